What follows belongs to an exercise in optimizing a design on an open flow for small area, a short achievable clock period and few clock cycles per item; a production flow would make more cautious choices.
At most, simulation tests tie the RTL to the original design; equivalence was not proved.
Order is by start time. A run may have started before the one above it ended, and the first run may already hold edits.
Not every run is shown, and edits may drop behaviour that the tests do not exercise.
Only the layout flow was run in runs 3 to 6 and 14; the RTL was not checked for function there.
Power figures rest on the tool's default switching activity, not on a simulated workload.

## design.v

```verilog
package mpc_pkg;
   localparam int TAG_W        = 31;
   localparam int CNT_W        = 32;
   localparam int SIZE_CFG_W   = 5;
   localparam int OCC_OUT_W    = 5;
   localparam int DATA_W       = 32;
   localparam int ADDR_W       = 3;
   localparam int DEF_SLOTS    = 16;
   localparam logic [SIZE_CFG_W-1:0] ACTIVE_SIZE_RESET = 5'd16;
   localparam logic [CNT_W-1:0]      CNT_RESET         = 32'd1;
   localparam logic [CNT_W-1:0]      CNT_MAX           = 32'hFFFF_FFFF;
   localparam logic REG_ACTIVE_SIZE = 1'b0;
   typedef enum logic [1:0] {
      KIND_LOOKUP = 2'd0,
      KIND_INSERT = 2'd1,
      KIND_REMOVE = 2'd2,
      KIND_DROP   = 2'd3
   } kind_type;
   typedef enum logic [1:0] {
      ST_IDLE  = 2'd0,
      ST_CMP   = 2'd1,
      ST_APPLY = 2'd2
   } state_type;
   typedef struct packed {
      logic     cmp_en;
      logic     apply_en;
      logic     trim_en;
      kind_type kind;
   } cell_ctl_type;
   function automatic logic [CNT_W-1:0] sat_inc(input logic [CNT_W-1:0] v);
      sat_inc = (v == CNT_MAX) ? v : v + CNT_W'(1);
   endfunction
endpackage
module mpc_cell #(
   parameter int SLOTS  = mpc_pkg::DEF_SLOTS,
   parameter int INDEX  = 0,
   parameter int SIZE_W = $clog2(SLOTS + 1)
) (
   input  logic                     clock,
   input  logic                     reset,
   input  mpc_pkg::cell_ctl_type    ctl,
   input  logic [SIZE_W-1:0]        eff_size,
   input  logic [mpc_pkg::TAG_W-1:0] op_tag,
   input  logic [mpc_pkg::TAG_W-1:0] prev_tag,
   input  logic                     prev_valid,
   input  logic [mpc_pkg::TAG_W-1:0] next_tag,
   input  logic                     next_valid,
   input  logic                     above_in,
   input  logic                     hit_any,
   output logic                     above_out,
   output logic [mpc_pkg::TAG_W-1:0] tag_out,
   output logic                     valid_out
);
   logic [mpc_pkg::TAG_W-1:0] tag_ff;
   logic                      valid_ff;
   logic                      match_ff;
   logic                      in_size;
   assign in_size   = SIZE_W'(INDEX) < eff_size;
   assign above_out = above_in | match_ff;
   assign tag_out   = tag_ff;
   assign valid_out = valid_ff;
   always_ff @(posedge clock) begin
      if (ctl.cmp_en) begin
         match_ff <= valid_ff && (tag_ff == op_tag);
      end
   end
   always_ff @(posedge clock) begin
      if (reset) begin
         valid_ff <= 1'b0;
      end else if (ctl.trim_en) begin
         if (!in_size) begin
            valid_ff <= 1'b0;
         end
      end else if (ctl.apply_en) begin
         unique case (ctl.kind)
            mpc_pkg::KIND_LOOKUP: begin
            end
            mpc_pkg::KIND_INSERT: begin
               if (in_size) begin
                  valid_ff <= prev_valid;
               end
            end
            mpc_pkg::KIND_REMOVE: begin
               if (above_out) begin
                  valid_ff <= next_valid;
               end
            end
            mpc_pkg::KIND_DROP: begin
               valid_ff <= 1'b0;
            end
            default: begin
            end
         endcase
      end
   end
   always_ff @(posedge clock) begin
      if (ctl.apply_en) begin
         unique case (ctl.kind)
            mpc_pkg::KIND_LOOKUP: begin
               if (hit_any && !above_in) begin
                  tag_ff <= prev_tag;
               end
            end
            mpc_pkg::KIND_INSERT: begin
               if (in_size) begin
                  tag_ff <= prev_tag;
               end
            end
            mpc_pkg::KIND_REMOVE: begin
               if (above_out) begin
                  tag_ff <= next_tag;
               end
            end
            mpc_pkg::KIND_DROP: begin
            end
            default: begin
            end
         endcase
      end
   end
endmodule
module mru_page_tag_cache #(
   parameter int SLOTS = mpc_pkg::DEF_SLOTS
) (
   input  logic                              clock,
   input  logic                              reset,
   input  logic                              req_valid,
   output logic                              req_stall,
   input  logic [1:0]                        req_kind,
   input  logic [mpc_pkg::TAG_W-1:0]         req_page_offset,
   output logic                              rsp_valid,
   input  logic                              rsp_stall,
   output logic                              rsp_hit,
   output logic                              rsp_writeback_valid,
   output logic [mpc_pkg::TAG_W-1:0]         rsp_writeback_offset,
   output logic [mpc_pkg::CNT_W-1:0]         rsp_hit_count,
   output logic [mpc_pkg::CNT_W-1:0]         rsp_attempt_count,
   output logic [mpc_pkg::OCC_OUT_W-1:0]     rsp_occupancy,
   input  logic                              psel,
   input  logic                              penable,
   input  logic                              pwrite,
   input  logic [mpc_pkg::ADDR_W-1:0]        paddr,
   input  logic [mpc_pkg::DATA_W-1:0]        pwdata,
   output logic [mpc_pkg::DATA_W-1:0]        prdata,
   output logic                              pready
);
   localparam int SIZE_W = $clog2(SLOTS + 1);
   localparam int IDX_W  = $clog2(SLOTS);
   mpc_pkg::state_type state_ff, state_in;
   mpc_pkg::kind_type  kind_ff;
   logic [mpc_pkg::TAG_W-1:0]      op_tag_ff;
   logic [mpc_pkg::SIZE_CFG_W-1:0] active_size_ff;
   logic                           trim_pend_ff;
   logic [SIZE_W-1:0]              occ_ff, occ_in;
   logic [mpc_pkg::CNT_W-1:0]      hit_total_ff, hit_total_in;
   logic [mpc_pkg::CNT_W-1:0]      attempt_total_ff, attempt_total_in;
   logic                           rsp_valid_ff;
   logic                           rsp_hit_ff, rsp_hit_in;
   logic                           rsp_wb_valid_ff, rsp_wb_valid_in;
   logic [mpc_pkg::TAG_W-1:0]      rsp_wb_offset_ff, rsp_wb_offset_in;
   logic [mpc_pkg::OCC_OUT_W-1:0]  rsp_occ_ff;
   logic [SIZE_W-1:0]              eff_size;
   logic [IDX_W-1:0]               last_idx;
   logic                           req_accept, rsp_accept, csr_write, load_rsp;
   mpc_pkg::cell_ctl_type          ctl;
   logic [mpc_pkg::TAG_W-1:0]      tag_q [SLOTS];
   logic [SLOTS-1:0]               valid_q;
   logic [SLOTS:0]                 above;
   logic                           hit_any;
   assign pready     = 1'b1;
   assign prdata     = mpc_pkg::DATA_W'(active_size_ff);
   assign csr_write  = psel && penable && pwrite && (paddr[2] == mpc_pkg::REG_ACTIVE_SIZE);
   assign req_stall  = (state_ff != mpc_pkg::ST_IDLE);
   assign req_accept = req_valid && !req_stall;
   assign rsp_accept = rsp_valid_ff && !rsp_stall;
   always_comb begin
      if (active_size_ff == '0) begin
         eff_size = SIZE_W'(1);
      end else if (int'(active_size_ff) > SLOTS) begin
         eff_size = SIZE_W'(SLOTS);
      end else begin
         eff_size = SIZE_W'(active_size_ff);
      end
   end
   assign last_idx = IDX_W'(eff_size - SIZE_W'(1));
   assign ctl.cmp_en   = (state_ff == mpc_pkg::ST_CMP);
   assign ctl.apply_en = load_rsp;
   assign ctl.trim_en  = trim_pend_ff;
   assign ctl.kind     = kind_ff;
   assign above[0] = 1'b0;
   assign hit_any  = above[SLOTS];
   for (genvar i = 0; i < SLOTS; i++) begin : g_cell
      logic [mpc_pkg::TAG_W-1:0] prev_tag, next_tag;
      logic                      prev_valid, next_valid;
      if (i == 0) begin : g_first
         assign prev_tag   = op_tag_ff;
         assign prev_valid = 1'b1;
      end else begin : g_mid
         assign prev_tag   = tag_q[i-1];
         assign prev_valid = valid_q[i-1];
      end
      if (i == SLOTS - 1) begin : g_last
         assign next_tag   = '0;
         assign next_valid = 1'b0;
      end else begin : g_inner
         assign next_tag   = tag_q[i+1];
         assign next_valid = valid_q[i+1];
      end
      mpc_cell #(
         .SLOTS  (SLOTS),
         .INDEX  (i),
         .SIZE_W (SIZE_W)
      ) u_cell (
         .clock      (clock),
         .reset      (reset),
         .ctl        (ctl),
         .eff_size   (eff_size),
         .op_tag     (op_tag_ff),
         .prev_tag   (prev_tag),
         .prev_valid (prev_valid),
         .next_tag   (next_tag),
         .next_valid (next_valid),
         .above_in   (above[i]),
         .hit_any    (hit_any),
         .above_out  (above[i+1]),
         .tag_out    (tag_q[i]),
         .valid_out  (valid_q[i])
      );
   end
   always_comb begin
      state_in = state_ff;
      load_rsp = 1'b0;
      unique case (state_ff)
         mpc_pkg::ST_IDLE: begin
            if (req_accept) begin
               state_in = mpc_pkg::ST_CMP;
            end
         end
         mpc_pkg::ST_CMP: begin
            state_in = mpc_pkg::ST_APPLY;
         end
         mpc_pkg::ST_APPLY: begin
            if (!rsp_valid_ff || !rsp_stall) begin
               load_rsp = 1'b1;
               state_in = mpc_pkg::ST_IDLE;
            end
         end
         default: begin
            state_in = mpc_pkg::ST_IDLE;
         end
      endcase
   end
   always_comb begin
      occ_in           = occ_ff;
      hit_total_in     = hit_total_ff;
      attempt_total_in = attempt_total_ff;
      rsp_hit_in       = 1'b0;
      rsp_wb_valid_in  = 1'b0;
      rsp_wb_offset_in = '0;
      unique case (kind_ff)
         mpc_pkg::KIND_LOOKUP: begin
            attempt_total_in = mpc_pkg::sat_inc(attempt_total_ff);
            if (hit_any) begin
               rsp_hit_in   = 1'b1;
               hit_total_in = mpc_pkg::sat_inc(hit_total_ff);
            end
         end
         mpc_pkg::KIND_INSERT: begin
            if (valid_q[last_idx]) begin
               rsp_wb_valid_in  = 1'b1;
               rsp_wb_offset_in = tag_q[last_idx];
            end
            if (occ_ff < eff_size) begin
               occ_in = occ_ff + SIZE_W'(1);
            end
         end
         mpc_pkg::KIND_REMOVE: begin
            if (hit_any) begin
               rsp_wb_valid_in  = 1'b1;
               rsp_wb_offset_in = op_tag_ff;
               occ_in           = occ_ff - SIZE_W'(1);
            end
         end
         mpc_pkg::KIND_DROP: begin
            occ_in = '0;
         end
         default: begin
         end
      endcase
   end
   always_ff @(posedge clock) begin
      if (reset) begin
         state_ff         <= mpc_pkg::ST_IDLE;
         rsp_valid_ff     <= 1'b0;
         active_size_ff   <= mpc_pkg::ACTIVE_SIZE_RESET;
         trim_pend_ff     <= 1'b0;
         occ_ff           <= '0;
         hit_total_ff     <= mpc_pkg::CNT_RESET;
         attempt_total_ff <= mpc_pkg::CNT_RESET;
      end else begin
         state_ff     <= state_in;
         trim_pend_ff <= csr_write;
         if (csr_write) begin
            active_size_ff <= pwdata[mpc_pkg::SIZE_CFG_W-1:0];
         end
         if (trim_pend_ff) begin
            if (occ_ff > eff_size) begin
               occ_ff <= eff_size;
            end
         end else if (load_rsp) begin
            occ_ff           <= occ_in;
            hit_total_ff     <= hit_total_in;
            attempt_total_ff <= attempt_total_in;
         end
         if (load_rsp) begin
            rsp_valid_ff <= 1'b1;
         end else if (rsp_accept) begin
            rsp_valid_ff <= 1'b0;
         end
      end
   end
   always_ff @(posedge clock) begin
      if (req_accept) begin
         kind_ff   <= mpc_pkg::kind_type'(req_kind);
         op_tag_ff <= req_page_offset;
      end
      if (load_rsp) begin
         rsp_hit_ff       <= rsp_hit_in;
         rsp_wb_valid_ff  <= rsp_wb_valid_in;
         rsp_wb_offset_ff <= rsp_wb_offset_in;
         rsp_occ_ff       <= mpc_pkg::OCC_OUT_W'(occ_in);
      end
   end
   assign rsp_valid            = rsp_valid_ff;
   assign rsp_hit              = rsp_hit_ff;
   assign rsp_writeback_valid  = rsp_wb_valid_ff;
   assign rsp_writeback_offset = rsp_wb_offset_ff;
   assign rsp_hit_count        = hit_total_ff;
   assign rsp_attempt_count    = attempt_total_ff;
   assign rsp_occupancy        = rsp_occ_ff;
endmodule
```

## run.sh

```bash
#!/bin/bash
# synth_recipe.tcl (not shown) runs the flow's synth.tcl, then flattens the netlist and writes it again
# the make line also repeats each setting of config.mk as NAME=value (left out here)
make -C /OpenROAD-flow-scripts/flow DESIGN_CONFIG=/design/flow/config.mk WORK_HOME=/design/flow/orfs CLKGATE_MAP_FILE= SYNTH_SCRIPT=/design/flow/synth_recipe.tcl finish
```

## config.mk

```make
export PLATFORM = sky130hd
export DESIGN_NAME = mru_page_tag_cache
export DESIGN_NICKNAME = mru_page_tag_cache
export VERILOG_FILES = /design/flow/design.v
export SDC_FILE = /design/flow/constraint.sdc
export NUM_CORES = 4
export LEC_CHECK = 0
export CAP_MARGIN = 20
export CORE_MARGIN = 2
export CORE_UTILIZATION = 40
export SLEW_MARGIN = 20
```

## constraint.sdc

```tcl
create_clock -name core_clock -period 5.5 [get_ports {clock}]
set_input_delay 1.1000 -clock core_clock [delete_from_list [all_inputs] [get_ports {clock}]]
set_output_delay 1.1000 -clock core_clock [all_outputs]
set_load 0.01 [all_outputs]
```

==> results of run 1 <==
[per-stage QoR]
step,TNS (ps),hold WS [ps]
5_1_grt,0,544.3
3_5_place_dp,0,506.8
3_3_place_gp,0,485.5
6_report,0,515.5
4_1_cts,0,514.3
2_1_floorplan,-2333,465.2
[sequential cells by signal, summed over array words and instances (netlist names), 2 cells and up]
name,count
state_ff,2
occ_ff,5
g_cell.u_cell.tag_ff,496
op_tag_ff,31
g_cell.u_cell.valid_ff,16
rsp_occ_ff,5
rsp_wb_offset_ff,31
hit_total_ff,32
attempt_total_ff,32
active_size_ff,5
kind_ff,2
g_cell.u_cell.match_ff,16
[final timing paths]
check	from	to
min reg2reg	attempt_total_ff[21]	attempt_total_ff[21]
min	attempt_total_ff[21]	attempt_total_ff[21]
max reg2reg	active_size_ff[4]	rsp_wb_offset_ff[20]
max	active_size_ff[4]	rsp_wb_offset_ff[20]
[cell families (layout without fill, tap and decap cells)]
kind of cell | after synthesis | after routing
adders and majority gates | 19 | 19
DFF | 677 | 677
muxes | 473 | 473
buffers and inverters | 291 | 434
and+or+nand+nor | 668 | 668
AOI/OAI and AO/OA | 487 | 487
xor gates and xnor gates | 550 | 550
other | 2 | 28
[area by class of cell]
class / instances / area [sq um]
fill: 8684 / 50800
sequential: 677 / 19390
timing repair buffer: 253 / 2377
tap: 1265 / 1583
multi-input combinational: 2225 / 17970
clock buffer: 105 / 2232
clock inverter: 38 / 369.1
inverter: 38 / 142.6
[per-layer routing]
metal  vias up  global-route usage (%)  routed length (microns)
met5         -                       0                        0
met4         0                   14.63                     8515
met3       345                   5.631                    14560
met2      1819                   44.80                    65560
met1     14540                   37.98                    56500
li1      12190                       -                        -
[tightest hold or removal path, cell delays in order, from the launching register on]
cell	delay, ps
sky130_fd_sc_hd__dfxtp_1	330
sky130_fd_sc_hd__o21ai_0	80
sky130_fd_sc_hd__a21oi_1	60
[power by group through the flow]
stage                     clock [uW]  sequential [uW]  combinational [uW]
final                           5460             5870                1290
after global routing            5700             5880                1330
after CTS                       5520             5870                1250
after detailed placement           0             5980                1240
after global placement             0             5980                1230
after floorplan                    0             5880                 810
[cell usage in the layout (no fill, tap or decap), types with 9 or more instances in the layout]
cell,n
sky130_fd_sc_hd__edfxtp_1,583
sky130_fd_sc_hd__mux2_2,462
sky130_fd_sc_hd__xor2_1,421
sky130_fd_sc_hd__clkdlybuf4s50_1,153
sky130_fd_sc_hd__nor2_1,149
sky130_fd_sc_hd__xnor2_1,129
sky130_fd_sc_hd__nor4_1,118
sky130_fd_sc_hd__nand2_1,100
sky130_fd_sc_hd__dfxtp_1,94
sky130_fd_sc_hd__buf_4,93
sky130_fd_sc_hd__clkbuf_16,84
sky130_fd_sc_hd__a22oi_1,81
sky130_fd_sc_hd__a22o_1,69
sky130_fd_sc_hd__nand4_1,65
sky130_fd_sc_hd__nand3_1,55
sky130_fd_sc_hd__a21oi_1,49
sky130_fd_sc_hd__o22ai_1,46
sky130_fd_sc_hd__a221oi_1,40
sky130_fd_sc_hd__inv_1,37
sky130_fd_sc_hd__o21ai_0,35
sky130_fd_sc_hd__nor2b_1,32
sky130_fd_sc_hd__a222oi_1,30
sky130_fd_sc_hd__conb_1,28
sky130_fd_sc_hd__and3_1,26
sky130_fd_sc_hd__nor3_1,24
sky130_fd_sc_hd__a211oi_1,19
sky130_fd_sc_hd__nand2b_1,18
sky130_fd_sc_hd__and2_1,18
sky130_fd_sc_hd__o31ai_1,18
sky130_fd_sc_hd__a32o_1,15
sky130_fd_sc_hd__and4_1,15
sky130_fd_sc_hd__clkbuf_1,15
sky130_fd_sc_hd__ha_1,14
sky130_fd_sc_hd__clkinv_2,14
sky130_fd_sc_hd__clkinv_1,13
sky130_fd_sc_hd__or3_1,11
sky130_fd_sc_hd__a31oi_1,11
sky130_fd_sc_hd__a2111oi_0,9
==> flow_summary_export.csv, run 1 <==
group,metric,value,unit
finish,layout.nets,3369,
power,cellPowerDensity,286.4,nW/um^2
power,vdd.ir_drop.worst,0.2191,mV
critical_path,cp_max_fo,35,
global_routing,antenna_found_initial,2,
power,seq_power_share,46.5,%
timing,finalWorstPathRequiredPeriod,4340,ps
cts,cts.path.max_buffers,3,
cts,postCtsSetupBuffers,0,
power,power.combinational.fraction,10.2,%
die,die_area,98150,sq um
critical_path,path_delay_family,"compound AO/OA/AOI/OAI gates",
routing,drtPass1Iterations,7,
critical_path,path_buf_inv,3,
critical_path,slowest_stage,"sky130_fd_sc_hd__a222oi_1",
cts,ctsHtreeMaxLevel,3,
placed_design,io_buffers,154,
logic_synthesis,yosysTopAreaCell,"sky130_fd_sc_hd__edfxtp_1",
critical_path,worst-endpoint-arrival,4720,ps
outcome,status,"complete, no violations",
logic_synthesis,synth.yosys.seq_area_share,50.67,%
logic_synthesis,synth-compound-area-share,9.679,%
logic_synthesis,synth.area.mux_share,14.02,%
min_path,hp_class,"register to register",
timing,timing.fmax,0.2304,GHz
timing,hold_viol_final,0,
logic_synthesis,post_synth_num_cell_types,78,
cts,worst_skew_pair.late_latency,670,ps
finish,post_route_cells_drive_above_1_share,21.79,%
power,power.switching,3249,uW
die,initial_utilization,40.33,%
logic_synthesis,synthesis.area_per_instance,12.08,sq um
die,die_w,313.3,microns
die,core.rowCount,113,
logic_synthesis,synth_edf_count,583,
timing,max_slew_headroom,21.03,%
critical_path,r2r_slack,1160,ps
finish,finalNonFillerCells,4601,
cts,cts_resized,0,
critical_path,timing.setup.critical_path_class,"register to register",
routing,detail-route-antenna-nets,0,
routing,drc_markers,0,
run,max_cap_viol_count,0,
logic_synthesis,netlist_area,38260,sq um
logic_synthesis,synthDominantCellAreaShare,45.75,%
power,power_switching_share,25.74,%
cts,cts_tree,"done",
logic_synthesis,synth-xor-area-share,12.59,%
timing,setup_repair_after_global_routing_missed_its_margin,"false",
logic_synthesis,flip_flop_and_latch_count_after_synthesis,677,
global_routing,global_route_wire_length_before_repair,204100,microns
logic_synthesis,synth_ff_type,"sky130_fd_sc_hd__edfxtp_1",
placed_design,final_weighted_congestion_of_routability_driven_global_placement,0.9737,
logic_synthesis,post_synthesis_cells,3167,
finish,finalInstanceArea,44070,sq um
cts,cts_num_sinks,677,
timing,finalCritPeriodShare,78.91,%
critical_path,timing.critical_path.depth,10,
logic_synthesis,synth_comb_area_leader,"multiplexers",
logic_synthesis,ys_top_cells_by_area,"sky130_fd_sc_hd__edfxtp_1 46%, sky130_fd_sc_hd__mux2_2 14%, sky130_fd_sc_hd__xor2_1 9.6%",
power,p_int,9371,uW
cts,cts.reportedPaths.clkPinSlew,60,ps
routing,vias,28900,
timing,setup_viol,0,
cts,cts_made_buffers,80,
logic_synthesis,yosys.cell_count.top_type,"sky130_fd_sc_hd__edfxtp_1",
critical_path,number_of_cells_on_the_worst_reg_to_reg_path,10,
timing,timing.final.max_slew_violations,0,
logic_synthesis,basic_gate_share_of_the_synthesized_area_counting_and_or_nand_and_nor_cells,9.234,%
global_routing,first_global_vias,27310,
global_routing,overflow,0,
timing,finClkSkew,44.45,ps
timing,final.setup.worst_slack,1160,ps
critical_path,critical_path.startpoint_type,"register",
routing,detail_route.vias_per_cell,6.280,
logic_synthesis,yosysWarningCount,18,
timing,tightest_slew,1174,ps
placed_design,dpl_cell_area,41430,sq um
critical_path,cp-end-kind,"register",
cts,cts_hold_buf,0,
power,design_power_total,12620,uW
die,floorplan.core_area,94870,sq um
die,design.portCount,212,
die,die_y_extent,313.3,microns
global_routing,grt_util_all_layers,28.70,%
global_routing,pin_count_of_the_biggest_net_entering_global_routing,169,
logic_synthesis,post_synth_fa_ha_maj_area_fraction,0.6213,%
min_path,min_delay_path_depth,2,
critical_path,critical_path_required_time,5880,ps
routing,routed_wire_length,145100,microns
power,power_frac_clock,43.2,%
routing,initialDrtViolationCount,4376,
critical_path,critical_path.cell_chain,"clkinv_1, nand2_1, inv_1, ha_4, buf_12, a222oi_1, o22ai_1, or4_1, a221oi_1, o21ai_0",
placed_design,place_hpwl,104300,microns
logic_synthesis,async_flop_share,0,%
placed_design,numPlacedInstances,4457,
placed_design,dp_slack,1335,ps
cts,root_buffer,"sky130_fd_sc_hd__clkbuf_16",
critical_path,crit_path_max_incr_delay,750,ps
routing,detail_route.wl_per_cell,31.54,microns
power,power.leakage,0.01470,uW
finish,final_core_utilization,46.45,%
finish,flow.area_growth_from_synthesis,15.17,%
logic_synthesis,synth_top_cells_by_count,"583 x sky130_fd_sc_hd__edfxtp_1, 462 x sky130_fd_sc_hd__mux2_2, 421 x sky130_fd_sc_hd__xor2_1, 179 x sky130_fd_sc_hd__clkbuf_1, 156 x sky130_fd_sc_hd__nor2_1",
finish,diodes,0,
Testbench counts, summed over its fixed seeds: cycles 14,424, items 4,800.
==> run 2: changes to the inputs <==
==> design.v (replaced) <==
package mpc_pkg;
   localparam int TAG_W        = 31;
   localparam int CNT_W        = 32;
   localparam int SIZE_CFG_W   = 5;
   localparam int OCC_OUT_W    = 5;
   localparam int DATA_W       = 32;
   localparam int ADDR_W       = 3;
   localparam int DEF_SLOTS    = 16;
   localparam logic [SIZE_CFG_W-1:0] ACTIVE_SIZE_RESET = 5'd16;
   localparam logic [CNT_W-1:0]      CNT_RESET         = 32'd1;
   localparam logic [CNT_W-1:0]      CNT_MAX           = 32'hFFFF_FFFF;
   localparam logic REG_ACTIVE_SIZE = 1'b0;
   typedef enum logic [1:0] {
      KIND_LOOKUP = 2'd0,
      KIND_INSERT = 2'd1,
      KIND_REMOVE = 2'd2,
      KIND_DROP   = 2'd3
   } kind_type;
   typedef struct packed {
      logic                 hit;
      logic                 lookup;
      logic                 wb_valid;
      logic [TAG_W-1:0]     wb_offset;
      logic [OCC_OUT_W-1:0] occ;
   } rsp_type;
   function automatic logic [CNT_W-1:0] sat_inc(input logic [CNT_W-1:0] v);
      sat_inc = (v == CNT_MAX) ? v : v + CNT_W'(1);
   endfunction
endpackage
module mpc_cell (
   input  logic                      clock,
   input  logic                      reset,
   input  logic                      hold_match,   
   input  logic                      take_prev,    
   input  logic                      take_next,    
   input  logic                      set_valid,    
   input  logic                      new_valid,
   input  logic [mpc_pkg::TAG_W-1:0] req_tag,      
   input  logic [mpc_pkg::TAG_W-1:0] prev_tag,
   input  logic                      prev_cmp,
   input  logic [mpc_pkg::TAG_W-1:0] next_tag,
   input  logic                      next_cmp,
   output logic [mpc_pkg::TAG_W-1:0] tag_out,
   output logic                      valid_out,
   output logic                      match_out,    
   output logic                      cmp_out       
);
   logic [mpc_pkg::TAG_W-1:0] tag_ff;
   logic                      valid_ff;
   logic                      match_ff;
   assign tag_out   = tag_ff;
   assign valid_out = valid_ff;
   assign match_out = match_ff;
   assign cmp_out   = (tag_ff == req_tag);
   always_ff @(posedge clock) begin
      if (take_prev) begin
         tag_ff <= prev_tag;
      end else if (take_next) begin
         tag_ff <= next_tag;
      end
   end
   always_ff @(posedge clock) begin
      if (!hold_match) begin
         if (take_prev) begin
            match_ff <= prev_cmp;
         end else if (take_next) begin
            match_ff <= next_cmp;
         end else begin
            match_ff <= cmp_out;
         end
      end
   end
   always_ff @(posedge clock) begin
      if (reset) begin
         valid_ff <= 1'b0;
      end else if (set_valid) begin
         valid_ff <= new_valid;
      end
   end
endmodule
module mru_page_tag_cache #(
   parameter int SLOTS = mpc_pkg::DEF_SLOTS
) (
   input  logic                              clock,
   input  logic                              reset,
   input  logic                              req_valid,
   output logic                              req_stall,
   input  logic [1:0]                        req_kind,
   input  logic [mpc_pkg::TAG_W-1:0]         req_page_offset,
   output logic                              rsp_valid,
   input  logic                              rsp_stall,
   output logic                              rsp_hit,
   output logic                              rsp_writeback_valid,
   output logic [mpc_pkg::TAG_W-1:0]         rsp_writeback_offset,
   output logic [mpc_pkg::CNT_W-1:0]         rsp_hit_count,
   output logic [mpc_pkg::CNT_W-1:0]         rsp_attempt_count,
   output logic [mpc_pkg::OCC_OUT_W-1:0]     rsp_occupancy,
   input  logic                              psel,
   input  logic                              penable,
   input  logic                              pwrite,
   input  logic [mpc_pkg::ADDR_W-1:0]        paddr,
   input  logic [mpc_pkg::DATA_W-1:0]        pwdata,
   output logic [mpc_pkg::DATA_W-1:0]        prdata,
   output logic                              pready
);
   localparam int SIZE_W = $clog2(SLOTS + 1);
   localparam int IDX_W  = $clog2(SLOTS);
   localparam int TAG_W  = mpc_pkg::TAG_W;
   logic [mpc_pkg::SIZE_CFG_W-1:0] active_size_ff;
   logic                           trim_pend_ff;
   logic [SIZE_W-1:0]              eff_size;
   logic [IDX_W-1:0]               last_idx;
   logic [SLOTS-1:0]               in_size;
   logic                           csr_write;
   logic                           x_valid_ff;
   mpc_pkg::kind_type              x_kind_ff;
   logic [TAG_W-1:0]               x_tag_ff;
   logic [SIZE_W-1:0]              occ_ff;
   logic                           x_go, x_hold;
   logic                           req_accept;
   logic                           req_stall_ff;
   logic [TAG_W-1:0]               tag_q [SLOTS];
   logic [SLOTS-1:0]               valid_q, match_q, cmp_q;
   logic [SLOTS-1:0]               hit_vec;
   logic [SLOTS:0]                 above;
   logic                           hit_any;
   logic [SLOTS-1:0]               take_prev, take_next, set_valid, new_valid;
   logic                           cmp_x;
   logic                           is_lookup, is_insert, is_remove, is_drop;
   mpc_pkg::rsp_type               x_rsp;
   mpc_pkg::rsp_type               q0_ff, q1_ff;
   logic                           q0_valid_ff, q1_valid_ff;
   logic                           q0_valid_in, q1_valid_in;
   logic                           take, q0_load;
   mpc_pkg::rsp_type               q0_in;
   logic [mpc_pkg::CNT_W-1:0]      hit_total_ff, attempt_total_ff;
   logic [SIZE_W-1:0]              occ_in;
   assign pready    = 1'b1;
   assign prdata    = mpc_pkg::DATA_W'(active_size_ff);
   assign csr_write = psel && penable && pwrite && (paddr[2] == mpc_pkg::REG_ACTIVE_SIZE);
   always_comb begin
      if (active_size_ff == '0) begin
         eff_size = SIZE_W'(1);
      end else if (int'(active_size_ff) > SLOTS) begin
         eff_size = SIZE_W'(SLOTS);
      end else begin
         eff_size = SIZE_W'(active_size_ff);
      end
   end
   assign last_idx = IDX_W'(eff_size - SIZE_W'(1));
   for (genvar i = 0; i < SLOTS; i++) begin : g_size
      assign in_size[i] = SIZE_W'(i) < eff_size;
   end
   assign req_stall  = req_stall_ff;
   assign req_accept = req_valid && !req_stall_ff;
   assign x_hold     = x_valid_ff && q0_valid_ff && q1_valid_ff;
   assign x_go       = x_valid_ff && !(q0_valid_ff && q1_valid_ff);
   assign take       = q0_valid_ff && !rsp_stall;
   assign is_lookup = x_go && (x_kind_ff == mpc_pkg::KIND_LOOKUP);
   assign is_insert = x_go && (x_kind_ff == mpc_pkg::KIND_INSERT);
   assign is_remove = x_go && (x_kind_ff == mpc_pkg::KIND_REMOVE);
   assign is_drop   = x_go && (x_kind_ff == mpc_pkg::KIND_DROP);
   assign hit_vec  = match_q & valid_q;
   assign above[0] = 1'b0;
   for (genvar i = 0; i < SLOTS; i++) begin : g_above
      assign above[i+1] = above[i] | hit_vec[i];
   end
   assign hit_any = above[SLOTS];
   for (genvar i = 0; i < SLOTS; i++) begin : g_ctl
      assign take_prev[i] = (is_lookup && hit_any && !above[i]) || (is_insert && in_size[i]);
      assign take_next[i] = is_remove && above[i+1];
      always_comb begin
         set_valid[i] = 1'b0;
         new_valid[i] = 1'b0;
         if (trim_pend_ff) begin
            set_valid[i] = !in_size[i];
            new_valid[i] = 1'b0;
         end else if (is_drop) begin
            set_valid[i] = 1'b1;
            new_valid[i] = 1'b0;
         end else if (is_insert && in_size[i]) begin
            set_valid[i] = 1'b1;
            new_valid[i] = (i == 0) ? 1'b1 : valid_q[(i == 0) ? 0 : i-1];
         end else if (is_remove && above[i+1]) begin
            set_valid[i] = 1'b1;
            new_valid[i] = (i == SLOTS - 1) ? 1'b0 : valid_q[(i == SLOTS - 1) ? i : i+1];
         end
      end
   end
   assign cmp_x = (x_tag_ff == req_page_offset);
   for (genvar i = 0; i < SLOTS; i++) begin : g_cell
      logic [TAG_W-1:0] prev_tag, next_tag;
      logic             prev_cmp, next_cmp;
      if (i == 0) begin : g_first
         assign prev_tag = x_tag_ff;
         assign prev_cmp = cmp_x;
      end else begin : g_mid
         assign prev_tag = tag_q[i-1];
         assign prev_cmp = cmp_q[i-1];
      end
      if (i == SLOTS - 1) begin : g_last
         assign next_tag = '0;
         assign next_cmp = 1'b0;
      end else begin : g_inner
         assign next_tag = tag_q[i+1];
         assign next_cmp = cmp_q[i+1];
      end
      mpc_cell u_cell (
         .clock      (clock),
         .reset      (reset),
         .hold_match (x_hold),
         .take_prev  (take_prev[i]),
         .take_next  (take_next[i]),
         .set_valid  (set_valid[i]),
         .new_valid  (new_valid[i]),
         .req_tag    (req_page_offset),
         .prev_tag   (prev_tag),
         .prev_cmp   (prev_cmp),
         .next_tag   (next_tag),
         .next_cmp   (next_cmp),
         .tag_out    (tag_q[i]),
         .valid_out  (valid_q[i]),
         .match_out  (match_q[i]),
         .cmp_out    (cmp_q[i])
      );
   end
   always_comb begin
      occ_in         = occ_ff;
      x_rsp          = '0;
      x_rsp.lookup   = (x_kind_ff == mpc_pkg::KIND_LOOKUP);
      unique case (x_kind_ff)
         mpc_pkg::KIND_LOOKUP: begin
            x_rsp.hit = hit_any;
         end
         mpc_pkg::KIND_INSERT: begin
            if (valid_q[last_idx]) begin
               x_rsp.wb_valid  = 1'b1;
               x_rsp.wb_offset = tag_q[last_idx];
            end
            if (occ_ff < eff_size) begin
               occ_in = occ_ff + SIZE_W'(1);
            end
         end
         mpc_pkg::KIND_REMOVE: begin
            if (hit_any) begin
               x_rsp.wb_valid  = 1'b1;
               x_rsp.wb_offset = x_tag_ff;
               occ_in          = occ_ff - SIZE_W'(1);
            end
         end
         mpc_pkg::KIND_DROP: begin
            occ_in = '0;
         end
         default: begin
         end
      endcase
      x_rsp.occ = mpc_pkg::OCC_OUT_W'(occ_in);
   end
   always_ff @(posedge clock) begin
      if (reset) begin
         active_size_ff <= mpc_pkg::ACTIVE_SIZE_RESET;
         trim_pend_ff   <= 1'b0;
         occ_ff         <= '0;
         x_valid_ff     <= 1'b0;
      end else begin
         trim_pend_ff <= csr_write;
         if (csr_write) begin
            active_size_ff <= pwdata[mpc_pkg::SIZE_CFG_W-1:0];
         end
         if (trim_pend_ff) begin
            if (occ_ff > eff_size) begin
               occ_ff <= eff_size;
            end
         end else if (x_go) begin
            occ_ff <= occ_in;
         end
         x_valid_ff <= x_hold || req_accept;
      end
   end
   always_ff @(posedge clock) begin
      if (!x_hold) begin
         x_kind_ff <= mpc_pkg::kind_type'(req_kind);
         x_tag_ff  <= req_page_offset;
      end
   end
   always_comb begin
      q0_load     = 1'b0;
      q0_in       = x_rsp;
      q0_valid_in = q0_valid_ff;
      q1_valid_in = q1_valid_ff;
      if (!q0_valid_ff || take) begin
         if (q1_valid_ff) begin
            q0_load     = 1'b1;
            q0_in       = q1_ff;
            q0_valid_in = 1'b1;
            q1_valid_in = 1'b0;
         end else if (x_go) begin
            q0_load     = 1'b1;
            q0_valid_in = 1'b1;
         end else begin
            q0_valid_in = 1'b0;
         end
      end else if (x_go) begin
         q1_valid_in = 1'b1;
      end
   end
   always_ff @(posedge clock) begin
      if (reset) begin
         q0_valid_ff      <= 1'b0;
         q1_valid_ff      <= 1'b0;
         req_stall_ff     <= 1'b0;
         hit_total_ff     <= mpc_pkg::CNT_RESET;
         attempt_total_ff <= mpc_pkg::CNT_RESET;
      end else begin
         q0_valid_ff  <= q0_valid_in;
         q1_valid_ff  <= q1_valid_in;
         req_stall_ff <= (x_hold || req_accept) && q0_valid_in && q1_valid_in;
         if (q0_load) begin
            if (q0_in.hit) begin
               hit_total_ff <= mpc_pkg::sat_inc(hit_total_ff);
            end
            if (q0_in.lookup) begin
               attempt_total_ff <= mpc_pkg::sat_inc(attempt_total_ff);
            end
         end
      end
   end
   always_ff @(posedge clock) begin
      if (q0_load) begin
         q0_ff <= q0_in;
      end
      if (x_go && q0_valid_ff && !take && !q1_valid_ff) begin
         q1_ff <= x_rsp;
      end
   end
   assign rsp_valid            = q0_valid_ff;
   assign rsp_hit              = q0_ff.hit;
   assign rsp_writeback_valid  = q0_ff.wb_valid;
   assign rsp_writeback_offset = q0_ff.wb_offset;
   assign rsp_hit_count        = hit_total_ff;
   assign rsp_attempt_count    = attempt_total_ff;
   assign rsp_occupancy        = q0_ff.occ;
endmodule
==> flow_summary_export.csv, run 2 <==
group,metric,value,unit
logic_synthesis,synth_top_cells_by_count,"622 x sky130_fd_sc_hd__edfxtp_1, 470 x sky130_fd_sc_hd__mux2_2, 299 x sky130_fd_sc_hd__xor2_1, 282 x sky130_fd_sc_hd__xnor2_1, 191 x sky130_fd_sc_hd__nand2_1",
critical_path,critical_path_required_time,5930,ps
cts,postCtsSetupBuffers,0,
finish,diodes,0,
critical_path,worst-endpoint-arrival,5250,ps
finish,largest_registers,"g_cell.u_cell.tag_ff: 496 flops, q1_ff: 39 flops, q0_ff: 38 flops",
die,floorplan.core_area,101900,sq um
finish,largest_register_ff_count,496,
timing,hold_viol_final,0,
cts,root_buffer,"sky130_fd_sc_hd__clkbuf_16",
timing,tightest_slew,1147,ps
global_routing,peak_usage_layer_in_the_global_routing_report,"met2",
global_routing,overflow,0,
routing,drc_markers,0,
critical_path,timing.setup.critical_path_class,"register to register",
finish,max_flop_register,"g_cell.u_cell.tag_ff",
logic_synthesis,netlist_area,41170,sq um
global_routing,global_route_wire_length_before_repair,223100,microns
routing,detail_route.vias_per_cell,6.280,
cts,worst_skew_pair.late_latency,690,ps
logic_synthesis,yosys.cell_count.top_type,"sky130_fd_sc_hd__edfxtp_1",
run,max_cap_viol_count,0,
finish,flow.area_growth_from_synthesis,15.54,%
power,vdd.ir_drop.worst,0.2112,mV
power,design_power_total,12870,uW
global_routing,antenna_found_initial,3,
timing,max_slew_headroom,23.55,%
die,die_area,105500,sq um
logic_synthesis,synth.yosys.seq_area_share,49.99,%
placed_design,final_weighted_congestion_of_routability_driven_global_placement,0.9713,
timing,setup_viol,0,
power,power.leakage,0.01609,uW
logic_synthesis,synthDominantCellAreaShare,45.37,%
logic_synthesis,ys_top_cells_by_area,"sky130_fd_sc_hd__edfxtp_1 45%, sky130_fd_sc_hd__mux2_2 13%, sky130_fd_sc_hd__xor2_1 6.4%",
global_routing,pin_count_of_the_biggest_net_entering_global_routing,86,
critical_path,cp_max_fo,12,
global_routing,globalRouteMet1Util,39.25,%
logic_synthesis,synthesis.area_per_instance,12.01,sq um
timing,finalCritPeriodShare,87.72,%
logic_synthesis,flip_flop_and_latch_count_after_synthesis,717,
cts,cts.path.max_buffers,3,
logic_synthesis,yosysWarningCount,3,
min_path,hp_class,"register to register",
cts,cts_num_sinks,717,
cts,cts_made_buffers,83,
logic_synthesis,async_flop_share,0,%
die,design.portCount,212,
routing,initialDrtViolationCount,4614,
finish,post_route_cells_drive_above_1_share,23.01,%
timing,timing.final.max_slew_violations,0,
placed_design,place_hpwl,116600,microns
routing,detail-route-antenna-nets,0,
placed_design,dp_slack,765.3,ps
die,die_w,324.8,microns
die,die_y_extent,324.8,microns
cts,cts_tree,"done",
critical_path,cp-end-kind,"register",
routing,drtPass1Iterations,8,
placed_design,dpl_cell_area,44880,sq um
die,initial_utilization,40.41,%
critical_path,critical_path.startpoint_type,"register",
global_routing,first_global_vias,29670,
timing,final.setup.worst_slack,675.6,ps
cts,cts.reportedPaths.clkPinSlew,60,ps
timing,timing.fmax,0.2073,GHz
die,core.rowCount,117,
timing,setup_repair_after_global_routing_missed_its_margin,"false",
cts,cts_resized,0,
finish,finalInstanceArea,47570,sq um
routing,vias,31580,
timing,finClkSkew,36.32,ps
finish,layout.nets,3684,
outcome,status,"complete, no violations",
logic_synthesis,post_synth_num_cell_types,86,
power,cellPowerDensity,270.6,nW/um^2
placed_design,io_buffers,154,
logic_synthesis,post_synthesis_cells,3429,
finish,num-fill-cells,9409,
routing,routed_wire_length,158500,microns
cts,ctsHtreeMaxLevel,3,
global_routing,grtUsageMet2,44.22,%
logic_synthesis,synth_ff_type,"sky130_fd_sc_hd__edfxtp_1",
global_routing,grt_util_all_layers,28.97,%
finish,mostFrequentLayoutCells,"622 x sky130_fd_sc_hd__edfxtp_1, 470 x sky130_fd_sc_hd__mux2_2, 299 x sky130_fd_sc_hd__xor2_1, 282 x sky130_fd_sc_hd__xnor2_1, 190 x sky130_fd_sc_hd__nand2_1",
finish,layout_commonest_cell,"sky130_fd_sc_hd__edfxtp_1",
cts,cts_hold_buf,0,
logic_synthesis,synth_edf_count,622,
timing,finalWorstPathRequiredPeriod,4824,ps
logic_synthesis,yosysTopAreaCell,"sky130_fd_sc_hd__edfxtp_1",
timing,fin_tns_setup,0,ps
routing,detail_route.wl_per_cell,31.53,microns
global_routing,met3_usage,8.128,%
[run 2: changes by cell type after synthesis, moves of 27 or more]
cell	previous run	this run
sky130_fd_sc_hd__mux2_4	0	28
sky130_fd_sc_hd__xnor2_1	129	282
sky130_fd_sc_hd__buf_2	6	46
sky130_fd_sc_hd__xor2_1	421	299
sky130_fd_sc_hd__buf_1	39	12
sky130_fd_sc_hd__nor4_1	120	92
sky130_fd_sc_hd__nand2_1	100	191
sky130_fd_sc_hd__edfxtp_1	583	622
sky130_fd_sc_hd__o22ai_1	46	14
sky130_fd_sc_hd__nand4_1	65	144
[run 2: worst paths after layout]
path / from / endpoint / slack [ps] / cells past startpoint
worst min register to register: hit_total_ff[21] / hit_total_ff[21] / 500 / 2
worst min-delay path: hit_total_ff[21] / hit_total_ff[21] / 500 / 2
worst max register to register: active_size_ff[0] / q0_ff[23] / 680 / 15
worst max-delay path: active_size_ff[0] / q0_ff[23] / 680 / 15
[run 2: worst max-delay path: stages (launching register included)]
cell and delay (ps):
sky130_fd_sc_hd__dfxtp_1 660, sky130_fd_sc_hd__inv_1 210, sky130_fd_sc_hd__o21ai_2 180, sky130_fd_sc_hd__inv_1 110, sky130_fd_sc_hd__ha_1 350, sky130_fd_sc_hd__buf_4 250
sky130_fd_sc_hd__or4bb_1 300, sky130_fd_sc_hd__o311ai_1 170, sky130_fd_sc_hd__buf_4 230, sky130_fd_sc_hd__and2_1 270, sky130_fd_sc_hd__buf_4 220, sky130_fd_sc_hd__buf_4 180
sky130_fd_sc_hd__a2111oi_0 800, sky130_fd_sc_hd__buf_4 220, sky130_fd_sc_hd__o21ai_0 110, sky130_fd_sc_hd__mux2_2 310
[run 2: stage by stage]
step / instances / util, % / hold slack, ps
after floorplan: 3455 / - / 485.4
after detailed placement: 4877 / 44.05 / 499.1
after global routing: 5028 / 46.69 / 524.1
after CTS: 5027 / 46.67 / 505.9
after global placement: 4877 / 44.04 / 485.1
final: 5028 / 46.69 / 503.8
[run 2: layer usage]
layer | share of wire, % | vias up
li1 | - | 13320
met1 | 40 | 15980
met2 | 44 | 1985
met3 | 11 | 291
met4 | 3.9 | 0
met5 | 0 | -
[run 2: cell families after synthesis]
kind of cell	after synthesis	synth area share, %
other	2	0.01824
multiplexers	519	14.51
adder cells (fa/ha/maj)	14	0.4255
AO/OA/AOI/OAI	487	9.139
buffers and inverters	290	3.185
flip-flops	717	49.99
XOR/XNOR	581	12.36
AND/OR/NAND/NOR	819	10.37
[run 2: where the power goes]
group	switching, uW	total, uW	leakage [uW]	internal, uW
clock network	2420	5650	0.00130	3230
registers	127	6120	0.00659	6000
logic	690	1100	0.00820	409
total	3230	12900	0.0161	9640
[run 2: area by class of cell]
cell class                 count  area, sq um  share of cell area, %
tap                         1368         1712                  3.598
clock buffer                 103         2173                  4.569
clock inverter                47        495.5                  1.042
sequential                   717        20580                  43.26
timing repair buffer         317         2825                  5.939
multi-input combinational   2448        19680                  41.37
inverter                      28        105.1                 0.2209
Testbench counts for the RTL of run 2, summed over its fixed seeds: cycles 4,848, items 4,800.
==> run 3: changes to the inputs <==
--- a/design.v
+++ b/design.v
@@ -25,4 +25,17 @@
    } rsp_type;
-   function automatic logic [CNT_W-1:0] sat_inc(input logic [CNT_W-1:0] v);
-      sat_inc = (v == CNT_MAX) ? v : v + CNT_W'(1);
+   function automatic logic [OCC_OUT_W-1:0] occ_inc(input logic [OCC_OUT_W-1:0] v);
+      logic c;
+      c = 1'b1;
+      for (int i = 0; i < OCC_OUT_W; i++) begin
+         occ_inc[i] = v[i] ^ c;
+         c          = c & v[i];
+      end
+   endfunction
+   function automatic logic [OCC_OUT_W-1:0] occ_dec(input logic [OCC_OUT_W-1:0] v);
+      logic b;
+      b = 1'b1;
+      for (int i = 0; i < OCC_OUT_W; i++) begin
+         occ_dec[i] = v[i] ^ b;
+         b          = b & !v[i];
+      end
    endfunction
@@ -111,4 +124,6 @@
    logic [SIZE_W-1:0]              eff_size;
-   logic [IDX_W-1:0]               last_idx;
-   logic [SLOTS-1:0]               in_size;
+   logic [SLOTS-1:0]               in_size, last_oh;
+   logic [SLOTS-1:1]               in_size_ff;
+   logic                           full;
+   logic [TAG_W-1:0]               last_tag;
    logic                           csr_write;
@@ -149,5 +164,18 @@
    end
-   assign last_idx = IDX_W'(eff_size - SIZE_W'(1));
-   for (genvar i = 0; i < SLOTS; i++) begin : g_size
-      assign in_size[i] = SIZE_W'(i) < eff_size;
+   assign in_size = {in_size_ff, 1'b1};
+   for (genvar i = 0; i < SLOTS; i++) begin : g_last
+      if (i == SLOTS - 1) begin : g_top
+         assign last_oh[i] = in_size[i];
+      end else begin : g_low
+         assign last_oh[i] = in_size[i] && !in_size[i+1];
+      end
+   end
+   always_ff @(posedge clock) begin
+      if (reset) begin
+         in_size_ff <= '1;
+      end else if (csr_write) begin
+         for (int i = 1; i < SLOTS; i++) begin
+            in_size_ff[i] <= pwdata[mpc_pkg::SIZE_CFG_W-1:0] > mpc_pkg::SIZE_CFG_W'(i);
+         end
+      end
    end
@@ -227,2 +255,10 @@
    always_comb begin
+      full     = 1'b0;
+      last_tag = '0;
+      for (int i = 0; i < SLOTS; i++) begin
+         full     = full | (last_oh[i] & valid_q[i]);
+         last_tag = last_tag | ({TAG_W{last_oh[i] & valid_q[i]}} & tag_q[i]);
+      end
+   end
+   always_comb begin
       occ_in         = occ_ff;
@@ -235,8 +271,6 @@
          mpc_pkg::KIND_INSERT: begin
-            if (valid_q[last_idx]) begin
-               x_rsp.wb_valid  = 1'b1;
-               x_rsp.wb_offset = tag_q[last_idx];
-            end
-            if (occ_ff < eff_size) begin
-               occ_in = occ_ff + SIZE_W'(1);
+            x_rsp.wb_valid  = full;
+            x_rsp.wb_offset = last_tag;
+            if (!full) begin
+               occ_in = mpc_pkg::occ_inc(occ_ff);
             end
@@ -247,3 +281,3 @@
                x_rsp.wb_offset = x_tag_ff;
-               occ_in          = occ_ff - SIZE_W'(1);
+               occ_in          = mpc_pkg::occ_dec(occ_ff);
             end
@@ -319,6 +353,6 @@
             if (q0_in.hit) begin
-               hit_total_ff <= mpc_pkg::sat_inc(hit_total_ff);
+               hit_total_ff <= hit_inc;
             end
             if (q0_in.lookup) begin
-               attempt_total_ff <= mpc_pkg::sat_inc(attempt_total_ff);
+               attempt_total_ff <= attempt_inc;
             end
@@ -334,2 +368,12 @@
       end
+   end
+   logic [mpc_pkg::CNT_W-1:0] hit_inc, attempt_inc;
+   for (genvar i = 0; i < mpc_pkg::CNT_W; i++) begin : g_inc
+      if (i == 0) begin : g_lsb
+         assign hit_inc[i]     = hit_total_ff[i] ^ ~&hit_total_ff;
+         assign attempt_inc[i] = attempt_total_ff[i] ^ ~&attempt_total_ff;
+      end else begin : g_bit
+         assign hit_inc[i]     = hit_total_ff[i] ^ (&hit_total_ff[i-1:0] & ~&hit_total_ff);
+         assign attempt_inc[i] = attempt_total_ff[i] ^ (&attempt_total_ff[i-1:0] & ~&attempt_total_ff);
+      end
    end
==> flow_summary_export.csv, run 3 <==
group,metric,value,unit
outcome,status,"complete, no violations",
routing,initialDrtViolationCount,5318,
cts,postCtsSetupBuffers,0,
routing,vias,30800,
global_routing,overflow,0,
logic_synthesis,synthDominantCellAreaShare,46.34,%
die,die_w,321.4,microns
routing,detail_route.wl_per_cell,34.82,microns
logic_synthesis,yosysWarningCount,3,
run,max_cap_viol_count,0,
global_routing,first_global_vias,28670,
placed_design,io_buffers,154,
timing,fin_tns_setup,0,ps
routing,met1_wire_length,64060,microns
critical_path,critical_path_required_time,6010,ps
min_path,hp_class,"register to register",
power,cellPowerDensity,279.5,nW/um^2
global_routing,pin_count_of_the_biggest_net_entering_global_routing,57,
timing,hold_viol_final,0,
finish,area.sequential,20880,sq um
global_routing,global_route_wire_length_before_repair,229800,microns
finish,final_core_utilization,46.25,%
cts,cts.path.max_buffers,3,
power,design_power_total,12930,uW
logic_synthesis,basic_gate_share_of_the_synthesized_area_counting_and_or_nand_and_nor_cells,9.490,%
critical_path,worst_path_most_repeated_cell,"sky130_fd_sc_hd__nor4_1",
finish,num-fill-cells,9094,
timing,tightest_slew,1242,ps
critical_path,timing.critical_path.depth,8,
logic_synthesis,synth-xor-area-share,12.47,%
cts,cts_resized,0,
routing,detailroute.wirelength.met3,20250,microns
cts,cts_hold_buf,0,
die,design.portCount,212,
cts,cts.reportedPaths.clkPinSlew,60,ps
timing,finalWorstPathRequiredPeriod,4217,ps
cts,worst_skew_pair.late_latency,680,ps
routing,drc_markers,0,
critical_path,critical_path.startpoint_type,"primary input",
critical_path,crit_path_max_incr_delay,1000,ps
finish,diodes,0,
logic_synthesis,yosys.cell_count.top_type,"sky130_fd_sc_hd__edfxtp_1",
finish,finalInstanceArea,46250,sq um
routing,detail-route-antenna-nets,0,
finish,largest_register_ff_count,496,
logic_synthesis,synth_top_cells_by_count,"622 x sky130_fd_sc_hd__edfxtp_1, 408 x sky130_fd_sc_hd__mux2_2, 340 x sky130_fd_sc_hd__xor2_1, 234 x sky130_fd_sc_hd__xnor2_1, 179 x sky130_fd_sc_hd__clkbuf_1",
logic_synthesis,synth_edf_count,622,
critical_path,cp_max_fo,10,
routing,top_layer_used,"met5",
die,floorplan.core_area,100000,sq um
finish,multi_input_comb_area,18460,sq um
critical_path,number_of_cells_on_the_worst_reg_to_reg_path,7,
logic_synthesis,synth_comb_area_leader,"multiplexers",
timing,max_slew_headroom,17.22,%
timing,setup_repair_after_global_routing_missed_its_margin,"false",
critical_path,slowest_stage,"sky130_fd_sc_hd__clkdlybuf4s50_1",
timing,finalCritPeriodShare,76.68,%
cts,cts_made_buffers,85,
timing,finClkSkew,25.80,ps
min_path,min_delay_path_depth,2,
cts,cts_tree,"done",
timing,timing.final.max_slew_violations,0,
routing,met2WireLength,71580,microns
logic_synthesis,synth.yosys.seq_area_share,51.81,%
die,core.rowCount,116,
placed_design,final_weighted_congestion_of_routability_driven_global_placement,1.053,
timing,timing.fmax,0.2371,GHz
finish,layout.nets,3537,
finish,max_flop_register,"g_cell.u_cell.tag_ff",
global_routing,grt_util_all_layers,31.62,%
logic_synthesis,synth.area.mux_share,14.42,%
finish,flow.area_growth_from_synthesis,14.76,%
routing,routed_wire_length,167400,microns
logic_synthesis,synthesis.area_per_instance,12.18,sq um
logic_synthesis,yosysTopAreaCell,"sky130_fd_sc_hd__edfxtp_1",
critical_path,cp-end-kind,"register",
cts,cts_num_sinks,732,
logic_synthesis,flip_flop_and_latch_count_after_synthesis,732,
timing,fin_worst_hold_slack,492.5,ps
critical_path,critical_path.cell_chain,"clkdlybuf4s50_1, xor2_1, nor4_1, nand4_1, nor4_1, buf_4, mux2i_1, a21oi_1",
die,die_area,103300,sq um
logic_synthesis,synth-compound-area-share,8.345,%
logic_synthesis,async_flop_share,0,%
timing,setup_viol,0,
finish,largest_registers,"g_cell.u_cell.tag_ff: 496 flops, q1_ff: 39 flops, q0_ff: 38 flops",
logic_synthesis,ys_top_cells_by_area,"sky130_fd_sc_hd__edfxtp_1 46%, sky130_fd_sc_hd__mux2_2 11%, sky130_fd_sc_hd__xor2_1 7.4%",
finish,mostFrequentLayoutCells,"622 x sky130_fd_sc_hd__edfxtp_1, 408 x sky130_fd_sc_hd__mux2_2, 340 x sky130_fd_sc_hd__xor2_1, 234 x sky130_fd_sc_hd__xnor2_1, 164 x sky130_fd_sc_hd__nand2_1",
routing,detail_route.vias_per_cell,6.404,
logic_synthesis,post_synth_fa_ha_maj_area_fraction,0.4036,%
die,die_y_extent,321.4,microns
placed_design,place_hpwl,121200,microns
critical_path,timing.setup.critical_path_class,"primary input to register",
logic_synthesis,post_synthesis_cells,3309,
routing,drtPass1Iterations,7,
logic_synthesis,post_synth_num_cell_types,76,
critical_path,path_buf_inv,2,
logic_synthesis,synth_ff_type,"sky130_fd_sc_hd__edfxtp_1",
logic_synthesis,netlist_area,40300,sq um
finish,post_route_cells_drive_above_1_share,20.05,%
power,power.leakage,0.01557,uW
die,initial_utilization,40.30,%
cts,ctsHtreeMaxLevel,3,
critical_path,path_delay_family,"simple AND/OR/NAND/NOR gates",
critical_path,worst-endpoint-arrival,4730,ps
power,vdd.ir_drop.worst,0.2459,mV
finish,layout_commonest_cell,"sky130_fd_sc_hd__edfxtp_1",
cts,root_buffer,"sky130_fd_sc_hd__clkbuf_16",
global_routing,antenna_found_initial,4,
placed_design,dpl_cell_area,43550,sq um
critical_path,r2r_slack,1490,ps
==> run 3: cell type report <==
| cell class | count | area share, % |
|---|---|---|
| inverters | 26 | 0.2110 |
| clock buffers | 112 | 5.132 |
| repair buffers | 281 | 5.432 |
| clock inverters | 37 | 0.6600 |
| flip-flops and latches | 732 | 45.14 |
| well taps | 1298 | 3.511 |
| multi-input cells | 2323 | 39.91 |
==> run 3: final timing paths <==
path | to | startpoint
hold reg to reg | active_size_ff[0] | active_size_ff[0]
setup / recovery | g_cell[14].u_cell.match_ff | req_page_offset[18]
hold / removal | active_size_ff[0] | active_size_ff[0]
setup reg to reg | g_cell[9].u_cell.tag_ff[22] | g_cell[0].u_cell.match_ff
==> run 3: routing by layer <==
layer / global-route usage [%] / vias to the layer above
met5: 0 / -
met4: 17.10 / 4
met3: 9.520 / 450
met2: 47.04 / 2179
met1: 41.18 / 15400
li1: - / 12760
==> run 3: kinds of logic after synthesis <==
family,after synthesis
and+or+nand+nor,725
muxes,518
adders and majority gates,13
buffers and inverters,280
other,2
DFF,732
xor gates and xnor gates,574
AOI/OAI and AO/OA,465
==> run 3: per-stage QoR <==
step	setup slack [ps]	instances
floorplan	1607	3335
global placement	980.1	4659
detailed placement	1010	4659
CTS	1516	4808
global route	1365	4809
finish	1283	4809
==> run 3: tightest hold or removal path, stage by stage, from the launching register on <==
cell	delay, ps
sky130_fd_sc_hd__dfxtp_1	330
sky130_fd_sc_hd__nand2_1	60
sky130_fd_sc_hd__a21oi_1	50
==> run 3: power by group <==
part	switching [uW]	total, uW	internal (uW)
logic	678	1040	361
clock network	2430	5640	3220
registers	136	6240	6110
total	3240	12900	9680
==> run 4: changes to the inputs <==
--- a/config.mk
+++ b/config.mk
@@ -10,2 +10,3 @@
 export CORE_UTILIZATION = 40
+export SETUP_SLACK_MARGIN = 3.2
 export SLEW_MARGIN = 20
==> flow_summary_export.csv, run 4 <==
group,metric,value,unit
outcome,status,"complete, no violations",
logic_synthesis,synth_edf_count,622,
critical_path,timing.setup.critical_path_class,"register to register",
die,design.portCount,212,
cts,root_buffer,"sky130_fd_sc_hd__clkbuf_16",
die,die_y_extent,321.4,microns
power,power.leakage,0.02060,uW
finish,mostFrequentLayoutCells,"622 x sky130_fd_sc_hd__edfxtp_1, 332 x sky130_fd_sc_hd__xor2_1, 314 x sky130_fd_sc_hd__mux2_2, 279 x sky130_fd_sc_hd__buf_4, 226 x sky130_fd_sc_hd__xnor2_1",
cts,cts_made_buffers,82,
run,max_cap_viol_count,0,
timing,final.setup.worst_slack,2212,ps
routing,drc_markers,0,
power,power_frac_clock,42.0,%
cts,cts_hold_buf,0,
placed_design,final_weighted_congestion_of_routability_driven_global_placement,1.020,
finish,largest_register_ff_count,496,
die,floorplan.core_area,100000,sq um
timing,max_slew_headroom,24.17,%
global_routing,antenna_found_initial,11,
finish,layout.nets,4012,
placed_design,dp_slack,1038,ps
cts,cts.path.max_buffers,3,
power,seq_power_share,46.8,%
power,cellPowerDensity,238.4,nW/um^2
power,power.combinational.fraction,11.2,%
finish,flow.area_growth_from_synthesis,38.92,%
logic_synthesis,basic_gate_share_of_the_synthesized_area_counting_and_or_nand_and_nor_cells,9.490,%
min_path,min_from,"active_size_ff[1]",
critical_path,critical_path.startpoint_type,"register",
logic_synthesis,netlist_area,40300,sq um
critical_path,worstSetupStartpoint,"g_cell[0].u_cell.valid_ff",
timing,fin_tns_setup,0,ps
critical_path,worst-endpoint-arrival,3700,ps
critical_path,worst_path_most_repeated_cell,"sky130_fd_sc_hd__buf_12",
timing,setup_viol,0,
logic_synthesis,yosysTopAreaCell,"sky130_fd_sc_hd__edfxtp_1",
power,design_power_total,13350,uW
cts,cts_tree,"done",
logic_synthesis,synthDominantCellAreaShare,46.34,%
routing,routed_wire_length,213200,microns
power,p_int,9817,uW
critical_path,critical_path.cell_chain,"nor2b_4, buf_12, buf_12, buf_16, buf_4, a222oi_1, nand4_1, o21ai_2, nand2_2, mux2_2",
logic_synthesis,synth_comb_area_leader,"multiplexers",
logic_synthesis,synth_ff_type,"sky130_fd_sc_hd__edfxtp_1",
routing,initialDrtViolationCount,6837,
die,die_w,321.4,microns
critical_path,cp_max_fo,4,
logic_synthesis,synthesis.area_per_instance,12.18,sq um
logic_synthesis,synth.area.mux_share,14.42,%
cts,cts_num_sinks,732,
logic_synthesis,synth_top_cells_by_count,"622 x sky130_fd_sc_hd__edfxtp_1, 408 x sky130_fd_sc_hd__mux2_2, 340 x sky130_fd_sc_hd__xor2_1, 234 x sky130_fd_sc_hd__xnor2_1, 179 x sky130_fd_sc_hd__clkbuf_1",
critical_path,slowest_stage,"sky130_fd_sc_hd__a222oi_1",
timing,setup_repair_after_global_routing_missed_its_margin,"true",
critical_path,crit-reg2reg-launch,"g_cell[0].u_cell.valid_ff",
global_routing,first_global_vias,33050,
logic_synthesis,yosysWarningCount,3,
timing,finClkSkew,37.99,ps
timing,tightest_slew,1138,ps
cts,worst_skew_pair.late_latency,680,ps
logic_synthesis,post_synth_fa_ha_maj_area_fraction,0.4036,%
logic_synthesis,synth-compound-area-share,8.345,%
global_routing,grt_util_all_layers,38.09,%
critical_path,r2r_slack,2210,ps
die,initial_utilization,40.30,%
routing,drtPass1Iterations,11,
power,power_switching_share,26.45,%
power,vdd.ir_drop.worst,0.2345,mV
global_routing,overflow,0,
logic_synthesis,flip_flop_and_latch_count_after_synthesis,732,
critical_path,crit_path_max_incr_delay,1000,ps
logic_synthesis,post_synth_num_cell_types,76,
finish,post_route_cells_drive_above_1_share,44.84,%
power,power.switching,3530,uW
finish,layout_commonest_cell,"sky130_fd_sc_hd__edfxtp_1",
logic_synthesis,ys_top_cells_by_area,"sky130_fd_sc_hd__edfxtp_1 46%, sky130_fd_sc_hd__mux2_2 11%, sky130_fd_sc_hd__xor2_1 7.4%",
cts,cts.reportedPaths.clkPinSlew,60,ps
timing,timing.fmax,0.3042,GHz
routing,detail_route.wl_per_cell,40.22,microns
critical_path,cp-end-kind,"register",
logic_synthesis,synth.yosys.seq_area_share,51.81,%
min_path,hp_class,"register to register",
logic_synthesis,synth-xor-area-share,12.47,%
cts,ctsHtreeMaxLevel,3,
global_routing,global_route_wire_length_before_repair,272200,microns
timing,hold_viol_final,0,
global_routing,pin_count_of_the_biggest_net_entering_global_routing,66,
die,core.rowCount,116,
placed_design,place_hpwl,121000,microns
logic_synthesis,post_synthesis_cells,3309,
die,die_area,103300,sq um
timing,finalWorstPathRequiredPeriod,3288,ps
finish,max_flop_register,"g_cell.u_cell.tag_ff",
timing,finalCritPeriodShare,59.78,%
critical_path,critical_path_required_time,5910,ps
routing,vias,36620,
routing,detail_route.vias_per_cell,6.909,
routing,detail-route-antenna-nets,0,
finish,num-fill-cells,8109,
placed_design,io_buffers,154,
timing,fin_worst_hold_slack,483.5,ps
logic_synthesis,async_flop_share,0,%
logic_synthesis,yosys.cell_count.top_type,"sky130_fd_sc_hd__edfxtp_1",
timing,timing.final.max_slew_violations,0,
finish,largest_registers,"g_cell.u_cell.tag_ff: 496 flops, q1_ff: 39 flops, q0_ff: 38 flops",
==> run 4: layout make-up <==
class | instances | area (sq um) | area share [%]
diodes | 10 | 25.02 | 0.04469
flip-flops and latches | 732 | 21080 | 37.65
clock inverters | 50 | 377.9 | 0.6749
well taps | 1298 | 1624 | 2.901
multi-input cells | 2361 | 21710 | 38.77
inverters | 26 | 106.4 | 0.1899
repair buffers | 720 | 8800 | 15.72
clock buffers | 102 | 2262 | 4.040
repair inverters | 1 | 7.507 | 0.01341
==> run 4: path summary, 6_finish.rpt <==
path                                          end  cells after the start
worst min-delay path            active_size_ff[1]                      2
worst max-delay path                    q0_ff[19]                     10
worst max register to register          q0_ff[19]                     10
worst min register to register  active_size_ff[1]                      2
==> run 4: cell families after synthesis <==
kind of cell / count (synthesis)
fa+ha+maj: 13
compound gates: 465
buf+inv: 280
flops: 732
mux: 518
other cells: 2
xor+xnor: 574
simple gates: 725
==> run 4: per-stage QoR <==
step	cell area, sq um	std cells	util [%]
3_5_place_dp	44130	4638	44.13
6_report	55990	5300	55.99
2_1_floorplan	42290	3335	-
4_1_cts	53480	5175	53.48
5_1_grt	55970	5293	55.97
3_3_place_gp	44080	4636	44.08
==> run 4: critical path, delay by kind of cell, from the launching register on <==
kind            cells  cell delay (ps)
compound gates      2             1310
buf+inv             4              590
flops               1              350
mux                 1              280
simple gates        3              500
==> run 4: power groups by stage <==
stage | Combinational, uW | Clock, uW | Sequential [uW]
6_report | 1490 | 5610 | 6240
5_1_grt | 1480 | 5820 | 6250
4_1_cts | 1290 | 5600 | 6230
3_5_place_dp | 998 | 0 | 6360
3_3_place_gp | 993 | 0 | 6360
2_1_floorplan | 679 | 0 | 6300
==> run 4: repair_timing <==
item | CTS | global route
cloned | 86 | 26
setup buffers | 299 | 88
resized for setup | 1291 | 311
setup endpoints to repair | 1300 | 1225
pin swaps | 162 | 124
==> run 4: layer usage <==
metal	part of all wire, %	vias up	track usage, %
met2	39	3573	52.15
li1	-	13830	-
met5	0.36	-	3.593
met3	17	1073	18.59
met4	9.9	23	27.17
met1	34	18120	46.00
==> run 5: changes to the inputs <==
--- a/config.mk
+++ b/config.mk
@@ -9,4 +9,5 @@
 export CORE_MARGIN = 2
-export CORE_UTILIZATION = 40
-export SETUP_SLACK_MARGIN = 3.2
+export CORE_UTILIZATION = 60
+export SETUP_SLACK_MARGIN = 2.8
 export SLEW_MARGIN = 20
+export TNS_END_PERCENT = 5
==> flow_summary_export.csv, run 5 <==
group,metric,value,unit
cts,ctsHtreeMaxLevel,3,
timing,setup_viol,0,
finish,max_flop_register,"g_cell.u_cell.tag_ff",
routing,detail_route.vias_per_cell,7.612,
timing,hold_viol_final,0,
critical_path,critical_path_required_time,5910,ps
routing,detail-route-antenna-nets,0,
timing,finalWorstPathRequiredPeriod,3238,ps
finish,largest_register_ff_count,496,
run,max_cap_viol_count,0,
critical_path,slowest_stage,"sky130_fd_sc_hd__a222oi_1",
cts,worst_skew_pair.late_latency,660,ps
min_path,hp_class,"register to register",
timing,setup_repair_after_global_routing_missed_its_margin,"true",
global_routing,antenna_found_initial,15,
die,core.rowCount,95,
critical_path,timing.critical_path.depth,5,
global_routing,pin_count_of_the_biggest_net_entering_global_routing,61,
critical_path,path_delay_family,"compound AO/OA/AOI/OAI gates",
placed_design,numPlacedInstances,4232,
timing,timing.final.max_slew_violations,0,
routing,met2WireLength,72280,microns
logic_synthesis,synthesis.area_per_instance,12.18,sq um
logic_synthesis,yosysWarningCount,3,
routing,met1_wire_length,58530,microns
critical_path,cp_max_fo,3,
logic_synthesis,async_flop_share,0,%
power,design_power_total,13020,uW
critical_path,cp-end-kind,"register",
logic_synthesis,ys_top_cells_by_area,"sky130_fd_sc_hd__edfxtp_1 46%, sky130_fd_sc_hd__mux2_2 11%, sky130_fd_sc_hd__xor2_1 7.4%",
routing,detail_route.wl_per_cell,40.41,microns
global_routing,global_route_wire_length_before_repair,242000,microns
die,die_area,69260,sq um
timing,fin_worst_hold_slack,483.6,ps
timing,finalCritPeriodShare,58.87,%
logic_synthesis,synth_edf_count,622,
timing,max_slew_headroom,12.40,%
outcome,status,"complete, no violations",
timing,fin_tns_setup,0,ps
critical_path,critical_path.cell_chain,"a222oi_1, nand4_1, o21ai_4, nand2_2, mux2_4",
critical_path,crit_path_max_incr_delay,1090,ps
die,initial_utilization,60.33,%
cts,cts_made_buffers,80,
global_routing,grt_util_all_layers,50.01,%
finish,num-fill-cells,4513,
global_routing,overflow,0,
logic_synthesis,synth.yosys.seq_area_share,51.81,%
power,vdd.ir_drop.worst,0.2564,mV
routing,top_layer_used,"met5",
die,design.portCount,212,
finish,layout.nets,3655,
logic_synthesis,yosysTopAreaCell,"sky130_fd_sc_hd__edfxtp_1",
die,die_y_extent,263.2,microns
cts,cts.reportedPaths.clkPinSlew,60,ps
power,power.leakage,0.01665,uW
critical_path,number_of_cells_on_the_worst_reg_to_reg_path,5,
critical_path,critical_path.startpoint_type,"register",
power,cellPowerDensity,269.2,nW/um^2
logic_synthesis,post_synthesis_cells,3309,
placed_design,io_buffers,154,
logic_synthesis,yosys.cell_count.top_type,"sky130_fd_sc_hd__edfxtp_1",
finish,area.sequential,20900,sq um
routing,drtPass1Iterations,10,
finish,post_route_cells_drive_above_1_share,26.92,%
cts,cts_hold_buf,0,
global_routing,first_global_vias,31490,
finish,flow.area_growth_from_synthesis,20.01,%
placed_design,final_weighted_congestion_of_routability_driven_global_placement,1.127,
routing,vias,34330,
routing,detailroute.wirelength.met3,32600,microns
critical_path,timing.setup.critical_path_class,"register to register",
cts,cts_tree,"done",
finish,largest_registers,"g_cell.u_cell.tag_ff: 496 flops, q1_ff: 39 flops, q0_ff: 38 flops",
routing,initialDrtViolationCount,7010,
critical_path,worst-endpoint-arrival,3640,ps
finish,finalNonFillerCells,4510,
logic_synthesis,post_synth_num_cell_types,76,
routing,drc_markers,0,
timing,tightest_slew,1314,ps
finish,layout_commonest_cell,"sky130_fd_sc_hd__edfxtp_1",
routing,routed_wire_length,182300,microns
logic_synthesis,netlist_area,40300,sq um
finish,final_core_utilization,72.40,%
logic_synthesis,synth_top_cells_by_count,"622 x sky130_fd_sc_hd__edfxtp_1, 408 x sky130_fd_sc_hd__mux2_2, 340 x sky130_fd_sc_hd__xor2_1, 234 x sky130_fd_sc_hd__xnor2_1, 179 x sky130_fd_sc_hd__clkbuf_1",
critical_path,path_buf_inv,0,
timing,finClkSkew,27.98,ps
finish,multi_input_comb_area,19420,sq um
cts,root_buffer,"sky130_fd_sc_hd__clkbuf_16",
logic_synthesis,flip_flop_and_latch_count_after_synthesis,732,
placed_design,place_hpwl,117200,microns
die,die_w,263.2,microns
timing,timing.fmax,0.3089,GHz
logic_synthesis,synth_ff_type,"sky130_fd_sc_hd__edfxtp_1",
finish,mostFrequentLayoutCells,"622 x sky130_fd_sc_hd__edfxtp_1, 406 x sky130_fd_sc_hd__mux2_2, 334 x sky130_fd_sc_hd__xor2_1, 228 x sky130_fd_sc_hd__xnor2_1",
cts,cts.path.max_buffers,3,
cts,cts_num_sinks,732,
die,floorplan.core_area,66800,sq um
logic_synthesis,synthDominantCellAreaShare,46.34,%
min_path,min_delay_path_depth,2,
## run 5: cell counts after synthesis
Identical to the previous run, type by type.
## run 5: cells by family (layout without fill, tap and decap cells)
kind of cell	Yosys count	in the layout	synth area share, %
and+or+nand+nor	725	730	9.490
xor gates and xnor gates	574	574	12.47
buffers and inverters	280	565	3.042
adders and majority gates	13	13	0.4036
AOI/OAI and AO/OA	465	469	8.345
muxes	518	518	14.42
other	2	36	0.01863
DFF	732	732	51.81
## run 5: power breakdown
part / switching, uW / internal (uW)
clock: 2390 / 3180
sequential: 149 / 6100
combinational: 769 / 426
total: 3310 / 9710
## run 5: stage by stage
| stage | setup WS [ps] | instance area (sq um) |
|---|---|---|
| finish | 2262 | 48370 |
| global route | 2313 | 48350 |
| CTS | 2631 | 47150 |
| detailed placement | 1044 | 43020 |
| global placement | 1011 | 43020 |
| floorplan | 2212 | 40420 |
## run 5: worst min-delay path, delay by kind of cell (launching register included)
| family | cells | cell delay (ps) |
|---|---|---|
| AOI/OAI and AO/OA | 1 | 50 |
| DFF | 1 | 330 |
| and+or+nand+nor | 1 | 60 |
## run 5: per-layer routing
metal	vias up	global-route usage, %
met5	-	2.841
met4	20	33.42
met3	1007	25.05
met2	3560	69.93
met1	16670	60.31
li1	13070	-
## run 5: path summary, 6_finish.rpt
| path | startpoint | to | slack, ps |
|---|---|---|---|
| max reg2reg | g_cell[15].u_cell.tag_ff[8] | q0_ff[13] | 2260 |
| min reg2reg | active_size_ff[0] | active_size_ff[0] | 480 |
| min | active_size_ff[0] | active_size_ff[0] | 480 |
| max | g_cell[15].u_cell.tag_ff[8] | q0_ff[13] | 2260 |
## run 5: final cells by class
cell class              instances  area share [%]
clock inverters                42          0.9080
multi-input cells            2332           40.15
well taps                     873           2.258
diodes                          8         0.04139
inverters                      26          0.2069
flip-flops and latches        732           43.21
repair buffers                395           8.656
clock buffers                 102           4.568
## run 5: repair_timing
item                                     CTS  global route
cloned                                    15            11
setup buffers                             39            58
endpoints found under the setup margin  1181          1125
gates resized for setup                  328           167
pin swaps                                 41            44
==> run 6: changes to the inputs <==
--- a/design.v
+++ b/design.v
@@ -67,7 +67,28 @@
    assign cmp_out   = (tag_ff == req_tag);
+   logic                      keep;
+   logic [mpc_pkg::TAG_W-1:0] tag_in;
+   assign keep   = !take_prev && !take_next;
+   assign tag_in = ({mpc_pkg::TAG_W{take_prev}} & prev_tag)
+                 | ({mpc_pkg::TAG_W{take_next}} & next_tag)
+                 | ({mpc_pkg::TAG_W{keep}} & tag_ff);
    always_ff @(posedge clock) begin
+      tag_ff <= tag_in;
+   end
+   logic valid_in;
+   logic match_in;
+   always_comb begin
+      valid_in = valid_ff;
+      if (reset) begin
+         valid_in = 1'b0;
+      end else if (set_valid) begin
+         valid_in = new_valid;
+      end
+   end
+   always_comb begin
       if (take_prev) begin
-         tag_ff <= prev_tag;
+         match_in = prev_cmp;
       end else if (take_next) begin
-         tag_ff <= next_tag;
+         match_in = next_cmp;
+      end else begin
+         match_in = cmp_out;
       end
@@ -76,9 +97,3 @@
       if (!hold_match) begin
-         if (take_prev) begin
-            match_ff <= prev_cmp;
-         end else if (take_next) begin
-            match_ff <= next_cmp;
-         end else begin
-            match_ff <= cmp_out;
-         end
+         match_ff <= match_in && valid_in;
       end
@@ -86,7 +101,3 @@
    always_ff @(posedge clock) begin
-      if (reset) begin
-         valid_ff <= 1'b0;
-      end else if (set_valid) begin
-         valid_ff <= new_valid;
-      end
+      valid_ff <= valid_in;
    end
@@ -190,3 +201,3 @@
    assign is_drop   = x_go && (x_kind_ff == mpc_pkg::KIND_DROP);
-   assign hit_vec  = match_q & valid_q;
+   assign hit_vec  = match_q;   
    assign above[0] = 1'b0;
@@ -259,3 +270,3 @@
          full     = full | (last_oh[i] & valid_q[i]);
-         last_tag = last_tag | ({TAG_W{last_oh[i] & valid_q[i]}} & tag_q[i]);
+         last_tag = last_tag | ({TAG_W{last_oh[i]}} & tag_q[i]);
       end
@@ -272,3 +283,3 @@
             x_rsp.wb_valid  = full;
-            x_rsp.wb_offset = last_tag;
+            x_rsp.wb_offset = full ? last_tag : '0;
             if (!full) begin
@@ -361,6 +372,10 @@
    end
+   logic q0_from_q1, q0_from_x, q0_keep;
+   assign q0_from_q1 = q0_load && q1_valid_ff;
+   assign q0_from_x  = q0_load && !q1_valid_ff;
+   assign q0_keep    = !q0_load;
    always_ff @(posedge clock) begin
-      if (q0_load) begin
-         q0_ff <= q0_in;
-      end
+      q0_ff <= ({$bits(q0_ff){q0_from_q1}} & q1_ff)
+             | ({$bits(q0_ff){q0_from_x}} & x_rsp)
+             | ({$bits(q0_ff){q0_keep}} & q0_ff);
       if (x_go && q0_valid_ff && !take && !q1_valid_ff) begin
==> flow_summary_export.csv, run 6 <==
group,metric,value,unit
critical_path,path_buf_inv,1,
timing,timing.fmax,0.3541,GHz
routing,met2WireLength,67180,microns
critical_path,worst-endpoint-arrival,3360,ps
routing,detail_route.wl_per_cell,31.64,microns
critical_path,cp_max_fo,32,
logic_synthesis,async_flop_share,0,%
die,core.rowCount,91,
routing,detail-route-antenna-nets,0,
logic_synthesis,synth.yosys.seq_area_share,41.32,%
finish,max_flop_register,"g_cell.u_cell.tag_ff",
finish,layout_commonest_cell,"sky130_fd_sc_hd__nand2_1",
timing,setup_viol,0,
logic_synthesis,post_synth_num_cell_types,83,
global_routing,overflow,0,
finish,flow.area_growth_from_synthesis,17.68,%
routing,routed_wire_length,169100,microns
cts,cts_tree,"done",
routing,detailroute.wirelength.met3,25830,microns
finish,largest_registers,"g_cell.u_cell.tag_ff: 496 flops, q1_ff: 39 flops, q0_ff: 38 flops",
finish,finalNonFillerCells,5343,
die,initial_utilization,60.82,%
die,die_area,64690,sq um
finish,num-fill-cells,4791,
critical_path,cp-end-kind,"register",
global_routing,antenna_found_initial,12,
die,design.portCount,212,
logic_synthesis,post_synth_fa_ha_maj_area_fraction,0.4326,%
routing,initialDrtViolationCount,7191,
logic_synthesis,synth_edf_count,88,
global_routing,pin_count_of_the_biggest_net_entering_global_routing,62,
finish,post_route_cells_drive_above_1_share,11.36,%
critical_path,critical_path.cell_chain,"nor2b_2, clkbuf_8, a22oi_1, nand4_1, nand4b_1, a22o_1, a21o_1",
power,power.leakage,0.01849,uW
finish,mostFrequentLayoutCells,"1065 x sky130_fd_sc_hd__nand2_1, 640 x sky130_fd_sc_hd__dfxtp_1, 623 x sky130_fd_sc_hd__a22oi_1, 346 x sky130_fd_sc_hd__xor2_1, 214 x sky130_fd_sc_hd__xnor2_1",
finish,layout.nets,4522,
logic_synthesis,synth-compound-area-share,20.69,%
routing,met1_wire_length,61250,microns
cts,cts_hold_buf,0,
critical_path,crit_path_max_incr_delay,690,ps
cts,cts_num_sinks,732,
routing,detail_route.vias_per_cell,7.042,
timing,tightest_slew,1076,ps
timing,finalCritPeriodShare,51.34,%
logic_synthesis,basic_gate_share_of_the_synthesized_area_counting_and_or_nand_and_nor_cells,19.07,%
routing,drtPass1Iterations,10,
critical_path,path_delay_family,"compound AO/OA/AOI/OAI gates",
finish,area.sequential,15540,sq um
logic_synthesis,synth_top_cells_by_count,"1068 x sky130_fd_sc_hd__nand2_1, 644 x sky130_fd_sc_hd__dfxtp_1, 623 x sky130_fd_sc_hd__a22oi_1, 348 x sky130_fd_sc_hd__xor2_1, 235 x sky130_fd_sc_hd__xnor2_1",
global_routing,global_route_wire_length_before_repair,235100,microns
die,die_y_extent,254.3,microns
min_path,hp_class,"register to register",
finish,multi_input_comb_area,21390,sq um
placed_design,numPlacedInstances,5132,
cts,root_buffer,"sky130_fd_sc_hd__clkbuf_16",
placed_design,place_hpwl,120200,microns
logic_synthesis,synthDominantCellAreaShare,34.29,%
timing,finClkSkew,36.50,ps
logic_synthesis,netlist_area,37600,sq um
placed_design,final_weighted_congestion_of_routability_driven_global_placement,1.062,
global_routing,grt_util_all_layers,50.14,%
power,vdd.ir_drop.worst,0.2647,mV
timing,fin_tns_setup,0,ps
logic_synthesis,yosysWarningCount,3,
die,die_w,254.3,microns
die,floorplan.core_area,61830,sq um
global_routing,first_global_vias,32950,
critical_path,critical_path_required_time,6040,ps
timing,hold_viol_final,0,
critical_path,timing.setup.critical_path_class,"register to register",
logic_synthesis,synth_ff_type,"sky130_fd_sc_hd__dfxtp_1",
logic_synthesis,ys_top_cells_by_area,"sky130_fd_sc_hd__dfxtp_1 34%, sky130_fd_sc_hd__a22oi_1 12%, sky130_fd_sc_hd__nand2_1 11%",
timing,timing.final.max_slew_violations,0,
cts,ctsHtreeMaxLevel,3,
finish,largest_register_ff_count,496,
cts,cts.reportedPaths.clkPinSlew,60,ps
timing,finalWorstPathRequiredPeriod,2824,ps
placed_design,io_buffers,154,
outcome,status,"complete, no violations",
cts,worst_skew_pair.late_latency,660,ps
critical_path,critical_path.startpoint_type,"register",
critical_path,slowest_stage,"sky130_fd_sc_hd__a22oi_1",
routing,vias,37630,
routing,drc_markers,0,
logic_synthesis,flip_flop_and_latch_count_after_synthesis,732,
power,cellPowerDensity,314.9,nW/um^2
logic_synthesis,yosysTopAreaCell,"sky130_fd_sc_hd__dfxtp_1",
cts,cts_made_buffers,79,
run,max_cap_viol_count,0,
logic_synthesis,yosys.cell_count.top_type,"sky130_fd_sc_hd__nand2_1",
timing,max_slew_headroom,28.29,%
logic_synthesis,synth-xor-area-share,13.58,%
routing,top_layer_used,"met5",
cts,cts.path.max_buffers,3,
logic_synthesis,synth.area.mux_share,0.4193,%
logic_synthesis,post_synthesis_cells,4323,
logic_synthesis,synth_comb_area_leader,"compound AO/OA/AOI/OAI gates",
logic_synthesis,synthesis.area_per_instance,8.698,sq um
timing,setup_repair_after_global_routing_missed_its_margin,"true",
[run 6: cell types whose count changed after synthesis, moves of 29 or more]
cell                       previous run  this run
sky130_fd_sc_hd__dfxtp_1            110       644
sky130_fd_sc_hd__buf_4               29        60
sky130_fd_sc_hd__clkbuf_1           179       208
sky130_fd_sc_hd__nand4b_1             2        32
sky130_fd_sc_hd__nand2_1            167      1068
sky130_fd_sc_hd__edfxtp_1           622        88
sky130_fd_sc_hd__a21o_1               5        37
sky130_fd_sc_hd__o21ai_0             95        37
sky130_fd_sc_hd__mux2_2             408         6
sky130_fd_sc_hd__a22oi_1            162       623
sky130_fd_sc_hd__a22o_1               3       104
sky130_fd_sc_hd__and2_1              42        13
sky130_fd_sc_hd__mux2_1              93         0
[run 6: what timing repair did]
action,4_1_cts,5_1_grt
endpoints found under the setup margin,698,660
setup buffers,20,31
cloned,2,4
resized for setup,148,236
pin swaps,8,22
endpoints found under the hold margin,0,0
[run 6: worst paths after layout]
path / startpoint / to / slack [ps] / cells past startpoint
min reg2reg: q1_ff[36] / q0_ff[36] / 480 / 2
max reg2reg: in_size_ff[12] / q0_ff[33] / 2680 / 7
min: q1_ff[36] / q0_ff[36] / 480 / 2
max: in_size_ff[12] / q0_ff[33] / 2680 / 7
[run 6: through the flow]
| stage | setup slack (ps) | power (uW) | area [sq um] | hold WS [ps] | util (%) |
|---|---|---|---|---|---|
| floorplan | 2508 | 7198 | 37700 | 452.9 | - |
| global placement | 1083 | 8007 | 39920 | 451.0 | 64.56 |
| detailed placement | 1043 | 8043 | 39920 | 469.9 | 64.56 |
| CTS | 2539 | 13660 | 43320 | 484.5 | 70.06 |
| global route | 2686 | 14140 | 44240 | 495.8 | 71.55 |
| finish | 2676 | 13930 | 44250 | 478.9 | 71.57 |
[run 6: routing by layer]
metal,GRT usage (%),up-vias
met5,2.782,-
met2,69.09,3376
met3,18.19,728
met1,65.38,17700
met4,33.13,12
li1,-,15810
[run 6: power breakdown]
group	internal, uW	switching [uW]	total [uW]	leakage (uW)
registers	5770	779	6540	0.00609
clock network	3380	2330	5720	0.00135
logic	606	1070	1670	0.0110
[run 6: cell families (layout without fill, tap and decap cells)]
family,Yosys count,count (layout)
simple gates,1610,1611
mux,15,15
flops,732,732
fa+ha+maj,13,13
compound gates,1004,1006
other cells,2,36
xor+xnor,583,583
buf+inv,364,510
[run 6: cell type report]
type	count	share of cell area [%]
clock inverters	33	0.9444
inverters	22	0.1979
clock buffers	112	5.276
diodes	8	0.04524
repair buffers	343	7.705
flip-flops and latches	732	35.13
multi-input cells	3256	48.34
well taps	837	2.367
[run 6: worst register-to-register path, stage by stage, from the launching register on]
cell,delay (ps)
sky130_fd_sc_hd__dfxtp_1,380
sky130_fd_sc_hd__nor2b_2,180
sky130_fd_sc_hd__clkbuf_8,280
sky130_fd_sc_hd__a22oi_1,740
sky130_fd_sc_hd__nand4_1,230
sky130_fd_sc_hd__nand4b_1,410
sky130_fd_sc_hd__a22o_1,340
sky130_fd_sc_hd__a21o_1,150
==> run 7: changes to the inputs <==
--- a/design.v
+++ b/design.v
@@ -132,2 +132,3 @@
    localparam int TAG_W  = mpc_pkg::TAG_W;
+   localparam int RSP_W  = 3 + mpc_pkg::TAG_W + mpc_pkg::OCC_OUT_W;
    logic [mpc_pkg::SIZE_CFG_W-1:0] active_size_ff;
@@ -377,5 +378,5 @@
    always_ff @(posedge clock) begin
-      q0_ff <= ({$bits(q0_ff){q0_from_q1}} & q1_ff)
-             | ({$bits(q0_ff){q0_from_x}} & x_rsp)
-             | ({$bits(q0_ff){q0_keep}} & q0_ff);
+      q0_ff <= ({RSP_W{q0_from_q1}} & q1_ff)
+             | ({RSP_W{q0_from_x}} & x_rsp)
+             | ({RSP_W{q0_keep}} & q0_ff);
       if (x_go && q0_valid_ff && !take && !q1_valid_ff) begin
==> flow_summary_export.csv, run 7 <==
group,metric,value,unit
outcome,status,"complete, no violations",
finish,post_route_cells_drive_above_1_share,11.36,%
die,die_w,254.3,microns
critical_path,slowest_stage,"sky130_fd_sc_hd__a22oi_1",
die,floorplan.core_area,61830,sq um
routing,detail_route.vias_per_cell,7.042,
placed_design,final_weighted_congestion_of_routability_driven_global_placement,1.062,
logic_synthesis,post_synth_fa_ha_maj_area_fraction,0.4326,%
logic_synthesis,synth_comb_area_leader,"compound AO/OA/AOI/OAI gates",
logic_synthesis,post_synthesis_cells,4323,
timing,setup_viol,0,
logic_synthesis,synth_ff_type,"sky130_fd_sc_hd__dfxtp_1",
timing,fin_tns_setup,0,ps
critical_path,path_delay_family,"compound AO/OA/AOI/OAI gates",
cts,cts_num_sinks,732,
timing,finalWorstPathRequiredPeriod,2824,ps
critical_path,worst-endpoint-arrival,3360,ps
global_routing,overflow,0,
critical_path,cp-end-kind,"register",
die,die_y_extent,254.3,microns
logic_synthesis,synth.yosys.seq_area_share,41.32,%
finish,largest_register_ff_count,496,
timing,setup_repair_after_global_routing_missed_its_margin,"true",
critical_path,critical_path_required_time,6040,ps
critical_path,number_of_cells_on_the_worst_reg_to_reg_path,7,
logic_synthesis,netlist_area,37600,sq um
die,design.portCount,212,
logic_synthesis,synth_edf_count,88,
logic_synthesis,synth_top_cells_by_count,"1068 x sky130_fd_sc_hd__nand2_1, 644 x sky130_fd_sc_hd__dfxtp_1, 623 x sky130_fd_sc_hd__a22oi_1, 348 x sky130_fd_sc_hd__xor2_1, 235 x sky130_fd_sc_hd__xnor2_1",
die,die_area,64690,sq um
logic_synthesis,yosysWarningCount,3,
placed_design,io_buffers,154,
timing,hold_viol_final,0,
global_routing,grt_util_all_layers,50.14,%
finish,layout.nets,4522,
routing,drtPass1Iterations,10,
finish,mostFrequentLayoutCells,"1065 x sky130_fd_sc_hd__nand2_1, 640 x sky130_fd_sc_hd__dfxtp_1, 623 x sky130_fd_sc_hd__a22oi_1, 346 x sky130_fd_sc_hd__xor2_1, 214 x sky130_fd_sc_hd__xnor2_1",
critical_path,timing.setup.critical_path_class,"register to register",
cts,cts_tree,"done",
routing,routed_wire_length,169100,microns
power,cellPowerDensity,314.9,nW/um^2
logic_synthesis,flip_flop_and_latch_count_after_synthesis,732,
power,power.leakage,0.01849,uW
die,core.rowCount,91,
logic_synthesis,ys_top_cells_by_area,"sky130_fd_sc_hd__dfxtp_1 34%, sky130_fd_sc_hd__a22oi_1 12%, sky130_fd_sc_hd__nand2_1 11%",
cts,cts.path.max_buffers,3,
finish,final_core_utilization,71.57,%
logic_synthesis,basic_gate_share_of_the_synthesized_area_counting_and_or_nand_and_nor_cells,19.07,%
logic_synthesis,synth-compound-area-share,20.69,%
timing,tightest_slew,1076,ps
finish,num-fill-cells,4791,
timing,fin_worst_hold_slack,478.9,ps
timing,finalCritPeriodShare,51.34,%
die,initial_utilization,60.82,%
critical_path,critical_path.cell_chain,"nor2b_2, clkbuf_8, a22oi_1, nand4_1, nand4b_1, a22o_1, a21o_1",
cts,worst_skew_pair.late_latency,660,ps
finish,multi_input_comb_area,21390,sq um
critical_path,path_buf_inv,1,
logic_synthesis,synthesis.area_per_instance,8.698,sq um
finish,max_flop_register,"g_cell.u_cell.tag_ff",
power,vdd.ir_drop.worst,0.2647,mV
critical_path,critical_path.reg2reg.endpoint,"q0_ff[33]",
global_routing,global_route_wire_length_before_repair,235100,microns
logic_synthesis,synth-xor-area-share,13.58,%
min_path,min_from,"q1_ff[36]",
critical_path,crit_path_max_incr_delay,690,ps
min_path,hp_class,"register to register",
min_path,min_delay_path_depth,2,
timing,timing.fmax,0.3541,GHz
logic_synthesis,post_synth_num_cell_types,83,
logic_synthesis,yosys.cell_count.top_type,"sky130_fd_sc_hd__nand2_1",
global_routing,pin_count_of_the_biggest_net_entering_global_routing,62,
global_routing,first_global_vias,32950,
run,max_cap_viol_count,0,
logic_synthesis,synthDominantCellAreaShare,34.29,%
critical_path,cp_max_fo,32,
cts,cts.reportedPaths.clkPinSlew,60,ps
finish,largest_registers,"g_cell.u_cell.tag_ff: 496 flops, q1_ff: 39 flops, q0_ff: 38 flops",
critical_path,crit-reg2reg-launch,"in_size_ff[12]",
cts,root_buffer,"sky130_fd_sc_hd__clkbuf_16",
logic_synthesis,yosysTopAreaCell,"sky130_fd_sc_hd__dfxtp_1",
finish,flow.area_growth_from_synthesis,17.68,%
min_path,hold-path-endpoint,"q0_ff[36]",
cts,ctsHtreeMaxLevel,3,
timing,max_slew_headroom,28.29,%
logic_synthesis,synth.area.mux_share,0.4193,%
logic_synthesis,async_flop_share,0,%
routing,initialDrtViolationCount,7191,
cts,cts_hold_buf,0,
routing,detail-route-antenna-nets,0,
critical_path,timing.critical_path.depth,7,
timing,timing.final.max_slew_violations,0,
routing,vias,37630,
cts,cts_made_buffers,79,
timing,finClkSkew,36.50,ps
critical_path,critical_path.startpoint_type,"register",
finish,area.sequential,15540,sq um
critical_path,r2r_slack,2680,ps
placed_design,place_hpwl,120200,microns
routing,detail_route.wl_per_cell,31.64,microns
finish,layout_commonest_cell,"sky130_fd_sc_hd__nand2_1",
global_routing,antenna_found_initial,12,
routing,drc_markers,0,
[run 7: worst reg2reg max path, cell delays in order (launching register included)]
cell and delay, ps:
sky130_fd_sc_hd__dfxtp_1 380, sky130_fd_sc_hd__nor2b_2 180, sky130_fd_sc_hd__clkbuf_8 280, sky130_fd_sc_hd__a22oi_1 740, sky130_fd_sc_hd__nand4_1 230, sky130_fd_sc_hd__nand4b_1 410
sky130_fd_sc_hd__a22o_1 340, sky130_fd_sc_hd__a21o_1 150
[run 7: how the worst max path moves through the flow]
stage / start / end / slack, ps
detailed placement: req_page_offset[21] / g_cell[9].u_cell.match_ff / 1040
floorplan: req_page_offset[23] / g_cell[8].u_cell.match_ff / 2510
global route: attempt_total_ff[19] / attempt_total_ff[1] / 2690
finish: in_size_ff[12] / q0_ff[33] / 2680
CTS: req_page_offset[19] / g_cell[6].u_cell.match_ff / 2540
global placement: req_page_offset[17] / g_cell[13].u_cell.match_ff / 1080
[run 7: through the flow]
step | total power [uW] | std cells | setup WS (ps) | cell area (sq um)
floorplan | 7198 | 4349 | 2508 | 37700
global placement | 8007 | 5132 | 1083 | 39920
detailed placement | 8043 | 5132 | 1043 | 39920
CTS | 13660 | 5299 | 2539 | 43320
global route | 14140 | 5339 | 2686 | 44240
finish | 13930 | 5343 | 2676 | 44250
[run 7: report_power, final]
group          internal (uW)  switching [uW]  leakage [uW]
Combinational            606            1070        0.0110
Sequential              5770             779       0.00609
Clock                   3380            2330       0.00135
[run 7: per-layer routing]
| metal | vias to the layer above | routed length (microns) | track usage [%] |
|---|---|---|---|
| met3 | 728 | 25830 | 18.19 |
| li1 | 15810 | - | - |
| met4 | 12 | 14490 | 33.13 |
| met1 | 17700 | 61250 | 65.38 |
| met2 | 3376 | 67180 | 69.09 |
| met5 | - | 323 | 2.782 |
[run 7: final cells by class]
type                       count  area share [%]
timing repair buffer         343           7.705
clock buffer                 112           5.276
tap                          837           2.367
inverter                      22          0.1979
sequential                   732           35.13
multi-input combinational   3256           48.34
clock inverter                33          0.9444
antenna                        8         0.04524
[run 7: logic make-up (layout without fill, tap and decap cells)]
logic type | count (synthesis) | in the layout
AO/OA/AOI/OAI | 1004 | 1006
AND/OR/NAND/NOR | 1610 | 1611
multiplexers | 15 | 15
XOR/XNOR | 583 | 583
flip-flops | 732 | 732
buffers and inverters | 364 | 510
adder cells (fa/ha/maj) | 13 | 13
other | 2 | 36
[run 7: what timing repair did]
| item | CTS | global route |
|---|---|---|
| pin swaps | 8 | 22 |
| setup buffers | 20 | 31 |
| setup endpoints to repair | 698 | 660 |
| endpoints found under the hold margin | 0 | 0 |
| resized for setup | 148 | 236 |
| gates cloned | 2 | 4 |
Testbench counts for the RTL of run 7, summed over its fixed seeds: cycles 4,848, items 4,800.
==> run 8: changes to the inputs <==
--- a/config.mk
+++ b/config.mk
@@ -9,4 +9,4 @@
 export CORE_MARGIN = 2
-export CORE_UTILIZATION = 60
-export SETUP_SLACK_MARGIN = 2.8
+export CORE_UTILIZATION = 50
+export SETUP_SLACK_MARGIN = 3.1
 export SLEW_MARGIN = 20
==> flow_summary_export.csv, run 8 <==
group,metric,value,unit
timing,final.setup.worst_slack,2760,ps
routing,initialDrtViolationCount,5714,
die,initial_utilization,50.51,%
logic_synthesis,post_synthesis_cells,4323,
global_routing,global_route_wire_length_before_repair,248900,microns
cts,cts.path.max_buffers,3,
min_path,hp_class,"register to register",
cts,root_buffer,"sky130_fd_sc_hd__clkbuf_16",
power,power_frac_clock,40.7,%
finish,largest_registers,"g_cell.u_cell.tag_ff: 496 flops, q1_ff: 39 flops, q0_ff: 38 flops",
routing,drc_markers,0,
die,die_w,278.2,microns
logic_synthesis,synthDominantCellAreaShare,34.29,%
logic_synthesis,ys_top_cells_by_area,"sky130_fd_sc_hd__dfxtp_1 34%, sky130_fd_sc_hd__a22oi_1 12%, sky130_fd_sc_hd__nand2_1 11%",
critical_path,r2r_slack,2810,ps
logic_synthesis,yosysTopAreaCell,"sky130_fd_sc_hd__dfxtp_1",
critical_path,worst-endpoint-arrival,3270,ps
finish,max_flop_register,"g_cell.u_cell.tag_ff",
cts,ctsHtreeMaxLevel,3,
power,power.combinational.fraction,12.6,%
cts,worst_skew_pair.late_latency,670,ps
finish,layout.nets,4608,
critical_path,critical_path_required_time,6030,ps
finish,diodes,0,
logic_synthesis,async_flop_share,0,%
placed_design,dp_slack,1081,ps
routing,detail_route.wl_per_cell,32.40,microns
logic_synthesis,synthesis.area_per_instance,8.698,sq um
run,max_cap_viol_count,0,
finish,largest_register_ff_count,496,
logic_synthesis,flip_flop_and_latch_count_after_synthesis,732,
die,die_y_extent,278.2,microns
routing,drtPass1Iterations,10,
logic_synthesis,post_synth_num_cell_types,83,
power,power.switching,4253,uW
finish,finalNonFillerCells,5554,
power,design_power_total,13950,uW
timing,setup_repair_after_global_routing_missed_its_margin,"true",
logic_synthesis,synth_edf_count,88,
timing,fin_worst_hold_slack,474.8,ps
timing,fin_tns_setup,0,ps
finish,mostFrequentLayoutCells,"1053 x sky130_fd_sc_hd__nand2_1, 612 x sky130_fd_sc_hd__dfxtp_1, 611 x sky130_fd_sc_hd__a22oi_1, 344 x sky130_fd_sc_hd__xor2_1, 212 x sky130_fd_sc_hd__xnor2_1",
finish,post_route_cells_drive_above_1_share,14.44,%
timing,finClkSkew,28.91,ps
timing,hold_viol_final,0,
placed_design,final_weighted_congestion_of_routability_driven_global_placement,1.046,
logic_synthesis,synth_top_cells_by_count,"1068 x sky130_fd_sc_hd__nand2_1, 644 x sky130_fd_sc_hd__dfxtp_1, 623 x sky130_fd_sc_hd__a22oi_1, 348 x sky130_fd_sc_hd__xor2_1, 235 x sky130_fd_sc_hd__xnor2_1",
cts,cts_made_buffers,83,
finish,flow.area_growth_from_synthesis,21.77,%
power,seq_power_share,46.7,%
timing,timing.fmax,0.3649,GHz
cts,cts_hold_buf,0,
power,p_int,9695,uW
logic_synthesis,synth_ff_type,"sky130_fd_sc_hd__dfxtp_1",
timing,tightest_slew,996.8,ps
power,vdd.ir_drop.worst,0.2949,mV
routing,detail-route-antenna-nets,0,
logic_synthesis,yosysWarningCount,3,
critical_path,cp_max_fo,10,
die,floorplan.core_area,74450,sq um
global_routing,overflow,0,
global_routing,first_global_vias,33470,
finish,layout_commonest_cell,"sky130_fd_sc_hd__nand2_1",
outcome,status,"complete, no violations",
routing,routed_wire_length,180000,microns
timing,setup_viol,0,
placed_design,place_hpwl,124100,microns
critical_path,critical_path.startpoint_type,"primary input",
routing,detail_route.vias_per_cell,6.698,
power,power_switching_share,30.49,%
die,design.portCount,212,
global_routing,pin_count_of_the_biggest_net_entering_global_routing,79,
timing,finalCritPeriodShare,49.82,%
finish,num-fill-cells,6595,
logic_synthesis,synth.yosys.seq_area_share,41.32,%
critical_path,timing.setup.critical_path_class,"primary input to register",
timing,max_slew_headroom,33.48,%
timing,timing.final.max_slew_violations,0,
cts,cts_tree,"done",
critical_path,number_of_cells_on_the_worst_reg_to_reg_path,7,
die,die_area,77410,sq um
logic_synthesis,yosys.cell_count.top_type,"sky130_fd_sc_hd__nand2_1",
cts,cts.reportedPaths.clkPinSlew,60,ps
global_routing,grt_util_all_layers,44.10,%
timing,finalWorstPathRequiredPeriod,2740,ps
min_path,min_delay_path_depth,1,
power,cellPowerDensity,304.6,nW/um^2
placed_design,numPlacedInstances,5254,
die,core.rowCount,100,
critical_path,cp-end-kind,"register",
power,power.leakage,0.01954,uW
cts,cts_num_sinks,732,
placed_design,io_buffers,154,
logic_synthesis,netlist_area,37600,sq um
routing,vias,37200,
global_routing,antenna_found_initial,4,
[run 8: cell counts after synthesis]
No cell type changed its count.
[run 8: kinds of logic (layout without fill, tap and decap cells)]
logic type	count (synthesis)	after routing	share of synthesized area, %
flops	732	732	41.32
simple gates	1610	1618	19.07
mux	15	15	0.4193
xor+xnor	583	583	13.58
compound gates	1004	1004	20.69
fa+ha+maj	13	13	0.4326
buf+inv	364	592	4.472
other cells	2	28	0.01997
[run 8: power groups by stage]
| stage | clock network [uW] | registers (uW) | logic [uW] |
|---|---|---|---|
| after CTS | 5690 | 6470 | 1560 |
| after floorplan | 0 | 6260 | 957 |
| after global placement | 0 | 6590 | 1470 |
| after detailed placement | 0 | 6580 | 1480 |
| after global routing | 5890 | 6520 | 1820 |
| final | 5670 | 6510 | 1760 |
[run 8: path summary, 6_finish.rpt]
kind,start,endpoint
setup reg to reg,in_size_ff[4],q0_ff[18]
hold reg to reg,q0_ff[38],q0_ff[38]
hold / removal,q0_ff[38],q0_ff[38]
setup / recovery,req_page_offset[28],g_cell[14].u_cell.match_ff
[run 8: worst max-delay path, cell delays in order]
cell and delay (ps):
sky130_fd_sc_hd__buf_6 150, sky130_fd_sc_hd__buf_8 170, sky130_fd_sc_hd__xor2_1 180, sky130_fd_sc_hd__nor4_2 330, sky130_fd_sc_hd__nand4_1 370, sky130_fd_sc_hd__nor4_4 500
sky130_fd_sc_hd__buf_4 180, sky130_fd_sc_hd__mux2_2 140, sky130_fd_sc_hd__o211a_1 130
[run 8: what timing repair did]
item                                   in CTS  in global routing
gates resized for setup                   381                228
pin swaps                                  47                 57
setup buffers                              58                 68
cloned                                     10                 13
endpoints found under the hold margin       0                  0
setup endpoints to repair                 823                759
[run 8: through the flow]
stage,util (%),cell area [sq um]
6_report,61.50,45790
5_1_grt,61.50,45790
4_1_cts,59.23,44090
3_5_place_dp,53.81,40060
3_3_place_gp,53.82,40070
2_1_floorplan,-,37880
[run 8: area by class of cell]
cell class / count / area [sq um] / share of cell area, %
multi-input cells: 3261 / 21740 / 47.49
flip-flops and latches: 732 / 15580 / 34.03
repair buffers: 420 / 4449 / 9.717
clock buffers: 120 / 2407 / 5.258
well taps: 969 / 1212 / 2.648
clock inverters: 30 / 310.3 / 0.6777
inverters: 22 / 82.58 / 0.1804
[run 8: per-layer routing]
layer  track usage, %  vias up  wire, microns
li1                 -    15940              -
met4            29.48        6          15790
met2            64.61     2671          74200
met3            11.24      663          22460
met5                0        -             32
met1            57.27    17930          67490
==> run 9: changes to the inputs <==
--- a/design.v
+++ b/design.v
@@ -196,8 +196,27 @@
    assign x_hold     = x_valid_ff && q0_valid_ff && q1_valid_ff;
-   assign x_go       = x_valid_ff && !(q0_valid_ff && q1_valid_ff);
+   assign x_go       = go_lookup_ff || go_insert_ff || go_remove_ff || go_drop_ff;
    assign take       = q0_valid_ff && !rsp_stall;
-   assign is_lookup = x_go && (x_kind_ff == mpc_pkg::KIND_LOOKUP);
-   assign is_insert = x_go && (x_kind_ff == mpc_pkg::KIND_INSERT);
-   assign is_remove = x_go && (x_kind_ff == mpc_pkg::KIND_REMOVE);
-   assign is_drop   = x_go && (x_kind_ff == mpc_pkg::KIND_DROP);
+   logic              go_lookup_ff, go_insert_ff, go_remove_ff, go_drop_ff;
+   logic              x_valid_in, x_go_in;
+   mpc_pkg::kind_type kind_in;
+   assign is_lookup  = go_lookup_ff;
+   assign is_insert  = go_insert_ff;
+   assign is_remove  = go_remove_ff;
+   assign is_drop    = go_drop_ff;
+   assign x_valid_in = x_hold || req_accept;
+   assign x_go_in    = x_valid_in && !(q0_valid_in && q1_valid_in);
+   assign kind_in    = x_hold ? x_kind_ff : mpc_pkg::kind_type'(req_kind);
+   always_ff @(posedge clock) begin
+      if (reset) begin
+         go_lookup_ff <= 1'b0;
+         go_insert_ff <= 1'b0;
+         go_remove_ff <= 1'b0;
+         go_drop_ff   <= 1'b0;
+      end else begin
+         go_lookup_ff <= x_go_in && (kind_in == mpc_pkg::KIND_LOOKUP);
+         go_insert_ff <= x_go_in && (kind_in == mpc_pkg::KIND_INSERT);
+         go_remove_ff <= x_go_in && (kind_in == mpc_pkg::KIND_REMOVE);
+         go_drop_ff   <= x_go_in && (kind_in == mpc_pkg::KIND_DROP);
+      end
+   end
    assign hit_vec  = match_q;   
@@ -274,30 +293,19 @@
    end
+   logic ins_wb, rem_wb;
+   assign ins_wb = is_insert && full;
+   assign rem_wb = is_remove && hit_any;
    always_comb begin
-      occ_in         = occ_ff;
-      x_rsp          = '0;
-      x_rsp.lookup   = (x_kind_ff == mpc_pkg::KIND_LOOKUP);
-      unique case (x_kind_ff)
-         mpc_pkg::KIND_LOOKUP: begin
-            x_rsp.hit = hit_any;
-         end
-         mpc_pkg::KIND_INSERT: begin
-            x_rsp.wb_valid  = full;
-            x_rsp.wb_offset = full ? last_tag : '0;
-            if (!full) begin
-               occ_in = mpc_pkg::occ_inc(occ_ff);
-            end
-         end
-         mpc_pkg::KIND_REMOVE: begin
-            if (hit_any) begin
-               x_rsp.wb_valid  = 1'b1;
-               x_rsp.wb_offset = x_tag_ff;
-               occ_in          = mpc_pkg::occ_dec(occ_ff);
-            end
-         end
-         mpc_pkg::KIND_DROP: begin
-            occ_in = '0;
-         end
-         default: begin
-         end
-      endcase
+      x_rsp.hit       = is_lookup && hit_any;
+      x_rsp.lookup    = is_lookup;
+      x_rsp.wb_valid  = ins_wb || rem_wb;
+      x_rsp.wb_offset = ({TAG_W{ins_wb}} & last_tag) | ({TAG_W{rem_wb}} & x_tag_ff);
+      if (is_insert && !full) begin
+         occ_in = mpc_pkg::occ_inc(occ_ff);
+      end else if (rem_wb) begin
+         occ_in = mpc_pkg::occ_dec(occ_ff);
+      end else if (is_drop) begin
+         occ_in = '0;
+      end else begin
+         occ_in = occ_ff;
+      end
       x_rsp.occ = mpc_pkg::OCC_OUT_W'(occ_in);
@@ -322,3 +330,3 @@
          end
-         x_valid_ff <= x_hold || req_accept;
+         x_valid_ff <= x_valid_in;
       end
==> flow_summary_export.csv, run 9 <==
group,metric,value,unit
logic_synthesis,async_flop_share,0,%
min_path,hp_class,"register to register",
finish,flow.area_growth_from_synthesis,21.31,%
critical_path,crit-reg2reg-launch,"in_size_ff[1]",
routing,drc_markers,0,
outcome,status,"complete, no violations",
timing,fin_tns_setup,0,ps
critical_path,critical_path.cell_chain,"clkinv_8, nor2_4, buf_12, a222oi_1, nand4_1, nand4b_1, a22o_1, o21a_1",
logic_synthesis,basic_gate_share_of_the_synthesized_area_counting_and_or_nand_and_nor_cells,20.18,%
logic_synthesis,synthDominantCellAreaShare,34.18,%
finish,layout_commonest_cell,"sky130_fd_sc_hd__nand2_1",
placed_design,io_buffers,154,
placed_design,final_weighted_congestion_of_routability_driven_global_placement,0.9975,
finish,area.sequential,15640,sq um
finish,largest_registers,"g_cell.u_cell.tag_ff: 496 flops, q1_ff: 39 flops, q0_ff: 38 flops",
routing,routed_wire_length,174600,microns
cts,ctsHtreeMaxLevel,3,
finish,layout.nets,4711,
power,cellPowerDensity,310.9,nW/um^2
logic_synthesis,yosysTopAreaCell,"sky130_fd_sc_hd__dfxtp_1",
routing,detail-route-antenna-nets,0,
die,initial_utilization,50.29,%
timing,setup_repair_after_global_routing_missed_its_margin,"true",
cts,cts_made_buffers,83,
timing,max_slew_headroom,15.90,%
die,die_w,279.9,microns
finish,mostFrequentLayoutCells,"1100 x sky130_fd_sc_hd__nand2_1, 627 x sky130_fd_sc_hd__dfxtp_1, 611 x sky130_fd_sc_hd__a22oi_1, 346 x sky130_fd_sc_hd__xor2_1, 207 x sky130_fd_sc_hd__xnor2_1",
power,power.switching,4389,uW
critical_path,worst-endpoint-arrival,3380,ps
routing,vias,37140,
routing,detail_route.vias_per_cell,6.558,
critical_path,critical_path_required_time,6040,ps
finish,post_route_cells_drive_above_1_share,12.89,%
logic_synthesis,synth-xor-area-share,13.44,%
finish,num-fill-cells,6657,
finish,max_flop_register,"g_cell.u_cell.tag_ff",
cts,cts_tree,"done",
logic_synthesis,flip_flop_and_latch_count_after_synthesis,736,
timing,finalWorstPathRequiredPeriod,2845,ps
logic_synthesis,synth.yosys.seq_area_share,40.97,%
finish,finalNonFillerCells,5663,
run,max_cap_viol_count,0,
global_routing,overflow,0,
power,p_int,9970,uW
global_routing,global_route_wire_length_before_repair,244200,microns
timing,finClkSkew,33.07,ps
logic_synthesis,yosysWarningCount,3,
critical_path,worstSetupStartpoint,"in_size_ff[1]",
logic_synthesis,synthesis.area_per_instance,8.528,sq um
logic_synthesis,synth_top_cells_by_count,"1103 x sky130_fd_sc_hd__nand2_1, 650 x sky130_fd_sc_hd__dfxtp_1, 612 x sky130_fd_sc_hd__a22oi_1, 368 x sky130_fd_sc_hd__xor2_1, 255 x sky130_fd_sc_hd__clkbuf_1",
critical_path,cp-end-kind,"register",
finish,largest_register_ff_count,496,
placed_design,place_hpwl,123900,microns
placed_design,numPlacedInstances,5401,
die,die_y_extent,279.9,microns
die,die_area,78360,sq um
finish,multi_input_comb_area,22220,sq um
routing,detail_route.wl_per_cell,30.83,microns
die,floorplan.core_area,75700,sq um
logic_synthesis,synth_ff_type,"sky130_fd_sc_hd__dfxtp_1",
routing,drtPass1Iterations,10,
critical_path,critical_path.startpoint_type,"register",
logic_synthesis,synth.area.mux_share,0.8020,%
logic_synthesis,synth-compound-area-share,19.83,%
critical_path,crit_path_max_incr_delay,770,ps
critical_path,path_delay_family,"compound AO/OA/AOI/OAI gates",
critical_path,path_buf_inv,2,
timing,timing.fmax,0.3515,GHz
placed_design,dpl_cell_area,40760,sq um
min_path,min_from,"q0_ff[38]",
global_routing,antenna_found_initial,2,
logic_synthesis,post_synthesis_cells,4464,
logic_synthesis,post_synth_num_cell_types,79,
power,power.leakage,0.01925,uW
power,power_switching_share,30.57,%
cts,root_buffer,"sky130_fd_sc_hd__clkbuf_16",
finish,finalInstanceArea,46180,sq um
global_routing,first_global_vias,33150,
critical_path,timing.setup.critical_path_class,"register to register",
routing,initialDrtViolationCount,5574,
cts,cts.path.max_buffers,3,
cts,worst_skew_pair.late_latency,660,ps
global_routing,pin_count_of_the_biggest_net_entering_global_routing,75,
die,design.portCount,212,
logic_synthesis,yosys.cell_count.top_type,"sky130_fd_sc_hd__nand2_1",
timing,finalCritPeriodShare,51.73,%
cts,cts_num_sinks,736,
critical_path,cp_max_fo,16,
cts,cts.reportedPaths.clkPinSlew,60,ps
cts,cts_hold_buf,0,
power,power.combinational.fraction,14.1,%
timing,hold_viol_final,0,
timing,tightest_slew,1262,ps
global_routing,grt_util_all_layers,42.86,%
logic_synthesis,synth_edf_count,86,
logic_synthesis,netlist_area,38070,sq um
timing,setup_viol,0,
die,core.rowCount,101,
logic_synthesis,post_synth_fa_ha_maj_area_fraction,0.4273,%
critical_path,slowest_stage,"sky130_fd_sc_hd__a222oi_1",
logic_synthesis,ys_top_cells_by_area,"sky130_fd_sc_hd__dfxtp_1 34%, sky130_fd_sc_hd__a22oi_1 12%, sky130_fd_sc_hd__nand2_1 11%",
timing,timing.final.max_slew_violations,0,
logic_synthesis,synth_comb_area_leader,"simple AND/OR/NAND/NOR gates",
power,vdd.ir_drop.worst,0.2466,mV
power,seq_power_share,46.7,%
power,power_frac_clock,39.2,%
## run 9: changes by cell type in the layout (fill, tap and decap cells not counted), moves of 13 or more
cell | before | now
sky130_fd_sc_hd__o21a_1 | 3 | 42
sky130_fd_sc_hd__o32ai_1 | 2 | 35
sky130_fd_sc_hd__dfxtp_1 | 612 | 627
sky130_fd_sc_hd__mux2i_1 | 8 | 26
sky130_fd_sc_hd__o21ai_0 | 33 | 57
sky130_fd_sc_hd__a22o_1 | 102 | 50
sky130_fd_sc_hd__a21o_1 | 37 | 4
sky130_fd_sc_hd__buf_8 | 10 | 23
sky130_fd_sc_hd__xnor2_2 | 21 | 8
sky130_fd_sc_hd__buf_4 | 171 | 151
sky130_fd_sc_hd__nor2_1 | 108 | 170
sky130_fd_sc_hd__nand2_1 | 1053 | 1100
## run 9: final cells by class
class / count / area share [%]
clock buffer: 123 / 5.175
sequential: 736 / 33.86
antenna: 1 / 0.005419
clock inverter: 23 / 0.5961
tap: 978 / 2.650
multi-input combinational: 3375 / 48.11
timing repair buffer: 404 / 9.383
inverter: 23 / 0.2195
## run 9: kinds of logic (layout without fill, tap and decap cells)
group,count (synthesis),in the layout
AOI/OAI and AO/OA,994,996
adders and majority gates,13,13
buffers and inverters,385,573
muxes,30,30
other,2,29
xor gates and xnor gates,584,584
and+or+nand+nor,1720,1724
DFF,736,736
## run 9: metal layers
metal | global-route usage [%] | up-vias | part of all wire (%)
met2 | 58.63 | 2676 | 39
met5 | 0 | - | 0.0092
met4 | 22.62 | 2 | 6.4
met3 | 16.45 | 422 | 14
met1 | 57.92 | 17720 | 40
li1 | - | 16320 | -
## run 9: final timing paths
path	end	slack (ps)	depth (start not counted)
worst max-delay path	q0_ff[6]	2650	8
worst min-delay path	q0_ff[38]	450	1
worst max register to register	q0_ff[6]	2650	8
worst min register to register	q0_ff[38]	450	1
## run 9: timing repair
item / CTS / global route
gates cloned: 9 / 5
pin swaps: 83 / 13
setup buffers: 89 / 12
gates resized for setup: 620 / 31
setup endpoints to repair: 810 / 761
## run 9: through the flow
step | hold WS (ps) | setup WS [ps] | total power (uW) | util [%]
after global routing | 471.9 | 2762 | 14690 | 61.00
after detailed placement | 444.0 | 1017 | 8532 | 53.85
final | 451.1 | 2655 | 14360 | 61.01
after global placement | 435.5 | 973.3 | 8512 | 53.85
after floorplan | 439.1 | 2744 | 7503 | -
after CTS | 457.5 | 2830 | 14230 | 60.59
## run 9: power by group through the flow
| stage | Sequential, uW | Clock [uW] | Combinational, uW |
|---|---|---|---|
| floorplan | 6430 | 0 | 1070 |
| global placement | 6720 | 0 | 1790 |
| detailed placement | 6720 | 0 | 1810 |
| CTS | 6620 | 5640 | 1970 |
| global route | 6720 | 5850 | 2130 |
| finish | 6700 | 5630 | 2030 |
Testbench counts for the RTL of run 9, summed over its fixed seeds: cycles 4,848, items 4,800.
==> run 10: changes to the inputs <==
--- a/config.mk
+++ b/config.mk
@@ -10,2 +10,4 @@
 export CORE_UTILIZATION = 50
+export CTS_CLUSTER_DIAMETER = 90
+export CTS_CLUSTER_SIZE = 20
 export SETUP_SLACK_MARGIN = 3.1
==> flow_summary_export.csv, run 10 <==
group,metric,value,unit
critical_path,crit-reg2reg-launch,"in_size_ff[2]",
critical_path,cp_max_fo,16,
global_routing,first_global_vias,32860,
die,initial_utilization,50.29,%
global_routing,overflow,0,
timing,finalCritPeriodShare,52.80,%
power,cellPowerDensity,269.4,nW/um^2
cts,cts.reportedPaths.clkPinSlew,90,ps
timing,finClkSkew,29.64,ps
timing,timing.final.max_slew_violations,0,
logic_synthesis,synth_ff_type,"sky130_fd_sc_hd__dfxtp_1",
finish,largest_registers,"g_cell.u_cell.tag_ff: 496 flops, q1_ff: 39 flops, q0_ff: 38 flops",
logic_synthesis,synth_top_cells_by_count,"1103 x sky130_fd_sc_hd__nand2_1, 650 x sky130_fd_sc_hd__dfxtp_1, 612 x sky130_fd_sc_hd__a22oi_1, 368 x sky130_fd_sc_hd__xor2_1, 255 x sky130_fd_sc_hd__clkbuf_1",
logic_synthesis,yosys.cell_count.top_type,"sky130_fd_sc_hd__nand2_1",
cts,worst_skew_pair.late_latency,640,ps
logic_synthesis,async_flop_share,0,%
global_routing,pin_count_of_the_biggest_net_entering_global_routing,75,
run,max_cap_viol_count,0,
timing,finalWorstPathRequiredPeriod,2904,ps
routing,detail-route-antenna-nets,0,
logic_synthesis,yosysWarningCount,3,
cts,cts_made_buffers,43,
min_path,min_delay_path_depth,1,
critical_path,slowest_stage,"sky130_fd_sc_hd__a222oi_1",
critical_path,critical_path.startpoint_type,"register",
logic_synthesis,post_synth_num_cell_types,79,
timing,tightest_slew,1243,ps
routing,initialDrtViolationCount,6002,
finish,final_core_utilization,60.47,%
critical_path,path_delay_family,"compound AO/OA/AOI/OAI gates",
placed_design,dpl_cell_area,40760,sq um
logic_synthesis,flip_flop_and_latch_count_after_synthesis,736,
die,die_w,279.9,microns
timing,max_slew_headroom,17.17,%
cts,cts.path.max_buffers,3,
min_path,hp_class,"register to register",
placed_design,dp_slack,1017,ps
die,design.portCount,212,
cts,ctsHtreeMaxLevel,2,
timing,setup_repair_after_global_routing_missed_its_margin,"true",
die,floorplan.core_area,75700,sq um
logic_synthesis,yosysTopAreaCell,"sky130_fd_sc_hd__dfxtp_1",
critical_path,cp-end-kind,"register",
logic_synthesis,synthesis.area_per_instance,8.528,sq um
power,vdd.ir_drop.worst,0.1901,mV
placed_design,place_hpwl,123900,microns
finish,max_flop_register,"g_cell.u_cell.tag_ff",
min_path,hold-path-endpoint,"q0_ff[38]",
finish,flow.area_growth_from_synthesis,20.24,%
finish,layout.nets,4708,
die,die_y_extent,279.9,microns
finish,layout_commonest_cell,"sky130_fd_sc_hd__nand2_1",
routing,drtPass1Iterations,9,
routing,detail_route.wl_per_cell,31.85,microns
die,core.rowCount,101,
timing,hold_viol_final,0,
timing,fin_worst_hold_slack,458.0,ps
logic_synthesis,ys_top_cells_by_area,"sky130_fd_sc_hd__dfxtp_1 34%, sky130_fd_sc_hd__a22oi_1 12%, sky130_fd_sc_hd__nand2_1 11%",
critical_path,critical_path_required_time,6030,ps
placed_design,io_buffers,154,
critical_path,worst-endpoint-arrival,3430,ps
critical_path,critical_path.cell_chain,"nor2_4, buf_12, a222oi_1, nand4_1, nand4b_1, a22o_1, o21a_1",
placed_design,final_weighted_congestion_of_routability_driven_global_placement,0.9975,
finish,mostFrequentLayoutCells,"1066 x sky130_fd_sc_hd__nand2_1, 610 x sky130_fd_sc_hd__a22oi_1, 604 x sky130_fd_sc_hd__dfxtp_1, 352 x sky130_fd_sc_hd__xor2_1, 208 x sky130_fd_sc_hd__xnor2_1",
global_routing,antenna_found_initial,1,
logic_synthesis,post_synthesis_cells,4464,
cts,cts_num_sinks,736,
global_routing,grt_util_all_layers,43.38,%
global_routing,global_route_wire_length_before_repair,246200,microns
critical_path,path_buf_inv,1,
cts,cts_hold_buf,0,
timing,final.setup.worst_slack,2596,ps
logic_synthesis,netlist_area,38070,sq um
cts,cts_tree,"done",
min_path,min_from,"q0_ff[38]",
finish,post_route_cells_drive_above_1_share,13.68,%
critical_path,critical_path.reg2reg.endpoint,"q0_ff[6]",
die,die_area,78360,sq um
timing,setup_viol,0,
finish,diodes,0,
critical_path,timing.setup.critical_path_class,"register to register",
logic_synthesis,synth.yosys.seq_area_share,40.97,%
timing,fin_tns_setup,0,ps
cts,root_buffer,"sky130_fd_sc_hd__clkbuf_16",
routing,detail_route.vias_per_cell,6.616,
routing,drc_markers,0,
logic_synthesis,synthDominantCellAreaShare,34.18,%
critical_path,r2r_slack,2600,ps
finish,finalInstanceArea,45770,sq um
power,power.leakage,0.01887,uW
routing,vias,37170,
critical_path,number_of_cells_on_the_worst_reg_to_reg_path,7,
logic_synthesis,synth_edf_count,86,
timing,timing.fmax,0.3443,GHz
routing,routed_wire_length,179000,microns
finish,largest_register_ff_count,496,
critical_path,crit_path_max_incr_delay,760,ps
outcome,status,"complete, no violations",
[run 10: cell counts after synthesis]
Identical to the previous run, type by type.
[run 10: power breakdown]
group | internal (uW) | switching [uW] | leakage [uW]
registers | 5850 | 845 | 0.00620
clock network | 1580 | 1980 | 0.000613
logic | 863 | 1210 | 0.0121
[run 10: layer usage]
metal  track usage [%]  part of all wire (%)  wire, microns
met1             58.61                    39          69450
met2             60.04                    40          71680
met3             15.27                    14          25040
met4             23.65                   7.1          12790
met5                 0                0.0089             16
[run 10: worst max path at each step]
| stage | startpoint | to | slack (ps) | cells past startpoint |
|---|---|---|---|---|
| after floorplan | req_page_offset[15] | g_cell[9].u_cell.match_ff | 2740 | 9 |
| after global placement | req_page_offset[2] | g_cell[4].u_cell.match_ff | 970 | 10 |
| after detailed placement | req_page_offset[2] | g_cell[3].u_cell.match_ff | 1020 | 10 |
| after CTS | hit_total_ff[13] | rsp_hit_count[13] | 2830 | 1 |
| after global routing | req_page_offset[15] | g_cell[3].u_cell.match_ff | 2700 | 10 |
| final | in_size_ff[2] | q0_ff[6] | 2600 | 7 |
[run 10: worst register-to-register path, stage by stage (launching register included)]
cell and delay, ps:
sky130_fd_sc_hd__dfxtp_2 420, sky130_fd_sc_hd__nor2_4 100, sky130_fd_sc_hd__buf_12 170, sky130_fd_sc_hd__a222oi_1 780, sky130_fd_sc_hd__nand4_1 430, sky130_fd_sc_hd__nand4b_1 440, sky130_fd_sc_hd__a22o_1 290, sky130_fd_sc_hd__o21a_1 170
[run 10: timing repair]
action,4_1_cts,5_1_grt
cloned,19,11
gates resized for setup,609,103
setup buffers,94,28
endpoints found under the setup margin,810,760
pin swaps,90,50
[run 10: cell type report]
cell class	instances	area (sq um)
well taps	978	1224
repair buffers	440	5172
inverters	23	103.9
clock buffers	63	1245
multi-input cells	3376	22350
flip-flops and latches	736	15670
fillers	6671	29920
clock inverters	3	18.77
[run 10: stage by stage]
step           std cells  total power, uW
6_report            5619            12330
5_1_grt             5619            12610
4_1_cts             5580            12150
3_5_place_dp        5401             8532
3_3_place_gp        5401             8512
2_1_floorplan       4490             7503
[run 10: cells by family after synthesis]
group	after synthesis	synth area share, %
buffers and inverters	385	4.342
flip-flops	736	40.97
adder cells (fa/ha/maj)	13	0.4273
AO/OA/AOI/OAI	994	19.83
other	2	0.01973
AND/OR/NAND/NOR	1720	20.18
XOR/XNOR	584	13.44
multiplexers	30	0.8020
==> run 11: changes to the inputs <==
==> flow/run.sh (new file) <==
#!/bin/bash
# The standard layout (standard.sh), with one change: the timing repair may
# swap a cell for any cell of the same function, not only one of the same
# footprint, so that the port buffers and complex gates can be resized.
set -euo pipefail
grep -q 'CLKGATE_MAP_FILE= ' standard.sh
sed 's|CLKGATE_MAP_FILE= |CLKGATE_MAP_FILE= MATCH_CELL_FOOTPRINT=0 |' standard.sh > standard_any_footprint.sh
bash standard_any_footprint.sh > layout.log 2>&1
test -f out/final.def
==> standard.sh (new file) <==
#!/bin/bash
# synth_recipe.tcl (not shown) runs the flow's synth.tcl, then flattens the netlist and writes it again
# the make line also repeats each setting of config.mk as NAME=value (left out here)
make -C /OpenROAD-flow-scripts/flow DESIGN_CONFIG=/design/flow/config.mk WORK_HOME=/design/flow/orfs CLKGATE_MAP_FILE= SYNTH_SCRIPT=/design/flow/synth_recipe.tcl "${@:-finish}"
--- a/config.mk
+++ b/config.mk
@@ -10,4 +10,2 @@
 export CORE_UTILIZATION = 50
-export CTS_CLUSTER_DIAMETER = 90
-export CTS_CLUSTER_SIZE = 20
 export SETUP_SLACK_MARGIN = 3.1
removed: run.sh
==> flow_summary_export.csv, run 11 <==
group,metric,value,unit
cts,worst_skew_pair.late_latency,650,ps
die,die_area,78360,sq um
timing,setup_repair_after_global_routing_missed_its_margin,"true",
critical_path,r2r_slack,2620,ps
timing,finalCritPeriodShare,52.42,%
logic_synthesis,synth_top_cells_by_count,"1103 x sky130_fd_sc_hd__nand2_1, 650 x sky130_fd_sc_hd__dfxtp_1, 612 x sky130_fd_sc_hd__a22oi_1, 368 x sky130_fd_sc_hd__xor2_1, 255 x sky130_fd_sc_hd__clkbuf_1",
critical_path,path_buf_inv,2,
finish,layout.nets,4781,
finish,largest_registers,"g_cell.u_cell.tag_ff: 496 flops, q1_ff: 39 flops, q0_ff: 38 flops",
logic_synthesis,synthesis.area_per_instance,8.528,sq um
global_routing,pin_count_of_the_biggest_net_entering_global_routing,71,
placed_design,io_buffers,154,
logic_synthesis,async_flop_share,0,%
die,design.portCount,212,
cts,ctsHtreeMaxLevel,3,
power,power.switching,4465,uW
timing,setup_viol,0,
routing,vias,38050,
finish,flow.area_growth_from_synthesis,25.38,%
power,power.combinational.fraction,14.5,%
min_path,hp_class,"register to register",
finish,largest_register_ff_count,496,
cts,cts_made_buffers,84,
timing,fin_tns_setup,0,ps
die,floorplan.core_area,75700,sq um
finish,mostFrequentLayoutCells,"1077 x sky130_fd_sc_hd__nand2_1, 637 x sky130_fd_sc_hd__dfxtp_1, 604 x sky130_fd_sc_hd__a22oi_1, 355 x sky130_fd_sc_hd__xor2_1, 207 x sky130_fd_sc_hd__xnor2_1",
logic_synthesis,yosys.cell_count.top_type,"sky130_fd_sc_hd__nand2_1",
power,p_int,10040,uW
finish,layout_commonest_cell,"sky130_fd_sc_hd__nand2_1",
logic_synthesis,synthDominantCellAreaShare,34.18,%
critical_path,crit_path_end,"q0_ff[6]",
power,vdd.ir_drop.worst,0.2252,mV
critical_path,critical_path.startpoint_type,"register",
critical_path,cp-end-kind,"register",
routing,detail_route.wl_per_cell,32.04,microns
critical_path,worstSetupStartpoint,"in_size_ff[1]",
power,seq_power_share,46.2,%
logic_synthesis,synth_edf_count,86,
cts,root_buffer,"sky130_fd_sc_hd__clkbuf_16",
timing,max_slew_headroom,13.24,%
timing,tightest_slew,1301,ps
cts,cts.reportedPaths.clkPinSlew,60,ps
critical_path,critical_path_required_time,6040,ps
critical_path,critical_path.cell_chain,"clkinv_8, buf_16, a222oi_1, nand4_1, nand4b_1, a22o_1, o21a_1",
logic_synthesis,post_synth_num_cell_types,79,
critical_path,slowest_stage,"sky130_fd_sc_hd__a222oi_1",
timing,finClkSkew,23.67,ps
timing,timing.fmax,0.3469,GHz
global_routing,grt_util_all_layers,43.69,%
die,core.rowCount,101,
critical_path,cp_max_fo,6,
timing,hold_viol_final,0,
logic_synthesis,yosysWarningCount,3,
routing,drtPass1Iterations,9,
logic_synthesis,synth_ff_type,"sky130_fd_sc_hd__dfxtp_1",
logic_synthesis,netlist_area,38070,sq um
run,max_cap_viol_count,0,
global_routing,antenna_found_initial,3,
finish,max_flop_register,"g_cell.u_cell.tag_ff",
cts,cts_num_sinks,736,
routing,detail_route.vias_per_cell,6.635,
global_routing,global_route_wire_length_before_repair,248200,microns
logic_synthesis,flip_flop_and_latch_count_after_synthesis,736,
power,cellPowerDensity,303.8,nW/um^2
global_routing,first_global_vias,33380,
critical_path,crit-reg2reg-launch,"in_size_ff[1]",
finish,post_route_cells_drive_above_1_share,14.87,%
cts,cts_tree,"done",
routing,routed_wire_length,183800,microns
critical_path,crit_path_max_incr_delay,800,ps
routing,detail-route-antenna-nets,0,
timing,finalWorstPathRequiredPeriod,2883,ps
power,design_power_total,14500,uW
critical_path,number_of_cells_on_the_worst_reg_to_reg_path,7,
placed_design,final_weighted_congestion_of_routability_driven_global_placement,1.007,
routing,drc_markers,0,
logic_synthesis,ys_top_cells_by_area,"sky130_fd_sc_hd__dfxtp_1 34%, sky130_fd_sc_hd__a22oi_1 12%, sky130_fd_sc_hd__nand2_1 11%",
die,initial_utilization,50.29,%
die,die_y_extent,279.9,microns
placed_design,place_hpwl,122800,microns
outcome,status,"complete, no violations",
power,power.leakage,0.01969,uW
cts,cts_hold_buf,0,
logic_synthesis,post_synthesis_cells,4464,
critical_path,timing.critical_path.depth,7,
timing,timing.final.max_slew_violations,0,
logic_synthesis,synth.yosys.seq_area_share,40.97,%
critical_path,path_delay_family,"compound AO/OA/AOI/OAI gates",
critical_path,critical_path.reg2reg.endpoint,"q0_ff[6]",
power,power_frac_clock,39.4,%
global_routing,overflow,0,
logic_synthesis,yosysTopAreaCell,"sky130_fd_sc_hd__dfxtp_1",
power,power_switching_share,30.79,%
critical_path,timing.setup.critical_path_class,"register to register",
routing,initialDrtViolationCount,5970,
cts,cts.path.max_buffers,3,
critical_path,worst-endpoint-arrival,3430,ps
die,die_w,279.9,microns
==> run 11: changes by cell type in the layout (fill, tap and decap cells not counted), sizes merged, moves of 4 or more <==
cell           previous run  this run
clkbuf                   72       168
dlygate4sd2              41         0
clkdlybuf4s50            81       119
buf                     296       311
bufbuf                   13         0
clkinv                    2        15
bufinv                    0         4
dlymetal6s2s              0         4
==> run 11: per-stage QoR <==
step	hold WS (ps)	utilization (%)	cell area [sq um]	setup slack (ps)	std cells
floorplan	439.1	-	38440	2775	4490
global placement	433.8	53.91	40810	1049	5401
detailed placement	443.1	53.91	40810	996.8	5401
CTS	456.4	61.23	46350	2728	5668
global route	484.0	63.05	47730	2639	5735
finish	452.0	63.05	47730	2617	5735
==> run 11: cells by family (layout without fill, tap and decap cells) <==
| group | count (synthesis) | count (layout) | share of synthesized area [%] |
|---|---|---|---|
| buffers and inverters | 385 | 647 | 4.342 |
| muxes | 30 | 30 | 0.8020 |
| other | 2 | 30 | 0.01973 |
| adders and majority gates | 13 | 13 | 0.4273 |
| DFF | 736 | 736 | 40.97 |
| xor gates and xnor gates | 584 | 584 | 13.44 |
| AOI/OAI and AO/OA | 994 | 995 | 19.83 |
| and+or+nand+nor | 1720 | 1722 | 20.18 |
==> run 11: timing repair <==
item                       4_1_cts  5_1_grt
gates cloned                    23       21
setup endpoints to repair      776      808
resized for setup              482      120
pin swaps                      101       36
setup buffers                   96       44
==> run 11: worst min path at each step <==
stage / startpoint / endpoint / slack, ps / cells past startpoint
2_1_floorplan: q1_ff[2] / q0_ff[2] / 440 / 2
3_3_place_gp: q0_ff[38] / q0_ff[38] / 430 / 1
3_5_place_dp: q0_ff[38] / q0_ff[38] / 440 / 1
4_1_cts: q0_ff[38] / q0_ff[38] / 460 / 1
5_1_grt: q0_ff[38] / q0_ff[38] / 480 / 1
6_report: q0_ff[38] / q0_ff[38] / 450 / 1
==> run 11: metal layers <==
layer | vias up | global-route usage (%) | routed length (microns)
li1 | 16470 | - | -
met1 | 18180 | 58.64 | 70280
met2 | 2800 | 61.59 | 74130
met3 | 600 | 15.07 | 25030
met4 | 0 | 22.93 | 14320
met5 | - | 0 | 0
==> run 11: layout make-up <==
cell class,instances,area [sq um]
multi-input cells,3372,22380
flip-flops and latches,736,15620
fillers,6429,27970
inverters,23,98.84
clock buffers,126,2486
well taps,978,1224
repair buffers,476,5677
diodes,2,5.005
clock inverters,22,242.7
==> run 11: power by group through the flow <==
| stage | clock, uW | combinational [uW] | sequential [uW] |
|---|---|---|---|
| after floorplan | 0 | 1070 | 6430 |
| after global placement | 0 | 1790 | 6710 |
| after detailed placement | 0 | 1810 | 6720 |
| after CTS | 5710 | 1970 | 6610 |
| after global routing | 5900 | 2190 | 6720 |
| final | 5710 | 2100 | 6690 |
==> run 12: changes to the inputs <==
==> run.sh (new file) <==
#!/bin/bash
# synth_recipe.tcl (not shown) runs the flow's synth.tcl, then flattens the netlist and writes it again
# the make line also repeats each setting of config.mk as NAME=value (left out here)
make -C /OpenROAD-flow-scripts/flow DESIGN_CONFIG=/design/flow/config.mk WORK_HOME=/design/flow/orfs CLKGATE_MAP_FILE= SYNTH_SCRIPT=/design/flow/synth_recipe.tcl finish
--- a/config.mk
+++ b/config.mk
@@ -10,2 +10,4 @@
 export CORE_UTILIZATION = 50
+export CTS_CLUSTER_DIAMETER = 70
+export CTS_CLUSTER_SIZE = 24
 export SETUP_SLACK_MARGIN = 3.1
removed: flow/run.sh
removed: standard.sh
==> flow_summary_export.csv, run 12 <==
group,metric,value,unit
routing,initialDrtViolationCount,5711,
finish,largest_register_ff_count,496,
timing,fin_tns_setup,0,ps
critical_path,crit_path_end,"q0_ff[6]",
timing,setup_viol,0,
global_routing,pin_count_of_the_biggest_net_entering_global_routing,75,
routing,drc_markers,0,
critical_path,path_buf_inv,2,
placed_design,final_weighted_congestion_of_routability_driven_global_placement,0.9975,
routing,vias,36920,
global_routing,overflow,0,
logic_synthesis,post_synth_num_cell_types,79,
critical_path,critical_path.startpoint_type,"register",
critical_path,timing.setup.critical_path_class,"register to register",
logic_synthesis,synth_comb_area_leader,"simple AND/OR/NAND/NOR gates",
routing,detail_route.wl_per_cell,31.09,microns
die,die_area,78360,sq um
power,vdd.ir_drop.worst,0.2945,mV
die,design.portCount,212,
critical_path,critical_path.reg2reg.endpoint,"q0_ff[6]",
critical_path,crit_path_max_incr_delay,800,ps
logic_synthesis,post_synth_fa_ha_maj_area_fraction,0.4273,%
min_path,hp_class,"register to register",
cts,cts.path.max_buffers,3,
timing,finalWorstPathRequiredPeriod,2750,ps
placed_design,dp_slack,1017,ps
finish,flow.area_growth_from_synthesis,19.17,%
critical_path,cp-end-kind,"register",
cts,cts_tree,"done",
global_routing,global_route_wire_length_before_repair,240800,microns
critical_path,critical_path.cell_chain,"inv_8, buf_16, a222oi_1, nand4_1, nand4b_1, a22o_1, o21a_1",
timing,fin_worst_hold_slack,458.8,ps
global_routing,first_global_vias,32450,
logic_synthesis,yosys.cell_count.top_type,"sky130_fd_sc_hd__nand2_1",
finish,layout_commonest_cell,"sky130_fd_sc_hd__nand2_1",
logic_synthesis,ys_top_cells_by_area,"sky130_fd_sc_hd__dfxtp_1 34%, sky130_fd_sc_hd__a22oi_1 12%, sky130_fd_sc_hd__nand2_1 11%",
logic_synthesis,synth_ff_type,"sky130_fd_sc_hd__dfxtp_1",
logic_synthesis,netlist_area,38070,sq um
run,max_cap_viol_count,0,
logic_synthesis,synthesis.area_per_instance,8.528,sq um
timing,hold_viol_final,0,
routing,detail-route-antenna-nets,0,
logic_synthesis,yosysWarningCount,3,
die,core.rowCount,101,
cts,root_buffer,"sky130_fd_sc_hd__clkbuf_16",
finish,largest_registers,"g_cell.u_cell.tag_ff: 496 flops, q1_ff: 39 flops, q0_ff: 38 flops",
finish,layout.nets,4696,
logic_synthesis,synth-xor-area-share,13.44,%
logic_synthesis,basic_gate_share_of_the_synthesized_area_counting_and_or_nand_and_nor_cells,20.18,%
outcome,status,"complete, no violations",
critical_path,timing.critical_path.depth,7,
critical_path,r2r_slack,2750,ps
logic_synthesis,synth_edf_count,86,
cts,ctsHtreeMaxLevel,2,
routing,detail_route.vias_per_cell,6.563,
logic_synthesis,synth.yosys.seq_area_share,40.97,%
placed_design,io_buffers,154,
finish,max_flop_register,"g_cell.u_cell.tag_ff",
critical_path,worst-endpoint-arrival,3290,ps
critical_path,number_of_cells_on_the_worst_reg_to_reg_path,7,
timing,max_slew_headroom,25.22,%
finish,post_route_cells_drive_above_1_share,13.09,%
timing,timing.fmax,0.3636,GHz
global_routing,grt_util_all_layers,42.18,%
cts,cts_num_sinks,736,
timing,timing.final.max_slew_violations,0,
cts,worst_skew_pair.late_latency,640,ps
critical_path,crit-reg2reg-launch,"in_size_ff[1]",
critical_path,path_delay_family,"compound AO/OA/AOI/OAI gates",
min_path,min_delay_path_depth,1,
finish,num-fill-cells,6736,
timing,tightest_slew,1122,ps
power,cellPowerDensity,282.1,nW/um^2
logic_synthesis,synth_top_cells_by_count,"1103 x sky130_fd_sc_hd__nand2_1, 650 x sky130_fd_sc_hd__dfxtp_1, 612 x sky130_fd_sc_hd__a22oi_1, 368 x sky130_fd_sc_hd__xor2_1, 255 x sky130_fd_sc_hd__clkbuf_1",
placed_design,place_hpwl,123900,microns
critical_path,cp_max_fo,6,
finish,final_core_utilization,59.93,%
logic_synthesis,async_flop_share,0,%
logic_synthesis,synthDominantCellAreaShare,34.18,%
die,initial_utilization,50.29,%
finish,mostFrequentLayoutCells,"1098 x sky130_fd_sc_hd__nand2_1, 609 x sky130_fd_sc_hd__a22oi_1, 605 x sky130_fd_sc_hd__dfxtp_1, 355 x sky130_fd_sc_hd__xor2_1, 208 x sky130_fd_sc_hd__xnor2_1",
cts,cts.reportedPaths.clkPinSlew,90,ps
cts,cts_made_buffers,48,
logic_synthesis,synth.area.mux_share,0.8020,%
timing,setup_repair_after_global_routing_missed_its_margin,"true",
global_routing,antenna_found_initial,1,
timing,finalCritPeriodShare,50.01,%
logic_synthesis,flip_flop_and_latch_count_after_synthesis,736,
routing,drtPass1Iterations,10,
critical_path,slowest_stage,"sky130_fd_sc_hd__a222oi_1",
logic_synthesis,yosysTopAreaCell,"sky130_fd_sc_hd__dfxtp_1",
routing,routed_wire_length,174900,microns
timing,finClkSkew,22.92,ps
critical_path,critical_path_required_time,6040,ps
die,die_w,279.9,microns
logic_synthesis,post_synthesis_cells,4464,
die,die_y_extent,279.9,microns
die,floorplan.core_area,75700,sq um
critical_path,worstSetupStartpoint,"in_size_ff[1]",
power,power.leakage,0.01888,uW
logic_synthesis,synth-compound-area-share,19.83,%
timing,final.setup.worst_slack,2750,ps
-- run 12: timing repair --
item,CTS,global route
setup endpoints to repair,810,760
pin swaps,84,24
hold buffers,0,0
endpoints found under the hold margin,0,0
gates cloned,8,11
resized for setup,571,73
setup buffers,69,47
-- run 12: report_power, final --
group          internal (uW)  leakage, uW  switching (uW)
Sequential              5850      0.00620             833
Combinational            821       0.0119            1190
Clock                   1860     0.000811            2240
-- run 12: kinds of logic after synthesis --
family,Yosys count
compound gates,994
xor+xnor,584
fa+ha+maj,13
buf+inv,385
flops,736
mux,30
other cells,2
simple gates,1720
-- run 12: area by class of cell --
type	count	area, sq um	area share [%]
Multi-Input combinational cell	3376	22160	48.86
Sequential cell	736	15670	34.54
Timing Repair Buffer	423	4542	10.01
Clock buffer	56	1316	2.901
Tap cell	978	1224	2.697
Clock inverter	32	350.3	0.7722
Inverter	23	98.84	0.2179
Antenna cell	1	2.502	0.005516
-- run 12: routing by layer --
layer	GRT usage, %	wire (microns)
met1	57.94	69560
met2	59.19	71030
met5	0	0
met4	18.54	10040
met3	15.00	24250
-- run 12: worst min-delay path by stage --
stage | startpoint | endpoint | slack, ps
detailed placement | q0_ff[38] | q0_ff[38] | 440
CTS | q0_ff[38] | q0_ff[38] | 460
global route | q0_ff[38] | q0_ff[38] | 480
floorplan | q1_ff[2] | q0_ff[2] | 440
finish | q0_ff[38] | q0_ff[38] | 460
global placement | q0_ff[38] | q0_ff[38] | 440
-- run 12: per-stage QoR --
step	area [sq um]	power (uW)	instances
6_report	45370	12800	5625
5_1_grt	45360	13110	5624
4_1_cts	44430	12650	5566
3_5_place_dp	40760	8532	5401
3_3_place_gp	40760	8512	5401
2_1_floorplan	38410	7503	4490
==> run 13: changes to the inputs <==
--- a/config.mk
+++ b/config.mk
@@ -12,2 +12,3 @@
 export CTS_CLUSTER_SIZE = 24
+export PLACE_DENSITY = 0.75
 export SETUP_SLACK_MARGIN = 3.1
==> flow_summary_export.csv, run 13 <==
group,metric,value,unit
outcome,status,"complete, no violations",
die,die_area,78360,sq um
timing,finClkSkew,51.94,ps
timing,setup_viol,0,
logic_synthesis,synth.yosys.seq_area_share,40.97,%
placed_design,place_hpwl,116200,microns
critical_path,slowest_stage,"sky130_fd_sc_hd__a22oi_1",
global_routing,pin_count_of_the_biggest_net_entering_global_routing,78,
timing,timing.fmax,0.3536,GHz
routing,drc_markers,0,
logic_synthesis,yosysWarningCount,3,
die,core.rowCount,101,
die,floorplan.core_area,75700,sq um
power,power.switching,4165,uW
critical_path,critical_path.cell_chain,"nor2b_2, buf_4, a22oi_1, nand4_1, nand4b_1, a22o_1, o21a_1",
logic_synthesis,flip_flop_and_latch_count_after_synthesis,736,
placed_design,numPlacedInstances,5394,
critical_path,critical_path.startpoint_type,"register",
timing,tightest_slew,851.6,ps
cts,ctsHtreeMaxLevel,2,
logic_synthesis,netlist_area,38070,sq um
logic_synthesis,ys_top_cells_by_area,"sky130_fd_sc_hd__dfxtp_1 34%, sky130_fd_sc_hd__a22oi_1 12%, sky130_fd_sc_hd__nand2_1 11%",
placed_design,dp_slack,960.3,ps
finish,num-fill-cells,6556,
power,design_power_total,12580,uW
logic_synthesis,post_synthesis_cells,4464,
logic_synthesis,synth_top_cells_by_count,"1103 x sky130_fd_sc_hd__nand2_1, 650 x sky130_fd_sc_hd__dfxtp_1, 612 x sky130_fd_sc_hd__a22oi_1, 368 x sky130_fd_sc_hd__xor2_1, 255 x sky130_fd_sc_hd__clkbuf_1",
critical_path,path_delay_family,"simple AND/OR/NAND/NOR gates",
placed_design,final_weighted_congestion_of_routability_driven_global_placement,1.067,
power,vdd.ir_drop.worst,0.2540,mV
critical_path,worst-endpoint-arrival,3370,ps
logic_synthesis,synth_edf_count,86,
die,die_y_extent,279.9,microns
cts,cts_num_sinks,736,
power,p_int,8413,uW
finish,layout_commonest_cell,"sky130_fd_sc_hd__nand2_1",
finish,flow.area_growth_from_synthesis,18.05,%
timing,max_slew_headroom,43.23,%
cts,cts_tree,"done",
power,cellPowerDensity,279.9,nW/um^2
finish,largest_register_ff_count,496,
routing,detail_route.vias_per_cell,6.682,
timing,fin_tns_setup,0,ps
die,die_w,279.9,microns
power,power_switching_share,33.12,%
finish,finalNonFillerCells,5598,
finish,max_flop_register,"g_cell.u_cell.tag_ff",
finish,mostFrequentLayoutCells,"1082 x sky130_fd_sc_hd__nand2_1, 613 x sky130_fd_sc_hd__dfxtp_1, 606 x sky130_fd_sc_hd__a22oi_1, 367 x sky130_fd_sc_hd__xor2_1, 211 x sky130_fd_sc_hd__xnor2_1",
global_routing,antenna_found_initial,5,
finish,post_route_cells_drive_above_1_share,12.36,%
routing,detail-route-antenna-nets,0,
global_routing,grt_util_all_layers,39.18,%
logic_synthesis,synthesis.area_per_instance,8.528,sq um
cts,cts_made_buffers,45,
routing,routed_wire_length,166000,microns
logic_synthesis,yosys.cell_count.top_type,"sky130_fd_sc_hd__nand2_1",
critical_path,cp-end-kind,"register",
global_routing,first_global_vias,32710,
cts,cts_hold_buf,0,
power,power.leakage,0.01871,uW
logic_synthesis,synthDominantCellAreaShare,34.18,%
timing,finalCritPeriodShare,51.41,%
cts,cts.reportedPaths.clkPinSlew,90,ps
logic_synthesis,yosysTopAreaCell,"sky130_fd_sc_hd__dfxtp_1",
cts,cts.path.max_buffers,3,
finish,layout.nets,4672,
critical_path,timing.setup.critical_path_class,"register to register",
critical_path,critical_path_required_time,6040,ps
timing,finalWorstPathRequiredPeriod,2828,ps
routing,vias,37410,
critical_path,cp_max_fo,31,
finish,multi_input_comb_area,22050,sq um
finish,area.sequential,15650,sq um
logic_synthesis,synth_ff_type,"sky130_fd_sc_hd__dfxtp_1",
min_path,hp_class,"register to register",
run,max_cap_viol_count,0,
cts,worst_skew_pair.late_latency,660,ps
power,seq_power_share,53.2,%
global_routing,overflow,0,
die,initial_utilization,50.29,%
power,power_frac_clock,31.2,%
timing,hold_viol_final,0,
timing,timing.final.max_slew_violations,0,
global_routing,global_route_wire_length_before_repair,228200,microns
routing,detail_route.wl_per_cell,29.66,microns
cts,root_buffer,"sky130_fd_sc_hd__clkbuf_16",
finish,final_core_utilization,59.37,%
logic_synthesis,post_synth_num_cell_types,79,
timing,final.setup.worst_slack,2672,ps
critical_path,crit_path_max_incr_delay,520,ps
die,design.portCount,212,
routing,initialDrtViolationCount,6110,
logic_synthesis,async_flop_share,0,%
placed_design,io_buffers,154,
power,power.combinational.fraction,15.6,%
routing,drtPass1Iterations,12,
finish,largest_registers,"g_cell.u_cell.tag_ff: 496 flops, q1_ff: 39 flops, q0_ff: 38 flops",
critical_path,path_buf_inv,1,
timing,setup_repair_after_global_routing_missed_its_margin,"true",
==> run 13: cell counts after synthesis <==
No cell type changed its count.
==> run 13: power groups by stage <==
| stage | registers [uW] | clock network (uW) | logic, uW |
|---|---|---|---|
| floorplan | 6430 | 0 | 1070 |
| global placement | 6710 | 0 | 1740 |
| detailed placement | 6730 | 0 | 1770 |
| CTS | 6610 | 3920 | 1830 |
| global route | 6710 | 4090 | 2050 |
| finish | 6700 | 3920 | 1960 |
==> run 13: layout make-up <==
| cell class | count | area share, % |
|---|---|---|
| clock inverter | 25 | 0.7518 |
| antenna | 2 | 0.01114 |
| clock buffer | 56 | 2.715 |
| tap | 978 | 2.723 |
| timing repair buffer | 402 | 9.678 |
| sequential | 736 | 34.83 |
| inverter | 23 | 0.2116 |
| timing repair inverter | 1 | 0.01671 |
| multi-input combinational | 3375 | 49.06 |
==> run 13: kinds of logic after synthesis <==
logic type,after synthesis,synth area share (%)
other,2,0.01973
buffers and inverters,385,4.342
multiplexers,30,0.8020
AO/OA/AOI/OAI,994,19.83
AND/OR/NAND/NOR,1720,20.18
XOR/XNOR,584,13.44
adder cells (fa/ha/maj),13,0.4273
flip-flops,736,40.97
==> run 13: worst paths after layout <==
check | endpoint | start | slack, ps | cells after the start
worst min-delay path | q0_ff[38] | q0_ff[38] | 470 | 1
worst min register to register | q0_ff[38] | q0_ff[38] | 470 | 1
worst max-delay path | q0_ff[23] | in_size_ff[8] | 2670 | 7
worst max register to register | q0_ff[23] | in_size_ff[8] | 2670 | 7
==> run 13: per-layer routing <==
layer  GRT usage (%)  up-vias  share of wire, %
met2           52.93     2874                39
met4           21.20        6               7.4
met5               0        -             0.034
met3           16.29      560                15
li1                -    16220                 -
met1           52.46    17740                38
==> run 13: metrics by stage <==
| stage | instance area (sq um) | hold slack (ps) |
|---|---|---|
| global route | 44930 | 484.5 |
| CTS | 43520 | 470.9 |
| detailed placement | 40720 | 449.7 |
| global placement | 40720 | 432.3 |
| floorplan | 38410 | 439.1 |
| finish | 44940 | 466.6 |
==> run 13: repair_timing <==
action                                  4_1_cts  5_1_grt
pin swaps                                    62       59
cloned                                        7       19
setup buffers                                54       40
endpoints found under the hold margin         0        0
gates resized for setup                     453      161
endpoints found under the setup margin      782      809
==> run 14: changes to the inputs <==
--- a/design.v
+++ b/design.v
@@ -177,9 +177,6 @@
    assign in_size = {in_size_ff, 1'b1};
-   for (genvar i = 0; i < SLOTS; i++) begin : g_last
-      if (i == SLOTS - 1) begin : g_top
-         assign last_oh[i] = in_size[i];
-      end else begin : g_low
-         assign last_oh[i] = in_size[i] && !in_size[i+1];
-      end
-   end
+   logic [SLOTS-1:0] last_oh_ff;
+   logic [mpc_pkg::SIZE_CFG_W-1:0] size_wr;
+   assign last_oh = last_oh_ff;
+   assign size_wr = pwdata[mpc_pkg::SIZE_CFG_W-1:0];
    always_ff @(posedge clock) begin
@@ -187,5 +184,15 @@
          in_size_ff <= '1;
+         last_oh_ff <= SLOTS'(1) << (SLOTS - 1);
       end else if (csr_write) begin
          for (int i = 1; i < SLOTS; i++) begin
-            in_size_ff[i] <= pwdata[mpc_pkg::SIZE_CFG_W-1:0] > mpc_pkg::SIZE_CFG_W'(i);
+            in_size_ff[i] <= size_wr > mpc_pkg::SIZE_CFG_W'(i);
+         end
+         for (int i = 0; i < SLOTS; i++) begin
+            if (i == 0) begin
+               last_oh_ff[i] <= size_wr <= mpc_pkg::SIZE_CFG_W'(1);
+            end else if (i == SLOTS - 1) begin
+               last_oh_ff[i] <= size_wr >= mpc_pkg::SIZE_CFG_W'(SLOTS);
+            end else begin
+               last_oh_ff[i] <= size_wr == mpc_pkg::SIZE_CFG_W'(i + 1);
+            end
          end
--- a/config.mk
+++ b/config.mk
@@ -12,3 +12,2 @@
 export CTS_CLUSTER_SIZE = 24
-export PLACE_DENSITY = 0.75
 export SETUP_SLACK_MARGIN = 3.1
==> flow_summary_export.csv, run 14 <==
group,metric,value,unit
routing,met1_wire_length,67860,microns
critical_path,worstSetupStartpoint,"last_oh_ff[5]",
routing,detail_route.wl_per_cell,32.53,microns
min_path,hp_class,"register to register",
critical_path,slowest_stage,"sky130_fd_sc_hd__dfxtp_1",
run,max_cap_viol_count,0,
timing,timing.fmax,0.3339,GHz
cts,cts_made_buffers,49,
die,floorplan.core_area,75820,sq um
finish,largest_registers,"g_cell.u_cell.tag_ff: 496 flops, q1_ff: 39 flops, q0_ff: 38 flops",
die,design.portCount,212,
critical_path,critical_path_required_time,6050,ps
cts,worst_skew_pair.late_latency,680,ps
routing,routed_wire_length,183600,microns
critical_path,crit_path_max_incr_delay,630,ps
routing,met2WireLength,76540,microns
logic_synthesis,netlist_area,38220,sq um
logic_synthesis,synth_ff_type,"sky130_fd_sc_hd__dfxtp_1",
finish,layout.nets,4714,
logic_synthesis,post_synthesis_cells,4487,
logic_synthesis,yosysWarningCount,3,
logic_synthesis,post_synth_num_cell_types,65,
global_routing,first_global_vias,33210,
cts,cts_hold_buf,0,
critical_path,worst-endpoint-arrival,3540,ps
timing,tightest_slew,982.9,ps
routing,vias,37710,
power,cellPowerDensity,278.1,nW/um^2
critical_path,worst_path_most_repeated_cell,"sky130_fd_sc_hd__a22o_1",
die,die_area,78660,sq um
logic_synthesis,ys_top_cells_by_area,"sky130_fd_sc_hd__dfxtp_1 35%, sky130_fd_sc_hd__nand2_1 11%, sky130_fd_sc_hd__a22oi_1 11%",
critical_path,cp_max_fo,12,
critical_path,crit_path_end,"q0_ff[19]",
global_routing,grt_util_all_layers,43.73,%
logic_synthesis,synth.yosys.seq_area_share,41.64,%
timing,hold_viol_final,0,
finish,largest_register_ff_count,496,
cts,cts_tree,"done",
finish,max_flop_register,"g_cell.u_cell.tag_ff",
logic_synthesis,synthesis.area_per_instance,8.517,sq um
power,power.leakage,0.01886,uW
routing,drtPass1Iterations,8,
timing,fin_worst_hold_slack,469.6,ps
outcome,status,"complete, no violations",
critical_path,timing.setup.critical_path_class,"register to register",
placed_design,place_hpwl,129000,microns
global_routing,pin_count_of_the_biggest_net_entering_global_routing,73,
critical_path,cp-end-kind,"register",
timing,fin_tns_setup,0,ps
finish,flow.area_growth_from_synthesis,20.40,%
logic_synthesis,flip_flop_and_latch_count_after_synthesis,752,
critical_path,critical_path.cell_chain,"buf_4, a22o_1, a221oi_1, nand4_1, a22o_1, a22oi_1, o21ai_0",
timing,setup_viol,0,
placed_design,io_buffers,154,
finish,mostFrequentLayoutCells,"1064 x sky130_fd_sc_hd__nand2_1, 656 x sky130_fd_sc_hd__dfxtp_1, 544 x sky130_fd_sc_hd__a22oi_1, 361 x sky130_fd_sc_hd__xor2_1, 202 x sky130_fd_sc_hd__buf_4",
routing,drc_markers,0,
routing,detail-route-antenna-nets,0,
cts,root_buffer,"sky130_fd_sc_hd__clkbuf_16",
critical_path,critical_path.reg2reg.endpoint,"q0_ff[19]",
finish,layout_commonest_cell,"sky130_fd_sc_hd__nand2_1",
timing,max_slew_headroom,34.25,%
logic_synthesis,yosys.cell_count.top_type,"sky130_fd_sc_hd__nand2_1",
routing,detail_route.vias_per_cell,6.678,
timing,finClkSkew,41.48,ps
die,initial_utilization,50.40,%
die,die_y_extent,280.5,microns
timing,finalCritPeriodShare,54.45,%
global_routing,overflow,0,
logic_synthesis,synth_top_cells_by_count,"1103 x sky130_fd_sc_hd__nand2_1, 666 x sky130_fd_sc_hd__dfxtp_1, 544 x sky130_fd_sc_hd__a22oi_1, 372 x sky130_fd_sc_hd__xor2_1, 342 x sky130_fd_sc_hd__clkbuf_1",
power,design_power_total,12800,uW
placed_design,final_weighted_congestion_of_routability_driven_global_placement,1.049,
global_routing,antenna_found_initial,5,
routing,top_layer_used,"met5",
die,core.rowCount,101,
finish,post_route_cells_drive_above_1_share,13.78,%
cts,cts.path.max_buffers,3,
cts,cts.reportedPaths.clkPinSlew,100,ps
logic_synthesis,synth_edf_count,86,
routing,detailroute.wirelength.met3,21490,microns
logic_synthesis,synthDominantCellAreaShare,34.89,%
global_routing,global_route_wire_length_before_repair,248200,microns
critical_path,r2r_slack,2510,ps
cts,ctsHtreeMaxLevel,2,
timing,finalWorstPathRequiredPeriod,2995,ps
power,vdd.ir_drop.worst,0.2780,mV
finish,num-fill-cells,6700,
logic_synthesis,yosysTopAreaCell,"sky130_fd_sc_hd__dfxtp_1",
critical_path,crit-reg2reg-launch,"last_oh_ff[5]",
timing,timing.final.max_slew_violations,0,
placed_design,dpl_cell_area,41100,sq um
min_path,min_from,"q1_ff[19]",
cts,cts_num_sinks,752,
timing,setup_repair_after_global_routing_missed_its_margin,"true",
finish,finalInstanceArea,46010,sq um
die,die_w,280.5,microns
critical_path,number_of_cells_on_the_worst_reg_to_reg_path,7,
logic_synthesis,async_flop_share,0,%
routing,initialDrtViolationCount,5764,
critical_path,critical_path.startpoint_type,"register",
## run 14: repair_timing
action | CTS | global route
setup buffers | 45 | 61
gates cloned | 8 | 17
resized for setup | 313 | 259
pin swaps | 35 | 82
endpoints found under the setup margin | 835 | 807
## run 14: how the worst min path moves through the flow
stage	endpoint	cells past startpoint
3_3_place_gp	q0_ff[36]	2
2_1_floorplan	q0_ff[10]	2
6_report	q0_ff[19]	2
5_1_grt	q0_ff[4]	1
4_1_cts	q0_ff[19]	2
3_5_place_dp	q0_ff[8]	2
## run 14: cell type report
class                           count  area (sq um)  share of cell area (%)
Clock buffer                       57          1319                   2.866
Timing Repair Buffer              436          4573                   9.939
Clock inverter                     33         421.7                  0.9164
Antenna cell                        3         7.507                 0.01632
Inverter                           33         131.4                  0.2855
Multi-Input combinational cell   3354         22400                   48.69
Tap cell                          978          1224                   2.659
Sequential cell                   752         15930                   34.63
## run 14: cells by family (layout without fill, tap and decap cells)
| family | Yosys count | count (layout) | share of synthesized area (%) |
|---|---|---|---|
| buffers and inverters | 412 | 559 | 4.328 |
| AOI/OAI and AO/OA | 1088 | 1093 | 21.36 |
| other | 2 | 31 | 0.01965 |
| muxes | 28 | 28 | 0.7563 |
| DFF | 752 | 752 | 41.64 |
| xor gates and xnor gates | 575 | 575 | 13.18 |
| and+or+nand+nor | 1617 | 1617 | 18.29 |
| adders and majority gates | 13 | 13 | 0.4256 |
## run 14: per-stage QoR
| step | instances | setup WS, ps | utilization [%] |
|---|---|---|---|
| global placement | 5422 | 940.8 | 54.20 |
| finish | 5646 | 2505 | 60.68 |
| global route | 5644 | 2559 | 60.68 |
| detailed placement | 5422 | 955.4 | 54.20 |
| floorplan | 4513 | 2753 | - |
| CTS | 5565 | 2684 | 58.31 |
## run 14: metal layers
metal | global-route usage [%] | up-vias
met1 | 56.93 | 18090
met2 | 63.46 | 2631
met5 | 2.314 | -
met3 | 10.18 | 590
met4 | 31.06 | 8
li1 | - | 16380
## run 14: critical path: cells and delay by family (launching register included)
family | cells | cell delay (ps)
DFF | 1 | 630
AOI/OAI and AO/OA | 5 | 1420
and+or+nand+nor | 1 | 420
buffers and inverters | 1 | 380
## run 14: report_power, final
part	leakage, uW	switching, uW	internal [uW]	total (uW)
combinational	0.0117	1160	651	1810
clock	0.000850	2310	2010	4320
sequential	0.00635	758	5910	6670
total	0.0189	4230	8570	12800
==> run 15: changes to the inputs <==
--- a/design.v
+++ b/design.v
@@ -177,6 +177,9 @@
    assign in_size = {in_size_ff, 1'b1};
-   logic [SLOTS-1:0] last_oh_ff;
-   logic [mpc_pkg::SIZE_CFG_W-1:0] size_wr;
-   assign last_oh = last_oh_ff;
-   assign size_wr = pwdata[mpc_pkg::SIZE_CFG_W-1:0];
+   for (genvar i = 0; i < SLOTS; i++) begin : g_last
+      if (i == SLOTS - 1) begin : g_top
+         assign last_oh[i] = in_size[i];
+      end else begin : g_low
+         assign last_oh[i] = in_size[i] && !in_size[i+1];
+      end
+   end
    always_ff @(posedge clock) begin
@@ -184,15 +187,5 @@
          in_size_ff <= '1;
-         last_oh_ff <= SLOTS'(1) << (SLOTS - 1);
       end else if (csr_write) begin
          for (int i = 1; i < SLOTS; i++) begin
-            in_size_ff[i] <= size_wr > mpc_pkg::SIZE_CFG_W'(i);
-         end
-         for (int i = 0; i < SLOTS; i++) begin
-            if (i == 0) begin
-               last_oh_ff[i] <= size_wr <= mpc_pkg::SIZE_CFG_W'(1);
-            end else if (i == SLOTS - 1) begin
-               last_oh_ff[i] <= size_wr >= mpc_pkg::SIZE_CFG_W'(SLOTS);
-            end else begin
-               last_oh_ff[i] <= size_wr == mpc_pkg::SIZE_CFG_W'(i + 1);
-            end
+            in_size_ff[i] <= pwdata[mpc_pkg::SIZE_CFG_W-1:0] > mpc_pkg::SIZE_CFG_W'(i);
          end
--- a/config.mk
+++ b/config.mk
@@ -12,3 +12,3 @@
 export CTS_CLUSTER_SIZE = 24
-export SETUP_SLACK_MARGIN = 3.1
+export SETUP_SLACK_MARGIN = 3.3
 export SLEW_MARGIN = 20
==> flow_summary_export.csv, run 15 <==
group,metric,value,unit
critical_path,critical_path_required_time,6040,ps
routing,vias,36970,
cts,cts_made_buffers,48,
finish,layout_commonest_cell,"sky130_fd_sc_hd__nand2_1",
timing,fin_worst_hold_slack,453.8,ps
placed_design,dp_slack,1017,ps
run,max_cap_viol_count,0,
global_routing,overflow,0,
routing,detail_route.wl_per_cell,31.25,microns
logic_synthesis,synth_edf_count,86,
power,power.leakage,0.01918,uW
critical_path,crit-reg2reg-launch,"in_size_ff[1]",
logic_synthesis,synth_ff_type,"sky130_fd_sc_hd__dfxtp_1",
critical_path,critical_path.startpoint_type,"register",
cts,root_buffer,"sky130_fd_sc_hd__clkbuf_16",
cts,cts.path.max_buffers,3,
finish,final_core_utilization,60.48,%
min_path,min_from,"q0_ff[38]",
global_routing,grt_util_all_layers,42.78,%
finish,largest_register_ff_count,496,
finish,mostFrequentLayoutCells,"1053 x sky130_fd_sc_hd__nand2_1, 606 x sky130_fd_sc_hd__a22oi_1, 605 x sky130_fd_sc_hd__dfxtp_1, 355 x sky130_fd_sc_hd__xor2_1, 206 x sky130_fd_sc_hd__xnor2_1",
timing,finalCritPeriodShare,52.04,%
min_path,hp_class,"register to register",
critical_path,cp-end-kind,"register",
die,design.portCount,212,
die,floorplan.core_area,75700,sq um
timing,timing.final.max_slew_violations,0,
timing,fin_tns_setup,0,ps
timing,hold_viol_final,0,
timing,max_slew_headroom,26.41,%
routing,routed_wire_length,175700,microns
logic_synthesis,yosysTopAreaCell,"sky130_fd_sc_hd__dfxtp_1",
power,vdd.ir_drop.worst,0.2897,mV
placed_design,final_weighted_congestion_of_routability_driven_global_placement,0.9975,
logic_synthesis,flip_flop_and_latch_count_after_synthesis,736,
logic_synthesis,async_flop_share,0,%
routing,initialDrtViolationCount,5964,
critical_path,r2r_slack,2640,ps
logic_synthesis,yosysWarningCount,3,
routing,detail_route.vias_per_cell,6.574,
placed_design,place_hpwl,123900,microns
cts,cts_hold_buf,0,
die,die_w,279.9,microns
routing,detail-route-antenna-nets,0,
critical_path,critical_path.reg2reg.endpoint,"q0_ff[6]",
finish,post_route_cells_drive_above_1_share,14.14,%
global_routing,antenna_found_initial,3,
logic_synthesis,synth_top_cells_by_count,"1103 x sky130_fd_sc_hd__nand2_1, 650 x sky130_fd_sc_hd__dfxtp_1, 612 x sky130_fd_sc_hd__a22oi_1, 368 x sky130_fd_sc_hd__xor2_1, 255 x sky130_fd_sc_hd__clkbuf_1",
outcome,status,"complete, no violations",
die,die_area,78360,sq um
critical_path,number_of_cells_on_the_worst_reg_to_reg_path,8,
critical_path,cp_max_fo,16,
finish,largest_registers,"g_cell.u_cell.tag_ff: 496 flops, q1_ff: 39 flops, q0_ff: 38 flops",
min_path,min_delay_path_depth,1,
logic_synthesis,ys_top_cells_by_area,"sky130_fd_sc_hd__dfxtp_1 34%, sky130_fd_sc_hd__a22oi_1 12%, sky130_fd_sc_hd__nand2_1 11%",
global_routing,global_route_wire_length_before_repair,244100,microns
timing,finClkSkew,27.79,ps
finish,finalInstanceArea,45780,sq um
cts,cts_num_sinks,736,
critical_path,worstSetupStartpoint,"in_size_ff[1]",
finish,max_flop_register,"g_cell.u_cell.tag_ff",
cts,cts.reportedPaths.clkPinSlew,100,ps
cts,worst_skew_pair.late_latency,650,ps
timing,setup_repair_after_global_routing_missed_its_margin,"true",
timing,tightest_slew,1104,ps
routing,drc_markers,0,
logic_synthesis,synthesis.area_per_instance,8.528,sq um
power,cellPowerDensity,280.4,nW/um^2
logic_synthesis,synthDominantCellAreaShare,34.18,%
timing,final.setup.worst_slack,2638,ps
global_routing,pin_count_of_the_biggest_net_entering_global_routing,75,
cts,cts_tree,"done",
finish,flow.area_growth_from_synthesis,20.26,%
logic_synthesis,post_synth_num_cell_types,79,
finish,layout.nets,4696,
critical_path,timing.setup.critical_path_class,"register to register",
timing,timing.fmax,0.3494,GHz
logic_synthesis,yosys.cell_count.top_type,"sky130_fd_sc_hd__nand2_1",
logic_synthesis,netlist_area,38070,sq um
die,core.rowCount,101,
timing,setup_viol,0,
timing,finalWorstPathRequiredPeriod,2862,ps
finish,diodes,0,
critical_path,worst-endpoint-arrival,3400,ps
die,initial_utilization,50.29,%
placed_design,io_buffers,154,
global_routing,first_global_vias,32860,
routing,drtPass1Iterations,10,
die,die_y_extent,279.9,microns
logic_synthesis,synth.yosys.seq_area_share,40.97,%
placed_design,dpl_cell_area,40760,sq um
min_path,hold-path-endpoint,"q0_ff[38]",
logic_synthesis,post_synthesis_cells,4464,
cts,ctsHtreeMaxLevel,2,
==> run 15: power by group <==
part           internal (uW)  switching, uW  total (uW)
registers               5850            844        6690
clock network           1860           2250        4120
logic                    826           1200        2030
total                   8540           4300       12800
==> run 15: layout make-up <==
type	count	area, sq um
fillers	6651	29910
multi-input cells	3374	22340
flip-flops and latches	736	15670
repair buffers	425	4781
clock buffers	56	1316
well taps	978	1224
clock inverters	32	350.3
inverters	23	101.3
==> run 15: cells by family after synthesis <==
kind of cell    after synthesis  share of synthesized area, %
other cells                   2                       0.01973
simple gates               1720                         20.18
flops                       736                         40.97
mux                          30                        0.8020
buf+inv                     385                         4.342
fa+ha+maj                    13                        0.4273
xor+xnor                    584                         13.44
compound gates              994                         19.83
==> run 15: what timing repair did <==
| item | 4_1_cts | 5_1_grt |
|---|---|---|
| setup buffers | 88 | 21 |
| cloned | 17 | 9 |
| resized for setup | 671 | 97 |
| pin swaps | 85 | 48 |
| setup endpoints to repair | 818 | 805 |
==> run 15: through the flow <==
| step | total power (uW) | instances |
|---|---|---|
| 6_report | 12840 | 5624 |
| 5_1_grt | 13130 | 5624 |
| 4_1_cts | 12670 | 5594 |
| 3_5_place_dp | 8532 | 5401 |
| 3_3_place_gp | 8512 | 5401 |
| 2_1_floorplan | 7503 | 4490 |
==> run 15: worst max-delay path, cell delays in order (launching register included) <==
cell                       delay [ps]
sky130_fd_sc_hd__dfxtp_4          380
sky130_fd_sc_hd__clkinv_8          60
sky130_fd_sc_hd__nor2_4            70
sky130_fd_sc_hd__buf_12           170
sky130_fd_sc_hd__a222oi_1         800
sky130_fd_sc_hd__nand4_1          410
sky130_fd_sc_hd__nand4b_1         420
sky130_fd_sc_hd__a22o_1           280
sky130_fd_sc_hd__o21a_1           170
==> run 15: worst max-delay path by stage <==
| stage | endpoint | cells after the start |
|---|---|---|
| 3_3_place_gp | g_cell[4].u_cell.match_ff | 10 |
| 3_5_place_dp | g_cell[3].u_cell.match_ff | 10 |
| 2_1_floorplan | g_cell[9].u_cell.match_ff | 9 |
| 6_report | q0_ff[6] | 8 |
| 5_1_grt | q0_ff[6] | 7 |
| 4_1_cts | q0_ff[6] | 8 |
==> run 15: metal layers <==
layer | track usage [%] | wire length (microns)
met1 | 58.60 | 69830
met2 | 59.21 | 70470
met3 | 14.90 | 24270
met5 | 0 | 27
met4 | 21.47 | 11150
Testbench counts for the RTL of run 15, summed over its fixed seeds: cycles 4,848, items 4,800.
==> run 16: changes to the inputs <==
--- a/config.mk
+++ b/config.mk
@@ -9,6 +9,6 @@
 export CORE_MARGIN = 2
-export CORE_UTILIZATION = 50
+export CORE_UTILIZATION = 60
 export CTS_CLUSTER_DIAMETER = 70
 export CTS_CLUSTER_SIZE = 24
-export SETUP_SLACK_MARGIN = 3.3
+export SETUP_SLACK_MARGIN = 3.1
 export SLEW_MARGIN = 20
==> flow_summary_export.csv, run 16 <==
group,metric,value,unit
min_path,hold-path-endpoint,"q0_ff[38]",
timing,hold_viol_final,0,
finish,post_route_cells_drive_above_1_share,13.06,%
logic_synthesis,post_synthesis_cells,4464,
die,die_w,255.9,microns
power,vdd.ir_drop.worst,0.3838,mV
logic_synthesis,synth.yosys.seq_area_share,40.97,%
logic_synthesis,synthDominantCellAreaShare,34.18,%
logic_synthesis,async_flop_share,0,%
placed_design,numPlacedInstances,5263,
min_path,min_from,"q0_ff[38]",
power,power.leakage,0.01865,uW
routing,detail_route.wl_per_cell,32.21,microns
critical_path,timing.setup.critical_path_class,"register to register",
cts,cts.path.max_buffers,3,
global_routing,antenna_found_initial,17,
logic_synthesis,basic_gate_share_of_the_synthesized_area_counting_and_or_nand_and_nor_cells,20.18,%
cts,cts_made_buffers,45,
global_routing,peak_usage_layer_in_the_global_routing_report,"met2",
power,cellPowerDensity,281.7,nW/um^2
timing,max_slew_headroom,6.217,%
logic_synthesis,synthesis.area_per_instance,8.528,sq um
global_routing,met3_usage,19.44,%
placed_design,io_buffers,154,
timing,tightest_slew,1407,ps
logic_synthesis,post_synth_fa_ha_maj_area_fraction,0.4273,%
cts,cts.reportedPaths.clkPinSlew,90,ps
routing,detail_route.vias_per_cell,7.094,
critical_path,crit_path_max_incr_delay,1110,ps
routing,drtPass1Iterations,13,
finish,flow.area_growth_from_synthesis,18.48,%
global_routing,global_route_wire_length_before_repair,247900,microns
critical_path,cp_max_fo,32,
die,initial_utilization,60.57,%
die,die_area,65480,sq um
global_routing,globalRouteMet1Util,61.77,%
timing,finClkSkew,39.44,ps
die,floorplan.core_area,62850,sq um
finish,largest_register_ff_count,496,
global_routing,first_global_vias,34730,
finish,mostFrequentLayoutCells,"1100 x sky130_fd_sc_hd__nand2_1, 610 x sky130_fd_sc_hd__dfxtp_1, 603 x sky130_fd_sc_hd__a22oi_1, 363 x sky130_fd_sc_hd__xor2_1, 207 x sky130_fd_sc_hd__xnor2_1",
min_path,hp_class,"register to register",
placed_design,place_hpwl,120300,microns
timing,timing.final.max_slew_violations,0,
cts,root_buffer,"sky130_fd_sc_hd__clkbuf_16",
critical_path,r2r_slack,2420,ps
routing,initialDrtViolationCount,7344,
logic_synthesis,synth.area.mux_share,0.8020,%
timing,finalCritPeriodShare,56.00,%
global_routing,pin_count_of_the_biggest_net_entering_global_routing,88,
finish,layout_commonest_cell,"sky130_fd_sc_hd__nand2_1",
critical_path,slowest_stage,"sky130_fd_sc_hd__a22oi_1",
critical_path,worst-endpoint-arrival,3660,ps
run,max_cap_viol_count,0,
placed_design,final_weighted_congestion_of_routability_driven_global_placement,1.091,
die,design.portCount,212,
logic_synthesis,synth_ff_type,"sky130_fd_sc_hd__dfxtp_1",
critical_path,cp-end-kind,"register",
logic_synthesis,post_synth_num_cell_types,79,
global_routing,grtUsageMet2,73.28,%
global_routing,grt_util_all_layers,51.25,%
finish,max_flop_register,"g_cell.u_cell.tag_ff",
critical_path,critical_path_required_time,6080,ps
routing,drc_markers,0,
routing,detail-route-antenna-nets,0,
cts,cts_tree,"done",
logic_synthesis,synth_comb_area_leader,"simple AND/OR/NAND/NOR gates",
finish,finalNonFillerCells,5494,
timing,timing.fmax,0.3247,GHz
finish,layout.nets,4684,
routing,vias,38980,
finish,num-fill-cells,4945,
cts,cts_num_sinks,736,
timing,finalWorstPathRequiredPeriod,3080,ps
logic_synthesis,yosys.cell_count.top_type,"sky130_fd_sc_hd__nand2_1",
critical_path,number_of_cells_on_the_worst_reg_to_reg_path,7,
logic_synthesis,flip_flop_and_latch_count_after_synthesis,736,
min_path,min_delay_path_depth,1,
cts,ctsHtreeMaxLevel,2,
logic_synthesis,ys_top_cells_by_area,"sky130_fd_sc_hd__dfxtp_1 34%, sky130_fd_sc_hd__a22oi_1 12%, sky130_fd_sc_hd__nand2_1 11%",
cts,worst_skew_pair.late_latency,690,ps
logic_synthesis,yosysTopAreaCell,"sky130_fd_sc_hd__dfxtp_1",
critical_path,critical_path.reg2reg.endpoint,"q0_ff[18]",
logic_synthesis,synth_top_cells_by_count,"1103 x sky130_fd_sc_hd__nand2_1, 650 x sky130_fd_sc_hd__dfxtp_1, 612 x sky130_fd_sc_hd__a22oi_1, 368 x sky130_fd_sc_hd__xor2_1, 255 x sky130_fd_sc_hd__clkbuf_1",
timing,setup_repair_after_global_routing_missed_its_margin,"true",
critical_path,critical_path.startpoint_type,"register",
logic_synthesis,yosysWarningCount,3,
logic_synthesis,synth-compound-area-share,19.83,%
critical_path,critical_path.cell_chain,"nor2b_2, buf_12, a22oi_1, nand4_1, nand4b_1, a22o_1, o21a_1",
die,die_y_extent,255.9,microns
logic_synthesis,synth_edf_count,86,
routing,routed_wire_length,177000,microns
critical_path,crit-reg2reg-launch,"in_size_ff[13]",
global_routing,overflow,0,
timing,setup_viol,0,
logic_synthesis,synth-xor-area-share,13.44,%
logic_synthesis,netlist_area,38070,sq um
die,core.rowCount,92,
outcome,status,"complete, no violations",
finish,largest_registers,"g_cell.u_cell.tag_ff: 496 flops, q1_ff: 39 flops, q0_ff: 38 flops",
timing,fin_tns_setup,0,ps
## run 16: cell count changes in the layout (fill, tap and decap cells not counted), sizes merged, moves of 2 or more
cell / change
clkinv: -10
buf: -6
dlymetal6s2s: +10
clkinvlp: +4
bufbuf: -4
dlygate4sd2: -109
clkbuf: +2
clkdlybuf4s50: +99
diode: +15
## run 16: area by class of cell
type / count / area, sq um / share of cell area [%]
diodes: 15 / 37.54 / 0.08322
flip-flops and latches: 736 / 15670 / 34.74
clock inverters: 26 / 301.5 / 0.6686
well taps: 846 / 1059 / 2.347
repair inverters: 1 / 7.507 / 0.01664
clock buffers: 58 / 1279 / 2.835
repair buffers: 415 / 4471 / 9.912
inverters: 23 / 97.59 / 0.2164
multi-input cells: 3374 / 22180 / 49.18
## run 16: report_power, final
part | switching [uW] | internal, uW | total [uW]
Sequential | 841 | 5850 | 6690
Combinational | 1190 | 840 | 2030
Clock | 2200 | 1790 | 3990
## run 16: logic make-up (layout without fill, tap and decap cells)
group,Yosys count,after routing
compound gates,994,995
mux,30,30
xor+xnor,584,584
flops,736,736
other cells,2,43
simple gates,1720,1724
buf+inv,385,523
fa+ha+maj,13,13
## run 16: timing repair
action,CTS,global route
pin swaps,76,52
endpoints found under the setup margin,800,764
gates resized for setup,398,170
cloned,10,11
setup buffers,76,33
hold buffers,0,0
## run 16: routing by layer
| metal | wire length, microns | vias to the layer above |
|---|---|---|
| met2 | 71550 | 3400 |
| li1 | - | 16210 |
| met4 | 18190 | 12 |
| met3 | 26460 | 1007 |
| met1 | 60440 | 18350 |
| met5 | 315 | - |
## run 16: worst max path at each step
stage                                endpoint                 from  slack [ps]
floorplan           g_cell[9].u_cell.match_ff  req_page_offset[15]        2740
global placement    g_cell[1].u_cell.match_ff   req_page_offset[0]        1090
detailed placement  g_cell[1].u_cell.match_ff   req_page_offset[0]        1060
CTS                                 q0_ff[26]       in_size_ff[15]        2720
global route                        q0_ff[18]       in_size_ff[13]        2520
finish                              q0_ff[18]       in_size_ff[13]        2420
## run 16: worst max-delay path: cells and delay by family, from the launching register on
| family | cells | cell delay, ps |
|---|---|---|
| AO/OA/AOI/OAI | 3 | 1650 |
| AND/OR/NAND/NOR | 3 | 750 |
| flip-flops | 1 | 380 |
| buffers and inverters | 1 | 190 |
## run 16: metrics by stage
step / hold slack, ps / total power, uW / setup WS (ps) / cell area [sq um] / util [%]
floorplan: 439.1 / 7503 / 2744 / 38410 / -
global placement: 433.2 / 8429 / 1095 / 40550 / 64.52
detailed placement: 449.4 / 8456 / 1059 / 40550 / 64.52
CTS: 470.6 / 12430 / 2715 / 43970 / 69.97
global route: 503.3 / 12920 / 2524 / 45070 / 71.71
finish: 467.9 / 12710 / 2420 / 45100 / 71.76
==> run 17: changes to the inputs <==
--- a/config.mk
+++ b/config.mk
@@ -9,3 +9,3 @@
 export CORE_MARGIN = 2
-export CORE_UTILIZATION = 60
+export CORE_UTILIZATION = 50
 export CTS_CLUSTER_DIAMETER = 70
@@ -14,2 +14,2 @@
 export SLEW_MARGIN = 20
-export TNS_END_PERCENT = 5
+export TNS_END_PERCENT = 20
==> flow_summary_export.csv, run 17 <==
group,metric,value,unit
outcome,status,"complete, no violations",
power,design_power_total,12990,uW
power,power.switching,4385,uW
routing,vias,37820,
logic_synthesis,ys_top_cells_by_area,"sky130_fd_sc_hd__dfxtp_1 34%, sky130_fd_sc_hd__a22oi_1 12%, sky130_fd_sc_hd__nand2_1 11%",
logic_synthesis,synth-xor-area-share,13.44,%
power,power_switching_share,33.76,%
logic_synthesis,synth_top_cells_by_count,"1103 x sky130_fd_sc_hd__nand2_1, 650 x sky130_fd_sc_hd__dfxtp_1, 612 x sky130_fd_sc_hd__a22oi_1, 368 x sky130_fd_sc_hd__xor2_1, 255 x sky130_fd_sc_hd__clkbuf_1",
cts,cts_tree,"done",
logic_synthesis,yosys.cell_count.top_type,"sky130_fd_sc_hd__nand2_1",
logic_synthesis,basic_gate_share_of_the_synthesized_area_counting_and_or_nand_and_nor_cells,20.18,%
finish,max_flop_register,"g_cell.u_cell.tag_ff",
placed_design,numPlacedInstances,5401,
logic_synthesis,synth-compound-area-share,19.83,%
die,die_area,78360,sq um
logic_synthesis,flip_flop_and_latch_count_after_synthesis,736,
finish,multi_input_comb_area,22760,sq um
power,power.leakage,0.01953,uW
timing,fin_worst_hold_slack,457.0,ps
critical_path,cp-end-kind,"register",
critical_path,critical_path_required_time,6050,ps
critical_path,critical_path.startpoint_type,"register",
logic_synthesis,post_synthesis_cells,4464,
routing,initialDrtViolationCount,6189,
die,floorplan.core_area,75700,sq um
finish,finalNonFillerCells,5681,
logic_synthesis,async_flop_share,0,%
logic_synthesis,synthDominantCellAreaShare,34.18,%
placed_design,place_hpwl,123900,microns
logic_synthesis,synth.yosys.seq_area_share,40.97,%
critical_path,crit-reg2reg-launch,"in_size_ff[2]",
min_path,min_delay_path_depth,1,
die,design.portCount,212,
finish,layout_commonest_cell,"sky130_fd_sc_hd__nand2_1",
critical_path,worst-endpoint-arrival,3410,ps
min_path,hp_class,"register to register",
finish,num-fill-cells,6560,
logic_synthesis,post_synth_fa_ha_maj_area_fraction,0.4273,%
finish,flow.area_growth_from_synthesis,23.66,%
logic_synthesis,synthesis.area_per_instance,8.528,sq um
power,power_frac_clock,31.8,%
power,p_int,8603,uW
critical_path,cp_max_fo,12,
logic_synthesis,yosysWarningCount,3,
logic_synthesis,synth_comb_area_leader,"simple AND/OR/NAND/NOR gates",
min_path,min_from,"q0_ff[38]",
power,cellPowerDensity,275.9,nW/um^2
finish,largest_registers,"g_cell.u_cell.tag_ff: 496 flops, q1_ff: 39 flops, q0_ff: 38 flops",
timing,tightest_slew,1150,ps
global_routing,antenna_found_initial,2,
logic_synthesis,post_synth_num_cell_types,79,
timing,fin_tns_setup,0,ps
routing,detail-route-antenna-nets,0,
power,vdd.ir_drop.worst,0.2937,mV
routing,detail_route.wl_per_cell,32.20,microns
timing,timing.final.max_slew_violations,0,
run,max_cap_viol_count,0,
finish,mostFrequentLayoutCells,"974 x sky130_fd_sc_hd__nand2_1, 605 x sky130_fd_sc_hd__dfxtp_1, 592 x sky130_fd_sc_hd__a22oi_1, 355 x sky130_fd_sc_hd__xor2_1, 208 x sky130_fd_sc_hd__xnor2_1",
cts,worst_skew_pair.late_latency,660,ps
critical_path,timing.setup.critical_path_class,"register to register",
timing,hold_viol_final,0,
timing,setup_repair_after_global_routing_missed_its_margin,"true",
global_routing,overflow,0,
routing,drc_markers,0,
critical_path,path_delay_family,"compound AO/OA/AOI/OAI gates",
finish,largest_register_ff_count,496,
global_routing,grt_util_all_layers,43.22,%
die,die_w,279.9,microns
routing,detail_route.vias_per_cell,6.657,
routing,drtPass1Iterations,8,
power,seq_power_share,51.8,%
die,core.rowCount,101,
die,die_y_extent,279.9,microns
die,initial_utilization,50.29,%
timing,finalWorstPathRequiredPeriod,2859,ps
placed_design,io_buffers,154,
timing,finalCritPeriodShare,51.99,%
timing,finClkSkew,27.70,ps
critical_path,critical_path.reg2reg.endpoint,"q0_ff[6]",
logic_synthesis,synth_ff_type,"sky130_fd_sc_hd__dfxtp_1",
finish,area.sequential,15670,sq um
cts,ctsHtreeMaxLevel,2,
critical_path,path_buf_inv,1,
logic_synthesis,yosysTopAreaCell,"sky130_fd_sc_hd__dfxtp_1",
timing,timing.fmax,0.3497,GHz
logic_synthesis,netlist_area,38070,sq um
critical_path,number_of_cells_on_the_worst_reg_to_reg_path,7,
finish,post_route_cells_drive_above_1_share,17.10,%
placed_design,final_weighted_congestion_of_routability_driven_global_placement,0.9975,
global_routing,first_global_vias,32950,
cts,cts.reportedPaths.clkPinSlew,100,ps
logic_synthesis,synth_edf_count,86,
critical_path,r2r_slack,2640,ps
power,power.combinational.fraction,16.4,%
cts,root_buffer,"sky130_fd_sc_hd__clkbuf_16",
global_routing,pin_count_of_the_biggest_net_entering_global_routing,75,
logic_synthesis,synth.area.mux_share,0.8020,%
global_routing,global_route_wire_length_before_repair,245900,microns
cts,cts.path.max_buffers,3,
cts,cts_num_sinks,736,
timing,setup_viol,0,
critical_path,crit_path_max_incr_delay,800,ps
timing,max_slew_headroom,23.34,%
finish,layout.nets,4752,
critical_path,slowest_stage,"sky130_fd_sc_hd__a222oi_1",
cts,cts_made_buffers,48,
min_path,hold-path-endpoint,"q0_ff[38]",
routing,routed_wire_length,183000,microns
critical_path,critical_path.cell_chain,"nor2_4, buf_12, a222oi_1, nand4_1, nand4b_1, a22o_1, o21a_1",
[run 17: cell counts after synthesis]
No cell type changed its count.
[run 17: worst max-delay path by stage]
stage	end	depth (start not counted)	slack, ps	from
finish	q0_ff[6]	7	2640	in_size_ff[2]
global route	g_cell[2].u_cell.tag_ff[9]	13	2710	g_cell[4].u_cell.match_ff
CTS	rsp_hit_count[30]	1	2830	hit_total_ff[30]
detailed placement	g_cell[3].u_cell.match_ff	10	1020	req_page_offset[2]
global placement	g_cell[4].u_cell.match_ff	10	970	req_page_offset[2]
floorplan	g_cell[9].u_cell.match_ff	9	2740	req_page_offset[15]
[run 17: repair_timing]
action                                  4_1_cts  5_1_grt
resized for setup                           649      220
endpoints found under the setup margin      810      762
setup buffers                                92       55
gates cloned                                 22       22
pin swaps                                   114      106
hold buffers                                  0        0
[run 17: kinds of logic (layout without fill, tap and decap cells)]
kind of cell,count (synthesis),in the layout
and+or+nand+nor,1720,1725
muxes,30,30
DFF,736,736
xor gates and xnor gates,584,584
other,2,29
AOI/OAI and AO/OA,994,996
buffers and inverters,385,590
adders and majority gates,13,13
[run 17: per-layer routing]
| metal | GRT usage, % | share of wire [%] | routed length, microns |
|---|---|---|---|
| met5 | 1.251 | 0.072 | 132 |
| met4 | 22.58 | 7.2 | 13220 |
| met3 | 15.12 | 13 | 24660 |
| met2 | 60.18 | 41 | 74350 |
| met1 | 58.43 | 39 | 70600 |
[run 17: final cells by class]
type / instances / share of cell area (%)
flip-flops and latches: 736 / 33.28
well taps: 978 / 2.599
clock buffers: 56 / 2.796
repair buffers: 479 / 12.01
diodes: 1 / 0.005316
multi-input cells: 3376 / 48.34
inverters: 23 / 0.2206
clock inverters: 32 / 0.7442
[run 17: stage by stage]
step                      area, sq um  util [%]  worst slack [ps]
after floorplan                 38410         -              2744
after global placement          40760     53.85             973.3
after detailed placement        40760     53.85              1017
after CTS                       45330     59.88              2828
after global routing            47070     62.18              2706
final                           47070     62.19              2641
[run 17: power groups by stage]
stage | Clock, uW | Combinational [uW] | Sequential [uW]
2_1_floorplan | 0 | 1070 | 6430
3_3_place_gp | 0 | 1790 | 6720
3_5_place_dp | 0 | 1810 | 6720
4_1_cts | 4110 | 1970 | 6610
5_1_grt | 4290 | 2220 | 6750
6_report | 4130 | 2130 | 6730
==> run 18: changes to the inputs <==
==> design.v: back to that of run 7 <==
--- a/config.mk
+++ b/config.mk
@@ -14,2 +14,2 @@
 export SLEW_MARGIN = 20
-export TNS_END_PERCENT = 20
+export TNS_END_PERCENT = 5
==> flow_summary_export.csv, run 18 <==
group,metric,value,unit
finish,post_route_cells_drive_above_1_share,14.26,%
finish,largest_registers,"g_cell.u_cell.tag_ff: 496 flops, q1_ff: 39 flops, q0_ff: 38 flops",
power,vdd.ir_drop.worst,0.3357,mV
timing,timing.fmax,0.3702,GHz
critical_path,critical_path.startpoint_type,"primary input",
global_routing,first_global_vias,33140,
logic_synthesis,async_flop_share,0,%
logic_synthesis,basic_gate_share_of_the_synthesized_area_counting_and_or_nand_and_nor_cells,19.07,%
finish,layout.nets,4579,
die,core.rowCount,100,
cts,cts_tree,"done",
run,max_cap_viol_count,0,
cts,ctsHtreeMaxLevel,2,
logic_synthesis,synth.yosys.seq_area_share,41.32,%
global_routing,grt_util_all_layers,43.72,%
finish,mostFrequentLayoutCells,"1060 x sky130_fd_sc_hd__nand2_1, 617 x sky130_fd_sc_hd__a22oi_1, 587 x sky130_fd_sc_hd__dfxtp_1, 345 x sky130_fd_sc_hd__xor2_1, 205 x sky130_fd_sc_hd__xnor2_1",
logic_synthesis,synth_ff_type,"sky130_fd_sc_hd__dfxtp_1",
routing,drc_markers,0,
routing,initialDrtViolationCount,6042,
logic_synthesis,post_synth_fa_ha_maj_area_fraction,0.4326,%
placed_design,dpl_cell_area,40060,sq um
timing,fin_tns_setup,0,ps
critical_path,worstSetupStartpoint,"req_page_offset[10]",
timing,finalWorstPathRequiredPeriod,2701,ps
critical_path,worst_path_most_repeated_cell,"sky130_fd_sc_hd__buf_4",
critical_path,crit_path_max_incr_delay,410,ps
logic_synthesis,ys_top_cells_by_area,"sky130_fd_sc_hd__dfxtp_1 34%, sky130_fd_sc_hd__a22oi_1 12%, sky130_fd_sc_hd__nand2_1 11%",
timing,tightest_slew,968.2,ps
logic_synthesis,synth-compound-area-share,20.69,%
routing,detail_route.vias_per_cell,6.751,
critical_path,cp-end-kind,"register",
cts,cts_hold_buf,0,
finish,finalNonFillerCells,5499,
logic_synthesis,netlist_area,37600,sq um
routing,drtPass1Iterations,8,
die,die_y_extent,278.2,microns
routing,detail-route-antenna-nets,0,
finish,layout_commonest_cell,"sky130_fd_sc_hd__nand2_1",
logic_synthesis,flip_flop_and_latch_count_after_synthesis,732,
power,design_power_total,12440,uW
timing,finClkSkew,34.40,ps
timing,hold_viol_final,0,
timing,setup_viol,0,
cts,worst_skew_pair.late_latency,660,ps
cts,cts_made_buffers,48,
placed_design,io_buffers,154,
logic_synthesis,yosysTopAreaCell,"sky130_fd_sc_hd__dfxtp_1",
placed_design,numPlacedInstances,5254,
finish,finalInstanceArea,45100,sq um
finish,flow.area_growth_from_synthesis,19.95,%
cts,cts_num_sinks,732,
timing,setup_repair_after_global_routing_missed_its_margin,"true",
power,cellPowerDensity,275.8,nW/um^2
critical_path,worst-endpoint-arrival,3220,ps
die,design.portCount,212,
logic_synthesis,yosys.cell_count.top_type,"sky130_fd_sc_hd__nand2_1",
logic_synthesis,synth_comb_area_leader,"compound AO/OA/AOI/OAI gates",
placed_design,place_hpwl,124100,microns
logic_synthesis,synth_edf_count,88,
logic_synthesis,post_synth_num_cell_types,83,
placed_design,final_weighted_congestion_of_routability_driven_global_placement,1.046,
min_path,min_from,"q0_ff[38]",
critical_path,slowest_stage,"sky130_fd_sc_hd__nor4_4",
critical_path,cp_max_fo,10,
timing,fin_worst_hold_slack,478.9,ps
global_routing,global_route_wire_length_before_repair,247000,microns
global_routing,antenna_found_initial,7,
outcome,status,"complete, no violations",
global_routing,pin_count_of_the_biggest_net_entering_global_routing,79,
critical_path,timing.setup.critical_path_class,"primary input to register",
cts,cts.path.max_buffers,3,
logic_synthesis,yosysWarningCount,3,
critical_path,crit-reg2reg-launch,"q0_valid_ff",
global_routing,overflow,0,
critical_path,path_buf_inv,4,
min_path,hp_class,"register to register",
cts,cts.reportedPaths.clkPinSlew,90,ps
logic_synthesis,synth-xor-area-share,13.58,%
logic_synthesis,synth.area.mux_share,0.4193,%
routing,detail_route.wl_per_cell,32.83,microns
critical_path,critical_path.cell_chain,"buf_4, buf_6, xor2_1, nor4_1, buf_4, nand4_1, nor4_4, buf_4, mux2_2, o211a_1",
timing,timing.final.max_slew_violations,0,
timing,max_slew_headroom,35.38,%
timing,finalCritPeriodShare,49.12,%
logic_synthesis,synthesis.area_per_instance,8.698,sq um
die,floorplan.core_area,74450,sq um
cts,root_buffer,"sky130_fd_sc_hd__clkbuf_16",
die,die_area,77410,sq um
die,die_w,278.2,microns
finish,largest_register_ff_count,496,
power,power.leakage,0.01923,uW
finish,max_flop_register,"g_cell.u_cell.tag_ff",
critical_path,path_delay_family,"simple AND/OR/NAND/NOR gates",
critical_path,critical_path_required_time,6010,ps
logic_synthesis,synth_top_cells_by_count,"1068 x sky130_fd_sc_hd__nand2_1, 644 x sky130_fd_sc_hd__dfxtp_1, 623 x sky130_fd_sc_hd__a22oi_1, 348 x sky130_fd_sc_hd__xor2_1, 235 x sky130_fd_sc_hd__xnor2_1",
logic_synthesis,post_synthesis_cells,4323,
routing,vias,37130,
die,initial_utilization,50.51,%
routing,routed_wire_length,180500,microns
logic_synthesis,synthDominantCellAreaShare,34.29,%
==> run 18: cell types whose count changed in the layout (fill, tap and decap cells not counted), moves of 24 or more <==
cell                      change
sky130_fd_sc_hd__o21a_1      -39
sky130_fd_sc_hd__nor2_1      -61
sky130_fd_sc_hd__a22oi_1     +25
sky130_fd_sc_hd__nand2_4     -31
sky130_fd_sc_hd__o21ai_0     -24
sky130_fd_sc_hd__nand2_2     -87
sky130_fd_sc_hd__o32ai_1     -32
sky130_fd_sc_hd__a21o_1      +33
sky130_fd_sc_hd__buf_6       -28
sky130_fd_sc_hd__nand2_1     +86
sky130_fd_sc_hd__a22o_1      +52
==> run 18: through the flow <==
step                util, %  setup slack [ps]
floorplan                 -              2802
global placement      53.82             992.5
detailed placement    53.81              1081
CTS                   57.64              2829
global route          60.58              2785
finish                60.58              2799
==> run 18: worst reg2reg max path: cells and delay by family, from the launching register on <==
kind	cells	cell delay, ps
AOI/OAI and AO/OA	2	450
buffers and inverters	3	820
DFF	1	360
and+or+nand+nor	3	970
==> run 18: final timing paths <==
path                                      end  slack [ps]  cells past startpoint
setup reg to reg  g_cell[8].u_cell.tag_ff[11]        2850                      8
setup / recovery   g_cell[14].u_cell.match_ff        2800                     10
hold / removal                      q0_ff[38]         480                      1
hold reg to reg                     q0_ff[38]         480                      1
==> run 18: cell type report <==
class	count	area, sq um
fill	6672	29350
multi-input combinational	3261	21870
sequential	732	15620
timing repair buffer	426	4619
clock buffer	57	1297
tap	969	1212
clock inverter	31	380.4
inverter	22	95.09
antenna	1	2.502
==> run 18: power by group <==
part	internal, uW	switching, uW	total, uW
Clock	1890	2250	4140
Sequential	5760	745	6500
Combinational	671	1120	1790
Total	8320	4120	12400
==> run 18: metal layers <==
metal  track usage, %  share of wire (%)
met1            56.66                 37
met3            10.80                 13
met4            27.87                8.6
met5                0              0.013
met2            65.07                 42
==> run 18: cells by family (layout without fill, tap and decap cells) <==
family,after synthesis,in the layout
AOI/OAI and AO/OA,1004,1004
xor gates and xnor gates,583,583
DFF,732,732
adders and majority gates,13,13
and+or+nand+nor,1610,1618
other,2,29
muxes,15,15
buffers and inverters,364,536
==> run 18: timing repair <==
| item | in CTS | in global routing |
|---|---|---|
| setup buffers | 60 | 69 |
| pin swaps | 45 | 67 |
| setup endpoints to repair | 823 | 763 |
| resized for setup | 397 | 318 |
| gates cloned | 8 | 18 |
Testbench counts for the RTL of run 18, summed over its fixed seeds: cycles 4,848, items 4,800.

==> afterwards: timing with drivers on the ports <==
Ports are ideal in the flow. The routed layouts listed here were re-timed in OpenROAD.
Step 1, drivers: a clkbuf_16 drives clock and a buf_2 each remaining input, both assumed.
Step 2 moves the port delays by t, midway between the first and last clock arrival at a register: inputs arrive t later, outputs are due t later. That takes back most of the time a late clock gives input paths.
a / b / c = ideal / step 1 / step 2; a / b = the first two.
run	t, ns	slack for setup (ns)	worst setup path at the end	clock arrival spread, ns	cell pins on the clock port's net
run 1	0.726	1.160 / 1.160 / 1.160	register to register	0.045 / 0.045	1
run 2	0.739	0.676 / 0.676 / 0.576	input to register	0.046 / 0.046	1
run 3	0.734	1.283 / 1.320 / 0.586	input to register	0.026 / 0.026	1
run 4	0.734	2.212 / 2.212 / 2.013	input to register	0.040 / 0.040	1
run 5	0.716	2.262 / 2.262 / 1.883	input to register	0.028 / 0.028	1
run 6	0.708	2.676 / 2.655 / 2.010	input to register	0.037 / 0.037	1
run 7	0.708	2.676 / 2.655 / 2.010	input to register	0.037 / 0.037	1
run 8	0.735	2.760 / 2.699 / 1.964	input to register	0.030 / 0.030	1
run 9	0.709	2.655 / 2.655 / 2.188	input to register	0.041 / 0.040	1
run 10	0.694	2.596 / 2.596 / 2.068	input to register	0.035 / 0.034	1
run 11	0.716	2.617 / 2.617 / 2.110	input to register	0.023 / 0.023	1
run 12	0.702	2.750 / 2.750 / 2.187	input to register	0.024 / 0.025	1
run 13	0.703	2.672 / 2.672 / 2.051	input to register	0.059 / 0.059	1
run 14	0.736	2.505 / 2.505 / 1.990	input to register	0.043 / 0.043	1
run 15	0.698	2.638 / 2.638 / 2.233	input to register	0.029 / 0.030	1
run 16	0.742	2.420 / 2.420 / 2.025	input to register	0.042 / 0.043	1
run 17	0.714	2.641 / 2.641 / 2.035	input to register	0.033 / 0.033	1
run 18	0.718	2.799 / 2.717 / 1.999	input to register	0.037 / 0.036	1
After both steps setup and hold are still met in every run listed. For run 18, which loses most, drivers alone change the setup slack by -0.082 ns; drivers and shift together by -0.800 ns.
